Background: an optimization exercise with open tools, aiming at small area, a short achievable clock period and few clock cycles. Do not read the settings as production practice. Where RTL was checked, it was by simulation tests only, not by an equivalence proof against the original. Runs are listed by start time; runs that overlapped did not see each other's results, and the first one shown may already differ from the original design. Some runs may be left out. An edit can pass the tests and still lose a function that they never use. No functional check of the RTL was part of runs 1 to 3 and 5 to 10. Power is estimated from default activity; no workload was simulated.

==> design/flow/design.v <==
`default_nettype none
module rbt_csr_regs (
    input  logic                       clk,
    input  logic                       rst,
    input  logic                       in_tvalid,
    input  logic                       in_tready,
    input  logic                       in_tlast,
    input  logic [16-1:0]     in_tuser,
    input  logic                       out_tvalid,
    input  logic                       out_tready,
    input  logic                       out_tlast,
    input  logic [16-1:0]     out_tuser,
    input  logic [16-1:0] wr_addr,
    input  logic [32-1:0] wr_data,
    input  logic                       wr_en,
    output logic                       wr_ack,
    input  logic [16-1:0] rd_addr,
    input  logic                       rd_en,
    output logic [32-1:0] rd_data,
    output logic                       rd_ack
);
    localparam logic [16-1:0] SCRATCH   = 16'h0000;
    localparam logic [16-1:0] CLEAR     = 16'h0004;
    localparam logic [16-1:0] IN_COUNT  = 16'h0010;
    localparam logic [16-1:0] IN_USER   = 16'h0014;
    localparam logic [16-1:0] OUT_COUNT = 16'h0018;
    localparam logic [16-1:0] OUT_USER  = 16'h001C;
    logic [16-1:0] wr_word;
    logic [16-1:0] rd_word;
    logic                   wr_go;
    logic                   rd_go;
    logic                   clear_hit;
    logic [32-1:0] rd_mux;
    logic [32-1:0] scratch;
    logic [32-1:0] in_count;
    logic [32-1:0] out_count;
    logic [16-1:0] in_user;
    logic [16-1:0] out_user;
    function automatic logic is_mapped(input logic [16-1:0] addr);
        case (addr)
            SCRATCH, CLEAR, IN_COUNT, IN_USER, OUT_COUNT, OUT_USER: is_mapped = 1'b1;
            default: is_mapped = 1'b0;
        endcase
    endfunction
    assign wr_word = ({wr_addr[16-1:2], 2'b00});
    assign rd_word = ({rd_addr[16-1:2], 2'b00});
    assign wr_go = wr_en && !wr_ack;
    assign rd_go = rd_en && !rd_ack;
    assign clear_hit = wr_go && (wr_word == CLEAR) && wr_data[0];
    always_comb begin
        case (rd_word)
            SCRATCH:   rd_mux = scratch;
            IN_COUNT:  rd_mux = in_count;
            IN_USER:   rd_mux = {16'h0000, in_user};
            OUT_COUNT: rd_mux = out_count;
            OUT_USER:  rd_mux = {16'h0000, out_user};
            default:   rd_mux = '0;
        endcase
    end
    always_ff @(posedge clk) begin
        if (rst) begin
            wr_ack <= 1'b0;
            rd_ack <= 1'b0;
            rd_data <= '0;
            scratch <= 32'h12345678;
        end else begin
            wr_ack <= wr_go && is_mapped(wr_word);
            rd_ack <= rd_go && is_mapped(rd_word);
            rd_data <= (rd_go && is_mapped(rd_word)) ? rd_mux : '0;
            if (wr_go && wr_word == SCRATCH) begin
                scratch <= wr_data;
            end
        end
    end
    always_ff @(posedge clk) begin
        if (rst || clear_hit) begin
            in_count <= '0;
            in_user <= '0;
            out_count <= '0;
            out_user <= '0;
        end else begin
            if (in_tvalid && in_tready && in_tlast) begin
                in_count <= in_count + 1'b1;
                in_user <= in_tuser;
            end
            if (out_tvalid && out_tready && out_tlast) begin
                out_count <= out_count + 1'b1;
                out_user <= out_tuser;
            end
        end
    end
endmodule
`default_nettype wire
`default_nettype none
module rbt_send_top (
    input  logic                       clk,
    input  logic                       rst,
    input  logic [64-1:0]     s_tdata,
    input  logic [8-1:0]     s_tkeep,
    input  logic                       s_tvalid,
    output logic                       s_tready,
    input  logic                       s_tlast,
    input  logic [16-1:0]     s_tuser,
    output logic [64-1:0]     m_tdata,
    output logic [8-1:0]     m_tkeep,
    output logic                       m_tvalid,
    input  logic                       m_tready,
    output logic                       m_tlast,
    output logic [16-1:0]     m_tuser,
    input  logic [16-1:0] csr_wr_addr,
    input  logic [32-1:0] csr_wr_data,
    input  logic                       csr_wr_en,
    output logic                       csr_wr_ack,
    input  logic [16-1:0] csr_rd_addr,
    input  logic                       csr_rd_en,
    output logic [32-1:0] csr_rd_data,
    output logic                       csr_rd_ack
);
    localparam int ROWS = 32 - 1;
    localparam int W = 64 + 8 + 1 + 16;
    localparam int SEQ_LO = 8 + 1 + 16 + 16;
    localparam int TLAST_B = 16;
    localparam int NFLOW = 16;
    localparam int HMAX = 3;
    logic [ROWS-1:0][W-1:0] mem;
    logic [ROWS-1:0] wr_oh;
    logic [ROWS-1:0] rd_oh;
    logic [4:0]      cnt;
    logic            rdy_q;
    logic            in_first;
    logic            hd_first;
    logic [W-1:0]    din;
    logic [W-1:0]    head;
    logic [W-1:0]    head_st;
    logic [W-1:0]    or_q;
    logic            or_valid;
    logic            push;
    logic            pop;
    logic            ld;
    logic            avail;
    logic            h1_valid;
    logic            h1_inc;
    logic [NFLOW-1:0] h1_oh;
    logic [15:0]     seq_ctr [NFLOW];
    logic [15:0]     seq_v;
    logic [16:0]     sq [HMAX];
    logic [1:0]      sq_cnt;
    logic            sq_push;
    logic            sq_pop;
    logic [16:0]     sq_new;
    assign din = {s_tdata, s_tkeep, s_tlast, s_tuser};
    assign push = s_tvalid && rdy_q;
    assign s_tready = rdy_q;
    genvar gi;
    generate
        for (gi = 0; gi < ROWS; gi++) begin : g_row
            always_ff @(posedge clk) begin
                if (wr_oh[gi] && rdy_q) begin
                    mem[gi] <= din;
                end
            end
        end
    endgenerate
    always_comb begin
        head = '0;
        for (int i = 0; i < ROWS; i++) begin
            head = head | (mem[i] & {W{rd_oh[i]}});
        end
        head_st = head;
        if (hd_first && sq[0][16]) begin
            head_st[SEQ_LO +: 16] = sq[0][15:0];
        end
    end
    assign avail = (cnt != 5'd0) && (!hd_first || (sq_cnt != 2'd0));
    assign ld = !or_valid || m_tready;
    assign pop = ld && avail;
    assign sq_push = h1_valid;
    assign sq_pop = pop && hd_first;
    always_comb begin
        seq_v = '0;
        for (int i = 0; i < NFLOW; i++) begin
            seq_v = seq_v | (seq_ctr[i] & {16{h1_oh[i]}});
        end
    end
    assign sq_new = {h1_inc, seq_v};
    logic [4:0] cnt_n;
    logic [1:0] sq_cnt_n;
    logic       in_first_n;
    logic       h1_valid_n;
    assign cnt_n = cnt + {4'd0, push} - {4'd0, pop};
    assign sq_cnt_n = sq_cnt + {1'b0, sq_push} - {1'b0, sq_pop};
    assign in_first_n = push ? s_tlast : in_first;
    assign h1_valid_n = push && in_first;
    always_ff @(posedge clk) begin
        if (rst) begin
            wr_oh <= {{(ROWS-1){1'b0}}, 1'b1};
            rd_oh <= {{(ROWS-1){1'b0}}, 1'b1};
            cnt <= '0;
            rdy_q <= 1'b1;
            in_first <= 1'b1;
            hd_first <= 1'b1;
            or_valid <= 1'b0;
            h1_valid <= 1'b0;
            sq_cnt <= '0;
        end else begin
            if (push) begin
                wr_oh <= {wr_oh[ROWS-2:0], wr_oh[ROWS-1]};
            end
            if (pop) begin
                rd_oh <= {rd_oh[ROWS-2:0], rd_oh[ROWS-1]};
                hd_first <= head[TLAST_B];
            end
            cnt <= cnt_n;
            in_first <= in_first_n;
            rdy_q <= (cnt_n != ROWS[4:0]) &&
                     !(in_first_n && ({2'b00, h1_valid_n} + {1'b0, sq_cnt_n} >= 3'(HMAX)));
            if (ld) begin
                or_valid <= avail;
            end
            h1_valid <= h1_valid_n;
            sq_cnt <= sq_cnt_n;
        end
    end
    always_ff @(posedge clk) begin
        for (int i = 0; i < NFLOW; i++) begin
            h1_oh[i] <= (s_tdata[3:0] == 4'(i));
        end
        h1_inc <= !s_tdata[8];
    end
    always_ff @(posedge clk) begin
        for (int i = 0; i < NFLOW; i++) begin
            if (rst) begin
                seq_ctr[i] <= '0;
            end else if (h1_valid && h1_inc && h1_oh[i]) begin
                seq_ctr[i] <= seq_v + 16'd1;
            end
        end
    end
    always_ff @(posedge clk) begin
        for (int k = 0; k < HMAX; k++) begin
            if (sq_pop) begin
                if (k == HMAX - 1) begin
                    if (sq_push && sq_cnt == 2'(k + 1)) sq[k] <= sq_new;
                end else if (sq_push && sq_cnt == 2'(k + 1)) begin
                    sq[k] <= sq_new;
                end else begin
                    sq[k] <= sq[k + 1];
                end
            end else if (sq_push && sq_cnt == 2'(k)) begin
                sq[k] <= sq_new;
            end
        end
    end
    always_ff @(posedge clk) begin
        if (ld) begin
            or_q <= head_st;
        end
    end
    assign m_tvalid = or_valid;
    assign {m_tdata, m_tkeep, m_tlast, m_tuser} = or_q;
    rbt_csr_regs csr_regs_inst (
        .clk        (clk),
        .rst        (rst),
        .in_tvalid  (s_tvalid),
        .in_tready  (rdy_q),
        .in_tlast   (s_tlast),
        .in_tuser   (s_tuser),
        .out_tvalid (or_valid),
        .out_tready (m_tready),
        .out_tlast  (or_q[TLAST_B]),
        .out_tuser  (or_q[16-1:0]),
        .wr_addr    (csr_wr_addr),
        .wr_data    (csr_wr_data),
        .wr_en      (csr_wr_en),
        .wr_ack     (csr_wr_ack),
        .rd_addr    (csr_rd_addr),
        .rd_en      (csr_rd_en),
        .rd_data    (csr_rd_data),
        .rd_ack     (csr_rd_ack)
    );
endmodule
`default_nettype wire
==> design/flow/run.sh <==
#!/bin/bash
# synth_recipe.tcl (not shown) runs the flow's synth.tcl, then flattens the netlist and writes it again
# the make line also repeats each setting of config.mk as NAME=value (left out here)
make -C /OpenROAD-flow-scripts/flow DESIGN_CONFIG=/design/flow/config.mk WORK_HOME=/design/flow/orfs CLKGATE_MAP_FILE= SYNTH_SCRIPT=/design/flow/synth_recipe.tcl finish
==> design/flow/config.mk <==
export PLATFORM = sky130hd
export DESIGN_NAME = rbt_send_top
export DESIGN_NICKNAME = rbt_send_top
export VERILOG_FILES = /design/flow/design.v
export SDC_FILE = /design/flow/constraint.sdc
export NUM_CORES = 4
export LEC_CHECK = 0
export CAP_MARGIN = 20
export CORE_MARGIN = 2
export CORE_UTILIZATION = 40
export SLEW_MARGIN = 20
==> design/flow/constraint.sdc <==
create_clock -name core_clock -period 5.5 [get_ports {clk}]
set_input_delay 1.1000 -clock core_clock [delete_from_list [all_inputs] [get_ports {clk}]]
set_output_delay 1.1000 -clock core_clock [all_outputs]
set_load 0.01 [all_outputs]
==> flow_metrics.env, run 1 <==
export IMPL_die_h_um=562.5
export IMPL_num_rows=205
export IMPL_syn_avg_cell_area_um2=15.79
export IMPL_ioPinCount=284
export IMPL_power_switching_share=0.2396
export IMPL_post_dp_hpwl_mm=207.4
export IMPL_clock_sinks=3408
export IMPL_yosys_warnings=4
export IMPL_synth_edff_count=2882
export IMPL_pwr_density_cell_mw_per_mm2=407.7
export IMPL_synth_comb_area_leader="compound AO/OA/AOI/OAI gates"
export IMPL_totalPowerFinal_w=0.05873
export IMPL_cts_tree="built"
export IMPL_seqPwrFrac=0.512
export IMPL_finalWorstSetupSlack_ns=1.368
export IMPL_seq_area_frac_synth=0.7780
export IMPL_vdd_drop_max_mv=0.3226
export IMPL_firstDrtPassIters=9
export IMPL_grt_ovfl_total=0
export IMPL_cts_resized=0
export IMPL_post_drt_wl_per_cell_um=34.20
export IMPL_cts_buffer_depth=4
export IMPL_final_hold_viol_count=0
export IMPL_synthTopCellsByCount="edfxtp_1, a22oi_1, nand2_1, dfxtp_1, clkbuf_1"
export IMPL_gp_routability_congestion=0.8377
export IMPL_grt_max_degree=137
export IMPL_outcome="complete, no violations"
export IMPL_crit_arrival_ns=4.83
export IMPL_synth_nets=8075
export IMPL_antenna_found_initial=58
export IMPL_fmax_mhz=242.0
export IMPL_grt_pass1_wl_mm=591.6
export IMPL_hold_class="flop to flop"
export IMPL_maxSlewHeadroom=0.2055
export IMPL_rsz0062_at_grt="false"
export IMPL_synth_compound_area_frac=0.1215
export IMPL_die_w_um=562.5
export IMPL_yosys_area_top_type_share=0.6936
export IMPL_grt_pass1_vias=75590
export IMPL_intPower_w=0.04466
export IMPL_synth_seq_cells=3408
export IMPL_final_util=0.4630
export IMPL_ctsHoldBuffers=0
export IMPL_fin_area_mm2=0.1440
export IMPL_yosys_area_top_type="edfxtp_1"
export IMPL_worst_setup_path_end_kind="flop"
export IMPL_h_tree_depth=5
export IMPL_postCtsSetupBuffers=0
export IMPL_clockPowerShare=0.401
export IMPL_setup_tns_ns=0
export IMPL_initial_utilization=0.4010
export IMPL_crit_type="flop to flop"
export IMPL_worstPathCellList="buf_4, a22o_1, a221oi_1, and4_1, nor2_1, nand3b_1, buf_8, o21ai_0, o311ai_0"
export IMPL_maxCapViolations=0
export IMPL_cp_start_kind="flop"
export IMPL_fin_crit_ns=4.132
export IMPL_synth_fa_ha_area_frac=0.001464
export IMPL_slew_violations=0
export IMPL_yosys_mux_area_fraction=0.005796
export IMPL_async_reset_ff_frac=0
export IMPL_via_per_inst=6.341
export IMPL_synth_cell_types=60
export IMPL_clkLatencyLatePin_ns=0.92
export IMPL_drt_initial_drc_count=12460
export IMPL_track_usage=0.2634
export IMPL_synth_flop_cell="edfxtp_1"
export IMPL_wl_mm=430.5
export IMPL_drive_above_1_share=0.09937
export IMPL_leakagePower_nw=45.15
export IMPL_yosys_area_share_simple=0.06950
export IMPL_setup_viol=0
export IMPL_syn_area_mm2=0.1248
export IMPL_core_area_mm2=0.3111
export IMPL_place_ws_ns=1.014
export IMPL_finalCritPeriodShare=0.7514
export IMPL_remaining_drc_errors=0
export IMPL_critPathRequiredTime_ns=6.19
export IMPL_io_buffers=279
export IMPL_synth_xor_xnor_area_share=0.004623
export IMPL_num_nets_final=8323
export IMPL_dpl_cell_area_mm2=0.1327
export IMPL_cts_root_buf="clkbuf_16"
export IMPL_drtAntennaViolNets=0
export IMPL_switching_power_w=0.01407
export IMPL_syn_inst=7902
export IMPL_crit_fanout=19
export IMPL_critPathSlowestCell="dfxtp_1"
export IMPL_tightest_slew_ns=1.192
export IMPL_cts_made_buffers=349
export IMPL_yosysMostFrequentCell="edfxtp_1"
export IMPL_via_count=79810
export IMPL_slowest_delay_ns=0.99
export IMPL_die_area_mm2=0.3164
export IMPL_synthToLayoutAreaGrowth_pct=15.44
export IMPL_comb_power_share=0.087
export IMPL_fin_skew_ns=0.09183
export IMPL_path_clk_slew_ns=0.06
export IMPL_synthTopCellsByArea="edfxtp_1, dfxtp_1, a22oi_1"
==> worst paths after layout <==
path / startpoint / endpoint / slack, ns / depth (start not counted)
max: h1_oh[9]$_DFF_P_ / seq_ctr[12][14]$_SDFFE_PP0P_ / 1.37 / 9
max reg2reg: h1_oh[9]$_DFF_P_ / seq_ctr[12][14]$_SDFFE_PP0P_ / 1.37 / 9
min reg2reg: seq_ctr[15][4]$_SDFFE_PP0P_ / seq_ctr[15][4]$_SDFFE_PP0P_ / 0.45 / 2
min: seq_ctr[15][4]$_SDFFE_PP0P_ / seq_ctr[15][4]$_SDFFE_PP0P_ / 0.45 / 2
==> critical path, delay by kind of cell, from the launching register on <==
kind                   cells  cell delay [ns]
AO/OA/AOI/OAI              4             0.55
buffers and inverters      2             0.72
flip-flops                 1             0.99
AND/OR/NAND/NOR            3             1.68
==> flip-flops by register name (all words and copies together), names as in the netlist, 2 cells and up <==
register	count
cnt	5
csr_regs_inst.in_count	32
csr_regs_inst.in_user	16
csr_regs_inst.out_count	32
csr_regs_inst.out_user	16
csr_regs_inst.rd_data	32
csr_regs_inst.scratch	32
h1_oh	16
mem	2759
or_q	89
rd_oh	31
seq_ctr	256
sq	51
sq_cnt	2
wr_oh	31
==> layer usage <==
| layer | wire length (um) | up-vias | GRT usage |
|---|---|---|---|
| li1 | - | 32340 | - |
| met2 | 200000 | 5571 | 0.4192 |
| met1 | 164900 | 40950 | 0.3626 |
| met5 | 238 | - | 0 |
| met3 | 50580 | 916 | 0.05123 |
| met4 | 14740 | 36 | 0.08781 |
==> layout make-up <==
class                   count  area, um^2
fillers                 26370      167100
flip-flops and latches   3408       97190
multi-input cells        3908       25530
clock buffers             428        9369
well taps                4140        5180
repair buffers            461        4720
clock inverters           196        1908
inverters                  22       82.58
diodes                     24       60.06
==> metrics by stage <==
| stage | instances | hold WS, ns |
|---|---|---|
| floorplan | 7902 | 0.4334 |
| finish | 12590 | 0.4539 |
| CTS | 12560 | 0.4542 |
| detailed placement | 11940 | 0.4460 |
| global route | 12580 | 0.4669 |
| global placement | 11940 | 0.4404 |
==> kinds of logic after synthesis <==
group,count (synthesis)
AO/OA/AOI/OAI,2025
XOR/XNOR,65
adder cells (fa/ha/maj),14
buffers and inverters,586
flip-flops,3408
multiplexers,68
AND/OR/NAND/NOR,1736
==> power groups by stage <==
stage | Clock [W] | Sequential (W) | Combinational (W)
2_1_floorplan | 0 | 0.0303 | 0.00225
3_3_place_gp | 0 | 0.0306 | 0.00503
3_5_place_dp | 0 | 0.0306 | 0.00505
4_1_cts | 0.0237 | 0.0301 | 0.00509
5_1_grt | 0.0247 | 0.0302 | 0.00542
6_report | 0.0235 | 0.0301 | 0.00510
==> placed cells by master (no fill, tap or decap), types with 47 or more instances in the layout <==
| cell | netlist | routed |
|---|---|---|
| a222oi_1 | 73 | 73 |
| dfxtp_1 | 526 | 495 |
| o21ai_0 | 117 | 115 |
| nor2_1 | 237 | 230 |
| buf_12 | 0 | 47 |
| clkbuf_1 | 417 | 53 |
| clkinv_2 | 0 | 60 |
| nand3b_1 | 127 | 127 |
| or4_1 | 78 | 77 |
| edfxtp_1 | 2882 | 2882 |
| a21oi_1 | 288 | 288 |
| or3_1 | 59 | 58 |
| clkdlybuf4s50_1 | 0 | 266 |
| a22oi_1 | 927 | 927 |
| a22o_1 | 255 | 255 |
| clkbuf_16 | 0 | 356 |
| nand2_1 | 607 | 607 |
| buf_4 | 14 | 133 |
| nand4_1 | 156 | 156 |
| a221oi_1 | 255 | 255 |
| clkinv_1 | 0 | 72 |
| nand3_1 | 310 | 310 |
==> run 2, diff against run 1 <==
--- a/design/flow/config.mk
+++ b/design/flow/config.mk
@@ -5,7 +5,9 @@
 export SDC_FILE = /design/flow/constraint.sdc
 export NUM_CORES = 4
 export LEC_CHECK = 0
+export ABC_CLOCK_PERIOD_IN_PS = 2200
 export CAP_MARGIN = 20
 export CORE_MARGIN = 2
 export CORE_UTILIZATION = 40
+export SETUP_SLACK_MARGIN = 3.3
 export SLEW_MARGIN = 20
==> run 2 against run 1 <==
Against the previous run: critical endpoint is now m_tdata[2]; largest power group unchanged; area after synthesis unchanged; total power increased by 2.6%; cell count increased by 5.9%; critical path depth decreased by 8; register-to-register slack improved by 1.2 ns; non-clock buffer count increased by 659; utilization increased by 5.0 points; wire length increased by 24%; highest routed layer unchanged; clock skew increased by 0.025 ns; synthesized cell count unchanged; still clean; sequential share of layout area decreased by 6.4 points.
==> flow_metrics.env, run 2 <==
export IMPL_ctsHoldBuffers=0
export IMPL_maxSlewHeadroom=0.1929
export IMPL_reg2reg_from="h1_oh[9]$_DFF_P_"
export IMPL_firstDrtPassIters=7
export IMPL_cts_buffer_depth=4
export IMPL_hold_start="seq_ctr[12][3]$_SDFFE_PP0P_"
export IMPL_cts_made_buffers=345
export IMPL_crit_arrival_ns=1.89
export IMPL_fin_crit_ns=2.985
export IMPL_synth_seq_cells=3408
export IMPL_synthToLayoutAreaGrowth_pct=27.79
export IMPL_worst_setup_path_end_kind="output port"
export IMPL_synthTopCellsByCount="edfxtp_1, a22oi_1, nand2_1, dfxtp_1, clkbuf_1"
export IMPL_cts_tree="built"
export IMPL_startpoint="or_q[27]$_DFFE_PP_"
export IMPL_track_usage=0.3150
export IMPL_wl_mm=531.7
export IMPL_post_dp_hpwl_mm=209.4
export IMPL_num_nets_final=9035
export IMPL_crit_type="flop to output port"
export IMPL_post_drt_wl_per_cell_um=39.90
export IMPL_crit_fanout=1
export IMPL_top_layer="met5"
export IMPL_seqPwrFrac=0.497
export IMPL_maxCapViolations=0
export IMPL_yosys_area_top_type_share=0.6936
export IMPL_core_area_mm2=0.3111
export IMPL_critPathRequiredTime_ns=4.40
export IMPL_worstPathCellList="buf_6"
export IMPL_fmax_mhz=335.0
export IMPL_drive_above_1_share=0.2720
export IMPL_clkLatencyLatePin_ns=0.99
export IMPL_power_switching_share=0.2533
export IMPL_seq_area_frac_synth=0.7780
export IMPL_setup_viol=0
export IMPL_slew_violations=0
export IMPL_drt_initial_drc_count=17170
export IMPL_leakagePower_nw=53.26
export IMPL_io_buffers=279
export IMPL_slowest_delay_ns=0.72
export IMPL_num_rows=205
export IMPL_pwr_density_cell_mw_per_mm2=378.0
export IMPL_path_clk_slew_ns=0.06
export IMPL_remaining_drc_errors=0
export IMPL_h_tree_depth=5
export IMPL_clockPowerShare=0.391
export IMPL_synthTopCellsByArea="edfxtp_1, dfxtp_1, a22oi_1"
export IMPL_grt_pass1_wl_mm=689.8
export IMPL_final_common_cell="edfxtp_1"
export IMPL_synth_edff_count=2882
export IMPL_reg_top3="mem (2759), seq_ctr (256), or_q (89)"
export IMPL_hold_class="flop to flop"
export IMPL_path_buf_inv=1
export IMPL_synth_flop_cell="edfxtp_1"
export IMPL_gp_routability_congestion=0.8332
export IMPL_fin_skew_ns=0.1167
export IMPL_synth_nets=8075
export IMPL_synth_cell_types=60
export IMPL_die_h_um=562.5
export IMPL_met2_length_mm=228.3
export IMPL_initial_utilization=0.4010
export IMPL_yosysMostFrequentCell="edfxtp_1"
export IMPL_grt_ovfl_total=0
export IMPL_die_w_um=562.5
export IMPL_largest_register="mem"
export IMPL_clock_sinks=3408
export IMPL_tightest_slew_ns=1.207
export IMPL_cp_start_kind="flop"
export IMPL_async_reset_ff_frac=0
export IMPL_die_area_mm2=0.3164
export IMPL_yosys_warnings=4
export IMPL_critPathSlowestCell="edfxtp_1"
export IMPL_grt_max_degree=182
export IMPL_cts_root_buf="clkbuf_16"
export IMPL_yosys_area_top_type="edfxtp_1"
export IMPL_comb_power_share=0.112
export IMPL_wl_met3_mm=82.05
export IMPL_via_count=90960
export IMPL_final_hold_viol_count=0
export IMPL_layout_common_cells="edfxtp_1, a22oi_1, nand2_1, dfxtp_1, clkbuf_16"
export IMPL_nFillCells=24530
export IMPL_grt_pass1_vias=82650
export IMPL_whs_ns=0.4583
export IMPL_outcome="complete, no violations"
export IMPL_stdcell_count=13330
export IMPL_vdd_drop_max_mv=0.3235
export IMPL_rsz0062_at_grt="true"
export IMPL_via_per_inst=6.824
export IMPL_ioPinCount=284
export IMPL_intPower_w=0.04501
export IMPL_antenna_found_initial=73
export IMPL_syn_area_mm2=0.1248
export IMPL_switching_power_w=0.01527
export IMPL_drtAntennaViolNets=0
export IMPL_syn_inst=7902
export IMPL_dp_cells=11950
export IMPL_path_delay_family="flip-flops"
export IMPL_met1_length_mm=179.5
export IMPL_largest_reg_flops=2759
export IMPL_finalCritPeriodShare=0.5428
export IMPL_setup_tns_ns=0
export IMPL_syn_avg_cell_area_um2=15.79
-- run 2: cell counts after synthesis --
Identical to the previous run, type by type.
-- run 2: what timing repair did --
action,in CTS,in global routing
setup buffers,423,111
gates resized for setup,1548,736
pin swaps,354,358
hold endpoints to repair,0,0
setup endpoints to repair,2561,827
gates cloned,145,26
-- run 2: routing by layer --
metal  vias up  GRT usage
met4        48     0.1844
met2      8864     0.4729
met5         -  0.0009036
li1      33970          -
met3      2366    0.08911
met1     45710     0.4084
-- run 2: through the flow --
stage,setup WS (ns),cell area [um^2],utilization,power (W)
finish,2.515,159400,0.5125,0.06028
global route,2.503,159400,0.5123,0.06153
floorplan,1.618,125000,-,0.03270
global placement,0.9104,132800,0.4269,0.03568
CTS,2.490,154800,0.4975,0.05961
detailed placement,0.9281,132900,0.4271,0.03572
-- run 2: power by group through the flow --
stage / Combinational, W / Sequential [W] / Clock, W
after detailed placement: 0.00511 / 0.0306 / 0
after global placement: 0.00507 / 0.0306 / 0
after CTS: 0.00613 / 0.0300 / 0.0235
after global routing: 0.00695 / 0.0300 / 0.0245
final: 0.00673 / 0.0300 / 0.0236
after floorplan: 0.00245 / 0.0303 / 0
-- run 2: cell type report --
type,instances,area [um^2],area share
clock inverter,193,1998,0.01253
tap,4140,5180,0.03249
multi-input combinational,3965,30640,0.1921
clock buffer,439,9226,0.05786
sequential,3408,97300,0.6103
inverter,22,101.3,0.0006356
timing repair buffer,1120,14900,0.09344
antenna,41,102.6,0.0006435
-- run 2: worst min-delay path, stage by stage, from the launching register on --
cell and delay, ns:
dfxtp_1 0.31, nand2_1 0.05, a21oi_1 0.05
-- run 2: cells by family (layout without fill, tap and decap cells) --
kind of cell | after synthesis | count (layout) | share of synthesized area
other cells | 0 | 41 | 0
compound gates | 2025 | 2032 | 0.1215
mux | 68 | 68 | 0.005796
xor+xnor | 65 | 65 | 0.004623
buf+inv | 586 | 1774 | 0.01908
fa+ha+maj | 14 | 14 | 0.001464
simple gates | 1736 | 1786 | 0.06950
flops | 3408 | 3408 | 0.7780
-- run 2: final timing paths --
path / end / slack (ns) / cells after the start
setup reg to reg: seq_ctr[12][11]$_SDFFE_PP0P_ / 2.54 / 15
hold reg to reg: seq_ctr[12][3]$_SDFFE_PP0P_ / 0.46 / 2
hold / removal: seq_ctr[12][3]$_SDFFE_PP0P_ / 0.46 / 2
setup / recovery: m_tdata[2] / 2.51 / 1
==> run 3, diff against run 2 <==
--- a/design/flow/design.v
+++ b/design/flow/design.v
@@ -30,12 +30,16 @@
     logic                   wr_go;
     logic                   rd_go;
     logic                   clear_hit;
+    logic                   in_hit;
+    logic                   out_hit;
     logic [32-1:0] rd_mux;
     logic [32-1:0] scratch;
     logic [32-1:0] in_count;
     logic [32-1:0] out_count;
     logic [16-1:0] in_user;
     logic [16-1:0] out_user;
+    logic                   in_zero;
+    logic                   out_zero;
     function automatic logic is_mapped(input logic [16-1:0] addr);
         case (addr)
             SCRATCH, CLEAR, IN_COUNT, IN_USER, OUT_COUNT, OUT_USER: is_mapped = 1'b1;
@@ -47,13 +51,15 @@
     assign wr_go = wr_en && !wr_ack;
     assign rd_go = rd_en && !rd_ack;
     assign clear_hit = wr_go && (wr_word == CLEAR) && wr_data[0];
+    assign in_hit = in_tvalid && in_tready && in_tlast;
+    assign out_hit = out_tvalid && out_tready && out_tlast;
     always_comb begin
         case (rd_word)
             SCRATCH:   rd_mux = scratch;
-            IN_COUNT:  rd_mux = in_count;
-            IN_USER:   rd_mux = {16'h0000, in_user};
-            OUT_COUNT: rd_mux = out_count;
-            OUT_USER:  rd_mux = {16'h0000, out_user};
+            IN_COUNT:  rd_mux = in_zero ? '0 : in_count;
+            IN_USER:   rd_mux = in_zero ? '0 : {16'h0000, in_user};
+            OUT_COUNT: rd_mux = out_zero ? '0 : out_count;
+            OUT_USER:  rd_mux = out_zero ? '0 : {16'h0000, out_user};
             default:   rd_mux = '0;
         endcase
     end
@@ -73,20 +79,22 @@
         end
     end
     always_ff @(posedge clk) begin
-        if (rst || clear_hit) begin
-            in_count <= '0;
-            in_user <= '0;
-            out_count <= '0;
-            out_user <= '0;
+        if (rst) begin
+            in_zero <= 1'b1;
+            out_zero <= 1'b1;
         end else begin
-            if (in_tvalid && in_tready && in_tlast) begin
-                in_count <= in_count + 1'b1;
-                in_user <= in_tuser;
-            end
-            if (out_tvalid && out_tready && out_tlast) begin
-                out_count <= out_count + 1'b1;
-                out_user <= out_tuser;
-            end
+            in_zero <= clear_hit || (in_zero && !in_hit);
+            out_zero <= clear_hit || (out_zero && !out_hit);
+        end
+    end
+    always_ff @(posedge clk) begin
+        if (in_hit) begin
+            in_count <= in_zero ? 32'd1 : in_count + 1'b1;
+            in_user <= in_tuser;
+        end
+        if (out_hit) begin
+            out_count <= out_zero ? 32'd1 : out_count + 1'b1;
+            out_user <= out_tuser;
         end
     end
 endmodule
@@ -143,6 +151,12 @@
     logic [NFLOW-1:0] h1_oh;
     logic [15:0]     seq_ctr [NFLOW];
     logic [15:0]     seq_v;
+    logic [15:0]     seq_rd;
+    logic [15:0]     v_q;
+    logic [15:0]     v_inc;
+    logic [NFLOW-1:0] wb_oh;
+    logic [NFLOW-1:0] seq_wr;
+    logic            fwd;
     logic [16:0]     sq [HMAX];
     logic [1:0]      sq_cnt;
     logic            sq_push;
@@ -155,7 +169,7 @@
     generate
         for (gi = 0; gi < ROWS; gi++) begin : g_row
             always_ff @(posedge clk) begin
-                if (wr_oh[gi] && rdy_q) begin
+                if (wr_oh[gi]) begin
                     mem[gi] <= din;
                 end
             end
@@ -177,20 +191,38 @@
     assign sq_push = h1_valid;
     assign sq_pop = pop && hd_first;
     always_comb begin
-        seq_v = '0;
+        seq_rd = '0;
         for (int i = 0; i < NFLOW; i++) begin
-            seq_v = seq_v | (seq_ctr[i] & {16{h1_oh[i]}});
+            seq_rd = seq_rd | (seq_ctr[i] & {16{h1_oh[i] && seq_wr[i]}});
         end
     end
+    assign fwd = |(h1_oh & wb_oh);
+    assign seq_v = fwd ? v_inc : seq_rd;
     assign sq_new = {h1_inc, seq_v};
     logic [4:0] cnt_n;
     logic [1:0] sq_cnt_n;
     logic       in_first_n;
     logic       h1_valid_n;
-    assign cnt_n = cnt + {4'd0, push} - {4'd0, pop};
+    logic       full;
+    logic       full_n;
+    logic       c30;
+    logic       p2;
+    logic       p3;
+    logic       p3_n;
+    logic [4:0] cnt_up;
+    logic [4:0] cnt_dn;
+    assign full = (cnt == ROWS[4:0]);
+    assign c30 = (cnt == 5'(ROWS - 1));
+    assign cnt_up = cnt + 5'd1;
+    assign cnt_dn = cnt - 5'd1;
+    assign p2 = (({1'b0, h1_valid} + {1'b0, sq_cnt}) == 3'd2);
+    assign p3 = (({1'b0, h1_valid} + {1'b0, sq_cnt}) == 3'd3);
+    assign cnt_n = (push && !pop) ? cnt_up : ((pop && !push) ? cnt_dn : cnt);
+    assign full_n = !pop && (full || (push && c30));
     assign sq_cnt_n = sq_cnt + {1'b0, sq_push} - {1'b0, sq_pop};
     assign in_first_n = push ? s_tlast : in_first;
     assign h1_valid_n = push && in_first;
+    assign p3_n = (p3 && !(sq_pop && !h1_valid_n)) || (p2 && h1_valid_n && !sq_pop);
     always_ff @(posedge clk) begin
         if (rst) begin
             wr_oh <= {{(ROWS-1){1'b0}}, 1'b1};
@@ -203,7 +235,11 @@
             h1_valid <= 1'b0;
             sq_cnt <= '0;
         end else begin
-            if (push) begin
+            if (full_n) begin
+                wr_oh <= '0;
+            end else if (full) begin
+                wr_oh <= rd_oh;
+            end else if (push) begin
                 wr_oh <= {wr_oh[ROWS-2:0], wr_oh[ROWS-1]};
             end
             if (pop) begin
@@ -212,8 +248,7 @@
             end
             cnt <= cnt_n;
             in_first <= in_first_n;
-            rdy_q <= (cnt_n != ROWS[4:0]) &&
-                     !(in_first_n && ({2'b00, h1_valid_n} + {1'b0, sq_cnt_n} >= 3'(HMAX)));
+            rdy_q <= !full_n && !(in_first_n && p3_n);
             if (ld) begin
                 or_valid <= avail;
             end
@@ -228,11 +263,25 @@
         h1_inc <= !s_tdata[8];
     end
     always_ff @(posedge clk) begin
+        v_q <= seq_v;
+        for (int i = 0; i < NFLOW; i++) begin
+            wb_oh[i] <= !rst && h1_valid && h1_inc && h1_oh[i];
+        end
+    end
+    assign v_inc = v_q + 16'd1;
+    always_ff @(posedge clk) begin
         for (int i = 0; i < NFLOW; i++) begin
             if (rst) begin
-                seq_ctr[i] <= '0;
-            end else if (h1_valid && h1_inc && h1_oh[i]) begin
-                seq_ctr[i] <= seq_v + 16'd1;
+                seq_wr[i] <= 1'b0;
+            end else if (wb_oh[i]) begin
+                seq_wr[i] <= 1'b1;
+            end
+        end
+    end
+    always_ff @(posedge clk) begin
+        for (int i = 0; i < NFLOW; i++) begin
+            if (wb_oh[i]) begin
+                seq_ctr[i] <= v_inc;
             end
         end
     end
@@ -252,7 +301,9 @@
         end
     end
     always_ff @(posedge clk) begin
-        if (ld) begin
+        if (rst) begin
+            or_q <= '0;
+        end else if (ld) begin
             or_q <= head_st;
         end
     end
==> design/flow/config.mk (replaced) <==
export PLATFORM = sky130hd
export DESIGN_NAME = rbt_send_top
export DESIGN_NICKNAME = rbt_send_top
export VERILOG_FILES = /design/flow/design.v
export SDC_FILE = /design/flow/constraint.sdc
export NUM_CORES = 4
export LEC_CHECK = 0
export ABC_CLOCK_PERIOD_IN_PS = 2500
export CAP_MARGIN = 20
export CORE_MARGIN = 2
export CORE_UTILIZATION = 50
export CTS_CLUSTER_DIAMETER = 100
export CTS_CLUSTER_SIZE = 25
export SETUP_SLACK_MARGIN = 3.0
export SLEW_MARGIN = 20
==> run 3 against run 2 <==
Against the previous run: wire length is 20% lower; clock power is 42% lower; worst hold slack worse by 0.0054 ns; register-to-register slack better by 0.31 ns; fmax is 13% higher; sequential power hardly changed; via count is 15% lower; critical endpoint is now or_q[54]$_SDFFE_PP0P_; largest cell class unchanged; clock-buffer cell count is 159 lower; area after synthesis is 0.13% higher; critical path depth is 5 higher.
==> flow_metrics.env, run 3 <==
export IMPL_synth_comb_area_leader="compound AO/OA/AOI/OAI gates"
export IMPL_cts_made_buffers=157
export IMPL_multi_input_area_mm2=0.02265
export IMPL_die_h_um=503.9
export IMPL_synth_xor_xnor_area_share=0.005048
export IMPL_clkLatencyLatePin_ns=0.88
export IMPL_grt_pass1_vias=71900
export IMPL_outcome="complete, no violations"
export IMPL_final_common_cell="edfxtp_1"
export IMPL_fin_area_mm2=0.1380
export IMPL_post_drt_wl_per_cell_um=38.85
export IMPL_synth_fa_ha_area_frac=0.001262
export IMPL_yosys_area_top_type="edfxtp_1"
export IMPL_remaining_drc_errors=0
export IMPL_finalWorstSetupSlack_ns=2.854
export IMPL_worst_setup_path_end_kind="flop"
export IMPL_vdd_drop_max_mv=0.3132
export IMPL_post_dp_hpwl_mm=201.1
export IMPL_syn_area_mm2=0.1249
export IMPL_layout_common_cells="edfxtp_1, a221oi_1, a22o_1, nand3_1, a22oi_1"
export IMPL_critPathSlowestCell="dfxtp_4"
export IMPL_largest_reg_flops=2759
export IMPL_synth_cell_types=62
export IMPL_place_ws_ns=1.402
export IMPL_largest_register="mem"
export IMPL_whs_ns=0.4529
export IMPL_syn_avg_cell_area_um2=17.04
export IMPL_synth_edff_count=3145
export IMPL_drive_above_1_share=0.1104
export IMPL_synth_flop_cell="edfxtp_1"
export IMPL_firstDrtPassIters=6
export IMPL_grt_max_degree=84
export IMPL_cts_root_buf="clkbuf_16"
export IMPL_critPathRequiredTime_ns=6.25
export IMPL_setup_viol=0
export IMPL_gp_routability_congestion=0.8096
export IMPL_core_area_mm2=0.2487
export IMPL_yosys_area_top_type_share=0.7559
export IMPL_path_clk_slew_ns=0.11
export IMPL_seq_area_frac_synth=0.8061
export IMPL_maxSlewHeadroom=0.1885
export IMPL_whs_path_depth=2
export IMPL_ioPinCount=284
export IMPL_yosys_area_share_simple=0.06173
export IMPL_slew_violations=0
export IMPL_initial_utilization=0.5024
export IMPL_synth_seq_cells=3458
export IMPL_synth_nets=7502
export IMPL_tightest_slew_ns=1.217
export IMPL_track_usage=0.3277
export IMPL_final_hold_viol_count=0
export IMPL_cts_buffer_depth=3
export IMPL_synthTopCellsByCount="edfxtp_1, a221oi_1, a22o_1, nand3_1, a22oi_1"
export IMPL_crit_type="flop to flop"
export IMPL_reg_top3="mem (2759), seq_ctr (256), or_q (89)"
export IMPL_pwr_density_cell_mw_per_mm2=354.4
export IMPL_final_util=0.5551
export IMPL_num_nets_final=7708
export IMPL_fin_crit_ns=2.646
export IMPL_grt_pass1_wl_mm=584.2
export IMPL_worstPathCellList="buf_12, a22o_1, a221oi_1, nand4_1, o221ai_1, a21oi_1"
export IMPL_slowest_delay_ns=0.51
export IMPL_fmax_mhz=378.0
export IMPL_dpl_cell_area_mm2=0.1324
export IMPL_cts_tree="built"
export IMPL_h_tree_depth=4
export IMPL_path_buf_inv=1
export IMPL_syn_inst=7331
export IMPL_num_rows=183
export IMPL_io_buffers=279
export IMPL_yosys_warnings=4
export IMPL_die_area_mm2=0.2539
export IMPL_yosysMostFrequentCell="edfxtp_1"
export IMPL_hold_class="flop to flop"
export IMPL_wl_mm=427.9
export IMPL_maxCapViolations=0
export IMPL_via_per_inst=6.989
export IMPL_rsz0062_at_grt="true"
export IMPL_nFillCells=19340
export IMPL_drt_initial_drc_count=12230
export IMPL_cp_start_kind="flop"
export IMPL_finalCritPeriodShare=0.4811
export IMPL_drtAntennaViolNets=0
export IMPL_synthToLayoutAreaGrowth_pct=10.49
export IMPL_setup_tns_ns=0
export IMPL_path_delay_family="compound AO/OA/AOI/OAI gates"
export IMPL_crit_fanout=73
export IMPL_async_reset_ff_frac=0
export IMPL_path_depth=6
export IMPL_die_w_um=503.9
export IMPL_yosys_mux_area_fraction=0.003185
export IMPL_grt_ovfl_total=0
export IMPL_ff_latch_area_mm2=0.1012
export IMPL_via_count=76980
export IMPL_synth_compound_area_frac=0.1068
export IMPL_r2r_cells=6
export IMPL_leakagePower_nw=42.95
export IMPL_synthTopCellsByArea="edfxtp_1, dfxtp_1, a221oi_1"
export IMPL_fin_skew_ns=0.04608
export IMPL_clock_sinks=3458
export IMPL_crit_arrival_ns=3.39
export IMPL_antenna_found_initial=27
==> run 3: path summary, 6_finish.rpt <==
| kind | to | start | slack [ns] |
|---|---|---|---|
| max | or_q[54]$_SDFFE_PP0P_ | rd_oh[30]$_SDFFE_PP0P_ | 2.85 |
| min | or_q[47]$_SDFFE_PP0P_ | or_q[47]$_SDFFE_PP0P_ | 0.45 |
| max reg2reg | or_q[54]$_SDFFE_PP0P_ | rd_oh[30]$_SDFFE_PP0P_ | 2.85 |
| min reg2reg | or_q[47]$_SDFFE_PP0P_ | or_q[47]$_SDFFE_PP0P_ | 0.45 |
==> run 3: stage by stage <==
| step | instances | total power [W] |
|---|---|---|
| 2_1_floorplan | 7331 | 0.03272 |
| 3_3_place_gp | 10640 | 0.03517 |
| 3_5_place_dp | 10640 | 0.03525 |
| 4_1_cts | 10980 | 0.04880 |
| 5_1_grt | 11010 | 0.05020 |
| 6_report | 11010 | 0.04892 |
==> run 3: kinds of logic (layout without fill, tap and decap cells) <==
| kind of cell | after synthesis | in the layout |
|---|---|---|
| other | 0 | 12 |
| multiplexers | 36 | 36 |
| XOR/XNOR | 72 | 72 |
| AND/OR/NAND/NOR | 1575 | 1577 |
| adder cells (fa/ha/maj) | 12 | 12 |
| AO/OA/AOI/OAI | 1667 | 1667 |
| flip-flops | 3458 | 3458 |
| buffers and inverters | 511 | 850 |
==> run 3: per-layer routing <==
| metal | wire length [um] | track usage | up-vias |
|---|---|---|---|
| li1 | - | - | 30330 |
| met1 | 158900 | 0.4515 | 40540 |
| met2 | 204800 | 0.5353 | 5233 |
| met3 | 47430 | 0.05460 | 856 |
| met4 | 16710 | 0.1053 | 26 |
| met5 | 154 | 0 | - |
==> run 3: area by class of cell <==
class,instances,area share
flip-flops and latches,3458,0.7332
multi-input cells,3364,0.1641
repair buffers,531,0.03743
clock buffers,280,0.03219
well taps,3330,0.03018
clock inverters,14,0.001795
inverters,25,0.0009427
diodes,12,0.0002175
==> run 3: what timing repair did <==
action | in CTS | in global routing
setup endpoints to repair | 381 | 192
hold buffers | 0 | 0
endpoints found under the hold margin | 0 | 0
setup buffers | 42 | 19
gates cloned | 2 | 1
gates resized for setup | 765 | 36
pin swaps | 10 | 10
==> run 3: worst register-to-register path, delay by kind of cell, from the launching register on <==
family	cells	cell delay (ns)
AND/OR/NAND/NOR	1	0.22
buffers and inverters	1	0.30
flip-flops	1	0.51
AO/OA/AOI/OAI	4	1.49
==> run 3: power breakdown <==
group | switching (W) | internal (W)
Clock | 0.00809 | 0.00566
Combinational | 0.00314 | 0.00184
Sequential | 0.000780 | 0.0294
Total | 0.0120 | 0.0369
==> run 4, diff against run 3 <==
--- a/design/flow/design.v
+++ b/design/flow/design.v
@@ -30,16 +30,12 @@
     logic                   wr_go;
     logic                   rd_go;
     logic                   clear_hit;
-    logic                   in_hit;
-    logic                   out_hit;
     logic [32-1:0] rd_mux;
     logic [32-1:0] scratch;
     logic [32-1:0] in_count;
     logic [32-1:0] out_count;
     logic [16-1:0] in_user;
     logic [16-1:0] out_user;
-    logic                   in_zero;
-    logic                   out_zero;
     function automatic logic is_mapped(input logic [16-1:0] addr);
         case (addr)
             SCRATCH, CLEAR, IN_COUNT, IN_USER, OUT_COUNT, OUT_USER: is_mapped = 1'b1;
@@ -51,15 +47,13 @@
     assign wr_go = wr_en && !wr_ack;
     assign rd_go = rd_en && !rd_ack;
     assign clear_hit = wr_go && (wr_word == CLEAR) && wr_data[0];
-    assign in_hit = in_tvalid && in_tready && in_tlast;
-    assign out_hit = out_tvalid && out_tready && out_tlast;
     always_comb begin
         case (rd_word)
             SCRATCH:   rd_mux = scratch;
-            IN_COUNT:  rd_mux = in_zero ? '0 : in_count;
-            IN_USER:   rd_mux = in_zero ? '0 : {16'h0000, in_user};
-            OUT_COUNT: rd_mux = out_zero ? '0 : out_count;
-            OUT_USER:  rd_mux = out_zero ? '0 : {16'h0000, out_user};
+            IN_COUNT:  rd_mux = in_count;
+            IN_USER:   rd_mux = {16'h0000, in_user};
+            OUT_COUNT: rd_mux = out_count;
+            OUT_USER:  rd_mux = {16'h0000, out_user};
             default:   rd_mux = '0;
         endcase
     end
@@ -79,22 +73,20 @@
         end
     end
     always_ff @(posedge clk) begin
-        if (rst) begin
-            in_zero <= 1'b1;
-            out_zero <= 1'b1;
+        if (rst || clear_hit) begin
+            in_count <= '0;
+            in_user <= '0;
+            out_count <= '0;
+            out_user <= '0;
         end else begin
-            in_zero <= clear_hit || (in_zero && !in_hit);
-            out_zero <= clear_hit || (out_zero && !out_hit);
-        end
-    end
-    always_ff @(posedge clk) begin
-        if (in_hit) begin
-            in_count <= in_zero ? 32'd1 : in_count + 1'b1;
-            in_user <= in_tuser;
-        end
-        if (out_hit) begin
-            out_count <= out_zero ? 32'd1 : out_count + 1'b1;
-            out_user <= out_tuser;
+            if (in_tvalid && in_tready && in_tlast) begin
+                in_count <= in_count + 1'b1;
+                in_user <= in_tuser;
+            end
+            if (out_tvalid && out_tready && out_tlast) begin
+                out_count <= out_count + 1'b1;
+                out_user <= out_tuser;
+            end
         end
     end
 endmodule
@@ -155,7 +147,6 @@
     logic [15:0]     v_q;
     logic [15:0]     v_inc;
     logic [NFLOW-1:0] wb_oh;
-    logic [NFLOW-1:0] seq_wr;
     logic            fwd;
     logic [16:0]     sq [HMAX];
     logic [1:0]      sq_cnt;
@@ -169,7 +160,7 @@
     generate
         for (gi = 0; gi < ROWS; gi++) begin : g_row
             always_ff @(posedge clk) begin
-                if (wr_oh[gi]) begin
+                if (wr_oh[gi] && rdy_q) begin
                     mem[gi] <= din;
                 end
             end
@@ -193,7 +184,7 @@
     always_comb begin
         seq_rd = '0;
         for (int i = 0; i < NFLOW; i++) begin
-            seq_rd = seq_rd | (seq_ctr[i] & {16{h1_oh[i] && seq_wr[i]}});
+            seq_rd = seq_rd | (seq_ctr[i] & {16{h1_oh[i]}});
         end
     end
     assign fwd = |(h1_oh & wb_oh);
@@ -203,26 +194,10 @@
     logic [1:0] sq_cnt_n;
     logic       in_first_n;
     logic       h1_valid_n;
-    logic       full;
-    logic       full_n;
-    logic       c30;
-    logic       p2;
-    logic       p3;
-    logic       p3_n;
-    logic [4:0] cnt_up;
-    logic [4:0] cnt_dn;
-    assign full = (cnt == ROWS[4:0]);
-    assign c30 = (cnt == 5'(ROWS - 1));
-    assign cnt_up = cnt + 5'd1;
-    assign cnt_dn = cnt - 5'd1;
-    assign p2 = (({1'b0, h1_valid} + {1'b0, sq_cnt}) == 3'd2);
-    assign p3 = (({1'b0, h1_valid} + {1'b0, sq_cnt}) == 3'd3);
-    assign cnt_n = (push && !pop) ? cnt_up : ((pop && !push) ? cnt_dn : cnt);
-    assign full_n = !pop && (full || (push && c30));
+    assign cnt_n = cnt + {4'd0, push} - {4'd0, pop};
     assign sq_cnt_n = sq_cnt + {1'b0, sq_push} - {1'b0, sq_pop};
     assign in_first_n = push ? s_tlast : in_first;
     assign h1_valid_n = push && in_first;
-    assign p3_n = (p3 && !(sq_pop && !h1_valid_n)) || (p2 && h1_valid_n && !sq_pop);
     always_ff @(posedge clk) begin
         if (rst) begin
             wr_oh <= {{(ROWS-1){1'b0}}, 1'b1};
@@ -235,11 +210,7 @@
             h1_valid <= 1'b0;
             sq_cnt <= '0;
         end else begin
-            if (full_n) begin
-                wr_oh <= '0;
-            end else if (full) begin
-                wr_oh <= rd_oh;
-            end else if (push) begin
+            if (push) begin
                 wr_oh <= {wr_oh[ROWS-2:0], wr_oh[ROWS-1]};
             end
             if (pop) begin
@@ -248,7 +219,8 @@
             end
             cnt <= cnt_n;
             in_first <= in_first_n;
-            rdy_q <= !full_n && !(in_first_n && p3_n);
+            rdy_q <= (cnt_n != ROWS[4:0]) &&
+                     !(in_first_n && ({2'b00, h1_valid_n} + {1'b0, sq_cnt_n} >= 3'(HMAX)));
             if (ld) begin
                 or_valid <= avail;
             end
@@ -272,15 +244,8 @@
     always_ff @(posedge clk) begin
         for (int i = 0; i < NFLOW; i++) begin
             if (rst) begin
-                seq_wr[i] <= 1'b0;
+                seq_ctr[i] <= '0;
             end else if (wb_oh[i]) begin
-                seq_wr[i] <= 1'b1;
-            end
-        end
-    end
-    always_ff @(posedge clk) begin
-        for (int i = 0; i < NFLOW; i++) begin
-            if (wb_oh[i]) begin
                 seq_ctr[i] <= v_inc;
             end
         end
--- a/design/flow/config.mk
+++ b/design/flow/config.mk
@@ -10,6 +10,6 @@
 export CORE_MARGIN = 2
 export CORE_UTILIZATION = 50
 export CTS_CLUSTER_DIAMETER = 100
-export CTS_CLUSTER_SIZE = 25
+export CTS_CLUSTER_SIZE = 30
 export SETUP_SLACK_MARGIN = 3.0
 export SLEW_MARGIN = 20
==> run 4 against run 3 <==
Against the previous run: via count grew 1.7%; non-clock buffer count down 14; flip-flop and latch count decreased by 18; fmax is 4.9% lower; wire length shrank 0.69%; synthesized cell count increased by 5.0%; largest cell class unchanged; highest routed layer unchanged.
==> flow_metrics.env, run 4 <==
export IMPL_outcome="complete, no violations"
export IMPL_synth_cell_types=45
export IMPL_synth_xor_xnor_area_share=0.005309
export IMPL_cp_start_kind="flop"
export IMPL_track_usage=0.3291
export IMPL_syn_area_mm2=0.1237
export IMPL_pwr_density_cell_mw_per_mm2=349.4
export IMPL_gp_routability_congestion=0.7921
export IMPL_vdd_drop_max_mv=0.3443
export IMPL_maxSlewHeadroom=0.1547
export IMPL_core_area_mm2=0.2459
export IMPL_synth_seq_cells=3440
export IMPL_fmax_mhz=359.3
export IMPL_synthToLayoutAreaGrowth_pct=9.968
export IMPL_cts_root_buf="clkbuf_16"
export IMPL_crit_type="flop to flop"
export IMPL_clock_sinks=3440
export IMPL_async_reset_ff_frac=0
export IMPL_final_common_cell="edfxtp_1"
export IMPL_setup_viol=0
export IMPL_path_buf_inv=5
export IMPL_worstPathCellList="inv_2, ha_4, nor4b_4, a21o_1, nand2b_4, inv_12, ha_4, inv_2, ha_4, fa_2, buf_4, buf_6, xnor2_2, nor3_1, a21oi_1"
export IMPL_drive_above_1_share=0.1092
export IMPL_setup_tns_ns=0
export IMPL_slowest_delay_ns=0.36
export IMPL_crit_arrival_ns=3.53
export IMPL_die_w_um=501.5
export IMPL_syn_avg_cell_area_um2=16.07
export IMPL_cts_made_buffers=137
export IMPL_totalPowerFinal_w=0.04754
export IMPL_place_ws_ns=1.175
export IMPL_yosys_warnings=4
export IMPL_path_delay_family="adder cells"
export IMPL_hold_class="flop to flop"
export IMPL_r2r_setup_slack_ns=2.72
export IMPL_drt_initial_drc_count=12080
export IMPL_fin_crit_ns=2.784
export IMPL_nFillCells=19310
export IMPL_seq_area_frac_synth=0.7825
export IMPL_post_drt_wl_per_cell_um=38.11
export IMPL_cts_tree="built"
export IMPL_h_tree_depth=4
export IMPL_yosys_mux_area_fraction=0.006937
export IMPL_grt_max_degree=184
export IMPL_synth_nets=7871
export IMPL_via_per_inst=7.020
export IMPL_antenna_found_initial=26
export IMPL_die_area_mm2=0.2515
export IMPL_crit_fanout=2
export IMPL_synthTopCellsByCount="edfxtp_1, dfxtp_1, a221oi_1, a22o_1, nor2_1"
export IMPL_stdcell_count=11150
export IMPL_drtAntennaViolNets=0
export IMPL_path_clk_slew_ns=0.11
export IMPL_reg_top3="mem (2759), seq_ctr (256), or_q (89)"
export IMPL_synth_fa_ha_area_frac=0.001476
export IMPL_grt_pass1_vias=72690
export IMPL_synth_compound_area_frac=0.1306
export IMPL_die_h_um=501.5
export IMPL_maxCapViolations=0
export IMPL_post_dp_hpwl_mm=194.1
export IMPL_slew_violations=0
export IMPL_ctsHoldBuffers=0
export IMPL_yosysMostFrequentCell="edfxtp_1"
export IMPL_num_rows=182
export IMPL_critPathSlowestCell="fa_2"
export IMPL_grt_pass1_wl_mm=579.8
export IMPL_wl_mm=425.0
export IMPL_initial_utilization=0.5031
export IMPL_synth_comb_area_leader="compound AO/OA/AOI/OAI gates"
export IMPL_dp_cells=10820
export IMPL_final_hold_viol_count=0
export IMPL_worst_setup_path_end_kind="flop"
export IMPL_leakagePower_nw=42.08
export IMPL_remaining_drc_errors=0
export IMPL_cp_common_cell="ha_4"
export IMPL_clkLatencyLatePin_ns=0.85
export IMPL_fin_skew_ns=0.04364
export IMPL_io_buffers=279
export IMPL_synthTopCellsByArea="edfxtp_1, dfxtp_1, a221oi_1"
export IMPL_synth_flop_cell="edfxtp_1"
export IMPL_synth_edff_count=2793
export IMPL_num_nets_final=7988
export IMPL_cts_buffer_depth=3
export IMPL_syn_inst=7698
export IMPL_firstDrtPassIters=8
export IMPL_tightest_slew_ns=1.268
export IMPL_largest_reg_flops=2759
export IMPL_rsz0062_at_grt="true"
export IMPL_grt_ovfl_total=0
export IMPL_layout_common_cells="edfxtp_1, a221oi_1, a22o_1, dfxtp_1, nor2_1"
export IMPL_largest_register="mem"
export IMPL_yosys_area_top_type="edfxtp_1"
export IMPL_final_util=0.5533
export IMPL_via_count=78290
export IMPL_finalWorstSetupSlack_ns=2.716
export IMPL_yosys_area_share_simple=0.05541
export IMPL_yosys_area_top_type_share=0.6778
export IMPL_critPathRequiredTime_ns=6.25
export IMPL_ioPinCount=284
export IMPL_finalCritPeriodShare=0.5061
-- run 4: changes by cell type in the layout (fill, tap and decap cells not counted), sizes merged, moves of 44 or more --
cell and delta:
edfxtp -352, dfxtp +334, nand3 -266, a211oi +234, nor2 +191, a22o +68
clkbuf -61, nand4 -56, a221oi +52, and2 +44
-- run 4: area by class of cell --
type                    instances  area [um^2]  area share
repair inverters                2        20.02   0.0001471
well taps                    3220         4029     0.02961
flip-flops and latches       3440        97140      0.7138
clock inverters                25        285.3    0.002096
inverters                      27        142.6    0.001048
diodes                         13        32.53   0.0002391
repair buffers                517         5066     0.03723
multi-input cells            3690        25490      0.1873
clock buffers                 219         3874     0.02847
-- run 4: worst reg2reg max path, delay by kind of cell (launching register included) --
kind	cells	cell delay (ns)
fa+ha+maj	4	0.88
flops	1	0.34
buf+inv	5	0.42
xor+xnor	1	0.13
simple gates	3	0.64
compound gates	2	0.26
-- run 4: per-layer routing --
| layer | part of all wire | vias up | GRT usage |
|---|---|---|---|
| li1 | - | 31260 | - |
| met1 | 0.39 | 40980 | 0.4681 |
| met2 | 0.46 | 5250 | 0.5263 |
| met3 | 0.12 | 780 | 0.05376 |
| met4 | 0.033 | 22 | 0.09374 |
| met5 | 0.00033 | - | 0 |
-- run 4: path summary, 6_finish.rpt --
| kind | from | end | cells past startpoint |
|---|---|---|---|
| hold / removal | or_q[48]$_SDFFE_PP0P_ | or_q[48]$_SDFFE_PP0P_ | 2 |
| hold reg to reg | or_q[48]$_SDFFE_PP0P_ | or_q[48]$_SDFFE_PP0P_ | 2 |
| setup / recovery | cnt[2]$_SDFF_PP0_ | rdy_q$_SDFF_PP1_ | 15 |
| setup reg to reg | cnt[2]$_SDFF_PP0_ | rdy_q$_SDFF_PP1_ | 15 |
-- run 4: metrics by stage --
step                instance area, um^2  hold WS (ns)
finish                           136100        0.4535
global route                     136100        0.4719
CTS                              135700        0.4563
detailed placement               130800        0.4428
global placement                 130800        0.4385
floorplan                        124100        0.4310
-- run 4: power by group --
group          internal [W]  switching [W]  leakage [nW]  total, W
logic               0.00171        0.00312          9.52   0.00482
registers            0.0290       0.000649          30.6    0.0297
clock network       0.00503        0.00799          1.98    0.0130
-- run 4: cell families after synthesis --
| kind of cell | count (synthesis) |
|---|---|
| DFF | 3440 |
| buffers and inverters | 585 |
| xor gates and xnor gates | 75 |
| AOI/OAI and AO/OA | 2041 |
| muxes | 79 |
| and+or+nand+nor | 1464 |
| adders and majority gates | 14 |
-- run 4: repair_timing --
item / 4_1_cts / 5_1_grt
cloned: 14 / 8
pin swaps: 20 / 17
endpoints found under the hold margin: 0 / 0
setup buffers: 46 / 12
gates resized for setup: 749 / 50
setup endpoints to repair: 1132 / 428
Testbench counts for the RTL of run 4, summed over its fixed seeds: cycles 16,415.
==> run 5, diff against run 4 <==
--- a/design/flow/design.v
+++ b/design/flow/design.v
@@ -30,12 +30,16 @@
     logic                   wr_go;
     logic                   rd_go;
     logic                   clear_hit;
+    logic                   in_hit;
+    logic                   out_hit;
     logic [32-1:0] rd_mux;
     logic [32-1:0] scratch;
     logic [32-1:0] in_count;
     logic [32-1:0] out_count;
     logic [16-1:0] in_user;
     logic [16-1:0] out_user;
+    logic                   in_zero;
+    logic                   out_zero;
     function automatic logic is_mapped(input logic [16-1:0] addr);
         case (addr)
             SCRATCH, CLEAR, IN_COUNT, IN_USER, OUT_COUNT, OUT_USER: is_mapped = 1'b1;
@@ -47,13 +51,15 @@
     assign wr_go = wr_en && !wr_ack;
     assign rd_go = rd_en && !rd_ack;
     assign clear_hit = wr_go && (wr_word == CLEAR) && wr_data[0];
+    assign in_hit = in_tvalid && in_tready && in_tlast;
+    assign out_hit = out_tvalid && out_tready && out_tlast;
     always_comb begin
         case (rd_word)
             SCRATCH:   rd_mux = scratch;
-            IN_COUNT:  rd_mux = in_count;
-            IN_USER:   rd_mux = {16'h0000, in_user};
-            OUT_COUNT: rd_mux = out_count;
-            OUT_USER:  rd_mux = {16'h0000, out_user};
+            IN_COUNT:  rd_mux = in_zero ? '0 : in_count;
+            IN_USER:   rd_mux = in_zero ? '0 : {16'h0000, in_user};
+            OUT_COUNT: rd_mux = out_zero ? '0 : out_count;
+            OUT_USER:  rd_mux = out_zero ? '0 : {16'h0000, out_user};
             default:   rd_mux = '0;
         endcase
     end
@@ -73,20 +79,22 @@
         end
     end
     always_ff @(posedge clk) begin
-        if (rst || clear_hit) begin
-            in_count <= '0;
-            in_user <= '0;
-            out_count <= '0;
-            out_user <= '0;
+        if (rst) begin
+            in_zero <= 1'b1;
+            out_zero <= 1'b1;
         end else begin
-            if (in_tvalid && in_tready && in_tlast) begin
-                in_count <= in_count + 1'b1;
-                in_user <= in_tuser;
-            end
-            if (out_tvalid && out_tready && out_tlast) begin
-                out_count <= out_count + 1'b1;
-                out_user <= out_tuser;
-            end
+            in_zero <= clear_hit || (in_zero && !in_hit);
+            out_zero <= clear_hit || (out_zero && !out_hit);
+        end
+    end
+    always_ff @(posedge clk) begin
+        if (in_hit) begin
+            in_count <= in_zero ? 32'd1 : in_count + 1'b1;
+            in_user <= in_tuser;
+        end
+        if (out_hit) begin
+            out_count <= out_zero ? 32'd1 : out_count + 1'b1;
+            out_user <= out_tuser;
         end
     end
 endmodule
@@ -147,6 +155,7 @@
     logic [15:0]     v_q;
     logic [15:0]     v_inc;
     logic [NFLOW-1:0] wb_oh;
+    logic [NFLOW-1:0] seq_wr;
     logic            fwd;
     logic [16:0]     sq [HMAX];
     logic [1:0]      sq_cnt;
@@ -160,7 +169,7 @@
     generate
         for (gi = 0; gi < ROWS; gi++) begin : g_row
             always_ff @(posedge clk) begin
-                if (wr_oh[gi] && rdy_q) begin
+                if (wr_oh[gi]) begin
                     mem[gi] <= din;
                 end
             end
@@ -194,10 +203,26 @@
     logic [1:0] sq_cnt_n;
     logic       in_first_n;
     logic       h1_valid_n;
-    assign cnt_n = cnt + {4'd0, push} - {4'd0, pop};
+    logic       full;
+    logic       full_n;
+    logic       c30;
+    logic       p2;
+    logic       p3;
+    logic       p3_n;
+    logic [4:0] cnt_up;
+    logic [4:0] cnt_dn;
+    assign full = (cnt == ROWS[4:0]);
+    assign c30 = (cnt == 5'(ROWS - 1));
+    assign cnt_up = cnt + 5'd1;
+    assign cnt_dn = cnt - 5'd1;
+    assign p2 = (({1'b0, h1_valid} + {1'b0, sq_cnt}) == 3'd2);
+    assign p3 = (({1'b0, h1_valid} + {1'b0, sq_cnt}) == 3'd3);
+    assign cnt_n = (push && !pop) ? cnt_up : ((pop && !push) ? cnt_dn : cnt);
+    assign full_n = !pop && (full || (push && c30));
     assign sq_cnt_n = sq_cnt + {1'b0, sq_push} - {1'b0, sq_pop};
     assign in_first_n = push ? s_tlast : in_first;
     assign h1_valid_n = push && in_first;
+    assign p3_n = (p3 && !(sq_pop && !h1_valid_n)) || (p2 && h1_valid_n && !sq_pop);
     always_ff @(posedge clk) begin
         if (rst) begin
             wr_oh <= {{(ROWS-1){1'b0}}, 1'b1};
@@ -210,7 +235,11 @@
             h1_valid <= 1'b0;
             sq_cnt <= '0;
         end else begin
-            if (push) begin
+            if (full_n) begin
+                wr_oh <= '0;
+            end else if (full) begin
+                wr_oh <= rd_oh;
+            end else if (push) begin
                 wr_oh <= {wr_oh[ROWS-2:0], wr_oh[ROWS-1]};
             end
             if (pop) begin
@@ -219,8 +248,7 @@
             end
             cnt <= cnt_n;
             in_first <= in_first_n;
-            rdy_q <= (cnt_n != ROWS[4:0]) &&
-                     !(in_first_n && ({2'b00, h1_valid_n} + {1'b0, sq_cnt_n} >= 3'(HMAX)));
+            rdy_q <= !full_n && !(in_first_n && p3_n);
             if (ld) begin
                 or_valid <= avail;
             end
@@ -244,6 +272,15 @@
     always_ff @(posedge clk) begin
         for (int i = 0; i < NFLOW; i++) begin
             if (rst) begin
+                seq_wr[i] <= 1'b0;
+            end else if (wb_oh[i]) begin
+                seq_wr[i] <= 1'b1;
+            end
+        end
+    end
+    always_ff @(posedge clk) begin
+        for (int i = 0; i < NFLOW; i++) begin
+            if (rst) begin
                 seq_ctr[i] <= '0;
             end else if (wb_oh[i]) begin
                 seq_ctr[i] <= v_inc;
--- a/design/flow/config.mk
+++ b/design/flow/config.mk
@@ -10,6 +10,7 @@
 export CORE_MARGIN = 2
 export CORE_UTILIZATION = 50
 export CTS_CLUSTER_DIAMETER = 100
-export CTS_CLUSTER_SIZE = 30
+export CTS_CLUSTER_SIZE = 25
+export PLACE_DENSITY = 0.72
 export SETUP_SLACK_MARGIN = 3.0
 export SLEW_MARGIN = 20
==> run 5 against run 4 <==
Against the previous run: clock-buffer cell count up 47; first-iteration DRC count up 26%; clock skew up 0.0087 ns; wire length down 3.5%; synthesized cell count down 2.0%; worst setup slack better by 0.16 ns; critical path depth down 3; cell count down 0.13%; die area up 0.37%; total power up 1.4%; clock power up 3%; design area up 0.83%; critical path type unchanged; highest routed layer unchanged.
==> flow_metrics.env, run 5 <==
export IMPL_outcome="complete, no violations"
export IMPL_gp_routability_congestion=0.8562
export IMPL_grt_pass1_vias=73890
export IMPL_ioPinCount=284
export IMPL_hold_start="or_q[46]$_SDFFE_PP0P_"
export IMPL_dpl_cell_area_mm2=0.1312
export IMPL_grt_ovfl_total=0
export IMPL_num_rows=182
export IMPL_wl_mm=410.3
export IMPL_firstDrtPassIters=6
export IMPL_syn_avg_cell_area_um2=16.46
export IMPL_fin_skew_ns=0.05237
export IMPL_cts_tree="built"
export IMPL_synth_seq_cells=3442
export IMPL_synth_nets=7717
export IMPL_track_usage=0.3173
export IMPL_fmax_mhz=380.6
export IMPL_tightest_slew_ns=1.289
export IMPL_grt_pass1_wl_mm=566.2
export IMPL_post_drt_wl_per_cell_um=36.84
export IMPL_layout_common_cells="edfxtp_1, a221oi_1, a22o_1, nor2_1, dfxtp_1"
export IMPL_yosys_area_top_type_share=0.6985
export IMPL_final_hold_viol_count=0
export IMPL_synth_fa_ha_area_frac=0.001269
export IMPL_remaining_drc_errors=0
export IMPL_async_reset_ff_frac=0
export IMPL_seq_area_frac_synth=0.7876
export IMPL_largest_reg_flops=2759
export IMPL_via_per_inst=7.124
export IMPL_synth_edff_count=2889
export IMPL_drt_initial_drc_count=15240
export IMPL_io_buffers=279
export IMPL_synth_comb_area_leader="compound AO/OA/AOI/OAI gates"
export IMPL_cts_buffer_depth=3
export IMPL_hold_class="flop to flop"
export IMPL_die_w_um=502.4
export IMPL_slew_violations=0
export IMPL_finalCritPeriodShare=0.4777
export IMPL_vdd_drop_max_mv=0.4427
export IMPL_rsz0062_at_grt="true"
export IMPL_yosys_mux_area_fraction=0.007283
export IMPL_pwr_density_cell_mw_per_mm2=351.3
export IMPL_setup_viol=0
export IMPL_cp_start_kind="flop"
export IMPL_synth_xor_xnor_area_share=0.005359
export IMPL_grt_max_degree=230
export IMPL_synth_compound_area_frac=0.1298
export IMPL_crit_type="flop to flop"
export IMPL_largest_register="mem"
export IMPL_post_dp_hpwl_mm=190.9
export IMPL_synth_cell_types=56
export IMPL_reg_top3="mem (2759), seq_ctr (256), or_q (89)"
export IMPL_yosys_area_top_type="edfxtp_1"
export IMPL_fin_area_mm2=0.1372
export IMPL_syn_inst=7546
export IMPL_worst_setup_path_end_kind="flop"
export IMPL_final_common_cell="edfxtp_1"
export IMPL_cts_root_buf="clkbuf_16"
export IMPL_setup_tns_ns=0
export IMPL_drive_above_1_share=0.1086
export IMPL_num_nets_final=7845
export IMPL_startpoint="cnt[2]$_SDFFE_PP0P_"
export IMPL_syn_area_mm2=0.1242
export IMPL_antenna_found_initial=47
export IMPL_path_clk_slew_ns=0.10
export IMPL_die_area_mm2=0.2524
export IMPL_synthToLayoutAreaGrowth_pct=10.46
export IMPL_synthTopCellsByCount="edfxtp_1, a221oi_1, dfxtp_1, a22o_1, nor2_1"
export IMPL_h_tree_depth=4
export IMPL_yosys_area_share_simple=0.05150
export IMPL_crit_arrival_ns=3.43
export IMPL_fin_crit_ns=2.627
export IMPL_yosys_warnings=4
export IMPL_maxSlewHeadroom=0.1406
export IMPL_initial_utilization=0.5041
export IMPL_synth_flop_cell="edfxtp_1"
export IMPL_maxCapViolations=0
export IMPL_cts_made_buffers=155
export IMPL_yosysMostFrequentCell="edfxtp_1"
export IMPL_leakagePower_nw=42.19
export IMPL_synthTopCellsByArea="edfxtp_1, dfxtp_1, a221oi_1"
export IMPL_clock_sinks=3442
export IMPL_die_h_um=502.4
export IMPL_via_count=79350
export IMPL_crit_fanout=4
export IMPL_drtAntennaViolNets=0
export IMPL_totalPowerFinal_w=0.04820
export IMPL_critPathRequiredTime_ns=6.30
export IMPL_reg2reg_from="cnt[2]$_SDFFE_PP0P_"
export IMPL_clkLatencyLatePin_ns=0.89
export IMPL_stdcell_count=11140
export IMPL_dp_cells=10760
export IMPL_core_area_mm2=0.2464
-- run 5: final cells by class --
class | count | area (um^2)
clock buffers | 266 | 4369
well taps | 3312 | 4144
flip-flops and latches | 3442 | 98340
multi-input cells | 3549 | 24750
fillers | 18670 | 109200
inverters | 15 | 63.81
diodes | 31 | 77.57
repair buffers | 511 | 5275
clock inverters | 13 | 188.9
-- run 5: report_power, final --
part	switching [W]	total, W	internal (W)
Clock	0.00789	0.0134	0.00553
Combinational	0.00316	0.00499	0.00183
Sequential	0.000761	0.0298	0.0290
Total	0.0118	0.0482	0.0364
-- run 5: metrics by stage --
| step | utilization | hold WS (ns) | setup WS [ns] |
|---|---|---|---|
| 4_1_cts | 0.5542 | 0.4606 | 2.887 |
| 3_3_place_gp | 0.5325 | 0.4462 | 1.248 |
| 2_1_floorplan | - | 0.4360 | 2.435 |
| 5_1_grt | 0.5567 | 0.4806 | 2.791 |
| 6_report | 0.5568 | 0.4579 | 2.873 |
| 3_5_place_dp | 0.5326 | 0.4494 | 1.250 |
-- run 5: cell families (layout without fill, tap and decap cells) --
group                      count (synthesis)  after routing
DFF                                     3442           3442
buffers and inverters                    557            805
muxes                                     84             84
and+or+nand+nor                         1367           1369
adders and majority gates                 12             12
AOI/OAI and AO/OA                       2008           2008
other                                      0             31
xor gates and xnor gates                  76             76
-- run 5: critical path: stages (launching register included) --
cell	delay, ns
dfxtp_2	0.37
nor2_2	0.32
a22o_4	0.23
nor2_4	0.07
inv_2	0.09
ha_4	0.16
inv_4	0.06
fa_2	0.36
a21o_1	0.19
a21oi_2	0.14
xnor2_1	0.08
or3_1	0.31
a21oi_1	0.16
-- run 5: timing repair --
action	4_1_cts	5_1_grt
gates cloned	2	2
hold buffers	0	0
endpoints found under the setup margin	409	218
gates resized for setup	782	87
setup buffers	46	18
pin swaps	7	12
-- run 5: path summary, 6_finish.rpt --
check | endpoint | slack [ns] | depth (start not counted)
setup / recovery | cnt[4]$_SDFFE_PP0P_ | 2.87 | 12
hold / removal | or_q[46]$_SDFFE_PP0P_ | 0.46 | 2
setup reg to reg | cnt[4]$_SDFFE_PP0P_ | 2.87 | 12
hold reg to reg | or_q[46]$_SDFFE_PP0P_ | 0.46 | 2
-- run 5: per-layer routing --
metal  up-vias  global-route usage  share of wire
li1      30980                   -              -
met1     39870              0.4303           0.34
met2      7266              0.4925           0.46
met3      1201             0.08490           0.16
met4        40              0.1207          0.043
met5         -                   0        0.00064
==> run 6, diff against run 5 <==
--- a/design/flow/config.mk
+++ b/design/flow/config.mk
@@ -8,9 +8,8 @@
 export ABC_CLOCK_PERIOD_IN_PS = 2500
 export CAP_MARGIN = 20
 export CORE_MARGIN = 2
-export CORE_UTILIZATION = 50
+export CORE_UTILIZATION = 55
 export CTS_CLUSTER_DIAMETER = 100
 export CTS_CLUSTER_SIZE = 25
-export PLACE_DENSITY = 0.72
 export SETUP_SLACK_MARGIN = 3.0
 export SLEW_MARGIN = 20
==> run 6 against run 5 <==
Against the previous run: cell count fell by 3.1%; first-iteration DRC count down 17%; clock power about the same; sequential power about the same; largest power group unchanged; total power is 0.33% higher; synthesized cell count unchanged; global-route usage is 4.8 points higher; critical path depth shrank 11; sequential share of layout area grew 0.32 points; non-clock buffer count up 5.
==> flow_metrics.env, run 6 <==
export IMPL_outcome="complete, no violations"
export IMPL_synth_edff_count=2889
export IMPL_synth_xor_xnor_area_share=0.005359
export IMPL_firstDrtPassIters=6
export IMPL_critPathSlowestCell="dfxtp_4"
export IMPL_crit_arrival_ns=1.47
export IMPL_synth_nets=7717
export IMPL_final_hold_viol_count=0
export IMPL_antenna_found_initial=32
export IMPL_post_dp_hpwl_mm=193.7
export IMPL_cts_buffer_depth=3
export IMPL_slew_violations=0
export IMPL_final_util=0.6078
export IMPL_rsz0062_at_grt="true"
export IMPL_remaining_drc_errors=0
export IMPL_path_clk_slew_ns=0.10
export IMPL_synth_comb_area_leader="compound AO/OA/AOI/OAI gates"
export IMPL_critPathRequiredTime_ns=4.40
export IMPL_yosysMostFrequentCell="edfxtp_1"
export IMPL_cts_root_buf="clkbuf_16"
export IMPL_leakagePower_nw=42.23
export IMPL_reg_top3="mem (2759), seq_ctr (256), or_q (89)"
export IMPL_initial_utilization=0.5528
export IMPL_layout_common_cells="edfxtp_1, a221oi_1, a22o_1, nor2_1, dfxtp_1"
export IMPL_setup_tns_ns=0
export IMPL_fin_skew_ns=0.02711
export IMPL_largest_register="mem"
export IMPL_yosys_area_share_simple=0.05150
export IMPL_syn_inst=7546
export IMPL_cts_made_buffers=156
export IMPL_drtAntennaViolNets=0
export IMPL_ioPinCount=284
export IMPL_num_nets_final=7849
export IMPL_tightest_slew_ns=1.303
export IMPL_slowest_delay_ns=0.43
export IMPL_gp_routability_congestion=0.8066
export IMPL_busiest_layer="met2"
export IMPL_largest_reg_flops=2759
export IMPL_yosys_area_top_type_share=0.6985
export IMPL_grt_max_degree=154
export IMPL_seq_area_frac_synth=0.7876
export IMPL_crit_type="flop to output port"
export IMPL_worst_setup_path_end_kind="output port"
export IMPL_clkLatencyLatePin_ns=0.88
export IMPL_die_h_um=479.2
export IMPL_met3_usage=0.06868
export IMPL_setup_viol=0
export IMPL_stdcell_count=10800
export IMPL_async_reset_ff_frac=0
export IMPL_dp_cells=10460
export IMPL_num_rows=174
export IMPL_synthTopCellsByCount="edfxtp_1, a221oi_1, dfxtp_1, a22o_1, nor2_1"
export IMPL_finalCritPeriodShare=0.4675
export IMPL_drt_initial_drc_count=12680
export IMPL_io_buffers=279
export IMPL_grt_ovfl_total=0
export IMPL_synthTopCellsByArea="edfxtp_1, dfxtp_1, a221oi_1"
export IMPL_maxSlewHeadroom=0.1315
export IMPL_die_area_mm2=0.2296
export IMPL_post_drt_wl_per_cell_um=39.84
export IMPL_worstPathCellList="clkbuf_2"
export IMPL_pwr_density_cell_mw_per_mm2=354.1
export IMPL_vdd_drop_max_mv=0.3856
export IMPL_maxCapViolations=0
export IMPL_grt_pass1_wl_mm=585.2
export IMPL_grt_use_met1=0.5107
export IMPL_via_per_inst=7.274
export IMPL_synth_cell_types=56
export IMPL_h_tree_depth=4
export IMPL_yosys_warnings=4
export IMPL_wl_mm=430.2
export IMPL_grt_pass1_vias=73050
export IMPL_path_delay_family="flip-flops"
export IMPL_die_w_um=479.2
export IMPL_via_count=78550
export IMPL_synth_fa_ha_area_frac=0.001269
export IMPL_final_common_cell="edfxtp_1"
export IMPL_core_area_mm2=0.2247
export IMPL_hold_class="flop to flop"
export IMPL_yosys_mux_area_fraction=0.007283
export IMPL_synth_flop_cell="edfxtp_1"
export IMPL_path_buf_inv=1
export IMPL_met2_usage=0.5832
export IMPL_clock_sinks=3442
export IMPL_syn_area_mm2=0.1242
export IMPL_fin_crit_ns=2.571
export IMPL_crit_fanout=3
export IMPL_cts_tree="built"
export IMPL_fmax_mhz=388.9
export IMPL_syn_avg_cell_area_um2=16.46
export IMPL_track_usage=0.3652
export IMPL_yosys_area_top_type="edfxtp_1"
export IMPL_drive_above_1_share=0.1090
export IMPL_cp_start_kind="flop"
export IMPL_synth_seq_cells=3442
export IMPL_synthToLayoutAreaGrowth_pct=9.945
export IMPL_synth_compound_area_frac=0.1298
## run 6: cell counts after synthesis
No cell type changed its count.
## run 6: power breakdown
| part | internal [W] | switching [W] | leakage (nW) |
|---|---|---|---|
| combinational | 0.00181 | 0.00306 | 9.26 |
| sequential | 0.0290 | 0.000770 | 30.8 |
| clock | 0.00567 | 0.00803 | 2.19 |
## run 6: cells by family (layout without fill, tap and decap cells)
family | after synthesis | count (layout)
simple gates | 1367 | 1367
buf+inv | 557 | 802
other cells | 0 | 16
xor+xnor | 76 | 76
fa+ha+maj | 12 | 12
flops | 3442 | 3442
mux | 84 | 84
compound gates | 2008 | 2008
## run 6: cell type report
type | count | area [um^2]
flip-flops and latches | 3442 | 98320
well taps | 2992 | 3744
clock buffers | 261 | 4447
repair buffers | 516 | 5210
inverters | 15 | 61.31
diodes | 16 | 40.04
clock inverters | 10 | 132.6
multi-input cells | 3547 | 24600
fillers | 16680 | 88120
## run 6: path summary, 6_finish.rpt
| check | start | endpoint | slack, ns | cells after the start |
|---|---|---|---|---|
| max | or_q[13]$_SDFFE_PP0P_ | m_tuser[13] | 2.93 | 1 |
| min | or_q[41]$_SDFFE_PP0P_ | or_q[41]$_SDFFE_PP0P_ | 0.46 | 2 |
| max reg2reg | cnt[4]$_SDFFE_PP0P_ | cnt[4]$_SDFFE_PP0P_ | 2.97 | 13 |
| min reg2reg | or_q[41]$_SDFFE_PP0P_ | or_q[41]$_SDFFE_PP0P_ | 0.46 | 2 |
## run 6: metal layers
metal / vias to the layer above / routed length [um]
met3: 875 / 52350
met4: 20 / 15870
met1: 41120 / 160500
met2: 5581 / 201300
li1: 30960 / -
met5: - / 122
## run 6: per-stage QoR
stage	instance area (um^2)	total power (W)	hold slack [ns]	setup WS [ns]
after CTS	136200	0.04826	0.4551	2.771
after detailed placement	130900	0.03480	0.4455	1.492
after global placement	130900	0.03472	0.4380	1.463
final	136600	0.04836	0.4576	2.929
after floorplan	124400	0.03229	0.4360	2.435
after global routing	136500	0.04956	0.4796	2.860
## run 6: timing repair
action                     CTS  global route
pin swaps                    6             6
setup buffers               36            12
hold buffers                 0             0
gates cloned                 2             1
gates resized for setup    786            53
setup endpoints to repair  391           148
==> run 7, diff against run 6 <==
--- a/design/flow/design.v
+++ b/design/flow/design.v
@@ -133,7 +133,8 @@
     logic [ROWS-1:0][W-1:0] mem;
     logic [ROWS-1:0] wr_oh;
     logic [ROWS-1:0] rd_oh;
-    logic [4:0]      cnt;
+    logic            full_q;
+    logic            ne_q;
     logic            rdy_q;
     logic            in_first;
     logic            hd_first;
@@ -155,13 +156,15 @@
     logic [15:0]     v_q;
     logic [15:0]     v_inc;
     logic [NFLOW-1:0] wb_oh;
-    logic [NFLOW-1:0] seq_wr;
     logic            fwd;
     logic [16:0]     sq [HMAX];
+    logic [HMAX-1:0] sq_wp;
+    logic [HMAX-1:0] sq_rp;
     logic [1:0]      sq_cnt;
     logic            sq_push;
     logic            sq_pop;
     logic [16:0]     sq_new;
+    logic [16:0]     sq_head;
     assign din = {s_tdata, s_tkeep, s_tlast, s_tuser};
     assign push = s_tvalid && rdy_q;
     assign s_tready = rdy_q;
@@ -180,12 +183,16 @@
         for (int i = 0; i < ROWS; i++) begin
             head = head | (mem[i] & {W{rd_oh[i]}});
         end
+        sq_head = '0;
+        for (int k = 0; k < HMAX; k++) begin
+            sq_head = sq_head | (sq[k] & {17{sq_rp[k]}});
+        end
         head_st = head;
-        if (hd_first && sq[0][16]) begin
-            head_st[SEQ_LO +: 16] = sq[0][15:0];
+        if (hd_first && sq_head[16]) begin
+            head_st[SEQ_LO +: 16] = sq_head[15:0];
         end
     end
-    assign avail = (cnt != 5'd0) && (!hd_first || (sq_cnt != 2'd0));
+    assign avail = ne_q && (!hd_first || (sq_cnt != 2'd0));
     assign ld = !or_valid || m_tready;
     assign pop = ld && avail;
     assign sq_push = h1_valid;
@@ -199,27 +206,23 @@
     assign fwd = |(h1_oh & wb_oh);
     assign seq_v = fwd ? v_inc : seq_rd;
     assign sq_new = {h1_inc, seq_v};
-    logic [4:0] cnt_n;
-    logic [1:0] sq_cnt_n;
+    logic [ROWS-1:0] wr_nx;
+    logic [ROWS-1:0] rd_nx;
+    logic       one;
+    logic       c30;
+    logic       full_n;
     logic       in_first_n;
     logic       h1_valid_n;
-    logic       full;
-    logic       full_n;
-    logic       c30;
     logic       p2;
     logic       p3;
     logic       p3_n;
-    logic [4:0] cnt_up;
-    logic [4:0] cnt_dn;
-    assign full = (cnt == ROWS[4:0]);
-    assign c30 = (cnt == 5'(ROWS - 1));
-    assign cnt_up = cnt + 5'd1;
-    assign cnt_dn = cnt - 5'd1;
+    assign wr_nx = {wr_oh[ROWS-2:0], wr_oh[ROWS-1]};
+    assign rd_nx = {rd_oh[ROWS-2:0], rd_oh[ROWS-1]};
+    assign one = |(wr_oh & rd_nx);
+    assign c30 = |(wr_nx & rd_oh);
     assign p2 = (({1'b0, h1_valid} + {1'b0, sq_cnt}) == 3'd2);
     assign p3 = (({1'b0, h1_valid} + {1'b0, sq_cnt}) == 3'd3);
-    assign cnt_n = (push && !pop) ? cnt_up : ((pop && !push) ? cnt_dn : cnt);
-    assign full_n = !pop && (full || (push && c30));
-    assign sq_cnt_n = sq_cnt + {1'b0, sq_push} - {1'b0, sq_pop};
+    assign full_n = !pop && (full_q || (push && c30));
     assign in_first_n = push ? s_tlast : in_first;
     assign h1_valid_n = push && in_first;
     assign p3_n = (p3 && !(sq_pop && !h1_valid_n)) || (p2 && h1_valid_n && !sq_pop);
@@ -227,33 +230,43 @@
         if (rst) begin
             wr_oh <= {{(ROWS-1){1'b0}}, 1'b1};
             rd_oh <= {{(ROWS-1){1'b0}}, 1'b1};
-            cnt <= '0;
+            full_q <= 1'b0;
+            ne_q <= 1'b0;
             rdy_q <= 1'b1;
             in_first <= 1'b1;
             hd_first <= 1'b1;
             or_valid <= 1'b0;
             h1_valid <= 1'b0;
             sq_cnt <= '0;
+            sq_wp <= {{(HMAX-1){1'b0}}, 1'b1};
+            sq_rp <= {{(HMAX-1){1'b0}}, 1'b1};
         end else begin
             if (full_n) begin
                 wr_oh <= '0;
-            end else if (full) begin
+            end else if (full_q) begin
                 wr_oh <= rd_oh;
             end else if (push) begin
-                wr_oh <= {wr_oh[ROWS-2:0], wr_oh[ROWS-1]};
+                wr_oh <= wr_nx;
             end
             if (pop) begin
-                rd_oh <= {rd_oh[ROWS-2:0], rd_oh[ROWS-1]};
+                rd_oh <= rd_nx;
                 hd_first <= head[TLAST_B];
             end
-            cnt <= cnt_n;
+            full_q <= full_n;
+            ne_q <= push || (ne_q && !(pop && one));
             in_first <= in_first_n;
             rdy_q <= !full_n && !(in_first_n && p3_n);
             if (ld) begin
                 or_valid <= avail;
             end
             h1_valid <= h1_valid_n;
-            sq_cnt <= sq_cnt_n;
+            sq_cnt <= sq_cnt + {1'b0, sq_push} - {1'b0, sq_pop};
+            if (sq_push) begin
+                sq_wp <= {sq_wp[HMAX-2:0], sq_wp[HMAX-1]};
+            end
+            if (sq_pop) begin
+                sq_rp <= {sq_rp[HMAX-2:0], sq_rp[HMAX-1]};
+            end
         end
     end
     always_ff @(posedge clk) begin
@@ -272,15 +285,6 @@
     always_ff @(posedge clk) begin
         for (int i = 0; i < NFLOW; i++) begin
             if (rst) begin
-                seq_wr[i] <= 1'b0;
-            end else if (wb_oh[i]) begin
-                seq_wr[i] <= 1'b1;
-            end
-        end
-    end
-    always_ff @(posedge clk) begin
-        for (int i = 0; i < NFLOW; i++) begin
-            if (rst) begin
                 seq_ctr[i] <= '0;
             end else if (wb_oh[i]) begin
                 seq_ctr[i] <= v_inc;
@@ -289,15 +293,7 @@
     end
     always_ff @(posedge clk) begin
         for (int k = 0; k < HMAX; k++) begin
-            if (sq_pop) begin
-                if (k == HMAX - 1) begin
-                    if (sq_push && sq_cnt == 2'(k + 1)) sq[k] <= sq_new;
-                end else if (sq_push && sq_cnt == 2'(k + 1)) begin
-                    sq[k] <= sq_new;
-                end else begin
-                    sq[k] <= sq[k + 1];
-                end
-            end else if (sq_push && sq_cnt == 2'(k)) begin
+            if (sq_push && sq_wp[k]) begin
                 sq[k] <= sq_new;
             end
         end
==> run 7 against run 6 <==
Against the previous run: worst hold slack got worse by 0.0028 ns; combinational power fell by 44%; still clean; sequential power fell by 2%; clock skew rose by 0.016 ns; largest power group unchanged; first-iteration DRC count rose by 7.8%; cell count rose by 1.2%; clock power barely moved; flip-flop and latch count rose by 3; highest routed layer unchanged; sequential share of layout area fell by 0.35 points.
==> flow_metrics.env, run 7 <==
export IMPL_whs_path_depth=2
export IMPL_grt_pass1_vias=73570
export IMPL_maxSlewHeadroom=0.1735
export IMPL_drt_initial_drc_count=13670
export IMPL_h_tree_depth=4
export IMPL_num_rows=174
export IMPL_post_drt_wl_per_cell_um=40.07
export IMPL_seq_area_frac_synth=0.7884
export IMPL_async_reset_ff_frac=0
export IMPL_path_depth=1
export IMPL_wl_mm=437.8
export IMPL_hold_start="csr_regs_inst.scratch[22]$_SDFFE_PP0P_"
export IMPL_grt_ovfl_total=0
export IMPL_gp_routability_congestion=0.8145
export IMPL_fin_area_mm2=0.1375
export IMPL_fin_skew_ns=0.04325
export IMPL_die_h_um=479.5
export IMPL_final_common_cell="edfxtp_1"
export IMPL_crit_type="flop to output port"
export IMPL_synthToLayoutAreaGrowth_pct=10.53
export IMPL_largest_register="mem"
export IMPL_yosys_warnings=4
export IMPL_cts_buffer_depth=3
export IMPL_outcome="complete, no violations"
export IMPL_ctsHoldBuffers=0
export IMPL_synth_cell_types=52
export IMPL_finalCritPeriodShare=0.4701
export IMPL_yosys_area_top_type="edfxtp_1"
export IMPL_setup_tns_ns=0
export IMPL_fmax_mhz=386.7
export IMPL_cp_start_kind="flop"
export IMPL_critPathSlowestCell="dfxtp_4"
export IMPL_r2r_end="or_q[45]$_SDFFE_PP0P_"
export IMPL_yosysMostFrequentCell="edfxtp_1"
export IMPL_grt_pass1_wl_mm=594.7
export IMPL_clkLatencyLatePin_ns=0.90
export IMPL_nFillCells=16540
export IMPL_remaining_drc_errors=0
export IMPL_final_hold_viol_count=0
export IMPL_core_area_mm2=0.2249
export IMPL_slowest_delay_ns=0.48
export IMPL_layout_common_cells="edfxtp_1, a22oi_1, a22o_1, a221oi_1, nor2_1"
export IMPL_cts_tree="built"
export IMPL_yosys_mux_area_fraction=0.005302
export IMPL_reg2reg_from="rd_oh[23]$_SDFFE_PP0P_"
export IMPL_final_util=0.6113
export IMPL_crit_arrival_ns=1.49
export IMPL_synth_xor_xnor_area_share=0.004718
export IMPL_fin_crit_ns=2.586
export IMPL_drtAntennaViolNets=0
export IMPL_vdd_drop_max_mv=0.3266
export IMPL_syn_inst=7598
export IMPL_yosys_area_share_simple=0.04985
export IMPL_slew_violations=0
export IMPL_cts_made_buffers=156
export IMPL_die_area_mm2=0.2299
export IMPL_synth_compound_area_frac=0.1334
export IMPL_synthTopCellsByCount="edfxtp_1, a22oi_1, dfxtp_1, a22o_1, a221oi_1"
export IMPL_firstDrtPassIters=8
export IMPL_pwr_density_cell_mw_per_mm2=330.7
export IMPL_io_buffers=279
export IMPL_synth_seq_cells=3445
export IMPL_setup_viol=0
export IMPL_dpl_cell_area_mm2=0.1310
export IMPL_crit_fanout=2
export IMPL_path_clk_slew_ns=0.10
export IMPL_syn_avg_cell_area_um2=16.37
export IMPL_worstPathCellList="buf_6"
export IMPL_initial_utilization=0.5530
export IMPL_r2r_cells=6
export IMPL_clock_sinks=3445
export IMPL_synth_nets=7764
export IMPL_reg_top3="mem (2759), seq_ctr (256), or_q (89)"
export IMPL_via_per_inst=7.266
export IMPL_ioPinCount=284
export IMPL_leakagePower_nw=42.51
export IMPL_path_delay_family="flip-flops"
export IMPL_synth_edff_count=2906
export IMPL_antenna_found_initial=30
export IMPL_synth_comb_area_leader="compound AO/OA/AOI/OAI gates"
export IMPL_r2r_setup_slack_ns=2.97
export IMPL_tightest_slew_ns=1.238
export IMPL_synth_fa_ha_area_frac=0.0007042
export IMPL_cts_root_buf="clkbuf_16"
export IMPL_die_w_um=479.5
export IMPL_num_nets_final=7970
export IMPL_hold_class="flop to flop"
export IMPL_track_usage=0.3721
export IMPL_drive_above_1_share=0.1123
export IMPL_grt_max_degree=236
export IMPL_synthTopCellsByArea="edfxtp_1, dfxtp_1, a22oi_1"
export IMPL_post_dp_hpwl_mm=199.1
export IMPL_maxCapViolations=0
export IMPL_rsz0062_at_grt="true"
export IMPL_critPathRequiredTime_ns=4.40
export IMPL_yosys_area_top_type_share=0.7016
export IMPL_syn_area_mm2=0.1244
export IMPL_via_count=79380
export IMPL_worst_setup_path_end_kind="output port"
export IMPL_hold_path_end="csr_regs_inst.rd_data[22]$_SDFF_PP0_"
export IMPL_path_buf_inv=1
export IMPL_synth_flop_cell="edfxtp_1"
export IMPL_largest_reg_flops=2759
[run 7: worst max path at each step]
stage	slack, ns	from	to
after floorplan	2.78	s_tvalid	rdy_q$_SDFF_PP1_
final	2.91	or_q[88]$_SDFFE_PP0P_	m_tdata[63]
after global routing	2.88	or_q[88]$_SDFFE_PP0P_	m_tdata[63]
after detailed placement	1.57	s_tvalid	rdy_q$_SDFF_PP1_
after CTS	2.73	or_q[88]$_SDFFE_PP0P_	m_tdata[63]
after global placement	1.58	s_tvalid	rdy_q$_SDFF_PP1_
[run 7: what timing repair did]
item,CTS,global route
pin swaps,10,6
gates resized for setup,756,26
setup endpoints to repair,332,153
setup buffers,67,30
cloned,8,3
[run 7: where the power goes]
group | switching (W) | leakage, nW | internal, W
Combinational | 0.00182 | 9.61 | 0.000892
Sequential | 0.000373 | 30.7 | 0.0287
Clock | 0.00807 | 2.20 | 0.00560
[run 7: per-stage QoR]
step	std cells	setup slack [ns]	total power, W	hold WS [ns]
floorplan	7598	2.780	0.03051	0.4321
global placement	10530	1.579	0.03209	0.4395
detailed placement	10530	1.568	0.03214	0.4496
CTS	10880	2.735	0.04539	0.4601
global route	10920	2.881	0.04651	0.4772
finish	10930	2.914	0.04545	0.4548
[run 7: routing by layer]
| metal | vias up | GRT usage | wire [um] |
|---|---|---|---|
| met5 | - | 0.001450 | 241 |
| met4 | 34 | 0.1289 | 18680 |
| met3 | 1009 | 0.08089 | 56820 |
| met2 | 5888 | 0.5875 | 202100 |
| met1 | 41150 | 0.5156 | 159900 |
| li1 | 31300 | - | - |
[run 7: cell families (layout without fill, tap and decap cells)]
kind of cell | count (synthesis) | count (layout)
AOI/OAI and AO/OA | 2148 | 2148
other | 0 | 9
and+or+nand+nor | 1301 | 1301
buffers and inverters | 568 | 894
muxes | 62 | 62
adders and majority gates | 7 | 7
DFF | 3445 | 3445
xor gates and xnor gates | 67 | 67
[run 7: final cells by class]
class / count / area [um^2] / area share
Timing Repair inverter: 2 / 12.51 / 0.00009102
Multi-Input combinational cell: 3585 / 24440 / 0.1778
Inverter: 19 / 80.08 / 0.0005825
Tap cell: 2992 / 3744 / 0.02723
Sequential cell: 3445 / 98500 / 0.7165
Clock buffer: 259 / 4364 / 0.03175
Timing Repair Buffer: 595 / 6073 / 0.04418
Antenna cell: 9 / 22.52 / 0.0001638
Clock inverter: 19 / 231.5 / 0.001684
==> run 8, diff against run 7 <==
--- a/design/flow/config.mk
+++ b/design/flow/config.mk
@@ -9,7 +9,7 @@
 export CAP_MARGIN = 20
 export CORE_MARGIN = 2
 export CORE_UTILIZATION = 55
-export CTS_CLUSTER_DIAMETER = 100
-export CTS_CLUSTER_SIZE = 25
+export CTS_CLUSTER_DIAMETER = 80
+export CTS_CLUSTER_SIZE = 30
 export SETUP_SLACK_MARGIN = 3.0
 export SLEW_MARGIN = 20
==> run 8 against run 7 <==
Against the previous run: still clean on timing, DRC and antenna; fmax down 1.2%; worst setup slack got worse by 0.032 ns; total power up 0.78%; worst hold slack worse by 0.0055 ns; area after synthesis unchanged; non-clock buffer count rose by 5; critical path type unchanged; largest cell class unchanged.
==> flow_metrics.env, run 8 <==
export IMPL_yosys_area_top_type="edfxtp_1"
export IMPL_clkLatencyLatePin_ns=0.87
export IMPL_grt_pass1_vias=73500
export IMPL_slew_violations=0
export IMPL_core_area_mm2=0.2249
export IMPL_synthTopCellsByArea="edfxtp_1, dfxtp_1, a22oi_1"
export IMPL_io_buffers=279
export IMPL_grt_ovfl_total=0
export IMPL_tightest_slew_ns=1.384
export IMPL_outcome="complete, no violations"
export IMPL_cts_tree="built"
export IMPL_crit_fanout=2
export IMPL_async_reset_ff_frac=0
export IMPL_remaining_drc_errors=0
export IMPL_critPathSlowestCell="dfxtp_4"
export IMPL_worstPathCellList="clkbuf_2"
export IMPL_comb_power_share=0.058
export IMPL_post_dp_hpwl_mm=199.1
export IMPL_wl_mm=438.1
export IMPL_yosys_area_top_type_share=0.7016
export IMPL_synth_edff_count=2906
export IMPL_via_count=79260
export IMPL_grt_pass1_wl_mm=597.0
export IMPL_fin_crit_ns=2.618
export IMPL_dpl_cell_area_mm2=0.1310
export IMPL_power_switching_share=0.2269
export IMPL_whs_ns=0.4494
export IMPL_drtAntennaViolNets=0
export IMPL_intPower_w=0.03541
export IMPL_drive_above_1_share=0.1164
export IMPL_maxCapViolations=0
export IMPL_maxSlewHeadroom=0.07730
export IMPL_die_w_um=479.5
export IMPL_switching_power_w=0.01039
export IMPL_track_usage=0.3741
export IMPL_h_tree_depth=4
export IMPL_gp_routability_congestion=0.8145
export IMPL_grt_max_degree=236
export IMPL_syn_inst=7598
export IMPL_seq_area_frac_synth=0.7884
export IMPL_path_buf_inv=1
export IMPL_final_common_cell="edfxtp_1"
export IMPL_seqPwrFrac=0.635
export IMPL_final_hold_viol_count=0
export IMPL_critPathRequiredTime_ns=4.40
export IMPL_syn_avg_cell_area_um2=16.37
export IMPL_fmax_mhz=382.0
export IMPL_synth_cell_types=52
export IMPL_finalCritPeriodShare=0.4760
export IMPL_drt_initial_drc_count=13350
export IMPL_path_clk_slew_ns=0.11
export IMPL_hold_class="flop to flop"
export IMPL_path_delay_family="flip-flops"
export IMPL_worst_setup_path_end_kind="output port"
export IMPL_cts_buffer_depth=3
export IMPL_synth_nets=7764
export IMPL_r2r_setup_slack_ns=2.97
export IMPL_r2r_end="or_q[56]$_SDFFE_PP0P_"
export IMPL_syn_area_mm2=0.1244
export IMPL_slowest_delay_ns=0.48
export IMPL_pwr_density_cell_mw_per_mm2=332.8
export IMPL_num_nets_final=7965
export IMPL_fin_area_mm2=0.1377
export IMPL_cp_start_kind="flop"
export IMPL_clock_sinks=3445
export IMPL_firstDrtPassIters=8
export IMPL_cts_made_buffers=146
export IMPL_whs_path_depth=2
export IMPL_layout_common_cells="edfxtp_1, a22oi_1, a22o_1, a221oi_1, nor2_1"
export IMPL_leakagePower_nw=42.67
export IMPL_setup_tns_ns=0
export IMPL_synthToLayoutAreaGrowth_pct=10.68
export IMPL_crit_arrival_ns=1.52
export IMPL_post_drt_wl_per_cell_um=40.11
export IMPL_initial_utilization=0.5530
export IMPL_largest_register="mem"
export IMPL_ctsHoldBuffers=0
export IMPL_totalPowerFinal_w=0.04581
export IMPL_cts_root_buf="clkbuf_16"
export IMPL_synthTopCellsByCount="edfxtp_1, a22oi_1, dfxtp_1, a22o_1, a221oi_1"
export IMPL_die_area_mm2=0.2299
export IMPL_reg_top3="mem (2759), seq_ctr (256), or_q (89)"
export IMPL_largest_reg_flops=2759
export IMPL_crit_type="flop to output port"
export IMPL_ioPinCount=284
export IMPL_num_rows=174
export IMPL_rsz0062_at_grt="true"
export IMPL_setup_viol=0
export IMPL_reg2reg_from="rd_oh[16]$_SDFFE_PP0P_"
export IMPL_clockPowerShare=0.307
export IMPL_antenna_found_initial=29
export IMPL_vdd_drop_max_mv=0.2617
export IMPL_die_h_um=479.5
export IMPL_yosysMostFrequentCell="edfxtp_1"
export IMPL_synth_seq_cells=3445
export IMPL_r2r_cells=5
export IMPL_via_per_inst=7.257
export IMPL_hold_start="csr_regs_inst.scratch[28]$_SDFFE_PP1P_"
export IMPL_synth_flop_cell="edfxtp_1"
export IMPL_hold_path_end="csr_regs_inst.rd_data[28]$_SDFF_PP0_"
export IMPL_fin_skew_ns=0.03957
export IMPL_yosys_warnings=4
-- run 8: cell counts after synthesis --
No cell type changed its count.
-- run 8: cells by family after synthesis --
| kind of cell | Yosys count | share of synthesized area |
|---|---|---|
| DFF | 3445 | 0.7884 |
| AOI/OAI and AO/OA | 2148 | 0.1334 |
| and+or+nand+nor | 1301 | 0.04985 |
| buffers and inverters | 568 | 0.01760 |
| xor gates and xnor gates | 67 | 0.004718 |
| muxes | 62 | 0.005302 |
| adders and majority gates | 7 | 0.0007042 |
-- run 8: power groups by stage --
| stage | clock network [W] | logic (W) | registers, W |
|---|---|---|---|
| 6_report | 0.0141 | 0.00267 | 0.0291 |
| 5_1_grt | 0.0149 | 0.00280 | 0.0291 |
| 4_1_cts | 0.0141 | 0.00259 | 0.0291 |
| 3_5_place_dp | 0 | 0.00249 | 0.0296 |
| 3_3_place_gp | 0 | 0.00245 | 0.0296 |
| 2_1_floorplan | 0 | 0.000987 | 0.0295 |
-- run 8: what timing repair did --
item	in CTS	in global routing
cloned	11	1
resized for setup	717	27
endpoints found under the setup margin	344	134
pin swaps	9	7
setup buffers	65	36
-- run 8: area by class of cell --
class                           instances  area [um^2]
Multi-Input combinational cell       3585        24460
Inverter                               19        80.08
Timing Repair inverter                  2        12.51
Fill cell                           16490        87240
Sequential cell                      3445        98480
Tap cell                             2992         3744
Clock buffer                          204         4168
Antenna cell                           20        50.05
Clock inverter                         55        678.2
Timing Repair Buffer                  600         5987
-- run 8: metrics by stage --
step                      setup slack (ns)  utilization  std cells
after floorplan                      2.780            -       7598
after global placement               1.579       0.5823      10530
after detailed placement             1.568       0.5825      10530
after CTS                            2.754       0.6100      10860
after global routing                 2.881       0.6119      10910
final                                2.882       0.6121      10920
-- run 8: how the worst max path moves through the flow --
| stage | slack (ns) | cells past startpoint | to | from |
|---|---|---|---|---|
| floorplan | 2.78 | 7 | rdy_q$_SDFF_PP1_ | s_tvalid |
| global placement | 1.58 | 7 | rdy_q$_SDFF_PP1_ | s_tvalid |
| detailed placement | 1.57 | 7 | rdy_q$_SDFF_PP1_ | s_tvalid |
| CTS | 2.75 | 1 | m_tdata[63] | or_q[88]$_SDFFE_PP0P_ |
| global route | 2.88 | 1 | m_tdata[63] | or_q[88]$_SDFFE_PP0P_ |
| finish | 2.88 | 1 | m_tdata[63] | or_q[88]$_SDFFE_PP0P_ |
-- run 8: metal layers --
metal  track usage  up-vias  routed length, um
li1              -    31280                  -
met1        0.5200    41250             162800
met4        0.1273       26              19110
met3       0.08282     1065              54000
met5      0.001450        -                166
met2        0.5889     5640             202000
==> run 9, diff against run 8 <==
--- a/design/flow/design.v
+++ b/design/flow/design.v
@@ -124,7 +124,7 @@
     output logic [32-1:0] csr_rd_data,
     output logic                       csr_rd_ack
 );
-    localparam int ROWS = 32 - 1;
+    localparam int ROWS = 32 - 2;
     localparam int W = 64 + 8 + 1 + 16;
     localparam int SEQ_LO = 8 + 1 + 16 + 16;
     localparam int TLAST_B = 16;
@@ -143,6 +143,9 @@
     logic [W-1:0]    head_st;
     logic [W-1:0]    or_q;
     logic            or_valid;
+    logic [W-1:0]    ox_q;
+    logic            ox_valid;
+    logic            ld_x;
     logic            push;
     logic            pop;
     logic            ld;
@@ -193,7 +196,8 @@
         end
     end
     assign avail = ne_q && (!hd_first || (sq_cnt != 2'd0));
-    assign ld = !or_valid || m_tready;
+    assign ld_x = !ox_valid || m_tready;
+    assign ld = !or_valid || ld_x;
     assign pop = ld && avail;
     assign sq_push = h1_valid;
     assign sq_pop = pop && hd_first;
@@ -236,6 +240,7 @@
             in_first <= 1'b1;
             hd_first <= 1'b1;
             or_valid <= 1'b0;
+            ox_valid <= 1'b0;
             h1_valid <= 1'b0;
             sq_cnt <= '0;
             sq_wp <= {{(HMAX-1){1'b0}}, 1'b1};
@@ -259,6 +264,9 @@
             if (ld) begin
                 or_valid <= avail;
             end
+            if (ld_x) begin
+                ox_valid <= or_valid;
+            end
             h1_valid <= h1_valid_n;
             sq_cnt <= sq_cnt + {1'b0, sq_push} - {1'b0, sq_pop};
             if (sq_push) begin
@@ -299,14 +307,19 @@
         end
     end
     always_ff @(posedge clk) begin
-        if (rst) begin
-            or_q <= '0;
-        end else if (ld) begin
+        if (ld) begin
             or_q <= head_st;
         end
     end
-    assign m_tvalid = or_valid;
-    assign {m_tdata, m_tkeep, m_tlast, m_tuser} = or_q;
+    always_ff @(posedge clk) begin
+        if (rst) begin
+            ox_q <= '0;
+        end else if (ld_x) begin
+            ox_q <= or_q;
+        end
+    end
+    assign m_tvalid = ox_valid;
+    assign {m_tdata, m_tkeep, m_tlast, m_tuser} = ox_q;
     rbt_csr_regs csr_regs_inst (
         .clk        (clk),
         .rst        (rst),
@@ -314,10 +327,10 @@
         .in_tready  (rdy_q),
         .in_tlast   (s_tlast),
         .in_tuser   (s_tuser),
-        .out_tvalid (or_valid),
+        .out_tvalid (ox_valid),
         .out_tready (m_tready),
-        .out_tlast  (or_q[TLAST_B]),
-        .out_tuser  (or_q[16-1:0]),
+        .out_tlast  (ox_q[TLAST_B]),
+        .out_tuser  (ox_q[16-1:0]),
         .wr_addr    (csr_wr_addr),
         .wr_data    (csr_wr_data),
         .wr_en      (csr_wr_en),
--- a/design/flow/config.mk
+++ b/design/flow/config.mk
@@ -9,7 +9,7 @@
 export CAP_MARGIN = 20
 export CORE_MARGIN = 2
 export CORE_UTILIZATION = 55
-export CTS_CLUSTER_DIAMETER = 80
-export CTS_CLUSTER_SIZE = 30
+export CTS_CLUSTER_DIAMETER = 100
+export CTS_CLUSTER_SIZE = 25
 export SETUP_SLACK_MARGIN = 3.0
 export SLEW_MARGIN = 20
==> run 9 against run 8 <==
Against the previous run: synthesized cell count up 1.4%; highest routed layer unchanged; first-iteration DRC count fell by 7.6%; clock-buffer cell count rose by 60; area after synthesis down 0.23%; global-route usage shrank 1.3 points; critical endpoint is now m_tdata[45]; die area fell by 0.23%.
==> flow_metrics.env, run 9 <==
export IMPL_outcome="complete, no violations"
export IMPL_synth_fa_ha_area_frac=0.0007865
export IMPL_synth_comb_area_leader="compound AO/OA/AOI/OAI gates"
export IMPL_cts_made_buffers=156
export IMPL_grt_pass1_vias=72270
export IMPL_yosysMostFrequentCell="edfxtp_1"
export IMPL_yosys_area_top_type_share=0.7033
export IMPL_antenna_found_initial=37
export IMPL_setup_viol=0
export IMPL_path_clk_slew_ns=0.10
export IMPL_synth_edff_count=2906
export IMPL_core_area_mm2=0.2245
export IMPL_synthTopCellsByCount="edfxtp_1, a22oi_1, dfxtp_1, clkbuf_1, nand2_1"
export IMPL_setup_tns_ns=0
export IMPL_totalPowerFinal_w=0.04690
export IMPL_track_usage=0.3612
export IMPL_multi_input_area_mm2=0.02447
export IMPL_remaining_drc_errors=0
export IMPL_cts_root_buf="clkbuf_16"
export IMPL_yosys_area_share_simple=0.05866
export IMPL_maxCapViolations=0
export IMPL_final_common_cell="edfxtp_1"
export IMPL_slew_violations=0
export IMPL_synth_flop_cell="edfxtp_1"
export IMPL_grt_pass1_wl_mm=578.3
export IMPL_layout_common_cells="edfxtp_1, a22oi_1, nand2_1, nor2_1, dfxtp_1"
export IMPL_synthToLayoutAreaGrowth_pct=10.05
export IMPL_synth_xor_xnor_area_share=0.004306
export IMPL_syn_inst=7703
export IMPL_initial_utilization=0.5528
export IMPL_grt_max_degree=181
export IMPL_crit_fanout=2
export IMPL_path_depth=1
export IMPL_ioPinCount=284
export IMPL_synth_cell_types=56
export IMPL_num_nets_final=8032
export IMPL_yosys_mux_area_fraction=0.003973
export IMPL_fin_area_mm2=0.1366
export IMPL_rsz0062_at_grt="true"
export IMPL_worst_setup_path_end_kind="output port"
export IMPL_firstDrtPassIters=7
export IMPL_num_rows=174
export IMPL_crit_type="flop to output port"
export IMPL_fin_crit_ns=2.554
export IMPL_fin_skew_ns=0.03865
export IMPL_pwr_density_cell_mw_per_mm2=343.5
export IMPL_synthTopCellsByArea="edfxtp_1, dfxtp_1, a22oi_1"
export IMPL_synth_compound_area_frac=0.1249
export IMPL_gp_routability_congestion=0.8222
export IMPL_r2r_setup_slack_ns=2.96
export IMPL_worstPathCellList="buf_6"
export IMPL_crit_arrival_ns=1.45
export IMPL_io_buffers=279
export IMPL_yosys_area_top_type="edfxtp_1"
export IMPL_ctsHoldBuffers=0
export IMPL_ff_latch_area_mm2=0.09842
export IMPL_die_area_mm2=0.2294
export IMPL_drive_above_1_share=0.1074
export IMPL_critPathSlowestCell="dfxtp_4"
export IMPL_path_delay_family="flip-flops"
export IMPL_via_per_inst=7.087
export IMPL_largest_reg_flops=2670
export IMPL_cts_buffer_depth=3
export IMPL_dpl_cell_area_mm2=0.1308
export IMPL_largest_register="mem"
export IMPL_synth_nets=7869
export IMPL_synth_seq_cells=3444
export IMPL_finalCritPeriodShare=0.4643
export IMPL_nFillCells=16630
export IMPL_slowest_delay_ns=0.45
export IMPL_syn_area_mm2=0.1241
export IMPL_hold_class="flop to flop"
export IMPL_syn_avg_cell_area_um2=16.11
export IMPL_fmax_mhz=391.6
export IMPL_h_tree_depth=4
export IMPL_grt_ovfl_total=0
export IMPL_reg_top3="mem (2670), seq_ctr (256)"
export IMPL_vdd_drop_max_mv=0.3720
export IMPL_maxSlewHeadroom=0.1881
export IMPL_tightest_slew_ns=1.218
export IMPL_drtAntennaViolNets=0
export IMPL_cts_tree="built"
export IMPL_wl_mm=424.7
export IMPL_die_h_um=479.0
export IMPL_whs_path_depth=2
export IMPL_leakagePower_nw=42.23
export IMPL_r2r_cells=5
export IMPL_via_count=77940
export IMPL_clock_sinks=3444
export IMPL_path_buf_inv=1
export IMPL_post_drt_wl_per_cell_um=38.62
export IMPL_cp_start_kind="flop"
export IMPL_yosys_warnings=4
export IMPL_die_w_um=479.0
export IMPL_seq_area_frac_synth=0.7901
export IMPL_final_hold_viol_count=0
export IMPL_clkLatencyLatePin_ns=0.89
export IMPL_critPathRequiredTime_ns=4.40
export IMPL_async_reset_ff_frac=0
export IMPL_post_dp_hpwl_mm=198.6
export IMPL_drt_initial_drc_count=12340
==> run 9: repair_timing <==
item                                    4_1_cts  5_1_grt
pin swaps                                     1        4
setup buffers                                44       12
endpoints found under the setup margin      466      206
resized for setup                           733       40
cloned                                        2        2
==> run 9: worst paths after layout <==
kind / end / startpoint
worst max-delay path: m_tdata[45] / ox_q[70]$_SDFFE_PP0P_
worst min-delay path: ox_q[69]$_SDFFE_PP0P_ / ox_q[69]$_SDFFE_PP0P_
worst max register to register: ne_q$_SDFF_PP0_ / wr_oh[26]$_SDFFE_PP0P_
worst min register to register: ox_q[69]$_SDFFE_PP0P_ / ox_q[69]$_SDFFE_PP0P_
==> run 9: layer usage <==
layer | wire length (um) | global-route usage
met1 | 158100 | 0.5065
met5 | 295 | 0
met3 | 50880 | 0.06548
met2 | 198500 | 0.5796
met4 | 16990 | 0.1127
==> run 9: through the flow <==
| step | instances | setup WS, ns | hold WS, ns | util |
|---|---|---|---|---|
| floorplan | 7703 | 0.4739 | 0.4318 | - |
| global route | 10990 | 2.907 | 0.4642 | 0.6083 |
| detailed placement | 10640 | 1.469 | 0.4451 | 0.5828 |
| global placement | 10640 | 1.508 | 0.4398 | 0.5827 |
| CTS | 10970 | 2.784 | 0.4542 | 0.6068 |
| finish | 11000 | 2.946 | 0.4504 | 0.6084 |
==> run 9: kinds of logic after synthesis <==
family | after synthesis
flip-flops | 3444
AO/OA/AOI/OAI | 2094
buffers and inverters | 554
adder cells (fa/ha/maj) | 8
AND/OR/NAND/NOR | 1494
XOR/XNOR | 61
multiplexers | 48
==> run 9: worst reg2reg max path: cells and delay by family, from the launching register on <==
family / cells / cell delay, ns
and+or+nand+nor: 2 / 0.27
AOI/OAI and AO/OA: 2 / 0.24
buffers and inverters: 1 / 0.93
DFF: 1 / 0.96
==> run 9: final cells by class <==
class / count / share of cell area
Sequential cell: 3444 / 0.7207
Multi-Input combinational cell: 3706 / 0.1792
Timing Repair Buffer: 540 / 0.03814
Clock buffer: 264 / 0.03218
Tap cell: 2992 / 0.02741
Clock inverter: 17 / 0.001567
Inverter: 18 / 0.0004948
Antenna cell: 17 / 0.0003115
==> run 9: report_power, final <==
| part | leakage (nW) | switching, W | internal (W) | total [W] |
|---|---|---|---|---|
| Sequential | 30.8 | 0.000663 | 0.0292 | 0.0299 |
| Clock | 2.19 | 0.00807 | 0.00558 | 0.0136 |
| Combinational | 9.21 | 0.00225 | 0.00114 | 0.00338 |
==> run 10, diff against run 9 <==
--- a/design/flow/config.mk
+++ b/design/flow/config.mk
@@ -11,5 +11,5 @@
 export CORE_UTILIZATION = 55
 export CTS_CLUSTER_DIAMETER = 100
 export CTS_CLUSTER_SIZE = 25
-export SETUP_SLACK_MARGIN = 3.0
+export SETUP_SLACK_MARGIN = 3.3
 export SLEW_MARGIN = 20
==> run 10 against run 9 <==
Against the previous run: clock skew is 0.00089 ns higher; utilization is 1.8 points higher; global-route usage is 1.3 points higher; still clean on timing, DRC and antenna; highest routed layer unchanged; register-to-register slack better by 0.27 ns; design area is 2.9% higher; wire length is 4.6% higher; largest cell class unchanged; sequential power hardly changed.
==> flow_metrics.env, run 10 <==
export IMPL_outcome="complete, no violations"
export IMPL_finalWorstSetupSlack_ns=2.975
export IMPL_track_usage=0.3745
export IMPL_critPathRequiredTime_ns=4.40
export IMPL_crit_arrival_ns=1.43
export IMPL_hold_path_end="ox_q[43]$_SDFFE_PP0P_"
export IMPL_h_tree_depth=4
export IMPL_via_count=80270
export IMPL_stdcell_count=11170
export IMPL_maxSlewHeadroom=0.1218
export IMPL_ff_latch_area_mm2=0.09846
export IMPL_gp_routability_congestion=0.8121
export IMPL_slew_violations=0
export IMPL_rsz0062_at_grt="true"
export IMPL_crit_fanout=2
export IMPL_fin_crit_ns=2.525
export IMPL_yosys_area_top_type="edfxtp_1"
export IMPL_io_buffers=279
export IMPL_synth_flop_cell="edfxtp_1"
export IMPL_reg2reg_from="rd_oh[17]$_SDFFE_PP0P_"
export IMPL_clock_sinks=3444
export IMPL_cts_buffer_depth=3
export IMPL_num_rows=174
export IMPL_vdd_drop_max_mv=0.2993
export IMPL_post_drt_wl_per_cell_um=39.76
export IMPL_multi_input_area_mm2=0.02517
export IMPL_hold_start="ox_q[43]$_SDFFE_PP0P_"
export IMPL_path_clk_slew_ns=0.10
export IMPL_grt_max_degree=179
export IMPL_fin_skew_ns=0.03954
export IMPL_synth_edff_count=2906
export IMPL_seq_area_frac_synth=0.7901
export IMPL_reg_top3="mem (2670), seq_ctr (256)"
export IMPL_final_hold_viol_count=0
export IMPL_wl_mm=444.3
export IMPL_synthTopCellsByArea="edfxtp_1, dfxtp_1, a22oi_1"
export IMPL_setup_viol=0
export IMPL_core_area_mm2=0.2245
export IMPL_ctsHoldBuffers=0
export IMPL_r2r_setup_slack_ns=3.23
export IMPL_final_util=0.6263
export IMPL_clkLatencyLatePin_ns=0.90
export IMPL_path_buf_inv=1
export IMPL_tightest_slew_ns=1.317
export IMPL_grt_ovfl_total=0
export IMPL_firstDrtPassIters=14
export IMPL_cp_start_kind="flop"
export IMPL_synth_cell_types=56
export IMPL_drt_initial_drc_count=13850
export IMPL_maxCapViolations=0
export IMPL_final_common_cell="edfxtp_1"
export IMPL_critPathSlowestCell="dfxtp_4"
export IMPL_num_nets_final=8214
export IMPL_synthToLayoutAreaGrowth_pct=13.29
export IMPL_via_per_inst=7.184
export IMPL_r2r_cells=5
export IMPL_yosys_area_top_type_share=0.7033
export IMPL_cts_made_buffers=157
export IMPL_place_ws_ns=1.667
export IMPL_synth_nets=7869
export IMPL_yosysMostFrequentCell="edfxtp_1"
export IMPL_die_w_um=479.0
export IMPL_nFillCells=16230
export IMPL_die_h_um=479.0
export IMPL_antenna_found_initial=45
export IMPL_setup_tns_ns=0
export IMPL_largest_reg_flops=2670
export IMPL_post_dp_hpwl_mm=201.6
export IMPL_syn_area_mm2=0.1241
export IMPL_remaining_drc_errors=0
export IMPL_ioPinCount=284
export IMPL_fmax_mhz=396.0
export IMPL_hold_class="flop to flop"
export IMPL_cts_tree="built"
export IMPL_grt_pass1_vias=73310
export IMPL_worstPathCellList="buf_6"
export IMPL_layout_common_cells="edfxtp_1, a22oi_1, nand2_1, nor2_1, dfxtp_1"
export IMPL_cts_root_buf="clkbuf_16"
export IMPL_dp_cells=10640
export IMPL_initial_utilization=0.5528
export IMPL_yosys_warnings=4
export IMPL_die_area_mm2=0.2294
export IMPL_pwr_density_cell_mw_per_mm2=337.8
export IMPL_crit_type="flop to output port"
export IMPL_drive_above_1_share=0.1402
export IMPL_slowest_delay_ns=0.42
export IMPL_totalPowerFinal_w=0.04749
export IMPL_path_delay_family="flip-flops"
export IMPL_synthTopCellsByCount="edfxtp_1, a22oi_1, dfxtp_1, clkbuf_1, nand2_1"
export IMPL_syn_avg_cell_area_um2=16.11
export IMPL_whs_path_depth=2
export IMPL_finalCritPeriodShare=0.4591
export IMPL_leakagePower_nw=43.89
export IMPL_r2r_end="or_q[18]$_DFFE_PP_"
export IMPL_async_reset_ff_frac=0
export IMPL_synth_seq_cells=3444
export IMPL_worst_setup_path_end_kind="output port"
export IMPL_drtAntennaViolNets=0
export IMPL_grt_pass1_wl_mm=596.2
export IMPL_syn_inst=7703
export IMPL_largest_register="mem"
[run 10: cell counts after synthesis]
No cell type changed its count.
[run 10: worst max path at each step]
stage,from,to,slack [ns],depth (start not counted)
global placement,csr_rd_addr[2],csr_regs_inst.rd_data[1]$_SDFF_PP0_,1.77,5
floorplan,m_tready,sq_cnt[1]$_SDFF_PP0_,0.47,9
finish,ox_q[12]$_SDFFE_PP0P_,m_tuser[12],2.97,1
CTS,ox_q[12]$_SDFFE_PP0P_,m_tuser[12],2.93,1
detailed placement,csr_rd_addr[2],csr_regs_inst.rd_data[8]$_SDFF_PP0_,1.67,5
global route,ox_q[12]$_SDFFE_PP0P_,m_tuser[12],2.95,1
[run 10: kinds of logic (layout without fill, tap and decap cells)]
| group | Yosys count | after routing | synth area share |
|---|---|---|---|
| buffers and inverters | 554 | 1015 | 0.01728 |
| DFF | 3444 | 3444 | 0.7901 |
| adders and majority gates | 8 | 8 | 0.0007865 |
| AOI/OAI and AO/OA | 2094 | 2095 | 0.1249 |
| other | 0 | 15 | 0 |
| and+or+nand+nor | 1494 | 1496 | 0.05866 |
| muxes | 48 | 48 | 0.003973 |
| xor gates and xnor gates | 61 | 61 | 0.004306 |
[run 10: power by group]
part	switching, W	internal, W	leakage [nW]	total, W
clock	0.00803	0.00570	2.22	0.0137
combinational	0.00252	0.00149	10.8	0.00401
sequential	0.000555	0.0292	30.8	0.0298
total	0.0111	0.0364	43.9	0.0475
[run 10: final cells by class]
type                            count  area share
Timing Repair Buffer              718     0.06017
Tap cell                         2992     0.02663
Timing Repair inverter              1  0.00003560
Sequential cell                  3444      0.7004
Multi-Input combinational cell   3708      0.1790
Clock inverter                     12    0.001059
Inverter                           18   0.0005073
Clock buffer                      266     0.03192
Antenna cell                       15   0.0002670
[run 10: layer usage]
metal / wire, um / part of all wire / global-route usage / vias up
li1: - / - / - / 31650
met4: 18540 / 0.042 / 0.1324 / 30
met3: 58050 / 0.13 / 0.08166 / 1063
met1: 163500 / 0.37 / 0.5252 / 41520
met2: 203900 / 0.46 / 0.5833 / 6015
met5: 254 / 0.00057 / 0.001864 / -
[run 10: tightest hold or removal path, stage by stage, from the launching register on]
cell and delay (ns):
dfxtp_2 0.33, nand2_1 0.05, a21oi_1 0.05
[run 10: timing repair]
action,4_1_cts,5_1_grt
gates resized for setup,993,165
hold endpoints to repair,0,0
gates cloned,14,10
setup endpoints to repair,963,450
setup buffers,151,62
pin swaps,23,34
[run 10: metrics by stage]
step / area, um^2 / hold WS, ns
2_1_floorplan: 124500 / 0.4318
3_3_place_gp: 130900 / 0.4391
3_5_place_dp: 130900 / 0.4438
4_1_cts: 139100 / 0.4623
5_1_grt: 140600 / 0.4753
6_report: 140600 / 0.4633
==> run 11, diff against run 10 <==
--- a/design/flow/design.v
+++ b/design/flow/design.v
@@ -207,7 +207,6 @@
             seq_rd = seq_rd | (seq_ctr[i] & {16{h1_oh[i]}});
         end
     end
-    assign fwd = |(h1_oh & wb_oh);
     assign seq_v = fwd ? v_inc : seq_rd;
     assign sq_new = {h1_inc, seq_v};
     logic [ROWS-1:0] wr_nx;
@@ -282,6 +281,7 @@
             h1_oh[i] <= (s_tdata[3:0] == 4'(i));
         end
         h1_inc <= !s_tdata[8];
+        fwd <= h1_valid && h1_inc && h1_oh[s_tdata[3:0]];
     end
     always_ff @(posedge clk) begin
         v_q <= seq_v;
--- a/design/flow/config.mk
+++ b/design/flow/config.mk
@@ -11,5 +11,5 @@
 export CORE_UTILIZATION = 55
 export CTS_CLUSTER_DIAMETER = 100
 export CTS_CLUSTER_SIZE = 25
-export SETUP_SLACK_MARGIN = 3.3
+export SETUP_SLACK_MARGIN = 3.0
 export SLEW_MARGIN = 20
==> run 11 against run 10 <==
Against the previous run: die area down 0.12%; clock-buffer cell count up 5; cell count decreased by 1.9%; critical path depth is 4 higher; sequential power about the same; worst hold slack worse by 0.013 ns; flip-flop and latch count up 1; global-route usage shrank 0.56 points; clock power about the same; sequential share of layout area grew 2.2 points; critical path type is now flop to flop; critical endpoint is now ne_q$_SDFF_PP0_.
==> flow_metrics.env, run 11 <==
export IMPL_fin_skew_ns=0.03762
export IMPL_reg2reg_from="wr_oh[1]$_SDFFE_PP0P_"
export IMPL_cp_start_kind="flop"
export IMPL_h_tree_depth=4
export IMPL_yosys_area_top_type_share=0.7041
export IMPL_crit_fanout=34
export IMPL_r2r_setup_slack_ns=2.96
export IMPL_synth_flop_cell="edfxtp_1"
export IMPL_fin_crit_ns=2.543
export IMPL_yosysMostFrequentCell="edfxtp_1"
export IMPL_post_dp_hpwl_mm=196.3
export IMPL_via_per_inst=7.169
export IMPL_tightest_slew_ns=1.191
export IMPL_initial_utilization=0.5521
export IMPL_whs_path_depth=2
export IMPL_outcome="complete, no violations"
export IMPL_pwr_density_cell_mw_per_mm2=340.7
export IMPL_r2r_end="ne_q$_SDFF_PP0_"
export IMPL_largest_reg_flops=2670
export IMPL_clock_sinks=3445
export IMPL_final_common_cell="edfxtp_1"
export IMPL_cts_made_buffers=156
export IMPL_setup_tns_ns=0
export IMPL_synthToLayoutAreaGrowth_pct=9.956
export IMPL_leakagePower_nw=42.21
export IMPL_yosys_warnings=4
export IMPL_num_rows=174
export IMPL_grt_pass1_wl_mm=588.3
export IMPL_drive_above_1_share=0.09921
export IMPL_remaining_drc_errors=0
export IMPL_synth_nets=7862
export IMPL_syn_area_mm2=0.1239
export IMPL_synth_seq_cells=3445
export IMPL_final_hold_viol_count=0
export IMPL_num_nets_final=7996
export IMPL_worst_setup_path_end_kind="flop"
export IMPL_synthTopCellsByCount="edfxtp_1, a22oi_1, dfxtp_1, clkbuf_1, nand2_1"
export IMPL_path_clk_slew_ns=0.11
export IMPL_finalCritPeriodShare=0.4624
export IMPL_grt_pass1_vias=72550
export IMPL_via_count=78560
export IMPL_ioPinCount=284
export IMPL_hold_path_end="ox_q[38]$_SDFFE_PP0P_"
export IMPL_wl_mm=432.3
export IMPL_ctsHoldBuffers=0
export IMPL_syn_avg_cell_area_um2=16.10
export IMPL_grt_ovfl_total=0
export IMPL_cts_tree="built"
export IMPL_reg_top3="mem (2670), seq_ctr (256)"
export IMPL_place_ws_ns=1.446
export IMPL_seq_area_frac_synth=0.7912
export IMPL_slew_violations=0
export IMPL_stdcell_count=10960
export IMPL_critPathRequiredTime_ns=6.22
export IMPL_setup_viol=0
export IMPL_die_w_um=478.7
export IMPL_synthTopCellsByArea="edfxtp_1, dfxtp_1, a22oi_1"
export IMPL_async_reset_ff_frac=0
export IMPL_drtAntennaViolNets=0
export IMPL_firstDrtPassIters=7
export IMPL_r2r_cells=5
export IMPL_hold_start="ox_q[38]$_SDFFE_PP0P_"
export IMPL_synth_edff_count=2906
export IMPL_maxSlewHeadroom=0.2057
export IMPL_core_area_mm2=0.2245
export IMPL_drt_initial_drc_count=13310
export IMPL_largest_register="mem"
export IMPL_crit_type="flop to flop"
export IMPL_io_buffers=279
export IMPL_yosys_area_top_type="edfxtp_1"
export IMPL_crit_arrival_ns=3.26
export IMPL_die_area_mm2=0.2291
export IMPL_gp_routability_congestion=0.7900
export IMPL_hold_class="flop to flop"
export IMPL_finalWorstSetupSlack_ns=2.957
export IMPL_syn_inst=7696
export IMPL_rsz0062_at_grt="true"
export IMPL_die_h_um=478.7
export IMPL_clkLatencyLatePin_ns=0.88
export IMPL_fmax_mhz=393.2
export IMPL_synth_cell_types=50
export IMPL_antenna_found_initial=28
export IMPL_cts_root_buf="clkbuf_16"
export IMPL_whs_ns=0.4502
export IMPL_grt_max_degree=198
export IMPL_vdd_drop_max_mv=0.3107
export IMPL_dp_cells=10590
export IMPL_track_usage=0.3689
export IMPL_cts_buffer_depth=3
export IMPL_maxCapViolations=0
export IMPL_layout_common_cells="edfxtp_1, a22oi_1, nand2_1, dfxtp_1, nor2_1"
export IMPL_post_drt_wl_per_cell_um=39.45
==> run 11: cell types whose count changed in the layout (fill, tap and decap cells not counted), moves of 22 or more <==
cell | previous run | this run
buf_6 | 174 | 65
buf_2 | 17 | 93
buf_4 | 232 | 158
buf_12 | 88 | 26
nor3_1 | 18 | 58
nor2_1 | 383 | 353
a22o_1 | 140 | 169
nor3_2 | 32 | 3
a221oi_2 | 25 | 0
nand2_1 | 398 | 420
nor4_1 | 3 | 25
==> run 11: kinds of logic after synthesis <==
family | Yosys count | synth area share
flops | 3445 | 0.7912
compound gates | 2105 | 0.1259
simple gates | 1477 | 0.05765
buf+inv | 571 | 0.01740
xor+xnor | 70 | 0.004947
mux | 21 | 0.002201
fa+ha+maj | 7 | 0.0007067
==> run 11: final cells by class <==
type	instances	area, um^2
antenna	13	32.53
clock buffer	271	4420
clock inverter	10	116.4
fill	16680	88180
inverter	21	82.58
multi-input combinational	3680	23980
sequential	3445	98470
tap	2992	3744
timing repair buffer	524	5419
timing repair inverter	2	12.51
==> run 11: layer usage <==
layer	GRT usage	wire, um	vias to the layer above
met5	0	179	-
met4	0.1233	17150	28
met3	0.06951	53390	908
met2	0.5849	200700	5597
met1	0.5187	160900	40860
li1	-	-	31170
==> run 11: critical path, stage by stage, from the launching register on <==
cell     delay, ns
dfxtp_4       1.02
buf_4         0.79
a22oi_1       0.20
nand3_1       0.15
or4_1         0.16
a21oi_1       0.07
==> run 11: worst max-delay path by stage <==
stage	endpoint	startpoint	slack (ns)	cells after the start
finish	ne_q$_SDFF_PP0_	wr_oh[1]$_SDFFE_PP0P_	2.96	5
global route	m_tdata[40]	ox_q[65]$_SDFFE_PP0P_	2.95	1
CTS	m_tdata[40]	ox_q[65]$_SDFFE_PP0P_	2.92	1
detailed placement	rdy_q$_SDFF_PP1_	s_tlast	1.45	5
global placement	rdy_q$_SDFF_PP1_	s_tlast	1.39	7
floorplan	sq_cnt[1]$_SDFF_PP0_	m_tready	0.48	11
==> run 11: per-stage QoR <==
| step | power, W | instance area (um^2) | util |
|---|---|---|---|
| after global placement | 0.03324 | 130300 | 0.5807 |
| after floorplan | 0.03136 | 124100 | - |
| after CTS | 0.04637 | 136000 | 0.6060 |
| after detailed placement | 0.03328 | 130400 | 0.5808 |
| final | 0.04643 | 136300 | 0.6071 |
| after global routing | 0.04755 | 136300 | 0.6070 |
==> run 11: report_power, final <==
| part | switching [W] | internal [W] |
|---|---|---|
| sequential | 0.000664 | 0.0291 |
| clock | 0.00800 | 0.00557 |
| combinational | 0.00204 | 0.00104 |
==> run 11: repair_timing <==
| action | CTS | global route |
|---|---|---|
| gates resized for setup | 731 | 26 |
| pin swaps | 2 | 1 |
| setup buffers | 48 | 8 |
| cloned | 13 | 2 |
| endpoints found under the setup margin | 423 | 88 |
Testbench counts for the RTL of run 11, summed over its fixed seeds: cycles 16,423.
==> run 12, diff against run 11 <==
--- a/design/flow/config.mk
+++ b/design/flow/config.mk
@@ -9,7 +9,7 @@
 export CAP_MARGIN = 20
 export CORE_MARGIN = 2
 export CORE_UTILIZATION = 55
-export CTS_CLUSTER_DIAMETER = 100
-export CTS_CLUSTER_SIZE = 25
-export SETUP_SLACK_MARGIN = 3.0
+export CTS_CLUSTER_DIAMETER = 150
+export CTS_CLUSTER_SIZE = 20
+export SETUP_SLACK_MARGIN = 3.1
 export SLEW_MARGIN = 20
==> run 12 against run 11 <==
Against the previous run: synthesized cell count did not move; worst setup slack improved by 0.0032 ns; die area did not move; wire length fell by 0.27%; critical path depth fell by 4; clock-buffer cell count rose by 64; cell count rose by 1.2%; combinational power rose by about 10%.
==> flow_metrics.env, run 12 <==
export IMPL_largest_reg_flops=2670
export IMPL_nFillCells=16510
export IMPL_drt_initial_drc_count=12350
export IMPL_yosys_area_top_type_share=0.7041
export IMPL_slew_violations=0
export IMPL_path_depth=1
export IMPL_r2r_cells=5
export IMPL_synth_edff_count=2906
export IMPL_synthToLayoutAreaGrowth_pct=11.61
export IMPL_via_per_inst=7.113
export IMPL_path_clk_slew_ns=0.09
export IMPL_grt_max_degree=254
export IMPL_wl_mm=431.2
export IMPL_synth_nets=7862
export IMPL_initial_utilization=0.5521
export IMPL_synth_seq_cells=3445
export IMPL_setup_viol=0
export IMPL_die_area_mm2=0.2291
export IMPL_io_buffers=279
export IMPL_die_w_um=478.7
export IMPL_pwr_density_cell_mw_per_mm2=348.1
export IMPL_multi_input_area_mm2=0.02410
export IMPL_cts_buffer_depth=3
export IMPL_worstPathCellList="buf_6"
export IMPL_yosys_area_top_type="edfxtp_1"
export IMPL_ioPinCount=284
export IMPL_post_dp_hpwl_mm=200.6
export IMPL_syn_inst=7696
export IMPL_largest_register="mem"
export IMPL_hold_class="flop to flop"
export IMPL_reg_top3="mem (2670), seq_ctr (256)"
export IMPL_fin_crit_ns=2.540
export IMPL_r2r_setup_slack_ns=3.04
export IMPL_crit_arrival_ns=1.44
export IMPL_grt_ovfl_total=0
export IMPL_antenna_found_initial=32
export IMPL_num_rows=174
export IMPL_clock_sinks=3445
export IMPL_core_area_mm2=0.2245
export IMPL_whs_path_depth=2
export IMPL_yosys_warnings=4
export IMPL_syn_area_mm2=0.1239
export IMPL_cp_start_kind="flop"
export IMPL_synth_cell_types=50
export IMPL_drtAntennaViolNets=0
export IMPL_finalCritPeriodShare=0.4618
export IMPL_layout_common_cells="edfxtp_1, a22oi_1, nand2_1, dfxtp_1, nor2_1"
export IMPL_path_delay_family="flip-flops"
export IMPL_crit_type="flop to output port"
export IMPL_remaining_drc_errors=0
export IMPL_tightest_slew_ns=1.302
export IMPL_worst_setup_path_end_kind="output port"
export IMPL_outcome="complete, no violations"
export IMPL_post_drt_wl_per_cell_um=38.88
export IMPL_cts_root_buf="clkbuf_16"
export IMPL_final_hold_viol_count=0
export IMPL_yosysMostFrequentCell="edfxtp_1"
export IMPL_critPathRequiredTime_ns=4.40
export IMPL_die_h_um=478.7
export IMPL_path_buf_inv=1
export IMPL_maxCapViolations=0
export IMPL_syn_avg_cell_area_um2=16.10
export IMPL_track_usage=0.3690
export IMPL_final_common_cell="edfxtp_1"
export IMPL_critPathSlowestCell="dfxtp_4"
export IMPL_rsz0062_at_grt="true"
export IMPL_vdd_drop_max_mv=0.3044
export IMPL_firstDrtPassIters=9
export IMPL_fin_skew_ns=0.04006
export IMPL_synth_flop_cell="edfxtp_1"
export IMPL_ff_latch_area_mm2=0.09847
export IMPL_synthTopCellsByCount="edfxtp_1, a22oi_1, dfxtp_1, clkbuf_1, nand2_1"
export IMPL_slowest_delay_ns=0.43
export IMPL_drive_above_1_share=0.1138
export IMPL_whs_ns=0.4552
export IMPL_grt_pass1_vias=73910
export IMPL_leakagePower_nw=43.06
export IMPL_cts_tree="built"
export IMPL_async_reset_ff_frac=0
export IMPL_setup_tns_ns=0
export IMPL_h_tree_depth=4
export IMPL_num_nets_final=8093
export IMPL_seq_area_frac_synth=0.7912
export IMPL_grt_pass1_wl_mm=590.5
export IMPL_via_count=78880
export IMPL_clkLatencyLatePin_ns=0.90
export IMPL_maxSlewHeadroom=0.1321
export IMPL_fmax_mhz=393.7
export IMPL_gp_routability_congestion=0.7940
export IMPL_synthTopCellsByArea="edfxtp_1, dfxtp_1, a22oi_1"
export IMPL_cts_made_buffers=190
export IMPL_crit_fanout=2
run 12: cell families after synthesis:
family / Yosys count / synth area share
AOI/OAI and AO/OA: 2105 / 0.1259
xor gates and xnor gates: 70 / 0.004947
adders and majority gates: 7 / 0.0007067
buffers and inverters: 571 / 0.01740
DFF: 3445 / 0.7912
muxes: 21 / 0.002201
and+or+nand+nor: 1477 / 0.05765
run 12: layout make-up:
class,instances,share of cell area
repair buffers,587,0.04607
repair inverters,2,0.00009045
clock buffers,335,0.03861
inverters,21,0.0005970
flip-flops and latches,3445,0.7119
diodes,13,0.0002352
well taps,2992,0.02706
multi-input cells,3680,0.1742
clock inverters,14,0.001266
run 12: metrics by stage:
step / utilization / instance area, um^2 / setup slack, ns / power (W) / instances
floorplan: - / 124200 / 0.4841 / 0.03136 / 7696
global placement: 0.5811 / 130400 / 1.448 / 0.03327 / 10610
detailed placement: 0.5811 / 130400 / 1.422 / 0.03332 / 10610
CTS: 0.6139 / 137800 / 2.928 / 0.04810 / 11040
global route: 0.6162 / 138300 / 2.929 / 0.04928 / 11080
finish: 0.6163 / 138300 / 2.960 / 0.04815 / 11090
run 12: where the power goes:
group / switching [W] / leakage, nW / internal (W)
sequential: 0.000610 / 30.9 / 0.0291
combinational: 0.00217 / 9.59 / 0.00123
clock: 0.00838 / 2.62 / 0.00665
total: 0.0112 / 43.1 / 0.0370
run 12: timing repair:
| action | in CTS | in global routing |
|---|---|---|
| setup buffers | 79 | 29 |
| resized for setup | 839 | 52 |
| setup endpoints to repair | 531 | 246 |
| cloned | 6 | 3 |
| pin swaps | 6 | 4 |
| hold buffers | 0 | 0 |
run 12: worst reg2reg max path: stages, from the launching register on:
cell     delay [ns]
dfxtp_4        0.73
buf_6          0.50
a22oi_1        0.20
nand4_1        0.17
nor4_2         0.09
a22oi_1        0.49
run 12: worst paths after layout:
| path | from | to |
|---|---|---|
| setup / recovery | ox_q[57]$_SDFFE_PP0P_ | m_tdata[32] |
| hold / removal | csr_regs_inst.in_zero$_SDFF_PP1_ | csr_regs_inst.in_zero$_SDFF_PP1_ |
| hold reg to reg | csr_regs_inst.in_zero$_SDFF_PP1_ | csr_regs_inst.in_zero$_SDFF_PP1_ |
| setup reg to reg | rd_oh[29]$_SDFFE_PP0P_ | or_q[56]$_DFFE_PP_ |
run 12: metal layers:
layer  global-route usage  routed length (um)  part of all wire
met1               0.5137              161700              0.38
met2               0.5828              201300              0.47
met3              0.07301               50630              0.12
met4               0.1345               17380             0.040
met5                    0                 155           0.00036
==> run 13, diff against run 12 <==
--- a/design/flow/design.v
+++ b/design/flow/design.v
@@ -30,16 +30,12 @@
     logic                   wr_go;
     logic                   rd_go;
     logic                   clear_hit;
-    logic                   in_hit;
-    logic                   out_hit;
     logic [32-1:0] rd_mux;
     logic [32-1:0] scratch;
     logic [32-1:0] in_count;
     logic [32-1:0] out_count;
     logic [16-1:0] in_user;
     logic [16-1:0] out_user;
-    logic                   in_zero;
-    logic                   out_zero;
     function automatic logic is_mapped(input logic [16-1:0] addr);
         case (addr)
             SCRATCH, CLEAR, IN_COUNT, IN_USER, OUT_COUNT, OUT_USER: is_mapped = 1'b1;
@@ -51,15 +47,13 @@
     assign wr_go = wr_en && !wr_ack;
     assign rd_go = rd_en && !rd_ack;
     assign clear_hit = wr_go && (wr_word == CLEAR) && wr_data[0];
-    assign in_hit = in_tvalid && in_tready && in_tlast;
-    assign out_hit = out_tvalid && out_tready && out_tlast;
     always_comb begin
         case (rd_word)
             SCRATCH:   rd_mux = scratch;
-            IN_COUNT:  rd_mux = in_zero ? '0 : in_count;
-            IN_USER:   rd_mux = in_zero ? '0 : {16'h0000, in_user};
-            OUT_COUNT: rd_mux = out_zero ? '0 : out_count;
-            OUT_USER:  rd_mux = out_zero ? '0 : {16'h0000, out_user};
+            IN_COUNT:  rd_mux = in_count;
+            IN_USER:   rd_mux = {16'h0000, in_user};
+            OUT_COUNT: rd_mux = out_count;
+            OUT_USER:  rd_mux = {16'h0000, out_user};
             default:   rd_mux = '0;
         endcase
     end
@@ -79,22 +73,20 @@
         end
     end
     always_ff @(posedge clk) begin
-        if (rst) begin
-            in_zero <= 1'b1;
-            out_zero <= 1'b1;
+        if (rst || clear_hit) begin
+            in_count <= '0;
+            in_user <= '0;
+            out_count <= '0;
+            out_user <= '0;
         end else begin
-            in_zero <= clear_hit || (in_zero && !in_hit);
-            out_zero <= clear_hit || (out_zero && !out_hit);
-        end
-    end
-    always_ff @(posedge clk) begin
-        if (in_hit) begin
-            in_count <= in_zero ? 32'd1 : in_count + 1'b1;
-            in_user <= in_tuser;
-        end
-        if (out_hit) begin
-            out_count <= out_zero ? 32'd1 : out_count + 1'b1;
-            out_user <= out_tuser;
+            if (in_tvalid && in_tready && in_tlast) begin
+                in_count <= in_count + 1'b1;
+                in_user <= in_tuser;
+            end
+            if (out_tvalid && out_tready && out_tlast) begin
+                out_count <= out_count + 1'b1;
+                out_user <= out_tuser;
+            end
         end
     end
 endmodule
--- a/design/flow/config.mk
+++ b/design/flow/config.mk
@@ -8,8 +8,8 @@
 export ABC_CLOCK_PERIOD_IN_PS = 2500
 export CAP_MARGIN = 20
 export CORE_MARGIN = 2
-export CORE_UTILIZATION = 55
+export CORE_UTILIZATION = 58
 export CTS_CLUSTER_DIAMETER = 150
 export CTS_CLUSTER_SIZE = 20
-export SETUP_SLACK_MARGIN = 3.1
+export SETUP_SLACK_MARGIN = 3.15
 export SLEW_MARGIN = 20
==> run 13 against run 12 <==
Against the previous run: worst setup slack better by 0.0017 ns; critical path type unchanged; largest power group unchanged; critical endpoint is now s_tready; synthesized cell count increased by 0.79%; cell count decreased by 0.74%; worst hold slack improved by 0.0019 ns.
==> flow_metrics.env, run 13 <==
export IMPL_synth_compound_area_frac=0.1259
export IMPL_path_depth=1
export IMPL_fin_area_mm2=0.1384
export IMPL_leakagePower_nw=43.17
export IMPL_track_usage=0.3925
export IMPL_slew_violations=0
export IMPL_tightest_slew_ns=1.313
export IMPL_gp_routability_congestion=0.8149
export IMPL_slowest_delay_ns=0.42
export IMPL_grt_use_met1=0.5510
export IMPL_wl_mm=435.8
export IMPL_syn_inst=7757
export IMPL_yosys_area_share_simple=0.06000
export IMPL_initial_utilization=0.5818
export IMPL_hold_class="flop to flop"
export IMPL_whs_path_depth=2
export IMPL_post_drt_wl_per_cell_um=39.59
export IMPL_yosys_warnings=4
export IMPL_comb_power_share=0.056
export IMPL_worstPathCellList="buf_6"
export IMPL_dpl_cell_area_mm2=0.1297
export IMPL_remaining_drc_errors=0
export IMPL_crit_fanout=2
export IMPL_vdd_drop_max_mv=0.3838
export IMPL_path_clk_slew_ns=0.08
export IMPL_intPower_w=0.03642
export IMPL_synth_fa_ha_area_frac=0.0007113
export IMPL_fin_crit_ns=2.538
export IMPL_grt_pass1_vias=73700
export IMPL_firstDrtPassIters=7
export IMPL_setup_tns_ns=0
export IMPL_r2r_cells=6
export IMPL_cts_made_buffers=190
export IMPL_critPathSlowestCell="dfxtp_4"
export IMPL_synthToLayoutAreaGrowth_pct=12.39
export IMPL_die_w_um=464.8
export IMPL_pwr_density_cell_mw_per_mm2=338.3
export IMPL_yosysMostFrequentCell="edfxtp_1"
export IMPL_grt_max_degree=154
export IMPL_drt_initial_drc_count=13580
export IMPL_met2_usage=0.6110
export IMPL_cts_root_buf="clkbuf_16"
export IMPL_seqPwrFrac=0.623
export IMPL_yosys_mux_area_fraction=0.002215
export IMPL_die_h_um=464.8
export IMPL_synth_comb_area_leader="compound AO/OA/AOI/OAI gates"
export IMPL_synth_cell_types=49
export IMPL_crit_arrival_ns=1.44
export IMPL_maxSlewHeadroom=0.1245
export IMPL_via_count=80070
export IMPL_h_tree_depth=4
export IMPL_outcome="complete, no violations"
export IMPL_synth_nets=7923
export IMPL_switching_power_w=0.01039
export IMPL_clockPowerShare=0.320
export IMPL_final_common_cell="edfxtp_1"
export IMPL_maxCapViolations=0
export IMPL_num_nets_final=8183
export IMPL_largest_reg_flops=2670
export IMPL_fmax_mhz=394.0
export IMPL_grt_ovfl_total=0
export IMPL_final_hold_viol_count=0
export IMPL_fin_skew_ns=0.03853
export IMPL_cts_tree="built"
export IMPL_synth_seq_cells=3443
export IMPL_busiest_layer="met2"
export IMPL_synthTopCellsByCount="edfxtp_1, a22oi_1, dfxtp_1, clkbuf_1, nand2_1"
export IMPL_nFillCells=14930
export IMPL_layout_common_cells="edfxtp_1, a22oi_1, nand2_1, dfxtp_1, nor2_1"
export IMPL_die_area_mm2=0.2160
export IMPL_cts_buffer_depth=3
export IMPL_power_switching_share=0.2219
export IMPL_ff_latch_area_mm2=0.09748
export IMPL_reg_top3="mem (2670), seq_ctr (256)"
export IMPL_yosys_area_top_type_share=0.6852
export IMPL_cp_start_kind="flop"
export IMPL_post_dp_hpwl_mm=196.1
export IMPL_async_reset_ff_frac=0
export IMPL_met3_usage=0.07991
export IMPL_ctsHoldBuffers=0
export IMPL_num_rows=169
export IMPL_synth_edff_count=2810
export IMPL_io_buffers=279
export IMPL_antenna_found_initial=28
export IMPL_largest_register="mem"
export IMPL_seq_area_frac_synth=0.7882
export IMPL_synthTopCellsByArea="edfxtp_1, dfxtp_1, a22oi_1"
export IMPL_clock_sinks=3443
export IMPL_drive_above_1_share=0.1203
export IMPL_via_per_inst=7.275
export IMPL_synth_flop_cell="edfxtp_1"
export IMPL_path_buf_inv=1
export IMPL_crit_type="flop to output port"
export IMPL_syn_avg_cell_area_um2=15.87
export IMPL_yosys_area_top_type="edfxtp_1"
export IMPL_syn_area_mm2=0.1231
export IMPL_setup_viol=0
export IMPL_ioPinCount=284
export IMPL_path_delay_family="flip-flops"
export IMPL_drtAntennaViolNets=0
export IMPL_grt_pass1_wl_mm=589.1
export IMPL_multi_input_area_mm2=0.02464
export IMPL_worst_setup_path_end_kind="output port"
export IMPL_rsz0062_at_grt="true"
export IMPL_core_area_mm2=0.2117
export IMPL_critPathRequiredTime_ns=4.40
export IMPL_synth_xor_xnor_area_share=0.005477
export IMPL_clkLatencyLatePin_ns=0.90
export IMPL_finalCritPeriodShare=0.4615
## run 13: stage by stage
stage | worst slack, ns | std cells | hold WS (ns) | total power [W] | util
3_5_place_dp | 1.714 | 10490 | 0.4452 | 0.03202 | 0.6126
3_3_place_gp | 1.603 | 10490 | 0.4366 | 0.03198 | 0.6125
2_1_floorplan | 0.1328 | 7757 | 0.4312 | 0.03054 | -
4_1_cts | 2.946 | 10940 | 0.4586 | 0.04670 | 0.6496
5_1_grt | 2.956 | 11000 | 0.4761 | 0.04787 | 0.6537
6_report | 2.962 | 11010 | 0.4571 | 0.04681 | 0.6538
## run 13: worst paths after layout
path / from / to / slack (ns)
max reg2reg: wr_oh[9]$_SDFFE_PP0P_ / ne_q$_SDFF_PP0_ / 3.08
max: rdy_q$_SDFF_PP1_ / s_tready / 2.96
min: ox_q[23]$_SDFFE_PP0P_ / ox_q[23]$_SDFFE_PP0P_ / 0.46
min reg2reg: ox_q[23]$_SDFFE_PP0P_ / ox_q[23]$_SDFFE_PP0P_ / 0.46
## run 13: layer usage
layer,wire (um),vias to the layer above,share of wire
li1,-,31650,-
met1,159000,41180,0.36
met2,198900,6102,0.46
met3,57620,1114,0.13
met4,20080,28,0.046
met5,186,-,0.00043
## run 13: power groups by stage
stage | logic (W) | registers [W] | clock network [W]
finish | 0.00263 | 0.0292 | 0.0150
global route | 0.00275 | 0.0292 | 0.0159
CTS | 0.00251 | 0.0292 | 0.0150
detailed placement | 0.00225 | 0.0298 | 0
global placement | 0.00222 | 0.0298 | 0
floorplan | 0.000926 | 0.0296 | 0
## run 13: what timing repair did
| item | 4_1_cts | 5_1_grt |
|---|---|---|
| cloned | 10 | 4 |
| gates resized for setup | 860 | 79 |
| setup endpoints to repair | 715 | 329 |
| setup buffers | 97 | 45 |
| pin swaps | 6 | 7 |
## run 13: layout make-up
cell class              instances  share of cell area
clock buffers                 339             0.03916
diodes                         15           0.0002712
well taps                    2821             0.02550
repair buffers                626             0.05160
flip-flops and latches       3443              0.7044
multi-input cells            3740              0.1780
clock inverters                 7           0.0006329
inverters                      16           0.0004340
## run 13: kinds of logic after synthesis
kind of cell / after synthesis
buffers and inverters: 575
and+or+nand+nor: 1535
DFF: 3443
xor gates and xnor gates: 77
AOI/OAI and AO/OA: 2099
adders and majority gates: 7
muxes: 21
Testbench counts for the RTL of run 13, summed over its fixed seeds: cycles 16,423.
==> run 14, diff against run 13 <==
--- a/design/flow/config.mk
+++ b/design/flow/config.mk
@@ -8,8 +8,8 @@
 export ABC_CLOCK_PERIOD_IN_PS = 2500
 export CAP_MARGIN = 20
 export CORE_MARGIN = 2
-export CORE_UTILIZATION = 58
+export CORE_UTILIZATION = 61
 export CTS_CLUSTER_DIAMETER = 150
 export CTS_CLUSTER_SIZE = 20
-export SETUP_SLACK_MARGIN = 3.15
+export SETUP_SLACK_MARGIN = 3.25
 export SLEW_MARGIN = 20
==> run 14 against run 13 <==
Against the previous run: still clean on timing, DRC and antenna; worst setup slack got worse by 0.022 ns; via count increased by 1.1%; combinational power about the same; synthesized cell count unchanged; design area increased by 0.39%; critical path type unchanged; highest routed layer unchanged.
==> flow_metrics.env, run 14 <==
export IMPL_outcome="complete, no violations"
export IMPL_synth_edff_count=2810
export IMPL_yosys_area_top_type_share=0.6852
export IMPL_totalPowerFinal_w=0.04676
export IMPL_crit_fanout=2
export IMPL_gp_routability_congestion=0.8169
export IMPL_synth_comb_area_leader="compound AO/OA/AOI/OAI gates"
export IMPL_synthTopCellsByArea="edfxtp_1, dfxtp_1, a22oi_1"
export IMPL_synth_cell_types=49
export IMPL_fin_skew_ns=0.03542
export IMPL_rsz0062_at_grt="true"
export IMPL_die_w_um=453.3
export IMPL_place_ws_ns=1.881
export IMPL_crit_arrival_ns=1.46
export IMPL_tightest_slew_ns=1.214
export IMPL_layout_common_cells="edfxtp_1, a22oi_1, dfxtp_1, nand2_1, nor2_1"
export IMPL_io_buffers=279
export IMPL_fmax_mhz=390.5
export IMPL_post_drt_wl_per_cell_um=40.34
export IMPL_leakagePower_nw=43.70
export IMPL_final_hold_viol_count=0
export IMPL_num_rows=164
export IMPL_reg_top3="mem (2670), seq_ctr (256)"
export IMPL_die_area_mm2=0.2055
export IMPL_largest_register="mem"
export IMPL_cts_made_buffers=190
export IMPL_yosys_area_share_simple=0.06000
export IMPL_grt_pass1_wl_mm=595.4
export IMPL_pwr_density_cell_mw_per_mm2=336.6
export IMPL_grt_ovfl_total=0
export IMPL_yosys_warnings=4
export IMPL_yosys_area_top_type="edfxtp_1"
export IMPL_critPathSlowestCell="dfxtp_4"
export IMPL_slew_violations=0
export IMPL_path_buf_inv=1
export IMPL_final_util=0.6937
export IMPL_finalWorstSetupSlack_ns=2.939
export IMPL_track_usage=0.4212
export IMPL_ioPinCount=284
export IMPL_critPathRequiredTime_ns=4.40
export IMPL_seq_area_frac_synth=0.7882
export IMPL_via_count=80950
export IMPL_wl_mm=439.3
export IMPL_synth_seq_cells=3443
export IMPL_via_per_inst=7.433
export IMPL_drt_initial_drc_count=14750
export IMPL_async_reset_ff_frac=0
export IMPL_post_dp_hpwl_mm=196.8
export IMPL_die_h_um=453.3
export IMPL_antenna_found_initial=40
export IMPL_synth_compound_area_frac=0.1259
export IMPL_clock_sinks=3443
export IMPL_finalCritPeriodShare=0.4656
export IMPL_num_nets_final=8237
export IMPL_fin_crit_ns=2.561
export IMPL_core_area_mm2=0.2003
export IMPL_synthToLayoutAreaGrowth_pct=12.82
export IMPL_cts_tree="built"
export IMPL_cts_root_buf="clkbuf_16"
export IMPL_drtAntennaViolNets=0
export IMPL_yosys_mux_area_fraction=0.002215
export IMPL_cp_start_kind="flop"
export IMPL_setup_viol=0
export IMPL_whs_ns=0.4592
export IMPL_synth_xor_xnor_area_share=0.005477
export IMPL_grt_pass1_vias=74350
export IMPL_syn_avg_cell_area_um2=15.87
export IMPL_maxCapViolations=0
export IMPL_final_common_cell="edfxtp_1"
export IMPL_slowest_delay_ns=0.45
export IMPL_syn_inst=7757
export IMPL_clkLatencyLatePin_ns=0.89
export IMPL_path_clk_slew_ns=0.08
export IMPL_ctsHoldBuffers=0
export IMPL_path_delay_family="flip-flops"
export IMPL_remaining_drc_errors=0
export IMPL_vdd_drop_max_mv=0.3339
export IMPL_cts_buffer_depth=3
export IMPL_initial_utilization=0.6149
export IMPL_worst_setup_path_end_kind="output port"
export IMPL_grt_max_degree=225
export IMPL_hold_class="flop to flop"
export IMPL_setup_tns_ns=0
export IMPL_crit_type="flop to output port"
export IMPL_synth_flop_cell="edfxtp_1"
export IMPL_drive_above_1_share=0.1262
export IMPL_syn_area_mm2=0.1231
export IMPL_maxSlewHeadroom=0.1907
export IMPL_synth_nets=7923
export IMPL_firstDrtPassIters=11
export IMPL_h_tree_depth=4
export IMPL_synth_fa_ha_area_frac=0.0007113
export IMPL_synthTopCellsByCount="edfxtp_1, a22oi_1, dfxtp_1, clkbuf_1, nand2_1"
export IMPL_worstPathCellList="buf_6"
export IMPL_yosysMostFrequentCell="edfxtp_1"
export IMPL_largest_reg_flops=2670
[run 14: changes by cell type in the layout (fill, tap and decap cells not counted), moves of 6 or more]
cell,delta
buf_8,+9
clkbuf_1,-14
clkdlybuf4s50_1,-6
dlymetal6s2s_1,+6
buf_4,+31
bufbuf_16,+8
dfxtp_2,-11
diode_2,+8
dfxtp_4,+8
[run 14: final timing paths]
kind                          start                    end  slack [ns]  cells past startpoint
max           ox_q[79]$_SDFFE_PP0P_            m_tdata[54]        2.94                      1
min           ox_q[63]$_SDFFE_PP0P_  ox_q[63]$_SDFFE_PP0P_        0.46                      2
max reg2reg  wr_oh[11]$_SDFFE_PP0P_    mem[1016]$_DFFE_PP_        3.15                      1
min reg2reg   ox_q[63]$_SDFFE_PP0P_  ox_q[63]$_SDFFE_PP0P_        0.46                      2
[run 14: cells by family after synthesis]
group	count (synthesis)
xor+xnor	77
mux	21
fa+ha+maj	7
simple gates	1535
flops	3443
buf+inv	575
compound gates	2099
[run 14: routing by layer]
layer | wire length (um) | part of all wire | vias to the layer above | track usage
li1 | - | - | 31740 | -
met1 | 151400 | 0.34 | 40900 | 0.5738
met2 | 198600 | 0.45 | 6976 | 0.6471
met3 | 63360 | 0.14 | 1308 | 0.09979
met4 | 25390 | 0.058 | 33 | 0.1983
met5 | 546 | 0.0012 | - | 0.009795
[run 14: repair_timing]
item | 4_1_cts | 5_1_grt
setup buffers | 138 | 51
cloned | 19 | 5
endpoints found under the setup margin | 746 | 278
pin swaps | 12 | 9
gates resized for setup | 879 | 85
[run 14: power by group]
| group | internal (W) | leakage, nW | total [W] | switching [W] |
|---|---|---|---|---|
| Combinational | 0.000954 | 10.3 | 0.00264 | 0.00169 |
| Clock | 0.00670 | 2.61 | 0.0149 | 0.00823 |
| Sequential | 0.0288 | 30.8 | 0.0292 | 0.000435 |
[run 14: area by class of cell]
cell class | instances | area, um^2
Inverter | 16 | 60.06
Tap cell | 2656 | 3323
Multi-Input combinational cell | 3741 | 24680
Clock buffer | 326 | 5393
Antenna cell | 23 | 57.56
Clock inverter | 6 | 86.33
Sequential cell | 3443 | 97500
Timing Repair Buffer | 679 | 7835
Fill cell | 13280 | 61340
[run 14: per-stage QoR]
stage               cells  instance area (um^2)
floorplan            7757                123800
global placement    10320                129500
detailed placement  10320                129500
CTS                 10810                138000
global route        10880                138900
finish              10890                138900
==> run 15, diff against run 14 <==
==> design/flow/design.v: back to that of run 11 <==
--- a/design/flow/config.mk
+++ b/design/flow/config.mk
@@ -8,8 +8,8 @@
 export ABC_CLOCK_PERIOD_IN_PS = 2500
 export CAP_MARGIN = 20
 export CORE_MARGIN = 2
-export CORE_UTILIZATION = 61
+export CORE_UTILIZATION = 58
 export CTS_CLUSTER_DIAMETER = 150
 export CTS_CLUSTER_SIZE = 20
-export SETUP_SLACK_MARGIN = 3.25
+export SETUP_SLACK_MARGIN = 3.15
 export SLEW_MARGIN = 20
==> run 15 against run 14 <==
Against the previous run: critical path depth is the same; worst hold slack lost 0.013 ns; register-to-register slack lost 0.05 ns; sequential power grew 2%; largest cell class unchanged; design area shrank 0.28%; highest routed layer unchanged; utilization shrank 4.1 points; synthesized cell count shrank 0.79%; via count shrank 1.6%; combinational power grew 33%.
==> flow_metrics.env, run 15 <==
export IMPL_r2r_end="or_q[55]$_DFFE_PP_"
export IMPL_pwr_density_cell_mw_per_mm2=347.4
export IMPL_track_usage=0.3922
export IMPL_syn_avg_cell_area_um2=16.10
export IMPL_layout_common_cells="edfxtp_1, a22oi_1, nand2_1, dfxtp_1, nor2_1"
export IMPL_final_hold_viol_count=0
export IMPL_fmax_mhz=401.7
export IMPL_via_per_inst=7.273
export IMPL_drt_initial_drc_count=13030
export IMPL_die_w_um=466.3
export IMPL_critPathRequiredTime_ns=4.40
export IMPL_synth_seq_cells=3445
export IMPL_ctsHoldBuffers=0
export IMPL_synth_nets=7862
export IMPL_path_depth=1
export IMPL_r2r_setup_slack_ns=3.10
export IMPL_yosys_area_top_type="edfxtp_1"
export IMPL_synth_cell_types=50
export IMPL_reg2reg_from="rd_oh[21]$_SDFFE_PP0P_"
export IMPL_finalCritPeriodShare=0.4526
export IMPL_slowest_delay_ns=0.37
export IMPL_grt_pass1_wl_mm=590.7
export IMPL_synthToLayoutAreaGrowth_pct=11.79
export IMPL_synth_comb_area_leader="compound AO/OA/AOI/OAI gates"
export IMPL_antenna_found_initial=38
export IMPL_synth_flop_cell="edfxtp_1"
export IMPL_stdcell_count=10950
export IMPL_cts_made_buffers=190
export IMPL_drtAntennaViolNets=0
export IMPL_leakagePower_nw=43.21
export IMPL_synth_compound_area_frac=0.1259
export IMPL_yosys_area_share_simple=0.05765
export IMPL_post_dp_hpwl_mm=200.7
export IMPL_outcome="complete, no violations"
export IMPL_vdd_drop_max_mv=0.3869
export IMPL_grt_max_degree=242
export IMPL_cp_endpoint="m_tdata[42]"
export IMPL_dp_cells=10440
export IMPL_syn_inst=7696
export IMPL_cts_buffer_depth=3
export IMPL_whs_ns=0.4466
export IMPL_async_reset_ff_frac=0
export IMPL_gp_routability_congestion=0.8106
export IMPL_yosys_mux_area_fraction=0.002201
export IMPL_synthTopCellsByArea="edfxtp_1, dfxtp_1, a22oi_1"
export IMPL_setup_tns_ns=0
export IMPL_crit_fanout=2
export IMPL_seq_area_frac_synth=0.7912
export IMPL_die_h_um=466.3
export IMPL_yosys_area_top_type_share=0.7041
export IMPL_cp_start_kind="flop"
export IMPL_yosysMostFrequentCell="edfxtp_1"
export IMPL_fin_skew_ns=0.04011
export IMPL_largest_reg_flops=2670
export IMPL_final_common_cell="edfxtp_1"
export IMPL_crit_type="flop to output port"
export IMPL_nFillCells=15100
export IMPL_yosys_warnings=4
export IMPL_synth_fa_ha_area_frac=0.0007067
export IMPL_rsz0062_at_grt="true"
export IMPL_crit_arrival_ns=1.39
export IMPL_io_buffers=279
export IMPL_initial_utilization=0.5838
export IMPL_critPathSlowestCell="dfxtp_4"
export IMPL_clkLatencyLatePin_ns=0.90
export IMPL_maxCapViolations=0
export IMPL_core_area_mm2=0.2123
export IMPL_path_clk_slew_ns=0.08
export IMPL_fin_crit_ns=2.490
export IMPL_num_rows=169
export IMPL_synthTopCellsByCount="edfxtp_1, a22oi_1, dfxtp_1, clkbuf_1, nand2_1"
export IMPL_num_nets_final=8116
export IMPL_remaining_drc_errors=0
export IMPL_drive_above_1_share=0.1165
export IMPL_grt_pass1_vias=73700
export IMPL_cts_root_buf="clkbuf_16"
export IMPL_finalWorstSetupSlack_ns=3.010
export IMPL_startpoint="ox_q[67]$_SDFFE_PP0P_"
export IMPL_path_delay_family="flip-flops"
export IMPL_synth_xor_xnor_area_share=0.004947
export IMPL_path_buf_inv=1
export IMPL_cts_tree="built"
export IMPL_worst_setup_path_end_kind="output port"
export IMPL_place_ws_ns=1.570
export IMPL_maxSlewHeadroom=0.2057
export IMPL_via_count=79640
export IMPL_wl_mm=436.1
export IMPL_worstPathCellList="buf_6"
export IMPL_hold_class="flop to flop"
export IMPL_ioPinCount=284
export IMPL_synth_edff_count=2906
export IMPL_clock_sinks=3445
export IMPL_firstDrtPassIters=6
export IMPL_h_tree_depth=4
export IMPL_totalPowerFinal_w=0.04813
export IMPL_reg_top3="mem (2670), seq_ctr (256)"
export IMPL_largest_register="mem"
export IMPL_die_area_mm2=0.2174
export IMPL_setup_viol=0
export IMPL_tightest_slew_ns=1.191
export IMPL_grt_ovfl_total=0
export IMPL_slew_violations=0
export IMPL_syn_area_mm2=0.1239
export IMPL_r2r_cells=6
export IMPL_post_drt_wl_per_cell_um=39.82
run 15: cells by family after synthesis:
group | count (synthesis)
flip-flops | 3445
AO/OA/AOI/OAI | 2105
AND/OR/NAND/NOR | 1477
buffers and inverters | 571
XOR/XNOR | 70
multiplexers | 21
adder cells (fa/ha/maj) | 7
run 15: worst min path at each step:
stage / from / end / slack [ns] / cells past startpoint
2_1_floorplan: csr_regs_inst.scratch[11]$_SDFFE_PP0P_ / csr_regs_inst.rd_data[11]$_SDFF_PP0_ / 0.43 / 2
3_3_place_gp: ox_q[85]$_SDFFE_PP0P_ / ox_q[85]$_SDFFE_PP0P_ / 0.44 / 2
3_5_place_dp: ox_q[31]$_SDFFE_PP0P_ / ox_q[31]$_SDFFE_PP0P_ / 0.44 / 2
4_1_cts: csr_regs_inst.scratch[10]$_SDFFE_PP1P_ / csr_regs_inst.rd_data[10]$_SDFF_PP0_ / 0.46 / 2
5_1_grt: ox_q[59]$_SDFFE_PP0P_ / ox_q[59]$_SDFFE_PP0P_ / 0.47 / 2
6_report: csr_regs_inst.scratch[7]$_SDFFE_PP0P_ / csr_regs_inst.rd_data[7]$_SDFF_PP0_ / 0.45 / 2
run 15: worst reg2reg max path, delay by kind of cell, from the launching register on:
kind	cells	cell delay [ns]
buffers and inverters	2	0.75
AND/OR/NAND/NOR	2	0.23
AO/OA/AOI/OAI	2	0.47
flip-flops	1	0.76
run 15: cell type report:
type	count	area (um^2)	share of cell area
diodes	29	72.57	0.0005238
clock buffers	336	5388	0.03889
clock inverters	7	87.58	0.0006322
inverters	21	86.33	0.0006231
multi-input cells	3682	24170	0.1745
flip-flops and latches	3445	98490	0.7109
well taps	2821	3530	0.02548
repair buffers	608	6709	0.04842
repair inverters	2	12.51	0.00009031
run 15: metal layers:
| layer | vias up | part of all wire | global-route usage | wire (um) |
|---|---|---|---|---|
| met5 | - | 0.00032 | 0 | 141 |
| met4 | 22 | 0.044 | 0.1447 | 19250 |
| met3 | 1057 | 0.12 | 0.07856 | 53690 |
| met2 | 5892 | 0.46 | 0.6192 | 202600 |
| met1 | 41170 | 0.37 | 0.5463 | 160400 |
| li1 | 31510 | - | - | - |
run 15: power by group:
part           internal (W)  switching (W)  leakage (nW)
logic               0.00126        0.00225          9.75
registers            0.0291       0.000587          30.9
clock network       0.00667        0.00825          2.60
run 15: what timing repair did:
action | 4_1_cts | 5_1_grt
pin swaps | 4 | 4
setup buffers | 73 | 54
gates cloned | 12 | 2
gates resized for setup | 862 | 71
setup endpoints to repair | 735 | 296
run 15: metrics by stage:
stage,utilization,instance area (um^2)
after floorplan,-,124200
after global placement,0.6135,130300
after detailed placement,0.6136,130300
after CTS,0.6483,137600
after global routing,0.6524,138500
final,0.6526,138500
Testbench counts for the RTL of run 15, summed over its fixed seeds: cycles 16,423.
==> run 16, diff against run 15 <==
--- a/design/flow/config.mk
+++ b/design/flow/config.mk
@@ -11,5 +11,5 @@
 export CORE_UTILIZATION = 58
 export CTS_CLUSTER_DIAMETER = 150
 export CTS_CLUSTER_SIZE = 20
-export SETUP_SLACK_MARGIN = 3.15
+export SETUP_SLACK_MARGIN = 3.2
 export SLEW_MARGIN = 20
==> run 16 against run 15 <==
Against the previous run: clock skew down 0.0073 ns; critical path type unchanged; highest routed layer unchanged; clock-buffer cell count is 7 lower; clock power about the same; critical path depth did not move.
==> flow_metrics.env, run 16 <==
export IMPL_dpl_cell_area_mm2=0.1304
export IMPL_synthTopCellsByCount="edfxtp_1, a22oi_1, dfxtp_1, clkbuf_1, nand2_1"
export IMPL_switching_power_w=0.01123
export IMPL_finalCritPeriodShare=0.4628
export IMPL_cts_root_buf="clkbuf_16"
export IMPL_die_area_mm2=0.2174
export IMPL_fmax_mhz=392.9
export IMPL_synth_edff_count=2906
export IMPL_path_delay_family="flip-flops"
export IMPL_largest_register="mem"
export IMPL_yosys_warnings=4
export IMPL_critPathSlowestCell="dfxtp_4"
export IMPL_post_dp_hpwl_mm=202.3
export IMPL_outcome="complete, no violations"
export IMPL_slew_violations=0
export IMPL_critPathRequiredTime_ns=4.40
export IMPL_r2r_cells=2
export IMPL_synth_nets=7862
export IMPL_layout_common_cells="edfxtp_1, a22oi_1, nand2_1, nor2_1, dfxtp_1"
export IMPL_worst_setup_path_end_kind="output port"
export IMPL_clockPowerShare=0.311
export IMPL_ctsHoldBuffers=0
export IMPL_initial_utilization=0.5838
export IMPL_grt_max_degree=226
export IMPL_seq_area_frac_synth=0.7912
export IMPL_hold_class="flop to flop"
export IMPL_h_tree_depth=4
export IMPL_maxCapViolations=0
export IMPL_setup_tns_ns=0
export IMPL_final_common_cell="edfxtp_1"
export IMPL_syn_avg_cell_area_um2=16.10
export IMPL_drt_initial_drc_count=13500
export IMPL_drtAntennaViolNets=0
export IMPL_rsz0062_at_grt="true"
export IMPL_gp_routability_congestion=0.8092
export IMPL_largest_reg_flops=2670
export IMPL_comb_power_share=0.075
export IMPL_r2r_end="mem[1969]$_DFFE_PP_"
export IMPL_ioPinCount=284
export IMPL_reg_top3="mem (2670), seq_ctr (256)"
export IMPL_track_usage=0.3985
export IMPL_nFillCells=14970
export IMPL_r2r_setup_slack_ns=3.10
export IMPL_fin_area_mm2=0.1393
export IMPL_pwr_density_cell_mw_per_mm2=347.0
export IMPL_yosys_area_top_type="edfxtp_1"
export IMPL_crit_fanout=3
export IMPL_ff_latch_area_mm2=0.09850
export IMPL_maxSlewHeadroom=0.1786
export IMPL_worstPathCellList="buf_8"
export IMPL_syn_inst=7696
export IMPL_path_buf_inv=1
export IMPL_cts_made_buffers=190
export IMPL_setup_viol=0
export IMPL_die_h_um=466.3
export IMPL_grt_pass1_vias=73420
export IMPL_via_count=80230
export IMPL_post_drt_wl_per_cell_um=40.13
export IMPL_cp_start_kind="flop"
export IMPL_num_nets_final=8155
export IMPL_cp_endpoint="m_tlast"
export IMPL_power_switching_share=0.2323
export IMPL_grt_pass1_wl_mm=599.4
export IMPL_path_depth=1
export IMPL_fin_skew_ns=0.03285
export IMPL_yosysMostFrequentCell="edfxtp_1"
export IMPL_synth_seq_cells=3445
export IMPL_seqPwrFrac=0.614
export IMPL_synthTopCellsByArea="edfxtp_1, dfxtp_1, a22oi_1"
export IMPL_synth_flop_cell="edfxtp_1"
export IMPL_wl_mm=440.6
export IMPL_antenna_found_initial=29
export IMPL_final_hold_viol_count=0
export IMPL_drive_above_1_share=0.1237
export IMPL_tightest_slew_ns=1.227
export IMPL_cts_buffer_depth=3
export IMPL_yosys_area_top_type_share=0.7041
export IMPL_crit_arrival_ns=1.45
export IMPL_die_w_um=466.3
export IMPL_crit_type="flop to output port"
export IMPL_async_reset_ff_frac=0
export IMPL_io_buffers=279
export IMPL_multi_input_area_mm2=0.02432
export IMPL_leakagePower_nw=43.58
export IMPL_grt_ovfl_total=0
export IMPL_synth_cell_types=50
export IMPL_syn_area_mm2=0.1239
export IMPL_firstDrtPassIters=7
export IMPL_reg2reg_from="wr_oh[22]$_SDFFE_PP0P_"
export IMPL_startpoint="ox_q[16]$_SDFFE_PP0P_"
export IMPL_vdd_drop_max_mv=0.3629
export IMPL_core_area_mm2=0.2123
export IMPL_intPower_w=0.03709
export IMPL_totalPowerFinal_w=0.04832
export IMPL_clkLatencyLatePin_ns=0.89
export IMPL_path_clk_slew_ns=0.09
export IMPL_synthToLayoutAreaGrowth_pct=12.36
export IMPL_via_per_inst=7.306
export IMPL_num_rows=169
export IMPL_cts_tree="built"
export IMPL_clock_sinks=3445
export IMPL_slowest_delay_ns=0.40
export IMPL_fin_crit_ns=2.545
export IMPL_remaining_drc_errors=0
==> run 16: cell counts after synthesis <==
No cell type changed its count.
==> run 16: logic make-up after synthesis <==
kind of cell	after synthesis	share of synthesized area
buf+inv	571	0.01740
xor+xnor	70	0.004947
fa+ha+maj	7	0.0007067
mux	21	0.002201
simple gates	1477	0.05765
flops	3445	0.7912
compound gates	2105	0.1259
==> run 16: repair_timing <==
item,CTS,global route
gates resized for setup,898,98
setup buffers,88,58
setup endpoints to repair,953,312
gates cloned,17,3
pin swaps,9,10
==> run 16: cell type report <==
class | count | share of cell area
clock buffer | 329 | 0.03850
timing repair buffer | 645 | 0.05187
inverter | 21 | 0.0006200
sequential | 3445 | 0.7073
clock inverter | 12 | 0.001231
antenna | 22 | 0.0003953
timing repair inverter | 2 | 0.00008985
multi-input combinational | 3684 | 0.1746
tap | 2821 | 0.02535
==> run 16: worst min path at each step <==
stage / start / endpoint / slack (ns) / cells past startpoint
2_1_floorplan: csr_regs_inst.scratch[0]$_SDFFE_PP0P_ / csr_regs_inst.rd_data[0]$_SDFF_PP0_ / 0.43 / 2
3_3_place_gp: ox_q[63]$_SDFFE_PP0P_ / ox_q[63]$_SDFFE_PP0P_ / 0.44 / 2
3_5_place_dp: ox_q[37]$_SDFFE_PP0P_ / ox_q[37]$_SDFFE_PP0P_ / 0.44 / 2
4_1_cts: csr_regs_inst.scratch[15]$_SDFFE_PP0P_ / csr_regs_inst.rd_data[15]$_SDFF_PP0_ / 0.46 / 2
5_1_grt: ox_q[84]$_SDFFE_PP0P_ / ox_q[84]$_SDFFE_PP0P_ / 0.48 / 2
6_report: csr_regs_inst.scratch[15]$_SDFFE_PP0P_ / csr_regs_inst.rd_data[15]$_SDFF_PP0_ / 0.45 / 2
==> run 16: power by group through the flow <==
stage | Combinational [W] | Sequential [W] | Clock (W)
global route | 0.00376 | 0.0297 | 0.0159
detailed placement | 0.00301 | 0.0303 | 0
floorplan | 0.00132 | 0.0300 | 0
CTS | 0.00344 | 0.0297 | 0.0150
global placement | 0.00297 | 0.0303 | 0
finish | 0.00361 | 0.0297 | 0.0150
==> run 16: per-stage QoR <==
stage                     hold WS (ns)    util  std cells  worst slack, ns
after detailed placement        0.4443  0.6142      10450            1.522
after floorplan                 0.4320       -       7696           0.4841
after CTS                       0.4555  0.6512      10900            2.931
after global routing            0.4769  0.6558      10970            2.940
after global placement          0.4388  0.6141      10450            1.544
final                           0.4521  0.6559      10980            2.955
==> run 16: layer usage <==
metal	track usage	vias up	routed length, um
li1	-	31560	-
met1	0.5689	41290	161100
met2	0.6167	6284	200200
met3	0.08303	1080	59760
met4	0.1360	12	19570
met5	0	-	80

==> separate check: timing with driven ports <==
In the flow no input, the clock included, has a driving cell. The finished layouts below were timed again as built, in two steps. Step 1 (the two cells are an assumption about what drives the block):
set clk [get_ports {clk}]
set_driving_cell -lib_cell sky130_fd_sc_hd__clkbuf_16 $clk
set_driving_cell -lib_cell sky130_fd_sc_hd__buf_2 [delete_from_list [all_inputs] $clk]
Step 2 times the ports against the registers' clock, not the clock port: input delays grow and output delays shrink by t, the midpoint of the rising clock arrivals with the driver on. Three values: no drivers, after step 1, after step 2; two values: the first two.
run	shift t [ns]	slack for setup (ns)	worst hold slack (ns)	clock arrival spread, ns	slew at the worst register clock pin (ns)
run 1	0.975	1.368 / 1.368 / 0.959	0.454 / 0.454 / 0.454	0.100 / 0.099	0.07 / 0.07
run 2	1.038	2.515 / 2.408 / 1.882	0.458 / 0.458 / 0.458	0.122 / 0.121	0.07 / 0.07
run 3	0.960	2.854 / 2.835 / 2.043	0.453 / 0.453 / 0.453	0.062 / 0.062	0.11 / 0.11
run 4	0.936	2.716 / 2.716 / 1.916	0.453 / 0.453 / 0.453	0.065 / 0.065	0.12 / 0.12
run 5	0.965	2.873 / 2.848 / 1.911	0.458 / 0.458 / 0.458	0.056 / 0.055	0.10 / 0.10
run 6	0.969	2.929 / 2.827 / 1.907	0.458 / 0.458 / 0.458	0.034 / 0.034	0.11 / 0.11
run 7	0.985	2.914 / 2.809 / 2.126	0.455 / 0.455 / 0.455	0.048 / 0.048	0.11 / 0.11
run 8	0.946	2.882 / 2.781 / 2.145	0.449 / 0.449 / 0.449	0.055 / 0.054	0.12 / 0.12
run 9	0.960	2.946 / 2.853 / 2.101	0.450 / 0.450 / 0.450	0.043 / 0.044	0.12 / 0.12
run 10	0.967	2.975 / 2.888 / 2.433	0.463 / 0.463 / 0.463	0.048 / 0.048	0.11 / 0.11
run 11	0.968	2.957 / 2.859 / 2.139	0.450 / 0.450 / 0.450	0.043 / 0.043	0.11 / 0.11
run 12	0.990	2.960 / 2.854 / 2.191	0.455 / 0.455 / 0.455	0.040 / 0.040	0.10 / 0.10
run 13	0.978	2.962 / 2.863 / 2.266	0.457 / 0.457 / 0.457	0.045 / 0.045	0.10 / 0.10
run 14	0.965	2.939 / 2.840 / 2.367	0.459 / 0.459 / 0.459	0.040 / 0.040	0.10 / 0.10
run 15	0.973	3.010 / 2.914 / 2.231	0.447 / 0.447 / 0.447	0.045 / 0.046	0.09 / 0.09
run 16	0.968	2.955 / 2.863 / 2.261	0.452 / 0.452 / 0.452	0.035 / 0.035	0.10 / 0.10
After both steps every run listed still meets setup and hold. For run 6, which loses most, drivers alone change the setup slack by -0.102 ns; drivers and shift together by -1.022 ns.
